Background: an optimization exercise with open tools, aiming at small area, a short achievable clock period and few clock cycles per item. Do not read the settings as production practice.
In this exercise RTL edits were held to simulation tests only and were not proved equivalent to the original.
The runs stand in the order in which they began. Some may have run side by side, so a run need not build on the results above it, and the first need not be the original design.
Some runs may be left out. An edit can pass the tests and still lose a function that they never use.
Power and IR drop assume default switching activity.

==> flow/config.mk <==
export PLATFORM = sky130hd
export DESIGN_NAME = act_stream_unit
export DESIGN_NICKNAME = act_stream_unit
export VERILOG_FILES = /design/flow/design.v
export SDC_FILE = /design/flow/constraint.sdc
export NUM_CORES = 4
export LEC_CHECK = 0
export CAP_MARGIN = 20
export CORE_MARGIN = 2
export CORE_UTILIZATION = 30
export SLEW_MARGIN = 20
==> flow/constraint.sdc <==
create_clock -name core_clock -period 7.5 [get_ports {clk}]
set_input_delay 1.5000 -clock core_clock [delete_from_list [all_inputs] [get_ports {clk}]]
set_output_delay 1.5000 -clock core_clock [all_outputs]
set_load 0.01 [all_outputs]
==> flow/design.v <==
package act_pkg;
  localparam int LANE_W = 32;
  typedef enum logic [1:0] {
    ACT_BYPASS = 2'b00,
    ACT_RELU   = 2'b01,
    ACT_LEAKY  = 2'b10,
    ACT_CLIP   = 2'b11
  } act_mode_e;
  function automatic logic is_zero(input logic [LANE_W-1:0] x);
    is_zero = (x[LANE_W-2:0] == '0);
  endfunction
endpackage
module act_lane
#(
  parameter int SHW = 5
) (
  input  logic [act_pkg::LANE_W-1:0] x,
  input  act_pkg::act_mode_e         mode,
  input  logic [SHW-1:0]    shift,
  input  logic [act_pkg::LANE_W-1:0] clip,
  output logic [act_pkg::LANE_W-1:0] y,
  output logic              zero
);
  logic              sgn;
  logic [act_pkg::LANE_W-2:0] mag;
  logic [act_pkg::LANE_W-2:0] shifted;
  always_comb begin
    sgn     = x[act_pkg::LANE_W-1];
    mag     = x[act_pkg::LANE_W-2:0];
    shifted = mag >> shift;
    y       = x;
    case (mode)
      act_pkg::ACT_BYPASS: y = x;
      act_pkg::ACT_RELU:   y = sgn ? '0 : x;
      act_pkg::ACT_LEAKY: begin
        if (sgn) y = (shifted == '0) ? '0 : {1'b1, shifted};
      end
      act_pkg::ACT_CLIP: begin
        if (sgn)                          y = '0;
        else if (mag > clip[act_pkg::LANE_W-2:0])  y = clip;
      end
      default:    y = x;
    endcase
    zero = act_pkg::is_zero(y);
  end
endmodule
module act_stream_unit
#(
  parameter int LANES = 6,
  parameter int BEATS = 6,
  parameter int SHW   = 5,
  localparam int ZCW  = $clog2(LANES*BEATS+1),
  localparam int CW   = $clog2(BEATS)
) (
  input  logic                    clk,
  input  logic                    rst_n,
  input  logic [1:0]              mode_i,
  input  logic [SHW-1:0]          shift_i,
  input  logic [act_pkg::LANE_W-1:0]       clip_i,
  input  logic                    in_valid,
  output logic                    in_ready,
  input  logic [LANES*act_pkg::LANE_W-1:0] in_data,
  output logic                    out_valid,
  input  logic                    out_ready,
  output logic [LANES*act_pkg::LANE_W-1:0] out_data,
  output logic                    out_last,
  output logic [ZCW-1:0]          out_zero_cnt
);
  localparam logic [CW-1:0] LAST_BEAT = CW'(BEATS-1);
  logic [CW-1:0]           beat_cnt;
  act_pkg::act_mode_e               mode_q;
  logic [SHW-1:0]          shift_q;
  logic [act_pkg::LANE_W-1:0]       clip_q;
  logic                    v1;
  logic                    last1;
  logic [LANES*act_pkg::LANE_W-1:0] d1;
  logic                    v2;
  logic [ZCW-1:0]          acc;
  logic                    rdy1, rdy2, accept, load2;
  logic [LANES*act_pkg::LANE_W-1:0] y_all;
  logic [LANES-1:0]        zero_v;
  logic [ZCW-1:0]          beat_zeros;
  assign rdy2      = !v2 || out_ready;
  assign rdy1      = !v1 || rdy2;
  assign in_ready  = rdy1;
  assign accept    = in_valid && in_ready;
  assign load2     = v1 && rdy2;
  assign out_valid = v2;
  for (genvar g = 0; g < LANES; g++) begin : g_lane
    act_lane #(.SHW(SHW)) u_lane (
      .x     (d1[g*act_pkg::LANE_W +: act_pkg::LANE_W]),
      .mode  (mode_q),
      .shift (shift_q),
      .clip  (clip_q),
      .y     (y_all[g*act_pkg::LANE_W +: act_pkg::LANE_W]),
      .zero  (zero_v[g])
    );
  end
  always_comb begin
    beat_zeros = '0;
    for (int i = 0; i < LANES; i++) beat_zeros = beat_zeros + ZCW'(zero_v[i]);
  end
  always_ff @(posedge clk or negedge rst_n) begin
    if (!rst_n) begin
      beat_cnt     <= '0;
      mode_q       <= act_pkg::ACT_BYPASS;
      shift_q      <= '0;
      clip_q       <= '0;
      v1           <= 1'b0;
      last1        <= 1'b0;
      d1           <= '0;
      v2           <= 1'b0;
      acc          <= '0;
      out_data     <= '0;
      out_last     <= 1'b0;
      out_zero_cnt <= '0;
    end else begin
      if (accept) begin
        beat_cnt <= (beat_cnt == LAST_BEAT) ? '0 : beat_cnt + 1'b1;
        d1       <= in_data;
        last1    <= (beat_cnt == LAST_BEAT);
        if (beat_cnt == '0) begin
          mode_q  <= act_pkg::act_mode_e'(mode_i);
          shift_q <= shift_i;
          clip_q  <= clip_i;
        end
      end
      if (rdy1) v1 <= in_valid;
      if (rdy2) begin
        v2       <= v1;
        out_last <= v1 && last1;
      end
      if (load2) begin
        out_data <= y_all;
        if (last1) begin
          out_zero_cnt <= acc + beat_zeros;
          acc          <= '0;
        end else begin
          out_zero_cnt <= '0;
          acc          <= acc + beat_zeros;
        end
      end
    end
  end
endmodule
==> flow/run.sh <==
#!/bin/bash
# synth_recipe.tcl (not shown) runs the flow's synth.tcl, then flattens the netlist and writes it again
# the make line also repeats each setting of config.mk as NAME=value (left out here)
make -C /OpenROAD-flow-scripts/flow DESIGN_CONFIG=/design/flow/config.mk WORK_HOME=/design/flow/orfs CLKGATE_MAP_FILE= SYNTH_SCRIPT=/design/flow/synth_recipe.tcl finish
==> results of run 1 <==
## how the worst max path moves through the flow
stage	endpoint	slack (ps)
after floorplan	acc[4]$_DFFE_PN0P_	1260
after global placement	out_zero_cnt[2]$_DFFE_PN0P_	160
after detailed placement	out_zero_cnt[2]$_DFFE_PN0P_	150
after CTS	out_zero_cnt[2]$_DFFE_PN0P_	130
after global routing	acc[5]$_DFFE_PN0P_	20
final	out_zero_cnt[2]$_DFFE_PN0P_	250
## per-layer routing
layer	vias to the layer above	wire length (um)
met2	3132	94800
met3	562	34400
met5	-	123
met1	20900	106000
li1	17700	-
met4	18	15200
## stage by stage
stage | instances | total power, mW | instance area (um2)
final | 6769 | 24.5 | 47000
after global routing | 6762 | 25.1 | 47000
after CTS | 6756 | 23.6 | 46900
after detailed placement | 6657 | 20.7 | 45100
after global placement | 6656 | 20.8 | 45000
after floorplan | 4521 | 12.1 | 36800
## state kept, by name, summed over array words and instances (netlist names)
register	flops
acc	6
beat_cnt	3
clip_q	32
d1	192
last1	1
mode_q	2
out_data	192
out_last	1
out_zero_cnt	6
shift_q	5
v1	1
v2	1
## worst min-delay path: cells and delay by family, from the launching register on
family	cells	cell delay (ps)
flip-flops	1	340
AND/OR/NAND/NOR	2	100
## power by group
part	internal (mW)	switching, mW
clock	1.62	1.21
combinational	6.06	11.5
sequential	3.09	1.00
total	10.8	13.7
## cell usage after synthesis (18+ instances only)
cell	instances
buf_2	42
nand2b_1	19
a32oi_1	18
o211ai_1	46
a211oi_1	38
nor3_1	71
nor4_1	33
o221ai_1	20
dfrtp_1	442
inv_1	66
mux2i_1	175
nand3_1	68
o21a_1	31
buf_1	40
mux4_2	125
a221oi_1	36
a21oi_1	282
clkbuf_1	211
ha_1	189
nor2b_1	40
mux2_2	99
and3_1	19
a222oi_1	23
a21o_1	49
nand4_1	67
nand2_1	1215
o31ai_1	21
o22ai_1	27
and2_1	20
a22oi_1	33
nor2_1	304
a31oi_1	39
o21ai_0	319
## cells by family after synthesis
kind of cell	Yosys count
flip-flops	442
XOR/XNOR	5
AND/OR/NAND/NOR	1917
adder cells (fa/ha/maj)	196
buffers and inverters	394
multiplexers	404
AO/OA/AOI/OAI	1163
## area by class of cell
cell class / instances / area [um2] / area share [%]
clock buffers: 72 / 1540 / 3.28
clock inverters: 27 / 310 / 0.660
well taps: 1625 / 2030 / 4.32
repair buffers: 837 / 7630 / 16.2
diodes: 7 / 17.5 / 0.0372
flip-flops and latches: 442 / 11100 / 23.6
multi-input cells: 3685 / 24100 / 51.3
inverters: 74 / 289 / 0.615
## repair_timing
action                     in CTS  in global routing
setup endpoints to repair       0                  8
resized for setup               0                  8
setup buffers                   0                  5
hold buffers                    0                  0
==> flow_metrics.py, run 1 <==
metrics = {
    "timing": {
        "relSlewSlack_pct": 19.3,
        "finalCritPeriodShare_pct": 96.6,
        "tns_ps": 0,
        "report.final.slew_viol_count": 0,
        "rsz0062_at_grt": "no",
        "hold_slack_ps": 467,
        "setup_viol": 0,
        "post-route-min-period_ps": 7250,
        "fin_skew_ps": 42.7,
        "finalWorstSetupSlack_ps": 254,
        "tightestPinTransition_ps": 1200,
        "hold_viol": 0,
        "fmax_mhz": 138,
    },
    "critical_path": {
        "cp_cell_sequence": "ha_1, nand4_1, nor4_2, buf_4, nor2b_1, nand2_1, a21oi_2, nor2_1, buf_4, a21oi_1, o211ai_1, or4b_1, or4_1, nor4_4, buf_4, fa_1, fa_1, inv_1, fa_1, fa_1, buf_4, xor2_1, nor2_1, a22o_1",
        "rr_endpoint": "out_zero_cnt[2]$_DFFE_PN0P_",
        "startpoint_type": "flop",
        "r2r_cells": 24,
        "cp-end-kind": "flop",
        "max_stage_delay_ps": 560,
        "path_buf_inv": 5,
        "arrival_ps": 7800,
        "worstPathMaxFanout": 14,
        "cp.required_ps": 8060,
        "path_depth": 24,
        "critPathLaunch": "d1[28]$_DFFE_PN0P_",
        "critPathSlowestCell": "or4b_1",
        "timing.rr.start": "d1[28]$_DFFE_PN0P_",
        "cp_top_family": "simple AND/OR/NAND/NOR gates",
        "rrSetupSlack_ps": 250,
        "critPathKind": "flop to flop",
    },
    "floorplanning": {
        "initial_core_util_pct": 30.2,
        "die-area_um2": 125000,
        "ios": 436,
        "core_um2": 122000,
        "die-width_um": 354,
        "rows": 128,
        "die_h_um": 354,
    },
    "synthesis": {
        "yosys.cell_types.count": 93,
        "synthCells": 4521,
        "synth-edff-count": 0,
        "synth_top_area_share_pct": 30.1,
        "ys.flop_type": "dfrtp_1",
        "synthTopCellsByArea": "dfrtp_1 30%, nand2_1 12%, mux4_2 7.7%, ha_1 6.4%, mux2i_1 4.8%",
        "syn-num-nets": 4949,
        "syn-cell-area_um2": 36800,
        "yosysWarningCount": 2,
        "synthSimpleGateAreaFrac_pct": 22.1,
        "synthArstFlopShare_pct": 100,
        "synth_comb_area_leader": "simple AND/OR/NAND/NOR gates",
        "synth-compound-area-share_pct": 20.6,
        "synth_xor_area_share_pct": 0.119,
        "yosysTopAreaCell": "dfrtp_1",
        "synth_seq_cells": 442,
        "synth_fa_ha_area_share_pct": 6.73,
        "synth_mux_area_share_pct": 15.8,
        "synth_seq_area_share_pct": 30.1,
        "avgSynthCellArea_um2": 8.13,
    },
    "drt": {
        "wl_per_cell_um": 37.0,
        "ant_nets": 0,
        "wl_mm": 251,
        "drcViolationCount": 0,
        "vias": 42300,
        "dr.first_iter.drc_count": 7152,
        "vias_per_cell": 6.25,
        "firstDrtPassIters": 8,
    },
    "clock_tree": {
        "htree_levels": 2,
        "clkSinkCount": 442,
        "clockRootBuffer": "clkbuf_16",
        "cts_tree": "done",
        "clk_pin_slew_ps": 60,
        "clockBufferDepth": 3,
        "cts_buffers": 54,
        "clock_latency_ps": 700,
    },
    "pwr": {
        "ir_worst_vdd_v": 0.000235,
        "p_per_area_nw_per_um2": 521,
        "power.leakage_nw": 20.6,
    },
    "hold_path": {
        "holdPathStages": 2,
        "holdCritStartpoint": "out_data[86]$_DFFE_PN0P_",
        "hold_path_end": "out_data[86]$_DFFE_PN0P_",
        "hp-class": "flop to flop",
    },
    "place": {
        "hpwl_mm": 195,
        "io_buffer_count": 435,
        "gp_congestion": 1.11,
        "place_ws_ps": 152,
    },
    "grt": {
        "use_met1_pct": 54.5,
        "grt-ovfl-total": 0,
        "grt_max_degree": 204,
        "grt_pass1_wl_mm": 338,
        "track_usage_pct": 38.7,
        "use_met2_pct": 50.7,
        "gr-usage-met3_pct": 15.0,
        "antenna_found_initial": 27,
        "grt_pass1_vias": 39200,
        "grt.busiest_layer": "met1",
    },
    "finish": {
        "fillers": 12700,
        "final_common_cell": "nand2_1",
        "mostFrequentLayoutCells": "1214 x nand2_1, 437 x dfrtp_1, 434 x clkdlybuf4s50_1",
        "final_nets": 5522,
        "final_util_pct": 38.6,
        "layout-drive-gt1-share_pct": 15.2,
        "areaGrowthSynthToFinish_pct": 27.9,
    },
    "flow_run": {
        "cap_violations": 0,
    },
    "run_status": {
        "status": "finished clean",
    },
}
Testbench counts, summed over its fixed seeds: cycles 4,816, beats 4,800.
==> inputs of run 2 (changes only) <==
==> flow/design.v (replaced) <==
package act_pkg;
  localparam int LANE_W = 32;
  typedef enum logic [1:0] {
    ACT_BYPASS = 2'b00,
    ACT_RELU   = 2'b01,
    ACT_LEAKY  = 2'b10,
    ACT_CLIP   = 2'b11
  } act_mode_e;
  function automatic logic is_zero(input logic [LANE_W-1:0] x);
    is_zero = (x[LANE_W-2:0] == '0);
  endfunction
endpackage
module act_lane_pre
#(
  parameter int SHW = 5
) (
  input  logic [act_pkg::LANE_W-1:0] x,
  input  logic [1:0]                 mode,
  input  logic [SHW-1:0]             shift,
  input  logic [act_pkg::LANE_W-2:0] himask,    
  input  logic [act_pkg::LANE_W-1:0] clip,
  input  logic                       clip_zero,  
  output logic [act_pkg::LANE_W-1:0] r,
  output logic [2:0]                 fine,
  output logic                       csel,
  output logic                       zero
);
  localparam int MW = act_pkg::LANE_W - 1;
  logic          s;
  logic [MW-1:0] m;
  logic          m_nz, t_nz, gt, leaky_neg, kill;
  logic [MW-1:0] coarse;
  always_comb begin
    s         = x[MW];
    m         = x[MW-1:0];
    m_nz      = |m;
    t_nz      = |(m & himask);
    gt        = m > clip[MW-1:0];
    coarse    = m >> {shift[SHW-1:3], 3'b000};
    leaky_neg = (mode == act_pkg::ACT_LEAKY) && s;
    kill      = s && (mode == act_pkg::ACT_RELU || mode == act_pkg::ACT_CLIP);
    csel      = (mode == act_pkg::ACT_CLIP) && !s && gt;
    fine      = leaky_neg ? shift[2:0] : 3'd0;
    if (kill)           r[MW-1:0] = '0;
    else if (leaky_neg) r[MW-1:0] = coarse;
    else                r[MW-1:0] = m;
    case (mode)
      act_pkg::ACT_BYPASS: r[MW] = s;
      act_pkg::ACT_LEAKY:  r[MW] = s && t_nz;
      default:             r[MW] = 1'b0;
    endcase
    case (mode)
      act_pkg::ACT_BYPASS: zero = !m_nz;
      act_pkg::ACT_RELU:   zero = s || !m_nz;
      act_pkg::ACT_LEAKY:  zero = s ? !t_nz : !m_nz;
      default:             zero = s || !m_nz || clip_zero;
    endcase
  end
endmodule
module act_lane_post
(
  input  logic [act_pkg::LANE_W-1:0] r,
  input  logic [2:0]                 fine,
  input  logic                       csel,
  input  logic [act_pkg::LANE_W-1:0] clip,
  output logic [act_pkg::LANE_W-1:0] y
);
  localparam int MW = act_pkg::LANE_W - 1;
  always_comb begin
    if (csel) y = clip;
    else      y = {r[MW], r[MW-1:0] >> fine};
  end
endmodule
module act_stream_unit
#(
  parameter int LANES = 6,
  parameter int BEATS = 6,
  parameter int SHW   = 5,
  localparam int ZCW  = $clog2(LANES*BEATS+1),
  localparam int CW   = $clog2(BEATS)
) (
  input  logic                    clk,
  input  logic                    rst_n,
  input  logic [1:0]              mode_i,
  input  logic [SHW-1:0]          shift_i,
  input  logic [act_pkg::LANE_W-1:0]       clip_i,
  input  logic                    in_valid,
  output logic                    in_ready,
  input  logic [LANES*act_pkg::LANE_W-1:0] in_data,
  output logic                    out_valid,
  input  logic                    out_ready,
  output logic [LANES*act_pkg::LANE_W-1:0] out_data,
  output logic                    out_last,
  output logic [ZCW-1:0]          out_zero_cnt
);
  localparam int W  = act_pkg::LANE_W;
  localparam logic [CW-1:0] LAST_BEAT = CW'(BEATS-1);
  logic [CW-1:0]  beat_cnt;      
  logic           v_q;
  logic [1:0]     mode_q;
  logic [SHW-1:0] shift_q;
  logic [W-1:0]   clip_q;
  logic [LANES*W-1:0] r_q;
  logic [3*LANES-1:0] fine_q;
  logic [LANES-1:0]   csel_q;
  logic [LANES-1:0]   zero_q;
  logic               last_q;
  logic [ZCW-1:0]     zprev_q;   
  logic               first, accept;
  logic [1:0]         mode_e;
  logic [SHW-1:0]     shift_e;
  logic [W-1:0]       clip_e;
  logic [W-2:0]       himask;
  logic               clip_zero;
  logic [LANES*W-1:0] r_d;
  logic [3*LANES-1:0] fine_d;
  logic [LANES-1:0]   csel_d;
  logic [LANES-1:0]   zero_d;
  logic [ZCW-1:0]     zcur;
  assign in_ready  = !v_q || out_ready;
  assign accept    = in_valid && in_ready;
  assign out_valid = v_q;
  assign out_last  = last_q;
  assign first     = (beat_cnt == '0);
  assign mode_e    = first ? mode_i  : mode_q;
  assign shift_e   = first ? shift_i : shift_q;
  assign clip_e    = first ? clip_i  : clip_q;
  assign clip_zero = (clip_e[W-2:0] == '0);
  always_comb begin
    for (int i = 0; i < W-1; i++) himask[i] = (i >= shift_e);
  end
  for (genvar g = 0; g < LANES; g++) begin : g_lane
    act_lane_pre #(.SHW(SHW)) u_pre (
      .x         (in_data[g*W +: W]),
      .mode      (mode_e),
      .shift     (shift_e),
      .himask    (himask),
      .clip      (clip_e),
      .clip_zero (clip_zero),
      .r         (r_d[g*W +: W]),
      .fine      (fine_d[3*g +: 3]),
      .csel      (csel_d[g]),
      .zero      (zero_d[g])
    );
    act_lane_post u_post (
      .r    (r_q[g*W +: W]),
      .fine (fine_q[3*g +: 3]),
      .csel (csel_q[g]),
      .clip (clip_q),
      .y    (out_data[g*W +: W])
    );
  end
  always_comb begin
    zcur = '0;
    for (int i = 0; i < LANES; i++) zcur = zcur + ZCW'(zero_q[i]);
  end
  assign out_zero_cnt = zprev_q + zcur;
  always_ff @(posedge clk or negedge rst_n) begin
    if (!rst_n) begin
      beat_cnt <= '0;
      v_q      <= 1'b0;
    end else begin
      if (in_ready) v_q <= in_valid;
      if (accept)   beat_cnt <= (beat_cnt == LAST_BEAT) ? '0 : beat_cnt + 1'b1;
    end
  end
  always_ff @(posedge clk) begin
    if (in_ready) begin
      r_q    <= r_d;
      fine_q <= fine_d;
      csel_q <= csel_d;
    end
    if (accept) begin
      zero_q  <= zero_d;
      last_q  <= (beat_cnt == LAST_BEAT);
      zprev_q <= first ? '0 : zprev_q + zcur;
      if (first) begin
        mode_q  <= mode_i;
        shift_q <= shift_i;
        clip_q  <= clip_i;
      end
    end
  end
endmodule
==> run 2 against run 1 <==
Compared with the run above: still clean; clock skew is 17 ps lower; critical path depth decreased by 14; sequential share of layout area is 0.79 points higher; global-route usage fell by 7.9 points; maximum frequency grew 32%; combinational power fell by 59%; first-iteration DRC count is 29% lower; die area shrank 28%; synthesized area decreased by 28%; highest routed layer unchanged.
==> flow_metrics.py, run 2 <==
metrics = {
    "grt": {
        "grt_pass1_vias": 25300,
        "track_usage_pct": 30.8,
        "grt-ovfl-total": 0,
        "antenna_found_initial": 15,
        "grt_pass1_wl_mm": 197,
        "grt_max_degree": 74,
    },
    "finish": {
        "stdcell_area_um2": 33500,
        "areaGrowthSynthToFinish_pct": 26.6,
        "largest_reg_flops": 192,
        "reg.largest.list": "r_q x192, clip_q x32, fine_q x18",
        "mostFrequentLayoutCells": "435 x clkdlybuf4s50_1, 422 x nand2_1, 268 x edfxtp_1",
        "final_nets": 3680,
        "final_util_pct": 38.5,
        "final_common_cell": "clkdlybuf4s50_1",
        "largest_register": "r_q",
        "layout-drive-gt1-share_pct": 10.4,
        "instances_no_fill": 4440,
    },
    "clock_tree": {
        "cts_tree": "done",
        "hold_buffers": 0,
        "clockBufferDepth": 3,
        "clkSinkCount": 272,
        "cts-resized-gates": 0,
        "clockRootBuffer": "clkbuf_16",
        "cts_buffers": 37,
        "htree_levels": 2,
        "clock_latency_ps": 590,
        "postCtsSetupRepairBufs": 0,
        "clk_pin_slew_ps": 60,
    },
    "floorplanning": {
        "core_um2": 87000,
        "ios": 436,
        "initial_core_util_pct": 30.4,
        "rows": 108,
        "die-width_um": 301,
        "die_h_um": 301,
        "die-area_um2": 90500,
    },
    "timing": {
        "fin_skew_ps": 25.3,
        "tightestPinTransition_ps": 1320,
        "report.final.slew_viol_count": 0,
        "setup_viol": 0,
        "post-route-min-period_ps": 5490,
        "hold_viol": 0,
        "relSlewSlack_pct": 9.69,
        "finalCritPeriodShare_pct": 73.2,
        "finalWorstSetupSlack_ps": 2010,
        "fmax_mhz": 182,
        "rsz0062_at_grt": "no",
        "tns_ps": 0,
    },
    "pwr": {
        "p_per_area_nw_per_um2": 351,
        "power.switching_mw": 5.63,
        "power_frac_clock_pct": 15.7,
        "power.leakage_nw": 13.2,
        "swShare_pct": 47.9,
        "p_int_mw": 6.12,
        "combPwrFrac_pct": 61.6,
        "seqPwrFrac_pct": 22.7,
        "ir_worst_vdd_v": 0.000257,
    },
    "critical_path": {
        "cp_top_family": "adder cells",
        "worstSetupEndpoint": "out_zero_cnt[4]",
        "critPathSlowestCell": "clkdlybuf4s50_1",
        "cp.required_ps": 6000,
        "rrSetupSlack_ps": 2520,
        "rr_endpoint": "r_q[11]$_SDFFCE_PP0N_",
        "critPathKind": "flop to output pin",
        "path_buf_inv": 3,
        "startpoint_type": "flop",
        "max_stage_delay_ps": 570,
        "arrival_ps": 3990,
        "critPathLaunch": "zero_q[3]$_DFFE_PP_",
        "timing.rr.start": "beat_cnt[0]$_DFFE_PN0P_",
        "cp_cell_sequence": "fa_1, inv_1, fa_1, inv_1, fa_1, fa_1, a21o_1, nand2_1, xnor2_1, clkdlybuf4s50_1",
        "cp_common_cell": "fa_1",
        "cp-end-kind": "output pin",
        "path_depth": 10,
        "worstPathMaxFanout": 2,
        "r2r_cells": 9,
    },
    "drt": {
        "dr.first_iter.drc_count": 5077,
        "wl_met1_mm": 57.2,
        "wl_mm": 145,
        "ant_nets": 0,
        "top_layer": "met5",
        "vias": 28000,
        "wl_met2_mm": 58.4,
        "vias_per_cell": 6.30,
        "firstDrtPassIters": 11,
        "wl_per_cell_um": 32.7,
        "drcViolationCount": 0,
        "wl_met3_mm": 21.9,
    },
    "synthesis": {
        "syn-num-nets": 3306,
        "yosysWarningCount": 3,
        "avgSynthCellArea_um2": 9.18,
        "yosys-top-cells-count": "422 x nand2_1, 268 x edfxtp_1, 214 x nor2_1",
        "yosys.cell_types.count": 81,
        "synth_top_area_share_pct": 30.4,
        "synth-edff-count": 268,
        "yosysMostFrequentCell": "nand2_1",
        "syn-cell-area_um2": 26400,
        "yosysTopAreaCell": "edfxtp_1",
        "synthTopCellsByArea": "edfxtp_1 30%, mux4_2 9.0%, ha_1 8.9%, mux2i_1 7.7%, nand2_1 6.0%",
        "synth_seq_area_share_pct": 30.8,
        "synthCells": 2878,
        "ys.flop_type": "edfxtp_1",
        "synth_seq_cells": 272,
        "synthArstFlopShare_pct": 1.47,
    },
    "place": {
        "gp_congestion": 1.02,
        "dp.cells": 4367,
        "place_area_um2": 32200,
        "hpwl_mm": 106,
        "place_ws_ps": 2200,
        "io_buffer_count": 435,
    },
    "run_status": {
        "status": "finished clean",
    },
    "flow_run": {
        "cap_violations": 0,
    },
    "hold_path": {
        "hp-class": "flop to flop",
    },
}
==> run 2: power by group through the flow <==
stage	clock [mW]	sequential, mW	combinational [mW]
after floorplan	0	2.36	3.88
after global placement	0	2.66	6.88
after detailed placement	0	2.66	6.93
after CTS	1.86	2.63	6.96
after global routing	1.91	2.68	7.56
final	1.85	2.67	7.24
==> run 2: layout make-up <==
| class | count | area [um2] |
|---|---|---|
| inverter | 66 | 248 |
| fill | 8730 | 53600 |
| sequential | 272 | 8150 |
| clock inverter | 26 | 277 |
| antenna | 6 | 15.0 |
| multi-input combinational | 2345 | 17300 |
| timing repair buffer | 530 | 5070 |
| clock buffer | 40 | 937 |
| tap | 1155 | 1450 |
==> run 2: worst min-delay path by stage <==
stage / start / to / slack, ps / depth (start not counted)
after floorplan: beat_cnt[0]$_DFFE_PN0P_ / beat_cnt[0]$_DFFE_PN0P_ / 530 / 1
after global placement: beat_cnt[0]$_DFFE_PN0P_ / beat_cnt[0]$_DFFE_PN0P_ / 600 / 1
after detailed placement: beat_cnt[2]$_DFFE_PN0P_ / beat_cnt[2]$_DFFE_PN0P_ / 630 / 2
after CTS: beat_cnt[0]$_DFFE_PN0P_ / beat_cnt[0]$_DFFE_PN0P_ / 640 / 1
after global routing: beat_cnt[0]$_DFFE_PN0P_ / beat_cnt[0]$_DFFE_PN0P_ / 690 / 1
final: beat_cnt[0]$_DFFE_PN0P_ / beat_cnt[0]$_DFFE_PN0P_ / 640 / 1
==> run 2: kinds of logic (layout without fill, tap and decap cells) <==
group,after synthesis,count (layout),synth area share [%]
flops,272,272,30.8
xor+xnor,5,5,0.166
other cells,0,6,0
simple gates,986,986,17.2
fa+ha+maj,193,193,9.25
mux,353,353,18.7
buf+inv,261,662,3.91
compound gates,808,808,19.9
==> run 2: metal layers <==
layer / track usage [%] / vias to the layer above
li1: - / 11900
met1: 40.9 / 13500
met2: 42.7 / 2157
met3: 13.7 / 404
met4: 13.3 / 28
met5: 1.59 / -
==> run 2: stage by stage <==
stage                     hold WS [ps]  power [mW]
after CTS                          643        11.4
after global placement             605        9.54
after floorplan                    529        6.24
final                              637        11.7
after global routing               690        12.1
after detailed placement           634        9.59
Testbench counts for the RTL of run 2, summed over its fixed seeds: cycles 4,808, beats 4,800.
==> inputs of run 3 (changes only) <==
==> flow/design.v (replaced) <==
package act_pkg;
  localparam int LANE_W = 32;
  typedef enum logic [1:0] {
    ACT_BYPASS = 2'b00,
    ACT_RELU   = 2'b01,
    ACT_LEAKY  = 2'b10,
    ACT_CLIP   = 2'b11
  } act_mode_e;
  function automatic logic is_zero(input logic [LANE_W-1:0] x);
    is_zero = (x[LANE_W-2:0] == '0);
  endfunction
endpackage
module act_lane
#(
  parameter int SHW = 5
) (
  input  logic [act_pkg::LANE_W-1:0] x,
  input  logic [act_pkg::LANE_W-1:0] q,
  input  logic                       hold,
  input  logic [1:0]                 mode,
  input  logic [SHW-1:0]             shift,
  input  logic [act_pkg::LANE_W-2:0] himask,
  input  logic [act_pkg::LANE_W-1:0] clip,
  input  logic                       clip_zero,
  output logic [act_pkg::LANE_W-1:0] d,
  output logic                       zero
);
  localparam int MW = act_pkg::LANE_W - 1;
  logic          s;
  logic [MW-1:0] m;
  logic [MW-1:0] t;
  logic          m_nz, t_nz, gt, leaky_neg, kill, csel, sgn;
  logic          sel_x, sel_t, sel_c;
  assign s         = x[MW];
  assign m         = x[MW-1:0];
  assign t         = m >> shift;
  assign m_nz      = |m;
  assign t_nz      = |(m & himask);
  logic [31:0] g0, e0;
  logic [15:0] g1, e1;
  logic [7:0]  g2, e2;
  logic [3:0]  g3, e3;
  logic [1:0]  g4, e4;
  always_comb begin
    for (int i = 0; i < 32; i++) begin
      if (i < MW) begin g0[i] = m[i] & ~clip[i]; e0[i] = m[i] | ~clip[i]; end
      else        begin g0[i] = 1'b0;            e0[i] = 1'b1;            end
    end
    for (int i = 0; i < 16; i++) begin
      g1[i] = g0[2*i+1] | (e0[2*i+1] & g0[2*i]);
      e1[i] = g0[2*i+1] | (e0[2*i+1] & e0[2*i]);
    end
    for (int i = 0; i < 8; i++) begin
      g2[i] = g1[2*i+1] | (e1[2*i+1] & g1[2*i]);
      e2[i] = g1[2*i+1] | (e1[2*i+1] & e1[2*i]);
    end
    for (int i = 0; i < 4; i++) begin
      g3[i] = g2[2*i+1] | (e2[2*i+1] & g2[2*i]);
      e3[i] = g2[2*i+1] | (e2[2*i+1] & e2[2*i]);
    end
    for (int i = 0; i < 2; i++) begin
      g4[i] = g3[2*i+1] | (e3[2*i+1] & g3[2*i]);
      e4[i] = g3[2*i+1] | (e3[2*i+1] & e3[2*i]);
    end
  end
  assign gt        = g4[1] | (e4[1] & g4[0]);
  assign leaky_neg = (mode == act_pkg::ACT_LEAKY) && s;
  assign kill      = s && (mode == act_pkg::ACT_RELU || mode == act_pkg::ACT_CLIP);
  assign csel      = (mode == act_pkg::ACT_CLIP) && !s && gt;
  assign sel_x = !hold && !kill && !leaky_neg && !csel;
  assign sel_t = !hold && leaky_neg;
  assign sel_c = !hold && csel;
  always_comb begin
    case (mode)
      act_pkg::ACT_BYPASS: sgn = s;
      act_pkg::ACT_RELU:   sgn = 1'b0;
      act_pkg::ACT_LEAKY:  sgn = s && t_nz;
      default:             sgn = csel && clip[MW];
    endcase
    case (mode)
      act_pkg::ACT_BYPASS: zero = !m_nz;
      act_pkg::ACT_RELU:   zero = s || !m_nz;
      act_pkg::ACT_LEAKY:  zero = s ? !t_nz : !m_nz;
      default:             zero = s || !m_nz || clip_zero;
    endcase
  end
  assign d[MW]     = hold ? q[MW] : sgn;
  assign d[MW-1:0] = (q[MW-1:0] & {MW{hold}})
                   | (m         & {MW{sel_x}})
                   | (t         & {MW{sel_t}})
                   | (clip[MW-1:0] & {MW{sel_c}});
endmodule
module act_stream_unit
#(
  parameter int LANES = 6,
  parameter int BEATS = 6,
  parameter int SHW   = 5,
  localparam int ZCW  = $clog2(LANES*BEATS+1),
  localparam int CW   = $clog2(BEATS),
  localparam int PCW  = $clog2(LANES+1)
) (
  input  logic                    clk,
  input  logic                    rst_n,
  input  logic [1:0]              mode_i,
  input  logic [SHW-1:0]          shift_i,
  input  logic [act_pkg::LANE_W-1:0]       clip_i,
  input  logic                    in_valid,
  output logic                    in_ready,
  input  logic [LANES*act_pkg::LANE_W-1:0] in_data,
  output logic                    out_valid,
  input  logic                    out_ready,
  output logic [LANES*act_pkg::LANE_W-1:0] out_data,
  output logic                    out_last,
  output logic [ZCW-1:0]          out_zero_cnt
);
  localparam int W  = act_pkg::LANE_W;
  localparam logic [CW-1:0] LAST_BEAT = CW'(BEATS-1);
  logic [CW-1:0]  beat_cnt;      
  logic           first_q;       
  logic           v_q;
  logic [1:0]     mode_q;
  logic [SHW-1:0] shift_q;
  logic [W-1:0]   clip_q;
  logic [LANES*W-1:0] y_q;
  logic               last_q;
  logic [PCW-1:0]     pop_q;
  logic [ZCW-1:0]     zprev_q;
  logic               accept, hold;
  logic [1:0]         mode_e;
  logic [SHW-1:0]     shift_e;
  logic [W-1:0]       clip_e;
  logic [W-2:0]       himask;
  logic               clip_zero;
  logic [LANES*W-1:0] y_d;
  logic [LANES-1:0]   zero_d;
  logic [PCW-1:0]     pop_d;
  assign in_ready  = !v_q || out_ready;
  assign hold      = !in_ready;
  assign accept    = in_valid && in_ready;
  assign out_valid = v_q;
  assign out_last  = last_q;
  assign out_data  = y_q;
  logic [2:0] zg, zp;
  logic [5:0] zc;
  assign zg = zprev_q[2:0] & pop_q;
  assign zp = zprev_q[2:0] ^ pop_q;
  assign zc[0] = 1'b0;
  assign zc[1] = zg[0];
  assign zc[2] = zg[1] | (zp[1] & zg[0]);
  assign zc[3] = zg[2] | (zp[2] & zg[1]) | (zp[2] & zp[1] & zg[0]);
  assign zc[4] = zprev_q[3] & zc[3];
  assign zc[5] = zprev_q[4] & zprev_q[3] & zc[3];
  assign out_zero_cnt = {zprev_q[5:3], zp} ^ zc;
  assign mode_e    = first_q ? mode_i  : mode_q;
  assign shift_e   = first_q ? shift_i : shift_q;
  assign clip_e    = first_q ? clip_i  : clip_q;
  assign clip_zero = (clip_e[W-2:0] == '0);
  for (genvar i = 0; i < W-1; i++) begin : g_mask
    assign himask[i] = (i >= shift_e);
  end
  for (genvar g = 0; g < LANES; g++) begin : g_lane
    act_lane #(.SHW(SHW)) u_lane (
      .x         (in_data[g*W +: W]),
      .q         (y_q[g*W +: W]),
      .hold      (hold),
      .mode      (mode_e),
      .shift     (shift_e),
      .himask    (himask),
      .clip      (clip_e),
      .clip_zero (clip_zero),
      .d         (y_d[g*W +: W]),
      .zero      (zero_d[g])
    );
  end
  logic [2:0] po, pa;
  logic       ge1, ge2, ge3, ge4, ge5, ge6;
  for (genvar k = 0; k < 3; k++) begin : g_pair
    assign po[k] = zero_d[2*k] | zero_d[2*k+1];
    assign pa[k] = zero_d[2*k] & zero_d[2*k+1];
  end
  assign ge1 = po[0] | po[1] | po[2];
  assign ge2 = pa[0] | pa[1] | pa[2] | (po[0] & po[1]) | (po[0] & po[2]) | (po[1] & po[2]);
  assign ge3 = (pa[0] & (po[1] | po[2])) | (pa[1] & (po[0] | po[2])) | (pa[2] & (po[0] | po[1]))
             | (po[0] & po[1] & po[2]);
  assign ge4 = (pa[0] & pa[1]) | (pa[0] & pa[2]) | (pa[1] & pa[2])
             | (pa[0] & po[1] & po[2]) | (pa[1] & po[0] & po[2]) | (pa[2] & po[0] & po[1]);
  assign ge5 = (pa[0] & pa[1] & po[2]) | (pa[0] & pa[2] & po[1]) | (pa[1] & pa[2] & po[0]);
  assign ge6 = pa[0] & pa[1] & pa[2];
  assign pop_d = {ge4, (ge2 & !ge4) | ge6, (ge1 & !ge2) | (ge3 & !ge4) | (ge5 & !ge6)};
  always_ff @(posedge clk or negedge rst_n) begin
    if (!rst_n) begin
      beat_cnt <= '0;
      first_q  <= 1'b1;
      v_q      <= 1'b0;
    end else begin
      if (in_ready) v_q <= in_valid;
      if (accept) begin
        beat_cnt <= (beat_cnt == LAST_BEAT) ? '0 : beat_cnt + 1'b1;
        first_q  <= (beat_cnt == LAST_BEAT);
      end
    end
  end
  always_ff @(posedge clk) begin
    y_q <= y_d;
    if (accept) begin
      last_q  <= (beat_cnt == LAST_BEAT);
      pop_q   <= pop_d;
      zprev_q <= first_q ? '0 : out_zero_cnt;
      if (first_q) begin
        mode_q  <= mode_i;
        shift_q <= shift_i;
        clip_q  <= clip_i;
      end
    end
  end
endmodule
==> flow/flow/run.sh (new file) <==
#!/bin/bash
# The standard layout (standard.sh, unchanged synthesis and steps),
# with the port buffers made from buf_2 cells instead of the resizer's
# default pick, a slow delay buffer. Every port still gets its buffer.
set -o pipefail
export BUFFER_PORTS_ARGS="-buffer_cell sky130_fd_sc_hd__buf_2"
bash standard.sh > standard.log 2>&1
==> flow/standard.sh (new file) <==
#!/bin/bash
# synth_recipe.tcl (not shown) runs the flow's synth.tcl, then flattens the netlist and writes it again
# the make line also repeats each setting of config.mk as NAME=value (left out here)
make -C /OpenROAD-flow-scripts/flow DESIGN_CONFIG=/design/flow/config.mk WORK_HOME=/design/flow/orfs CLKGATE_MAP_FILE= SYNTH_SCRIPT=/design/flow/synth_recipe.tcl "${@:-finish}"
--- a/flow/config.mk
+++ b/flow/config.mk
@@ -7,5 +7,6 @@
 export LEC_CHECK = 0
 export CAP_MARGIN = 20
 export CORE_MARGIN = 2
-export CORE_UTILIZATION = 30
+export CORE_UTILIZATION = 65
+export SETUP_SLACK_MARGIN = 3.6
 export SLEW_MARGIN = 20
removed: flow/run.sh
==> run 3 against run 2 <==
Compared with the run above: synthesized cell count is 24% higher; the flow now stops in global routing (5_1_grt); synthesized area is 2.3% lower.
==> flow_metrics.py, run 3 <==
metrics = {
    "floorplanning": {
        "ios": 436,
        "die_h_um": 203,
        "initial_core_util_pct": 65.5,
        "rows": 73,
        "die-width_um": 203,
    },
    "synthesis": {
        "synth_seq_area_share_pct": 21.3,
        "yosys.cell_types.count": 112,
        "synth_seq_cells": 246,
        "yosysMostFrequentCell": "nand2_1",
        "synthCells": 3581,
        "avgSynthCellArea_um2": 7.21,
        "synth_top_area_share_pct": 15.7,
        "synthArstFlopShare_pct": 2.03,
        "synthTopCellsByArea": "mux2i_1 16%, dfxtp_1 14%, nand2_1 6.5%, edfxtp_1 6.4%, a21oi_1 5.8%",
        "ys.flop_type": "dfxtp_1",
        "yosysTopAreaCell": "mux2i_1",
        "syn-num-nets": 3821,
        "synth-edff-count": 55,
        "syn-cell-area_um2": 25800,
        "yosys-top-cells-count": "450 x nand2_1, 405 x mux2i_1, 356 x nor2_1",
        "yosysWarningCount": 2,
    },
    "clock_tree": {
        "htree_levels": 1,
        "clockBufferDepth": 3,
        "cts_buffers": 28,
        "hold_buffers": 0,
        "clockRootBuffer": "clkbuf_16",
        "clkSinkCount": 246,
    },
    "place": {
        "gp_congestion": 1.20,
        "io_buffer_count": 435,
        "dp.cells": 4250,
        "hpwl_mm": 101,
    },
    "run_status": {
        "lastStage": "global routing (5_1_grt)",
        "status": "stopped before the end",
        "error": "[ERROR GRT-0232] Routing congestion too high. Check the congestion heatmap in the GUI.",
    },
    "grt": {
        "grt_max_degree": 85,
        "track_usage_pct": 83.1,
        "grt-ovfl-total": 12,
    },
}
[run 3: cell types whose count changed after synthesis, moves of 53 or more]
cell and delta:
dfxtp_1 +186, edfxtp_1 -213, a31oi_1 +59, a21oi_1 +88, clkbuf_1 +75, a22oi_1 -58, mux2i_1 +202, ha_1 -185
mux4_2 -105, buf_2 +80, nand3_1 +53, nor2_1 +142, a32oi_1 +53
[run 3: kinds of logic after synthesis]
logic type	share of synthesized area, %
compound gates	32.4
simple gates	20.6
buf+inv	7.88
mux	16.0
flops	21.3
fa+ha+maj	1.74
xor+xnor	0.136
[run 3: what timing repair did]
item	CTS
setup buffers	85
cloned	19
endpoints found under the setup margin	196
gates resized for setup	149
pin swaps	16
[run 3: worst min-delay path by stage]
stage,startpoint,to,slack [ps],cells after the start
floorplan,beat_cnt[2]$_DFFE_PN0P_,beat_cnt[2]$_DFFE_PN0P_,480,1
CTS,y_q[170]$_DFF_P_,y_q[170]$_DFF_P_,470,1
detailed placement,y_q[170]$_DFF_P_,y_q[170]$_DFF_P_,450,1
global placement,y_q[170]$_DFF_P_,y_q[170]$_DFF_P_,450,1
[run 3: per-layer routing]
layer  overflow  GRT usage, %
met5          0          55.4
met4          6          75.9
met3          1          74.2
met2          5          94.4
met1          0          84.5
[run 3: stage by stage]
step / area (um2) / setup slack (ps)
4_1_cts: 30800 / 3500
3_5_place_dp: 28000 / 1770
2_1_floorplan: 26100 / 3490
3_3_place_gp: 28000 / 1840
[run 3: power by group through the flow]
stage          clock (mW)  combinational, mW  sequential (mW)
3_3_place_gp            0               5.37             2.03
2_1_floorplan           0               3.37             2.10
3_5_place_dp            0               5.46             2.04
4_1_cts              1.54               6.09             2.00
Testbench counts for the RTL of run 3, summed over its fixed seeds: cycles 4,808, beats 4,800.
==> inputs of run 4 (changes only) <==
--- a/flow/config.mk
+++ b/flow/config.mk
@@ -5,8 +5,9 @@
 export SDC_FILE = /design/flow/constraint.sdc
 export NUM_CORES = 4
 export LEC_CHECK = 0
+export ABC_AREA = 1
 export CAP_MARGIN = 20
 export CORE_MARGIN = 2
-export CORE_UTILIZATION = 65
-export SETUP_SLACK_MARGIN = 3.6
+export CORE_UTILIZATION = 42
+export SETUP_SLACK_MARGIN = 4.0
 export SLEW_MARGIN = 20
==> run 4 against run 3 <==
Compared with the run above: now clean on timing, DRC and antenna; synthesized area fell by 1.1%; synthesized cell count rose by 26%.
==> flow_metrics.py, run 4 <==
metrics = {
    "run_status": {
        "status": "finished clean",
    },
    "hold_path": {
        "hp-class": "flop to flop",
        "holdCritStartpoint": "y_q[16]$_DFF_P_",
        "hold_path_end": "y_q[16]$_DFF_P_",
        "holdPathStages": 2,
    },
    "critical_path": {
        "rr_endpoint": "pop_q[0]$_DFFE_PP_",
        "timing.rr.start": "first_q$_DFFE_PN1P_",
        "cp_cell_sequence": "ha_4, nand3_4, nand2_4, ha_4, inv_2, or2_4, nand2_2, buf_6",
        "max_stage_delay_ps": 440,
        "cp_top_family": "adder cells",
        "cp.required_ps": 6000,
        "path_buf_inv": 2,
        "cp-end-kind": "output pin",
        "arrival_ps": 2130,
        "worstPathMaxFanout": 3,
        "startpoint_type": "flop",
        "cp_common_cell": "ha_4",
        "critPathKind": "flop to output pin",
        "critPathSlowestCell": "edfxtp_1",
        "r2r_cells": 20,
        "rrSetupSlack_ps": 3920,
    },
    "synthesis": {
        "yosysMostFrequentCell": "nand2_1",
        "synth_top_area_share_pct": 20.6,
        "ys.flop_type": "dfxtp_1",
        "synthTopCellsByArea": "nand2_1 21%, dfxtp_1 15%, o21ai_0 10%, edfxtp_1 6.5%, nand3_1 6.4%",
        "yosys-top-cells-count": "1400 x nand2_1, 533 x o21ai_0, 408 x inv_1",
        "yosysWarningCount": 2,
        "synthArstFlopShare_pct": 2.03,
        "syn-num-nets": 4737,
        "syn-cell-area_um2": 25500,
        "synth-edff-count": 55,
        "avgSynthCellArea_um2": 5.68,
        "synthCells": 4497,
        "yosys.cell_types.count": 61,
        "synth_seq_area_share_pct": 21.5,
        "yosysTopAreaCell": "nand2_1",
        "synth_seq_cells": 246,
    },
    "grt": {
        "grt-ovfl-total": 0,
        "track_usage_pct": 54.6,
        "grt_max_degree": 73,
        "antenna_found_initial": 5,
        "grt_pass1_wl_mm": 249,
        "grt_pass1_vias": 35100,
    },
    "drt": {
        "wl_per_cell_um": 31.9,
        "firstDrtPassIters": 11,
        "vias_per_cell": 6.74,
        "ant_nets": 0,
        "drcViolationCount": 0,
        "vias": 38600,
        "wl_mm": 183,
        "dr.first_iter.drc_count": 6424,
    },
    "finish": {
        "largest_register": "y_q",
        "final_nets": 5151,
        "reg.largest.list": "y_q x192, clip_q x32, zprev_q x6",
        "fillers": 6310,
        "final_common_cell": "nand2_1",
        "final_util_pct": 54.8,
        "areaGrowthSynthToFinish_pct": 29.3,
        "layout-drive-gt1-share_pct": 21.9,
        "mostFrequentLayoutCells": "1306 x nand2_1, 490 x o21ai_0, 419 x buf_2",
        "largest_reg_flops": 192,
    },
    "timing": {
        "finalCritPeriodShare_pct": 48.4,
        "relSlewSlack_pct": 35.1,
        "tightestPinTransition_ps": 971,
        "rsz0062_at_grt": "yes",
        "hold_viol": 0,
        "setup_viol": 0,
        "fin_skew_ps": 35.6,
        "report.final.slew_viol_count": 0,
        "tns_ps": 0,
        "post-route-min-period_ps": 3630,
        "fmax_mhz": 276,
    },
    "pwr": {
        "power_frac_clock_pct": 10.6,
        "p_per_area_nw_per_um2": 447,
        "power.leakage_nw": 15.1,
        "ir_worst_vdd_v": 0.000243,
        "power.switching_mw": 8.83,
        "p_int_mw": 5.94,
        "swShare_pct": 59.8,
        "combPwrFrac_pct": 74.3,
        "seqPwrFrac_pct": 15.1,
    },
    "clock_tree": {
        "cts_buffers": 31,
        "clk_pin_slew_ps": 70,
        "clockBufferDepth": 3,
        "clock_latency_ps": 630,
        "clkSinkCount": 246,
        "htree_levels": 1,
        "hold_buffers": 0,
        "cts_tree": "done",
        "clockRootBuffer": "clkbuf_16",
    },
    "place": {
        "io_buffer_count": 435,
        "hpwl_mm": 123,
        "gp_congestion": 1.05,
    },
    "floorplanning": {
        "core_um2": 60200,
        "die_h_um": 251,
        "initial_core_util_pct": 42.4,
        "ios": 436,
        "rows": 90,
        "die-width_um": 251,
        "die-area_um2": 62800,
    },
    "flow_run": {
        "cap_violations": 0,
    },
}
==> run 4: cell count changes after synthesis, sizes merged, moves of 40 or more <==
cell / delta
a21oi: -163
inv: +352
a32oi: -48
clkbuf: -102
o211ai: -40
mux2i: -390
a221oi: -45
o21ai: +354
nand2: +981
nand3: +241
nand4: +119
a211oi: -50
==> run 4: worst max path at each step <==
stage,from,end,slack (ps),cells past startpoint
after floorplan,out_ready,in_ready,3950,4
after global placement,clip_i[19],y_q[159]$_DFFE_PN_,2240,14
after detailed placement,clip_i[19],y_q[159]$_DFFE_PN_,2200,14
after CTS,pop_q[2]$_DFFE_PP_,out_zero_cnt[4],3880,8
after global routing,shift_i[0],pop_q[0]$_DFFE_PP_,3800,20
final,pop_q[2]$_DFFE_PP_,out_zero_cnt[4],3870,8
==> run 4: repair_timing <==
item	CTS	global route
pin swaps	36	100
resized for setup	245	325
gates cloned	27	10
setup endpoints to repair	200	200
setup buffers	62	81
==> run 4: logic make-up after synthesis <==
| group | count (synthesis) | share of synthesized area, % |
|---|---|---|
| XOR/XNOR | 1 | 0.0343 |
| flip-flops | 246 | 21.5 |
| AND/OR/NAND/NOR | 2400 | 40.3 |
| adder cells (fa/ha/maj) | 5 | 0.274 |
| buffers and inverters | 740 | 12.2 |
| multiplexers | 18 | 0.706 |
| AO/OA/AOI/OAI | 1087 | 24.9 |
==> run 4: per-layer routing <==
layer	wire, um	vias up	GRT usage [%]	part of all wire (%)
met2	73200	3616	79.6	40
met4	21200	4	48.2	12
met5	25	-	0.386	0.014
met1	60300	17600	62.3	33
li1	-	16200	-	-
met3	27900	1203	20.4	15
==> run 4: through the flow <==
| stage | instances | total power [mW] | worst slack (ps) | hold slack, ps | area (um2) |
|---|---|---|---|---|---|
| finish | 5724 | 14.8 | 3870 | 476 | 33000 |
| floorplan | 4497 | 7.17 | 3950 | 481 | 25600 |
| CTS | 5626 | 13.0 | 3880 | 477 | 30900 |
| detailed placement | 5480 | 10.4 | 2200 | 459 | 27800 |
| global route | 5717 | 15.1 | 3800 | 487 | 33000 |
| global placement | 5480 | 10.4 | 2240 | 459 | 27800 |
==> run 4: worst register-to-register path, stage by stage, from the launching register on <==
cell and delay, ps:
dfstp_2 560, buf_12 170, inv_12 140, nand2_2 380
nand2_8 190, nand2_8 170, nand2_2 150, nand3_1 100
o21ai_0 90, nor2_1 120, nand2_1 100, nor2_4 330
nand2_2 130, a21oi_2 160, nand2_2 80, nand2_4 130
nand3_2 100, nand3_2 90, nor2_4 50, nand2_1 60
nand2_1 50
==> run 4: layout make-up <==
| type | count | area [um2] | area share [%] |
|---|---|---|---|
| multi-input combinational | 3536 | 19000 | 57.4 |
| sequential | 246 | 5500 | 16.7 |
| timing repair buffer | 656 | 4800 | 14.5 |
| inverter | 440 | 1770 | 5.36 |
| tap | 782 | 978 | 2.96 |
| clock buffer | 44 | 855 | 2.59 |
| clock inverter | 13 | 146 | 0.443 |
| antenna | 7 | 17.5 | 0.0530 |
==> run 4: power groups by stage <==
stage	registers, mW	clock network, mW	logic, mW
floorplan	2.31	0	4.87
global placement	2.21	0	8.22
detailed placement	2.21	0	8.20
CTS	2.20	1.55	9.26
global route	2.25	1.60	11.2
finish	2.23	1.56	11.0
==> inputs of run 5 (changes only) <==
--- a/flow/design.v
+++ b/flow/design.v
@@ -125,6 +125,7 @@
   logic               last_q;
   logic [PCW-1:0]     pop_q;
   logic [ZCW-1:0]     zprev_q;
+  logic [ZCW-4:0]     zhi1_q;    
   logic               accept, hold;
   logic [1:0]         mode_e;
   logic [SHW-1:0]     shift_e;
@@ -141,16 +142,13 @@
   assign out_last  = last_q;
   assign out_data  = y_q;
   logic [2:0] zg, zp;
-  logic [5:0] zc;
-  assign zg = zprev_q[2:0] & pop_q;
-  assign zp = zprev_q[2:0] ^ pop_q;
-  assign zc[0] = 1'b0;
+  logic [3:1] zc;
+  assign zg    = zprev_q[2:0] & pop_q;
+  assign zp    = zprev_q[2:0] ^ pop_q;
   assign zc[1] = zg[0];
   assign zc[2] = zg[1] | (zp[1] & zg[0]);
   assign zc[3] = zg[2] | (zp[2] & zg[1]) | (zp[2] & zp[1] & zg[0]);
-  assign zc[4] = zprev_q[3] & zc[3];
-  assign zc[5] = zprev_q[4] & zprev_q[3] & zc[3];
-  assign out_zero_cnt = {zprev_q[5:3], zp} ^ zc;
+  assign out_zero_cnt = {zc[3] ? zhi1_q : zprev_q[5:3], zp ^ {zc[2:1], 1'b0}};
   assign mode_e    = first_q ? mode_i  : mode_q;
   assign shift_e   = first_q ? shift_i : shift_q;
   assign clip_e    = first_q ? clip_i  : clip_q;
@@ -202,15 +200,14 @@
   end
   always_ff @(posedge clk) begin
     y_q <= y_d;
+    mode_q  <= mode_e;
+    shift_q <= shift_e;
+    clip_q  <= clip_e;
     if (accept) begin
       last_q  <= (beat_cnt == LAST_BEAT);
       pop_q   <= pop_d;
       zprev_q <= first_q ? '0 : out_zero_cnt;
-      if (first_q) begin
-        mode_q  <= mode_i;
-        shift_q <= shift_i;
-        clip_q  <= clip_i;
-      end
+      zhi1_q  <= first_q ? 3'd1 : out_zero_cnt[5:3] + 3'd1;
     end
   end
 endmodule
==> run 5 against run 4 <==
Compared with the run above: via count is 2.7% lower; clock power is 6% higher; first-iteration DRC count is 7.2% higher; clock skew is 7.5 ps higher; critical path type is now flop to flop; largest cell class unchanged; largest power group unchanged; highest routed layer unchanged.
==> flow_metrics.py, run 5 <==
metrics = {
    "finish": {
        "instances_no_fill": 5832,
        "final_nets": 5266,
        "largest_reg_flops": 192,
        "stdcell_area_um2": 33300,
        "final_util_pct": 56.3,
        "reg.largest.list": "y_q x192, clip_q x32, zprev_q x6",
        "areaGrowthSynthToFinish_pct": 32.2,
        "layout-drive-gt1-share_pct": 22.2,
        "mostFrequentLayoutCells": "1441 x nand2_1, 483 x o21ai_0, 448 x inv_1",
        "final_common_cell": "nand2_1",
        "largest_register": "y_q",
    },
    "clock_tree": {
        "clock_latency_ps": 670,
        "hold_buffers": 0,
        "clockBufferDepth": 3,
        "clkSinkCount": 249,
        "htree_levels": 1,
        "cts_buffers": 31,
        "clockRootBuffer": "clkbuf_16",
        "cts_tree": "done",
        "clk_pin_slew_ps": 70,
    },
    "critical_path": {
        "cp-end-kind": "flop",
        "critPathSlowestCell": "dfstp_4",
        "arrival_ps": 4310,
        "rr_endpoint": "y_q[32]$_DFF_P_",
        "timing.rr.start": "first_q$_DFFE_PN1P_",
        "critPathKind": "flop to flop",
        "cp_common_cell": "o21ai_0",
        "cp_cell_sequence": "buf_12, inv_16, nand2_8, nand2_8, clkbuf_16, o21ai_0, inv_1, o21ai_0, inv_1, o21ai_0, nand2_1, nand2_1, o21ai_0, nand4_1",
        "rrSetupSlack_ps": 3790,
        "r2r_cells": 14,
        "startpoint_type": "flop",
        "cp.required_ps": 8090,
        "worstPathMaxFanout": 42,
        "max_stage_delay_ps": 700,
    },
    "drt": {
        "wl_met1_mm": 62.4,
        "ant_nets": 0,
        "top_layer": "met5",
        "wl_met3_mm": 29.1,
        "firstDrtPassIters": 12,
        "wl_mm": 171,
        "wl_per_cell_um": 29.3,
        "vias": 37600,
        "wl_met2_mm": 66.0,
        "vias_per_cell": 6.44,
        "drcViolationCount": 0,
        "dr.first_iter.drc_count": 6889,
    },
    "timing": {
        "tightestPinTransition_ps": 1140,
        "finalCritPeriodShare_pct": 49.5,
        "report.final.slew_viol_count": 0,
        "rsz0062_at_grt": "yes",
        "post-route-min-period_ps": 3710,
        "fin_skew_ps": 43.0,
        "relSlewSlack_pct": 24.2,
        "setup_viol": 0,
        "hold_viol": 0,
        "finalWorstSetupSlack_ps": 3790,
        "tns_ps": 0,
        "fmax_mhz": 269,
    },
    "place": {
        "dp.cells": 5545,
        "io_buffer_count": 435,
        "place_area_um2": 27500,
        "gp_congestion": 1.12,
        "place_ws_ps": 2370,
        "hpwl_mm": 119,
    },
    "hold_path": {
        "holdPathStages": 2,
        "holdCritStartpoint": "clip_q[31]$_DFF_P_",
        "hp-class": "flop to flop",
        "hold_path_end": "clip_q[31]$_DFF_P_",
    },
    "floorplanning": {
        "core_um2": 59200,
        "die-area_um2": 62000,
        "rows": 89,
        "die_h_um": 249,
        "die-width_um": 249,
        "initial_core_util_pct": 42.6,
        "ios": 436,
    },
    "pwr": {
        "ir_worst_vdd_v": 0.000309,
        "power.leakage_nw": 15.8,
        "p_per_area_nw_per_um2": 620,
    },
    "synthesis": {
        "synth_seq_cells": 249,
        "yosysWarningCount": 2,
        "syn-cell-area_um2": 25200,
        "yosysTopAreaCell": "nand2_1",
        "synthArstFlopShare_pct": 2.01,
        "synthTopCellsByArea": "nand2_1 23%, dfxtp_1 18%, o21ai_0 11%, inv_1 6.9%, nand3_1 6.1%",
        "avgSynthCellArea_um2": 5.51,
        "ys.flop_type": "dfxtp_1",
        "synth-edff-count": 19,
        "yosys.cell_types.count": 61,
        "syn-num-nets": 4815,
        "yosys-top-cells-count": "1539 x nand2_1, 549 x o21ai_0, 461 x inv_1",
        "yosysMostFrequentCell": "nand2_1",
        "synth_seq_area_share_pct": 20.6,
        "synthCells": 4575,
        "synth_top_area_share_pct": 22.9,
    },
    "grt": {
        "antenna_found_initial": 12,
        "track_usage_pct": 50.3,
        "grt_pass1_wl_mm": 231,
        "grt_max_degree": 99,
        "grt-ovfl-total": 0,
        "grt_pass1_vias": 32100,
    },
    "run_status": {
        "status": "finished clean",
    },
    "flow_run": {
        "cap_violations": 0,
    },
}
==> run 5: changes by cell type after synthesis, sizes merged, moves of 10 or more <==
| cell | change |
|---|---|
| a32o | +13 |
| nand3b | +10 |
| edfxtp | -36 |
| dfxtp | +39 |
| nand4 | -75 |
| nand2 | +120 |
| nand3 | -19 |
| a221oi | +17 |
| o211ai | +11 |
| nor2 | -35 |
| inv | +50 |
| o21ai | +21 |
==> run 5: worst max-delay path by stage <==
stage / startpoint / endpoint / slack [ps]
after global placement: clip_i[30] / y_q[91]$_DFF_P_ / 2390
after CTS: shift_i[2] / y_q[84]$_DFF_P_ / 3940
after global routing: shift_i[3] / pop_q[1]$_DFFE_PP_ / 3750
after floorplan: out_ready / in_ready / 3970
after detailed placement: clip_i[30] / y_q[82]$_DFF_P_ / 2370
final: first_q$_DFFE_PN1P_ / y_q[32]$_DFF_P_ / 3790
==> run 5: power breakdown <==
group / switching [mW] / internal, mW / leakage [nW] / total [mW]
logic: 11.6 / 4.87 / 13.2 / 16.5
registers: 0.520 / 2.03 / 2.13 / 2.55
clock network: 0.731 / 0.915 / 0.499 / 1.65
==> run 5: what timing repair did <==
| action | CTS | global route |
|---|---|---|
| pin swaps | 44 | 68 |
| cloned | 26 | 16 |
| setup buffers | 78 | 101 |
| gates resized for setup | 323 | 292 |
| setup endpoints to repair | 200 | 199 |
| endpoints found under the hold margin | 0 | 0 |
==> run 5: critical path: cells and delay by family (launching register included) <==
kind | cells | cell delay, ps
AO/OA/AOI/OAI | 4 | 1380
buffers and inverters | 5 | 660
flip-flops | 1 | 700
AND/OR/NAND/NOR | 5 | 860
==> run 5: layout make-up <==
type | instances | area, um2
Antenna cell | 9 | 22.5
Clock buffer | 37 | 818
Sequential cell | 249 | 5200
Clock inverter | 20 | 225
Tap cell | 773 | 967
Timing Repair inverter | 4 | 31.3
Inverter | 489 | 1950
Fill cell | 6146 | 25900
Multi-Input combinational cell | 3560 | 18900
Timing Repair Buffer | 691 | 5260
==> run 5: metrics by stage <==
stage	total power, mW	hold WS [ps]
after floorplan	9.74	416
after global placement	14.6	430
after detailed placement	14.5	433
after CTS	17.8	450
after global routing	21.0	469
final	20.7	450
==> run 5: kinds of logic after synthesis <==
logic type	share of synthesized area, %
flops	20.6
compound gates	26.0
simple gates	39.6
fa+ha+maj	0.278
buf+inv	12.8
mux	0.675
==> run 5: routing by layer <==
| layer | global-route usage (%) | up-vias |
|---|---|---|
| met5 | 2.63 | - |
| met4 | 28.7 | 10 |
| met2 | 70.8 | 3567 |
| met1 | 65.5 | 16900 |
| li1 | - | 16300 |
| met3 | 18.7 | 749 |
Testbench counts for the RTL of run 5, summed over its fixed seeds: cycles 4,808, beats 4,800.
==> inputs of run 6 (changes only) <==
--- a/flow/config.mk
+++ b/flow/config.mk
@@ -9,5 +9,8 @@
 export CAP_MARGIN = 20
 export CORE_MARGIN = 2
 export CORE_UTILIZATION = 42
+export CTS_CLUSTER_DIAMETER = 100
+export CTS_CLUSTER_SIZE = 20
 export SETUP_SLACK_MARGIN = 4.0
 export SLEW_MARGIN = 20
+export TNS_END_PERCENT = 10
==> run 6 against run 5 <==
Compared with the run above: combinational power shrank 5%; utilization shrank 2.6 points; register-to-register slack worse by 80 ps; flip-flop and latch count did not move; global-route usage down 0.39 points; sequential share of layout area up 0.76 points.
==> flow_metrics.py, run 6 <==
metrics = {
    "timing": {
        "tightestPinTransition_ps": 1080,
        "fmax_mhz": 263,
        "hold_viol": 0,
        "setup_viol": 0,
        "hold_slack_ps": 454,
        "finalCritPeriodShare_pct": 50.7,
        "tns_ps": 0,
        "fin_skew_ps": 32.6,
        "report.final.slew_viol_count": 0,
        "relSlewSlack_pct": 27.8,
        "rsz0062_at_grt": "yes",
        "post-route-min-period_ps": 3800,
    },
    "critical_path": {
        "critPathKind": "primary input to flop",
        "timing.rr.start": "first_q$_DFFE_PN1P_",
        "startpoint_type": "primary input",
        "r2r_cells": 14,
        "arrival_ps": 4360,
        "max_stage_delay_ps": 620,
        "worstPathMaxFanout": 39,
        "cp.required_ps": 8060,
        "rrSetupSlack_ps": 3710,
        "cp_common_cell": "o21ai_0",
        "cp_cell_sequence": "buf_2, nand2_8, nand2_8, clkbuf_16, o21ai_0, inv_1, o21ai_0, inv_1, o21ai_0, nand2_1, nand2_1, o21ai_0, nand4_1",
        "cp_top_family": "compound AO/OA/AOI/OAI gates",
        "rr_endpoint": "y_q[32]$_DFF_P_",
        "path_buf_inv": 4,
        "cp-end-kind": "flop",
        "critPathSlowestCell": "o21ai_0",
    },
    "pwr": {
        "power.leakage_nw": 15.1,
        "ir_worst_vdd_v": 0.000404,
        "p_per_area_nw_per_um2": 612,
    },
    "drt": {
        "vias_per_cell": 6.40,
        "firstDrtPassIters": 10,
        "wl_mm": 168,
        "drcViolationCount": 0,
        "wl_per_cell_um": 29.2,
        "dr.first_iter.drc_count": 6935,
        "ant_nets": 0,
        "vias": 36800,
    },
    "floorplanning": {
        "die-area_um2": 62000,
        "ios": 436,
        "initial_core_util_pct": 42.6,
        "core_um2": 59200,
        "die_h_um": 249,
        "die-width_um": 249,
        "rows": 89,
    },
    "finish": {
        "instances_no_fill": 5745,
        "stdcell_area_um2": 31800,
        "mostFrequentLayoutCells": "1451 x nand2_1, 508 x o21ai_0, 450 x inv_1",
        "largest_reg_flops": 192,
        "areaGrowthSynthToFinish_pct": 26.1,
        "largest_register": "y_q",
        "final_common_cell": "nand2_1",
        "layout-drive-gt1-share_pct": 19.8,
        "fillers": 6338,
        "reg.largest.list": "y_q x192, clip_q x32, zprev_q x6",
        "final_nets": 5190,
    },
    "synthesis": {
        "synth_mux_area_share_pct": 0.675,
        "synth_seq_cells": 249,
        "synth_top_area_share_pct": 22.9,
        "yosysTopAreaCell": "nand2_1",
        "synthTopCellsByArea": "nand2_1 23%, dfxtp_1 18%, o21ai_0 11%, inv_1 6.9%, nand3_1 6.1%",
        "avgSynthCellArea_um2": 5.51,
        "synth_seq_area_share_pct": 20.6,
        "ys.flop_type": "dfxtp_1",
        "synth-edff-count": 19,
        "yosysWarningCount": 2,
        "syn-cell-area_um2": 25200,
        "yosys.cell_types.count": 61,
        "synthArstFlopShare_pct": 2.01,
        "synthCells": 4575,
        "synth_comb_area_leader": "simple AND/OR/NAND/NOR gates",
        "yosysMostFrequentCell": "nand2_1",
        "synth_xor_area_share_pct": 0,
        "syn-num-nets": 4815,
        "synth_fa_ha_area_share_pct": 0.278,
        "synthSimpleGateAreaFrac_pct": 39.6,
        "synth-compound-area-share_pct": 26.0,
        "yosys-top-cells-count": "1539 x nand2_1, 549 x o21ai_0, 461 x inv_1",
    },
    "clock_tree": {
        "cts_tree": "done",
        "clockRootBuffer": "clkbuf_16",
        "clk_pin_slew_ps": 90,
        "clockBufferDepth": 3,
        "hold_buffers": 0,
        "cts_buffers": 22,
        "clock_latency_ps": 620,
        "htree_levels": 1,
        "clkSinkCount": 249,
    },
    "hold_path": {
        "hp-class": "flop to flop",
        "hold_path_end": "clip_q[31]$_DFF_P_",
        "holdPathStages": 2,
        "holdCritStartpoint": "clip_q[31]$_DFF_P_",
    },
    "flow_run": {
        "cap_violations": 0,
    },
    "grt": {
        "grt_pass1_wl_mm": 230,
        "track_usage_pct": 50.0,
        "grt_pass1_vias": 31900,
        "grt_max_degree": 99,
        "antenna_found_initial": 9,
        "grt-ovfl-total": 0,
    },
    "place": {
        "hpwl_mm": 119,
        "dp.cells": 5545,
        "place_area_um2": 27500,
        "io_buffer_count": 435,
        "gp_congestion": 1.12,
    },
    "run_status": {
        "status": "finished clean",
    },
}
[run 6: cell counts after synthesis]
No cell type changed its count.
[run 6: metal layers]
layer / part of all wire (%) / GRT usage (%) / vias up
li1: - / - / 16100
met5: 0.028 / 0 / -
met3: 16 / 18.5 / 686
met2: 39 / 71.0 / 3316
met1: 37 / 65.3 / 16700
met4: 7.7 / 26.7 / 8
[run 6: worst max path at each step]
stage,from,to,slack (ps),cells past startpoint
global placement,clip_i[30],y_q[91]$_DFF_P_,2390,15
detailed placement,clip_i[30],y_q[82]$_DFF_P_,2370,15
global route,first_q$_DFFE_PN1P_,pop_q[1]$_DFFE_PP_,3770,25
floorplan,out_ready,in_ready,3970,4
CTS,shift_i[1],pop_q[2]$_DFFE_PP_,3910,22
finish,shift_i[0],y_q[32]$_DFF_P_,3700,13
[run 6: kinds of logic after synthesis]
logic type / Yosys count
AOI/OAI and AO/OA: 1118
adders and majority gates: 5
muxes: 17
buffers and inverters: 784
and+or+nand+nor: 2402
DFF: 249
[run 6: power breakdown]
part,total [mW],internal (mW),switching (mW)
registers,2.53,2.03,0.505
clock network,1.34,0.623,0.718
logic,15.6,4.39,11.2
[run 6: what timing repair did]
| action | 4_1_cts | 5_1_grt |
|---|---|---|
| setup buffers | 62 | 57 |
| setup endpoints to repair | 199 | 199 |
| gates cloned | 24 | 11 |
| pin swaps | 29 | 54 |
| gates resized for setup | 259 | 217 |
[run 6: area by class of cell]
cell class                 instances  area, um2  share of cell area (%)
antenna                            7       17.5                  0.0551
clock buffer                      25        572                    1.80
clock inverter                    14        201                   0.634
inverter                         489       1950                    6.13
multi-input combinational       3559      18400                    57.7
sequential                       249       5200                    16.4
tap                              773        967                    3.04
timing repair buffer             625       4490                    14.1
timing repair inverter             4       31.3                  0.0984
[run 6: worst reg2reg max path, stage by stage, from the launching register on]
cell and delay (ps):
dfstp_4 640, buf_12 180, inv_16 150, nand2_8 240, nand2_8 180, clkbuf_16 310, o21ai_0 350, inv_1 70
o21ai_0 230, inv_1 70, o21ai_0 620, nand2_1 120, nand2_1 290, o21ai_0 180, nand4_1 120
[run 6: through the flow]
step / setup slack (ps) / power [mW] / utilization [%]
2_1_floorplan: 3970 / 9.74 / -
3_3_place_gp: 2390 / 14.6 / 46.5
3_5_place_dp: 2370 / 14.5 / 46.5
4_1_cts: 3910 / 17.2 / 51.0
5_1_grt: 3770 / 19.9 / 53.7
6_report: 3700 / 19.4 / 53.7
==> inputs of run 7 (changes only) <==
--- a/flow/design.v
+++ b/flow/design.v
@@ -125,7 +125,6 @@
   logic               last_q;
   logic [PCW-1:0]     pop_q;
   logic [ZCW-1:0]     zprev_q;
-  logic [ZCW-4:0]     zhi1_q;    
   logic               accept, hold;
   logic [1:0]         mode_e;
   logic [SHW-1:0]     shift_e;
@@ -142,13 +141,16 @@
   assign out_last  = last_q;
   assign out_data  = y_q;
   logic [2:0] zg, zp;
-  logic [3:1] zc;
-  assign zg    = zprev_q[2:0] & pop_q;
-  assign zp    = zprev_q[2:0] ^ pop_q;
+  logic [5:0] zc;
+  assign zg = zprev_q[2:0] & pop_q;
+  assign zp = zprev_q[2:0] ^ pop_q;
+  assign zc[0] = 1'b0;
   assign zc[1] = zg[0];
   assign zc[2] = zg[1] | (zp[1] & zg[0]);
   assign zc[3] = zg[2] | (zp[2] & zg[1]) | (zp[2] & zp[1] & zg[0]);
-  assign out_zero_cnt = {zc[3] ? zhi1_q : zprev_q[5:3], zp ^ {zc[2:1], 1'b0}};
+  assign zc[4] = zprev_q[3] & zc[3];
+  assign zc[5] = zprev_q[4] & zprev_q[3] & zc[3];
+  assign out_zero_cnt = {zprev_q[5:3], zp} ^ zc;
   assign mode_e    = first_q ? mode_i  : mode_q;
   assign shift_e   = first_q ? shift_i : shift_q;
   assign clip_e    = first_q ? clip_i  : clip_q;
@@ -200,14 +202,15 @@
   end
   always_ff @(posedge clk) begin
     y_q <= y_d;
-    mode_q  <= mode_e;
-    shift_q <= shift_e;
-    clip_q  <= clip_e;
     if (accept) begin
       last_q  <= (beat_cnt == LAST_BEAT);
       pop_q   <= pop_d;
       zprev_q <= first_q ? '0 : out_zero_cnt;
-      zhi1_q  <= first_q ? 3'd1 : out_zero_cnt[5:3] + 3'd1;
+      if (first_q) begin
+        mode_q  <= mode_i;
+        shift_q <= shift_i;
+        clip_q  <= clip_i;
+      end
     end
   end
 endmodule
==> run 7 against run 6 <==
Compared with the run above: cell count is 1.0% lower; design area increased by 0.53%; sequential share of layout area is 0.85 points higher; flip-flop and latch count shrank 3; maximum frequency is 1.4% higher; power decreased by 28%; first-iteration DRC count shrank 4.5%; sequential power down 12%; global-route usage up 4.3 points; worst hold slack better by 25 ps; synthesized cell count is 1.7% lower; largest cell class unchanged; largest power group unchanged.
==> flow_metrics.py, run 7 <==
metrics = {
    "finish": {
        "mostFrequentLayoutCells": "1329 x nand2_1, 504 x o21ai_0, 429 x buf_2",
        "reg.largest.list": "y_q x192, clip_q x32, zprev_q x6",
        "fillers": 6480,
        "final_common_cell": "nand2_1",
        "areaGrowthSynthToFinish_pct": 25.2,
        "final_nets": 5127,
        "layout-drive-gt1-share_pct": 20.2,
        "largest_reg_flops": 192,
        "final_util_pct": 53.1,
        "largest_register": "y_q",
    },
    "timing": {
        "fin_skew_ps": 29.5,
        "post-route-min-period_ps": 3750,
        "fmax_mhz": 267,
        "tightestPinTransition_ps": 1160,
        "rsz0062_at_grt": "yes",
        "hold_viol": 0,
        "tns_ps": 0,
        "relSlewSlack_pct": 22.7,
        "setup_viol": 0,
        "report.final.slew_viol_count": 0,
        "hold_slack_ps": 479,
        "finalCritPeriodShare_pct": 50.0,
    },
    "clock_tree": {
        "clk_pin_slew_ps": 90,
        "clockRootBuffer": "clkbuf_16",
        "clock_latency_ps": 600,
        "htree_levels": 1,
        "hold_buffers": 0,
        "clkSinkCount": 246,
        "cts_tree": "done",
        "clockBufferDepth": 3,
        "cts_buffers": 19,
    },
    "pwr": {
        "power.leakage_nw": 14.7,
        "p_per_area_nw_per_um2": 438,
        "ir_worst_vdd_v": 0.000231,
    },
    "floorplanning": {
        "die_h_um": 251,
        "die-width_um": 251,
        "initial_core_util_pct": 42.4,
        "ios": 436,
        "rows": 90,
        "core_um2": 60200,
        "die-area_um2": 62800,
    },
    "drt": {
        "top_layer": "met5",
        "wl_per_cell_um": 32.1,
        "wl_mm": 183,
        "drcViolationCount": 0,
        "wl_met2_mm": 73.1,
        "vias": 38400,
        "dr.first_iter.drc_count": 6623,
        "firstDrtPassIters": 9,
        "ant_nets": 0,
        "wl_met1_mm": 61.0,
        "wl_met3_mm": 26.9,
        "vias_per_cell": 6.75,
    },
    "synthesis": {
        "syn-cell-area_um2": 25500,
        "ys.flop_type": "dfxtp_1",
        "synth_top_area_share_pct": 20.6,
        "synthTopCellsByArea": "nand2_1 21%, dfxtp_1 15%, o21ai_0 10%, edfxtp_1 6.5%, nand3_1 6.4%",
        "yosysMostFrequentCell": "nand2_1",
        "synthArstFlopShare_pct": 2.03,
        "synthCells": 4497,
        "syn-num-nets": 4737,
        "yosys.cell_types.count": 61,
        "synth_seq_area_share_pct": 21.5,
        "yosysWarningCount": 2,
        "avgSynthCellArea_um2": 5.68,
        "yosysTopAreaCell": "nand2_1",
        "synth_seq_cells": 246,
        "synth-edff-count": 55,
        "yosys-top-cells-count": "1400 x nand2_1, 533 x o21ai_0, 408 x inv_1",
    },
    "hold_path": {
        "holdCritStartpoint": "y_q[121]$_DFF_P_",
        "holdPathStages": 2,
        "hp-class": "flop to flop",
        "hold_path_end": "y_q[121]$_DFF_P_",
    },
    "place": {
        "hpwl_mm": 123,
        "gp_congestion": 1.09,
        "io_buffer_count": 435,
    },
    "critical_path": {
        "rr_endpoint": "pop_q[0]$_DFFE_PP_",
        "rrSetupSlack_ps": 3810,
        "r2r_cells": 18,
        "timing.rr.start": "first_q$_DFFE_PN1P_",
        "cp-end-kind": "flop",
        "max_stage_delay_ps": 570,
        "cp.required_ps": 7840,
        "startpoint_type": "primary input",
        "arrival_ps": 4090,
        "cp_common_cell": "nand2_1",
        "critPathLaunch": "clip_i[10]",
        "cp_cell_sequence": "buf_2, nand2_1, nand2_8, inv_2, nand4_1, nor4_4, nand3_2, nor2_4, inv_2, buf_4, nand3_4, inv_2, nand2_1, nand2_1, nand3_1, nand2_1, inv_2, nand2_1",
        "worstPathMaxFanout": 18,
        "critPathSlowestCell": "nor4_4",
        "critPathKind": "primary input to flop",
    },
    "flow_run": {
        "cap_violations": 0,
    },
    "grt": {
        "track_usage_pct": 54.2,
        "grt-ovfl-total": 0,
        "grt_pass1_wl_mm": 248,
        "grt_pass1_vias": 34500,
        "antenna_found_initial": 7,
        "grt_max_degree": 131,
    },
    "run_status": {
        "status": "finished clean",
    },
}
-- run 7: cell types whose count changed in the layout (fill, tap and decap cells not counted), sizes merged, moves of 13 or more --
cell    previous run  this run
nor2             333       368
inv              479       437
dfxtp            225       186
a221oi            25         8
nand2           1563      1459
edfxtp            19        55
nand3            310       329
nand4             97       172
o21ai            612       591
a32o              17         4
-- run 7: kinds of logic after synthesis --
group | count (synthesis) | synth area share (%)
xor+xnor | 1 | 0.0343
simple gates | 2400 | 40.3
buf+inv | 740 | 12.2
compound gates | 1087 | 24.9
fa+ha+maj | 5 | 0.274
flops | 246 | 21.5
mux | 18 | 0.706
-- run 7: how the worst max path moves through the flow --
stage                               endpoint  cells after the start
after floorplan                     in_ready                      4
after global placement    y_q[159]$_DFFE_PN_                     14
final                     pop_q[0]$_DFFE_PP_                     18
after global routing      pop_q[0]$_DFFE_PP_                     19
after CTS                           in_ready                      5
after detailed placement  y_q[159]$_DFFE_PN_                     14
-- run 7: final cells by class --
class	instances	area, um2	share of cell area, %
tap	782	978	3.06
inverter	440	1740	5.43
clock inverter	8	92.6	0.290
clock buffer	25	498	1.56
sequential	246	5510	17.2
multi-input combinational	3542	18600	58.3
antenna	4	10.0	0.0313
timing repair inverter	2	15.0	0.0470
timing repair buffer	636	4510	14.1
-- run 7: metrics by stage --
step | power [mW] | cells | instance area (um2) | worst slack, ps
floorplan | 7.17 | 4497 | 25500 | 3710
global placement | 10.4 | 5473 | 27800 | 1990
detailed placement | 10.4 | 5473 | 27800 | 1980
CTS | 12.3 | 5584 | 30000 | 3870
global route | 14.3 | 5682 | 32000 | 3730
finish | 14.0 | 5685 | 32000 | 3750
-- run 7: repair_timing --
action | 4_1_cts | 5_1_grt
pin swaps | 35 | 79
cloned | 25 | 18
setup buffers | 53 | 79
resized for setup | 195 | 240
setup endpoints to repair | 200 | 200
hold endpoints to repair | 0 | 0
-- run 7: per-layer routing --
layer / vias up / global-route usage [%]
met5: - / 0
met4: 10 / 48.3
met3: 1203 / 16.4
met2: 3649 / 79.6
met1: 17400 / 63.8
li1: 16100 / -
-- run 7: worst max-delay path: cells and delay by family --
family,cells,cell delay (ps)
buffers and inverters,6,540
AND/OR/NAND/NOR,12,2000
-- run 7: power breakdown --
part	switching [mW]	leakage, nW	total, mW	internal [mW]
sequential	0.359	2.15	2.23	1.87
clock	0.650	0.283	1.14	0.494
combinational	7.64	12.3	10.6	2.98
Testbench counts for the RTL of run 7, summed over its fixed seeds: cycles 4,808, beats 4,800.
==> inputs of run 8 (changes only) <==
--- a/flow/design.v
+++ b/flow/design.v
@@ -17,7 +17,7 @@
   input  logic [act_pkg::LANE_W-1:0] x,
   input  logic [act_pkg::LANE_W-1:0] q,
   input  logic                       hold,
-  input  logic [1:0]                 mode,
+  input  logic [3:0]                 mode,
   input  logic [SHW-1:0]             shift,
   input  logic [act_pkg::LANE_W-2:0] himask,
   input  logic [act_pkg::LANE_W-1:0] clip,
@@ -64,26 +64,19 @@
     end
   end
   assign gt        = g4[1] | (e4[1] & g4[0]);
-  assign leaky_neg = (mode == act_pkg::ACT_LEAKY) && s;
-  assign kill      = s && (mode == act_pkg::ACT_RELU || mode == act_pkg::ACT_CLIP);
-  assign csel      = (mode == act_pkg::ACT_CLIP) && !s && gt;
+  assign leaky_neg = mode[act_pkg::ACT_LEAKY] && s;
+  assign kill      = s && (mode[act_pkg::ACT_RELU] || mode[act_pkg::ACT_CLIP]);
+  assign csel      = mode[act_pkg::ACT_CLIP] && !s && gt;
   assign sel_x = !hold && !kill && !leaky_neg && !csel;
   assign sel_t = !hold && leaky_neg;
   assign sel_c = !hold && csel;
-  always_comb begin
-    case (mode)
-      act_pkg::ACT_BYPASS: sgn = s;
-      act_pkg::ACT_RELU:   sgn = 1'b0;
-      act_pkg::ACT_LEAKY:  sgn = s && t_nz;
-      default:             sgn = csel && clip[MW];
-    endcase
-    case (mode)
-      act_pkg::ACT_BYPASS: zero = !m_nz;
-      act_pkg::ACT_RELU:   zero = s || !m_nz;
-      act_pkg::ACT_LEAKY:  zero = s ? !t_nz : !m_nz;
-      default:             zero = s || !m_nz || clip_zero;
-    endcase
-  end
+  assign sgn  = (mode[act_pkg::ACT_BYPASS] && s)
+             || (mode[act_pkg::ACT_LEAKY]  && s && t_nz)
+             || (mode[act_pkg::ACT_CLIP]   && csel && clip[MW]);
+  assign zero = (mode[act_pkg::ACT_BYPASS] && !m_nz)
+             || (mode[act_pkg::ACT_RELU]   && (s || !m_nz))
+             || (mode[act_pkg::ACT_LEAKY]  && (s ? !t_nz : !m_nz))
+             || (mode[act_pkg::ACT_CLIP]   && (s || !m_nz || clip_zero));
   assign d[MW]     = hold ? q[MW] : sgn;
   assign d[MW-1:0] = (q[MW-1:0] & {MW{hold}})
                    | (m         & {MW{sel_x}})
@@ -116,17 +109,19 @@
   localparam int W  = act_pkg::LANE_W;
   localparam logic [CW-1:0] LAST_BEAT = CW'(BEATS-1);
   logic [CW-1:0]  beat_cnt;      
-  logic           first_q;       
+  logic           mid_q;         
   logic           v_q;
-  logic [1:0]     mode_q;
+  logic [3:0]     mode_q;        
+  logic           czero_q;       
   logic [SHW-1:0] shift_q;
   logic [W-1:0]   clip_q;
   logic [LANES*W-1:0] y_q;
   logic               last_q;
   logic [PCW-1:0]     pop_q;
   logic [ZCW-1:0]     zprev_q;
+  logic [ZCW-4:0]     zhi1_q;    
   logic               accept, hold;
-  logic [1:0]         mode_e;
+  logic [3:0]         mode_e, mode_i_oh;
   logic [SHW-1:0]     shift_e;
   logic [W-1:0]       clip_e;
   logic [W-2:0]       himask;
@@ -141,20 +136,20 @@
   assign out_last  = last_q;
   assign out_data  = y_q;
   logic [2:0] zg, zp;
-  logic [5:0] zc;
-  assign zg = zprev_q[2:0] & pop_q;
-  assign zp = zprev_q[2:0] ^ pop_q;
-  assign zc[0] = 1'b0;
+  logic [3:1] zc;
+  assign zg    = zprev_q[2:0] & pop_q;
+  assign zp    = zprev_q[2:0] ^ pop_q;
   assign zc[1] = zg[0];
   assign zc[2] = zg[1] | (zp[1] & zg[0]);
   assign zc[3] = zg[2] | (zp[2] & zg[1]) | (zp[2] & zp[1] & zg[0]);
-  assign zc[4] = zprev_q[3] & zc[3];
-  assign zc[5] = zprev_q[4] & zprev_q[3] & zc[3];
-  assign out_zero_cnt = {zprev_q[5:3], zp} ^ zc;
-  assign mode_e    = first_q ? mode_i  : mode_q;
-  assign shift_e   = first_q ? shift_i : shift_q;
-  assign clip_e    = first_q ? clip_i  : clip_q;
-  assign clip_zero = (clip_e[W-2:0] == '0);
+  assign out_zero_cnt = {zc[3] ? zhi1_q : zprev_q[5:3], zp ^ {zc[2:1], 1'b0}};
+  for (genvar k = 0; k < 4; k++) begin : g_mode
+    assign mode_i_oh[k] = (mode_i == 2'(k));
+  end
+  assign mode_e    = mid_q ? mode_q  : mode_i_oh;
+  assign shift_e   = mid_q ? shift_q : shift_i;
+  assign clip_e    = mid_q ? clip_q  : clip_i;
+  assign clip_zero = mid_q ? czero_q : (clip_i[W-2:0] == '0);
   for (genvar i = 0; i < W-1; i++) begin : g_mask
     assign himask[i] = (i >= shift_e);
   end
@@ -190,27 +185,27 @@
   always_ff @(posedge clk or negedge rst_n) begin
     if (!rst_n) begin
       beat_cnt <= '0;
-      first_q  <= 1'b1;
+      mid_q    <= 1'b0;
       v_q      <= 1'b0;
     end else begin
       if (in_ready) v_q <= in_valid;
       if (accept) begin
         beat_cnt <= (beat_cnt == LAST_BEAT) ? '0 : beat_cnt + 1'b1;
-        first_q  <= (beat_cnt == LAST_BEAT);
+        mid_q    <= (beat_cnt != LAST_BEAT);
       end
     end
   end
   always_ff @(posedge clk) begin
     y_q <= y_d;
+    mode_q  <= mode_e;
+    czero_q <= clip_zero;
+    shift_q <= shift_e;
+    clip_q  <= clip_e;
     if (accept) begin
       last_q  <= (beat_cnt == LAST_BEAT);
       pop_q   <= pop_d;
-      zprev_q <= first_q ? '0 : out_zero_cnt;
-      if (first_q) begin
-        mode_q  <= mode_i;
-        shift_q <= shift_i;
-        clip_q  <= clip_i;
-      end
+      zprev_q <= !mid_q ? '0 : out_zero_cnt;
+      zhi1_q  <= !mid_q ? 3'd1 : out_zero_cnt[5:3] + 3'd1;
     end
   end
 endmodule
==> run 8 against run 7 <==
Compared with the run above: clock power rose by 9%; setup slack got worse by 31 ps; register-to-register slack about the same; largest cell class unchanged; sequential share of layout area decreased by 1.5 points; critical endpoint is now y_q[38]$_DFF_P_; design area up 4.4%; power is 3.9% lower; combinational power fell by 6%; global-route usage down 5.1 points; wire length shrank 6.9%; maximum frequency down 0.81%; clock-buffer cell count did not move; still clean on timing, DRC and antenna; non-clock buffer count increased by 71.
==> flow_metrics.py, run 8 <==
metrics = {
    "drt": {
        "vias_per_cell": 6.38,
        "wl_per_cell_um": 29.0,
        "drcViolationCount": 0,
        "firstDrtPassIters": 8,
        "wl_mm": 170,
        "vias": 37400,
        "dr.first_iter.drc_count": 6654,
        "ant_nets": 0,
    },
    "synthesis": {
        "synth_seq_cells": 252,
        "syn-num-nets": 4820,
        "yosysWarningCount": 2,
        "synth_fa_ha_area_share_pct": 0.353,
        "synthArstFlopShare_pct": 1.98,
        "yosysTopAreaCell": "nand2_1",
        "syn-cell-area_um2": 25500,
        "synthTopCellsByArea": "nand2_1 23%, dfxtp_1 18%, o21ai_0 11%, inv_1 6.2%, nand3_1 5.6%",
        "synth_top_area_share_pct": 23.3,
        "synthCells": 4580,
        "yosysMostFrequentCell": "nand2_1",
        "synth_mux_area_share_pct": 0.627,
        "synth-compound-area-share_pct": 25.9,
        "synth_seq_area_share_pct": 20.6,
        "avgSynthCellArea_um2": 5.57,
        "synth_comb_area_leader": "simple AND/OR/NAND/NOR gates",
        "ys.flop_type": "dfxtp_1",
        "synth-edff-count": 19,
        "synthSimpleGateAreaFrac_pct": 40.4,
        "yosys.cell_types.count": 64,
        "yosys-top-cells-count": "1582 x nand2_1, 566 x o21ai_0, 424 x inv_1",
        "synth_xor_area_share_pct": 0,
    },
    "timing": {
        "tightestPinTransition_ps": 1020,
        "hold_viol": 0,
        "finalCritPeriodShare_pct": 50.4,
        "hold_slack_ps": 462,
        "fin_skew_ps": 28.2,
        "report.final.slew_viol_count": 0,
        "fmax_mhz": 265,
        "tns_ps": 0,
        "rsz0062_at_grt": "yes",
        "post-route-min-period_ps": 3780,
        "relSlewSlack_pct": 31.8,
        "setup_viol": 0,
    },
    "critical_path": {
        "path_buf_inv": 4,
        "cp_common_cell": "nand2_8",
        "max_stage_delay_ps": 790,
        "cp_top_family": "compound AO/OA/AOI/OAI gates",
        "arrival_ps": 4330,
        "worstPathMaxFanout": 7,
        "startpoint_type": "primary input",
        "cp.required_ps": 8050,
        "cp_cell_sequence": "buf_8, inv_8, nand2_8, nand2_8, nand2_8, buf_12, inv_1, nand2_1, o22ai_1, a221oi_1, nand3_1",
        "r2r_cells": 12,
        "path_depth": 11,
        "cp-end-kind": "flop",
        "critPathKind": "primary input to flop",
        "critPathSlowestCell": "o22ai_1",
    },
    "finish": {
        "layout-drive-gt1-share_pct": 22.0,
        "final_nets": 5298,
        "areaGrowthSynthToFinish_pct": 30.7,
        "reg.largest.list": "y_q x192, clip_q x32, zprev_q x6",
        "fillers": 6316,
        "stdcell_area_um2": 33400,
        "final_common_cell": "nand2_1",
        "mostFrequentLayoutCells": "1492 x nand2_1, 536 x o21ai_0, 428 x buf_2",
        "final_util_pct": 55.4,
        "largest_reg_flops": 192,
        "largest_register": "y_q",
    },
    "floorplanning": {
        "ios": 436,
        "die-width_um": 251,
        "die-area_um2": 62800,
        "rows": 90,
        "die_h_um": 251,
        "core_um2": 60200,
        "initial_core_util_pct": 42.4,
    },
    "grt": {
        "antenna_found_initial": 14,
        "grt_pass1_wl_mm": 227,
        "track_usage_pct": 49.2,
        "grt_pass1_vias": 31800,
        "grt_max_degree": 79,
        "grt-ovfl-total": 0,
    },
    "pwr": {
        "ir_worst_vdd_v": 0.000248,
        "power.leakage_nw": 15.8,
        "p_per_area_nw_per_um2": 403,
    },
    "clock_tree": {
        "htree_levels": 1,
        "clockRootBuffer": "clkbuf_16",
        "clockBufferDepth": 3,
        "cts_tree": "done",
        "hold_buffers": 0,
        "clock_latency_ps": 610,
        "cts_buffers": 21,
        "clk_pin_slew_ps": 90,
        "clkSinkCount": 252,
    },
    "flow_run": {
        "cap_violations": 0,
    },
    "hold_path": {
        "holdPathStages": 2,
        "hp-class": "flop to flop",
    },
    "place": {
        "gp_congestion": 1.06,
        "hpwl_mm": 114,
        "place_area_um2": 27800,
        "io_buffer_count": 435,
    },
    "run_status": {
        "status": "finished clean",
    },
}
run 8: cell count changes after synthesis, moves of 13 or more:
cell | before | now
o22ai_1 | 90 | 64
nand3b_1 | 4 | 30
nand4_1 | 172 | 63
edfxtp_1 | 55 | 19
a31oi_1 | 66 | 52
o21ai_0 | 533 | 566
nand2_1 | 1400 | 1582
dfxtp_1 | 186 | 228
inv_1 | 408 | 424
nand3_1 | 325 | 288
a21oi_1 | 134 | 149
clkbuf_1 | 128 | 98
nor2_1 | 345 | 332
run 8: cell type report:
class                           count  area [um2]  share of cell area (%)
Antenna cell                        9        22.5                  0.0675
Clock buffer                       25         541                    1.62
Clock inverter                     10         129                   0.386
Inverter                          456        1820                    5.45
Multi-Input combinational cell   3617       18900                    56.7
Sequential cell                   252        5260                    15.8
Tap cell                          782         978                    2.93
Timing Repair Buffer              707        5660                    16.9
Timing Repair inverter              3        30.0                  0.0900
run 8: routing by layer:
layer | routed length [um] | GRT usage, % | vias to the layer above | part of all wire [%]
met2 | 64700 | 67.7 | 3381 | 38
met1 | 64700 | 66.1 | 17000 | 38
met3 | 28700 | 17.7 | 673 | 17
li1 | - | - | 16300 | -
met5 | 55 | 0 | - | 0.032
met4 | 11800 | 26.5 | 10 | 7.0
run 8: power breakdown:
| group | total, mW | switching [mW] | leakage (nW) | internal [mW] |
|---|---|---|---|---|
| sequential | 2.21 | 0.356 | 2.16 | 1.86 |
| clock | 1.24 | 0.691 | 0.326 | 0.546 |
| combinational | 9.99 | 6.91 | 13.3 | 3.08 |
run 8: cell families (layout without fill, tap and decap cells):
family          Yosys count  in the layout
compound gates         1111           1111
fa+ha+maj                 7              7
buf+inv                 734           1201
flops                   252            252
mux                      16             16
other cells               0              9
simple gates           2460           2483
run 8: what timing repair did:
action,CTS,global route
pin swaps,30,127
endpoints found under the hold margin,0,0
resized for setup,185,335
cloned,30,28
setup endpoints to repair,200,201
setup buffers,65,122
run 8: worst reg2reg max path: cells and delay by family, from the launching register on:
kind	cells	cell delay, ps
buffers and inverters	5	1040
AOI/OAI and AO/OA	2	1120
and+or+nand+nor	5	930
DFF	1	530
run 8: metrics by stage:
stage               total power [mW]  setup WS, ps  instances
floorplan                       6.73          3920       4580
global placement                9.61          2500       5572
detailed placement              9.60          2480       5572
CTS                             11.7          3850       5702
global route                    13.8          3890       5858
finish                          13.4          3720       5861
run 8: final timing paths:
kind                                     from                      end  slack [ps]
max                                shift_i[1]          y_q[38]$_DFF_P_        3720
min                        clip_q[31]$_DFF_P_       clip_q[31]$_DFF_P_         460
max reg2reg                 mid_q$_DFFE_PN0P_          y_q[38]$_DFF_P_        3820
min reg2reg                clip_q[31]$_DFF_P_       clip_q[31]$_DFF_P_         460
max in group asynchronous               rst_n        mid_q$_DFFE_PN0P_        6520
min in group asynchronous               rst_n  beat_cnt[0]$_DFFE_PN0P_         740
Testbench counts for the RTL of run 8, summed over its fixed seeds: cycles 4,808, beats 4,800.
==> inputs of run 9 (changes only) <==
--- a/flow/config.mk
+++ b/flow/config.mk
@@ -13,4 +13,3 @@
 export CTS_CLUSTER_SIZE = 20
 export SETUP_SLACK_MARGIN = 4.0
 export SLEW_MARGIN = 20
-export TNS_END_PERCENT = 10
==> run 9 against run 8 <==
Compared with the run above: critical path type unchanged; synthesized area did not move; non-clock buffer count fell by 14; cell count down 0.22%; sequential share of layout area about the same; critical endpoint unchanged; clock-buffer cell count did not move; utilization fell by 0.15 points.
==> flow_metrics.py, run 9 <==
metrics = {
    "run_status": {
        "status": "finished clean",
    },
    "grt": {
        "grt_pass1_vias": 32100,
        "grt_max_degree": 79,
        "grt_pass1_wl_mm": 229,
        "track_usage_pct": 49.8,
        "grt-ovfl-total": 0,
        "antenna_found_initial": 14,
    },
    "place": {
        "dp.cells": 5572,
        "gp_congestion": 1.06,
        "hpwl_mm": 114,
        "io_buffer_count": 435,
    },
    "drt": {
        "vias": 37400,
        "wl_per_cell_um": 29.0,
        "dr.first_iter.drc_count": 6708,
        "wl_mm": 170,
        "vias_per_cell": 6.39,
        "drcViolationCount": 0,
        "firstDrtPassIters": 10,
        "ant_nets": 0,
    },
    "finish": {
        "seq_area_um2": 5260,
        "areaGrowthSynthToFinish_pct": 30.4,
        "largest_reg_flops": 192,
        "fillers": 6259,
        "instances_no_fill": 5848,
        "largest_register": "y_q",
        "reg.largest.list": "y_q x192, clip_q x32, zprev_q x6",
        "final_common_cell": "nand2_1",
        "layout-drive-gt1-share_pct": 22.3,
        "mostFrequentLayoutCells": "1485 x nand2_1, 523 x o21ai_0, 424 x buf_2",
        "multi_input_area_um2": 19100,
        "final_nets": 5284,
    },
    "synthesis": {
        "synthArstFlopShare_pct": 1.98,
        "yosys-top-cells-count": "1582 x nand2_1, 566 x o21ai_0, 424 x inv_1",
        "syn-num-nets": 4820,
        "synth_seq_area_share_pct": 20.6,
        "yosysTopAreaCell": "nand2_1",
        "avgSynthCellArea_um2": 5.57,
        "yosysMostFrequentCell": "nand2_1",
        "yosys.cell_types.count": 64,
        "synth_seq_cells": 252,
        "yosysWarningCount": 2,
        "syn-cell-area_um2": 25500,
        "synth-edff-count": 19,
        "ys.flop_type": "dfxtp_1",
        "synthCells": 4580,
        "synth_top_area_share_pct": 23.3,
        "synthTopCellsByArea": "nand2_1 23%, dfxtp_1 18%, o21ai_0 11%, inv_1 6.2%, nand3_1 5.6%",
    },
    "clock_tree": {
        "cts_tree": "done",
        "hold_buffers": 0,
        "clockRootBuffer": "clkbuf_16",
        "clockBufferDepth": 3,
        "clk_pin_slew_ps": 90,
        "clock_latency_ps": 620,
        "cts_buffers": 21,
        "htree_levels": 1,
        "clkSinkCount": 252,
    },
    "critical_path": {
        "max_stage_delay_ps": 740,
        "cp_cell_sequence": "buf_6, inv_4, nand2_8, nand2_8, nand2_8, buf_12, inv_1, nand2_1, o22ai_1, a221oi_1, nand3_1",
        "timing.rr.start": "mid_q$_DFFE_PN0P_",
        "cp_common_cell": "nand2_8",
        "startpoint_type": "primary input",
        "critPathSlowestCell": "o22ai_1",
        "cp.required_ps": 8040,
        "worstPathMaxFanout": 11,
        "critPathLaunch": "shift_i[1]",
        "arrival_ps": 4300,
        "critPathKind": "primary input to flop",
        "cp-end-kind": "flop",
    },
    "pwr": {
        "ir_worst_vdd_v": 0.000276,
        "fin_total_pwr_mw": 13.4,
        "p_per_area_nw_per_um2": 404,
        "power.leakage_nw": 15.9,
    },
    "floorplanning": {
        "die-area_um2": 62800,
        "rows": 90,
        "die-width_um": 251,
        "initial_core_util_pct": 42.4,
        "core_um2": 60200,
        "die_h_um": 251,
        "ios": 436,
    },
    "timing": {
        "report.final.slew_viol_count": 0,
        "finalCritPeriodShare_pct": 50.1,
        "post-route-min-period_ps": 3760,
        "tns_ps": 0,
        "tightestPinTransition_ps": 985,
        "setup_viol": 0,
        "fin_skew_ps": 36.8,
        "relSlewSlack_pct": 34.3,
        "fmax_mhz": 266,
        "rsz0062_at_grt": "yes",
        "hold_viol": 0,
    },
    "flow_run": {
        "cap_violations": 0,
    },
    "hold_path": {
        "hp-class": "flop to flop",
        "holdCritStartpoint": "clip_q[31]$_DFF_P_",
    },
}
-- run 9: cell counts after synthesis --
Identical to the previous run, type by type.
-- run 9: what timing repair did --
item / in CTS / in global routing
setup buffers: 82 / 96
pin swaps: 38 / 111
endpoints found under the setup margin: 200 / 199
cloned: 34 / 19
resized for setup: 220 / 331
-- run 9: per-stage QoR --
stage / hold slack [ps] / util (%) / setup WS, ps / cell area [um2]
after floorplan: 422 / - / 3920 / 25600
after global placement: 436 / 46.1 / 2500 / 27800
after detailed placement: 441 / 46.1 / 2480 / 27800
after CTS: 463 / 51.1 / 3950 / 30800
after global routing: 499 / 55.2 / 3810 / 33300
final: 461 / 55.3 / 3740 / 33300
-- run 9: layout make-up --
type                            count  area share (%)
Antenna cell                       10          0.0752
Clock buffer                       25            1.62
Clock inverter                     10           0.387
Inverter                          456            5.35
Multi-Input combinational cell   3617            57.3
Sequential cell                   252            15.8
Tap cell                          782            2.94
Timing Repair Buffer              693            16.5
Timing Repair inverter              3          0.0752
-- run 9: worst max-delay path: cells and delay by family --
kind / cells / cell delay [ps]
AOI/OAI and AO/OA: 2 / 1020
buffers and inverters: 4 / 780
and+or+nand+nor: 5 / 960
-- run 9: worst paths after layout --
| check | endpoint | slack, ps | depth (start not counted) |
|---|---|---|---|
| max | y_q[38]$_DFF_P_ | 3740 | 11 |
| min | clip_q[31]$_DFF_P_ | 460 | 2 |
| max reg2reg | y_q[38]$_DFF_P_ | 3810 | 11 |
| min reg2reg | clip_q[31]$_DFF_P_ | 460 | 2 |
| max in group asynchronous | mid_q$_DFFE_PN0P_ | 6520 | 1 |
| min in group asynchronous | beat_cnt[0]$_DFFE_PN0P_ | 750 | 1 |
-- run 9: cells by family (layout without fill, tap and decap cells) --
family,count (synthesis),count (layout),share of synthesized area [%]
AOI/OAI and AO/OA,1111,1111,25.9
DFF,252,252,20.6
buffers and inverters,734,1187,12.2
and+or+nand+nor,2460,2483,40.4
adders and majority gates,7,7,0.353
muxes,16,16,0.627
other,0,10,0
-- run 9: routing by layer --
metal,part of all wire [%],vias up,track usage (%)
li1,-,16200,-
met5,0.032,-,0
met3,17,676,17.6
met4,7.1,10,27.8
met1,38,17000,67.2
met2,38,3425,68.1
-- run 9: power breakdown --
group / switching, mW / internal (mW) / total (mW)
sequential: 0.362 / 1.86 / 2.22
clock: 0.686 / 0.546 / 1.23
combinational: 6.93 / 3.06 / 9.99
==> inputs of run 10 (changes only) <==
==> flow/design.v: back to that of run 3 <==
==> flow/flow/run.sh (replaced) <==
#!/bin/bash
# The standard layout (standard.sh and its steps) with two changes:
#  - synthesis maps the logic with flow/area.abc (see flow/synth.tcl);
#    everything else in synthesis is synth_recipe.tcl as is;
#  - the port buffers are buf_2 cells instead of the resizer's default pick,
#    a slow delay buffer. Every port still gets its buffer.
set -o pipefail
HERE=$(pwd)
export FLOW_ABC_SCRIPT=$HERE/flow/area.abc
export BUFFER_PORTS_ARGS="-buffer_cell sky130_fd_sc_hd__buf_2"
bash standard.sh SYNTH_SCRIPT=$HERE/flow/synth.tcl finish > standard.log 2>&1
==> flow/flow/area.abc (new file) <==
strash
ifraig
scorr
dc2
strash
dch -f
map -B 0.9
topo
stime -c
buffer -c
upsize -c
dnsize -c
==> flow/flow/synth.tcl (new file) <==
# The standard synthesis (synth_recipe.tcl), with one change: abc maps
# with flow/area.abc, a variant of ORFS's abc_area.script that runs a
# fraig / scorr / dc2 pass on the logic before mapping. Registers are not
# touched by abc, so they keep the standard synthesis's names and cells.
proc synth {args} { yosys synth -nofsm -noshare {*}$args }
proc abc {args} {
  set i [lsearch $args -script]
  if {$i >= 0} { lset args [expr {$i + 1}] $::env(FLOW_ABC_SCRIPT) }
  yosys abc {*}$args
}
source $::env(SCRIPTS_DIR)/synth.tcl
# left out here: clear keep_hierarchy, flatten, clean up, hide names made inside functions, write 1_2_yosys.v
--- a/flow/config.mk
+++ b/flow/config.mk
@@ -13,3 +13,4 @@
 export CTS_CLUSTER_SIZE = 20
 export SETUP_SLACK_MARGIN = 4.0
 export SLEW_MARGIN = 20
+export TNS_END_PERCENT = 10
==> run 10 against run 9 <==
Compared with the run above: sequential share of layout area up 1.1 points; register-to-register slack worse by 130 ps; power down 0.62%; global-route usage up 6.6 points; setup slack worse by 88 ps; die area up 0.44%; wire length up 15%; combinational power about the same; critical path type unchanged; highest routed layer unchanged.
==> flow_metrics.py, run 10 <==
metrics = {
    "run_status": {
        "status": "finished clean",
    },
    "synthesis": {
        "synthTopCellsByArea": "nand2_1 19%, dfxtp_1 15%, o21ai_0 10%, nand3_1 9.2%, edfxtp_1 6.4%",
        "yosys.cell_types.count": 60,
        "yosysWarningCount": 2,
        "synthCells": 4477,
        "syn-num-nets": 4717,
        "yosys-top-cells-count": "1295 x nand2_1, 538 x o21ai_0, 473 x nand3_1",
        "avgSynthCellArea_um2": 5.73,
        "yosysTopAreaCell": "nand2_1",
        "yosysMostFrequentCell": "nand2_1",
        "synthArstFlopShare_pct": 2.03,
        "synth_seq_area_share_pct": 21.5,
        "synth-edff-count": 55,
        "synth_top_area_share_pct": 19.0,
        "synth_seq_cells": 246,
        "syn-cell-area_um2": 25600,
        "ys.flop_type": "dfxtp_1",
    },
    "critical_path": {
        "critPathSlowestCell": "a31oi_1",
        "startpoint_type": "primary input",
        "max_stage_delay_ps": 460,
        "cp.required_ps": 8030,
        "cp_cell_sequence": "buf_2, nand2_8, nand2_8, o21ai_1, inv_1, o21ai_1, nor2_1, a31oi_1, nand2_1, o21ai_2, nand2_1, o31ai_1, a22oi_1, nand3_1",
        "critPathKind": "primary input to flop",
        "worstPathMaxFanout": 57,
        "arrival_ps": 4380,
        "cp-end-kind": "flop",
        "rrSetupSlack_ps": 3680,
    },
    "drt": {
        "vias": 39900,
        "wl_mm": 195,
        "drcViolationCount": 0,
        "dr.first_iter.drc_count": 8945,
        "firstDrtPassIters": 14,
        "wl_per_cell_um": 34.4,
        "vias_per_cell": 7.03,
        "ant_nets": 0,
    },
    "timing": {
        "setup_viol": 0,
        "fin_skew_ps": 30.8,
        "post-route-min-period_ps": 3850,
        "rsz0062_at_grt": "yes",
        "tns_ps": 0,
        "finalCritPeriodShare_pct": 51.3,
        "relSlewSlack_pct": 30.0,
        "report.final.slew_viol_count": 0,
        "tightestPinTransition_ps": 1050,
        "hold_viol": 0,
        "fmax_mhz": 260,
    },
    "finish": {
        "areaGrowthSynthToFinish_pct": 26.6,
        "final_common_cell": "nand2_1",
        "largest_reg_flops": 192,
        "layout-drive-gt1-share_pct": 20.7,
        "final_util_pct": 53.8,
        "reg.largest.list": "y_q x192, clip_q x32, zprev_q x6",
        "final_nets": 5113,
        "stdcell_area_um2": 32500,
        "mostFrequentLayoutCells": "1227 x nand2_1, 486 x o21ai_0, 463 x nand3_1",
        "largest_register": "y_q",
    },
    "place": {
        "gp_congestion": 1.12,
        "io_buffer_count": 435,
        "place_area_um2": 28000,
        "hpwl_mm": 132,
    },
    "clock_tree": {
        "htree_levels": 1,
        "cts_buffers": 19,
        "clock_latency_ps": 600,
        "clk_pin_slew_ps": 90,
        "clkSinkCount": 246,
        "hold_buffers": 0,
        "clockRootBuffer": "clkbuf_16",
        "cts_tree": "done",
        "clockBufferDepth": 3,
    },
    "floorplanning": {
        "die_h_um": 251,
        "core_um2": 60400,
        "die-area_um2": 63100,
        "initial_core_util_pct": 42.5,
        "die-width_um": 251,
        "rows": 90,
        "ios": 436,
    },
    "pwr": {
        "power.leakage_nw": 15.1,
        "p_per_area_nw_per_um2": 411,
        "ir_worst_vdd_v": 0.000320,
    },
    "grt": {
        "grt_pass1_wl_mm": 255,
        "track_usage_pct": 56.4,
        "grt_pass1_vias": 33600,
        "grt_max_degree": 106,
        "antenna_found_initial": 16,
        "grt-ovfl-total": 0,
    },
    "hold_path": {
        "hp-class": "flop to flop",
    },
    "flow_run": {
        "cap_violations": 0,
    },
}
## run 10: changes by cell type in the layout (fill, tap and decap cells not counted), sizes merged, moves of 37 or more
| cell | delta |
|---|---|
| nand3 | +185 |
| a21oi | -37 |
| dfxtp | -42 |
| nor2 | -101 |
| nand2 | -274 |
| nand4 | +162 |
| o21ai | -62 |
## run 10: worst max-delay path: cells and delay by family
kind | cells | cell delay (ps)
compound gates | 6 | 1700
buf+inv | 2 | 200
simple gates | 6 | 960
## run 10: layer usage
| metal | vias up | global-route usage (%) | wire length (um) |
|---|---|---|---|
| met2 | 4411 | 75.1 | 70500 |
| met4 | 20 | 28.6 | 15300 |
| li1 | 16300 | - | - |
| met5 | - | 1.62 | 445 |
| met1 | 18100 | 71.8 | 69100 |
| met3 | 1122 | 31.4 | 40100 |
## run 10: cell type report
type	count	area, um2
sequential	246	5500
timing repair buffer	668	4920
clock buffer	25	541
antenna	16	40.0
timing repair inverter	3	26.3
multi-input combinational	3481	18500
tap	782	978
fill	6279	27900
clock inverter	8	114
inverter	454	1830
## run 10: cells by family after synthesis
family	share of synthesized area, %
muxes	0.820
and+or+nand+nor	41.0
buffers and inverters	12.4
AOI/OAI and AO/OA	23.9
DFF	21.5
adders and majority gates	0.273
xor gates and xnor gates	0.0683
## run 10: repair_timing
| item | in CTS | in global routing |
|---|---|---|
| gates resized for setup | 232 | 184 |
| setup buffers | 78 | 61 |
| endpoints found under the setup margin | 200 | 200 |
| gates cloned | 28 | 20 |
| pin swaps | 34 | 29 |
## run 10: where the power goes
part,internal (mW),switching [mW]
clock network,0.565,0.635
logic,2.78,7.19
registers,1.82,0.359
## run 10: path summary, 6_finish.rpt
check	start	endpoint	cells after the start
max reg2reg	first_q$_DFFE_PN1P_	y_q[37]$_DFF_P_	13
min in group asynchronous	rst_n	beat_cnt[0]$_DFFE_PN0P_	1
max in group asynchronous	rst_n	first_q$_DFFE_PN1P_	1
min	y_q[39]$_DFF_P_	y_q[39]$_DFF_P_	2
min reg2reg	y_q[39]$_DFF_P_	y_q[39]$_DFF_P_	2
max	shift_i[0]	y_q[35]$_DFF_P_	14
## run 10: through the flow
step	cells	total power [mW]	hold slack (ps)	setup WS [ps]
5_1_grt	5670	13.3	514	3760
3_3_place_gp	5445	9.52	459	2350
4_1_cts	5584	11.5	484	3820
2_1_floorplan	4477	6.38	446	3840
3_5_place_dp	5445	9.50	459	2340
6_report	5683	13.4	486	3650
Testbench counts for the RTL of run 10, summed over its fixed seeds: cycles 4,808, beats 4,800.
==> inputs of run 11 (changes only) <==
==> flow/flow/run.sh (replaced) <==
#!/bin/bash
# The standard layout (standard.sh, unchanged synthesis and steps),
# with the port buffers made from buf_2 cells instead of the resizer's
# default pick, a slow delay buffer. Every port still gets its buffer.
set -o pipefail
export BUFFER_PORTS_ARGS="-buffer_cell sky130_fd_sc_hd__buf_2"
bash standard.sh > standard.log 2>&1
--- a/flow/config.mk
+++ b/flow/config.mk
@@ -8,7 +8,7 @@
 export ABC_AREA = 1
 export CAP_MARGIN = 20
 export CORE_MARGIN = 2
-export CORE_UTILIZATION = 42
+export CORE_UTILIZATION = 46
 export CTS_CLUSTER_DIAMETER = 100
 export CTS_CLUSTER_SIZE = 20
 export SETUP_SLACK_MARGIN = 4.0
removed: flow/flow/area.abc
removed: flow/flow/synth.tcl
==> run 11 against run 10 <==
Compared with the run above: die area is 8.9% lower; flip-flop and latch count is the same; global-route usage rose by 1.3 points; worst hold slack worse by 7.3 ps; critical path depth fell by 1; first-iteration DRC count shrank 16%; synthesized area is 0.42% lower; synthesized cell count is 0.45% higher; register-to-register slack better by 140 ps; sequential share of layout area grew 0.39 points.
==> flow_metrics.py, run 11 <==
metrics = {
    "drt": {
        "drcViolationCount": 0,
        "vias": 38900,
        "firstDrtPassIters": 14,
        "wl_mm": 176,
        "wl_per_cell_um": 31.3,
        "vias_per_cell": 6.89,
        "dr.first_iter.drc_count": 7550,
        "ant_nets": 0,
    },
    "clock_tree": {
        "cts_tree": "done",
        "clock_latency_ps": 590,
        "clk_pin_slew_ps": 80,
        "clockRootBuffer": "clkbuf_16",
        "clkSinkCount": 246,
        "clockBufferDepth": 3,
        "htree_levels": 1,
        "cts_buffers": 19,
    },
    "critical_path": {
        "worstPathMaxFanout": 46,
        "critPathKind": "primary input to flop",
        "startpoint_type": "primary input",
        "arrival_ps": 4230,
        "cp.required_ps": 8000,
        "r2r_cells": 13,
        "cp-end-kind": "flop",
    },
    "finish": {
        "stdcell_area_um2": 31800,
        "largest_reg_flops": 192,
        "seq_area_um2": 5510,
        "areaGrowthSynthToFinish_pct": 24.3,
        "final_nets": 5115,
        "final_util_pct": 57.7,
        "reg.largest.list": "y_q x192, clip_q x32, zprev_q x6",
        "final_common_cell": "nand2_1",
        "layout-drive-gt1-share_pct": 19.7,
        "mostFrequentLayoutCells": "1335 x nand2_1, 508 x o21ai_0, 429 x buf_2",
        "largest_register": "y_q",
        "fillers": 5681,
        "multi_input_area_um2": 18500,
    },
    "pwr": {
        "fin_total_pwr_mw": 13.9,
        "p_per_area_nw_per_um2": 439,
        "power.leakage_nw": 14.6,
        "ir_worst_vdd_v": 0.000232,
    },
    "hold_path": {
        "hp-class": "flop to flop",
        "holdPathStages": 2,
    },
    "place": {
        "place_area_um2": 27700,
        "gp_congestion": 1.12,
        "io_buffer_count": 435,
        "place_ws_ps": 2160,
        "hpwl_mm": 118,
    },
    "synthesis": {
        "yosysMostFrequentCell": "nand2_1",
        "yosysWarningCount": 2,
        "yosysTopAreaCell": "nand2_1",
        "synth-compound-area-share_pct": 24.9,
        "synth_fa_ha_area_share_pct": 0.274,
        "yosys-top-cells-count": "1400 x nand2_1, 533 x o21ai_0, 408 x inv_1",
        "synth_top_area_share_pct": 20.6,
        "synthSimpleGateAreaFrac_pct": 40.3,
        "synth_seq_area_share_pct": 21.5,
        "synthArstFlopShare_pct": 2.03,
        "avgSynthCellArea_um2": 5.68,
        "syn-num-nets": 4737,
        "synth_seq_cells": 246,
        "synthCells": 4497,
        "synth_comb_area_leader": "simple AND/OR/NAND/NOR gates",
        "syn-cell-area_um2": 25500,
        "synthTopCellsByArea": "nand2_1 21%, dfxtp_1 15%, o21ai_0 10%, edfxtp_1 6.5%, nand3_1 6.4%",
        "ys.flop_type": "dfxtp_1",
        "yosys.cell_types.count": 61,
        "synth_xor_area_share_pct": 0.0343,
        "synth-edff-count": 55,
        "synth_mux_area_share_pct": 0.706,
    },
    "timing": {
        "finalWorstSetupSlack_ps": 3780,
        "post-route-min-period_ps": 3720,
        "hold_viol": 0,
        "report.final.slew_viol_count": 0,
        "tightestPinTransition_ps": 1090,
        "fmax_mhz": 269,
        "finalCritPeriodShare_pct": 49.6,
        "setup_viol": 0,
        "relSlewSlack_pct": 27.5,
        "fin_skew_ps": 28.6,
        "rsz0062_at_grt": "yes",
        "tns_ps": 0,
    },
    "floorplanning": {
        "ios": 436,
        "die_h_um": 240,
        "die-width_um": 240,
        "rows": 86,
        "core_um2": 55000,
        "initial_core_util_pct": 46.4,
        "die-area_um2": 57400,
    },
    "grt": {
        "grt-ovfl-total": 0,
        "grt_pass1_vias": 34400,
        "antenna_found_initial": 11,
        "track_usage_pct": 57.7,
        "grt_pass1_wl_mm": 240,
        "grt_max_degree": 104,
    },
    "run_status": {
        "status": "finished clean",
    },
    "flow_run": {
        "cap_violations": 0,
    },
}
==> run 11: path summary, 6_finish.rpt <==
path,startpoint,slack (ps),endpoint
worst min-delay path,y_q[81]$_DFF_P_,480,y_q[81]$_DFF_P_
max in group asynchronous,rst_n,6560,first_q$_DFFE_PN1P_
worst max register to register,first_q$_DFFE_PN1P_,3820,y_q[101]$_DFF_P_
min in group asynchronous,rst_n,730,v_q$_DFFE_PN0N_
worst min register to register,y_q[81]$_DFF_P_,480,y_q[81]$_DFF_P_
worst max-delay path,shift_i[0],3780,y_q[67]$_DFF_P_
==> run 11: through the flow <==
stage	hold WS, ps	std cells
5_1_grt	503	5636
3_3_place_gp	457	5433
4_1_cts	479	5551
6_report	479	5642
3_5_place_dp	459	5433
2_1_floorplan	481	4497
==> run 11: worst max-delay path: stages <==
cell and delay (ps):
buf_6 110, nand2_8 160, nand2_8 170, bufbuf_16 380
o21ai_0 170, inv_1 70, o21ai_0 350, mux2i_1 230
o22ai_1 320, nor2_1 120, a211oi_1 430, a21oi_1 80
nand3_1 110
==> run 11: metal layers <==
layer | global-route usage (%) | vias to the layer above | wire length [um]
met5 | 2.08 | - | 310
met1 | 66.8 | 17200 | 57000
met3 | 24.2 | 1429 | 29800
met4 | 52.1 | 18 | 21700
met2 | 80.1 | 4088 | 67600
li1 | - | 16100 | -
==> run 11: where the power goes <==
group          switching, mW  total (mW)  internal (mW)
Combinational           7.59        10.6           2.98
Sequential             0.354        2.23           1.87
Clock                  0.613        1.14          0.528
Total                   8.56        13.9           5.38
==> run 11: cells by family after synthesis <==
group           after synthesis
flops                       246
xor+xnor                      1
simple gates               2400
compound gates             1087
mux                          18
buf+inv                     740
fa+ha+maj                     5
==> run 11: layout make-up <==
class / count / share of cell area, %
multi-input cells: 3543 / 58.2
repair buffers: 624 / 13.9
diodes: 7 / 0.0552
repair inverters: 1 / 0.0276
inverters: 440 / 5.58
clock buffers: 24 / 1.56
well taps: 748 / 2.95
flip-flops and latches: 246 / 17.3
clock inverters: 9 / 0.402
==> run 11: repair_timing <==
item / CTS / global route
endpoints found under the setup margin: 201 / 202
hold endpoints to repair: 0 / 0
gates cloned: 33 / 12
hold buffers: 0 / 0
pin swaps: 32 / 64
resized for setup: 193 / 198
setup buffers: 52 / 72
==> inputs of run 12 (changes only) <==
--- a/flow/config.mk
+++ b/flow/config.mk
@@ -8,9 +8,10 @@
 export ABC_AREA = 1
 export CAP_MARGIN = 20
 export CORE_MARGIN = 2
-export CORE_UTILIZATION = 46
+export CORE_UTILIZATION = 42
 export CTS_CLUSTER_DIAMETER = 100
 export CTS_CLUSTER_SIZE = 20
+export PLACE_DENSITY = 0.7
 export SETUP_SLACK_MARGIN = 4.0
 export SLEW_MARGIN = 20
 export TNS_END_PERCENT = 10
==> run 12 against run 11 <==
Compared with the run above: via count shrank 0.31%; flip-flop and latch count stayed put; sequential share of layout area grew 0.15 points; largest cell class unchanged.
==> flow_metrics.py, run 12 <==
metrics = {
    "grt": {
        "grt-ovfl-total": 0,
        "antenna_found_initial": 15,
        "track_usage_pct": 54.7,
        "grt_max_degree": 125,
        "grt_pass1_wl_mm": 249,
        "grt_pass1_vias": 34700,
    },
    "synthesis": {
        "synth_seq_cells": 246,
        "synth_top_area_share_pct": 20.6,
        "yosysTopAreaCell": "nand2_1",
        "synth_seq_area_share_pct": 21.5,
        "synth_comb_area_leader": "simple AND/OR/NAND/NOR gates",
        "synthArstFlopShare_pct": 2.03,
        "synth-edff-count": 55,
        "synth_mux_area_share_pct": 0.706,
        "yosysWarningCount": 2,
        "yosys-top-cells-count": "1400 x nand2_1, 533 x o21ai_0, 408 x inv_1",
        "yosysMostFrequentCell": "nand2_1",
        "ys.flop_type": "dfxtp_1",
        "syn-num-nets": 4737,
        "syn-cell-area_um2": 25500,
        "synthTopCellsByArea": "nand2_1 21%, dfxtp_1 15%, o21ai_0 10%, edfxtp_1 6.5%, nand3_1 6.4%",
        "avgSynthCellArea_um2": 5.68,
        "synth_fa_ha_area_share_pct": 0.274,
        "yosys.cell_types.count": 61,
        "synthCells": 4497,
        "synthSimpleGateAreaFrac_pct": 40.3,
        "synth_xor_area_share_pct": 0.0343,
        "synth-compound-area-share_pct": 24.9,
    },
    "timing": {
        "setup_viol": 0,
        "tns_ps": 0,
        "rsz0062_at_grt": "yes",
        "hold_viol": 0,
        "post-route-min-period_ps": 3830,
        "finalWorstSetupSlack_ps": 3670,
        "fin_skew_ps": 32.1,
        "report.final.slew_viol_count": 0,
        "hold_slack_ps": 485,
        "finalCritPeriodShare_pct": 51.1,
        "tightestPinTransition_ps": 1180,
        "fmax_mhz": 261,
        "relSlewSlack_pct": 21.4,
    },
    "floorplanning": {
        "die_h_um": 251,
        "ios": 436,
        "die-width_um": 251,
        "core_um2": 60200,
        "die-area_um2": 62800,
        "initial_core_util_pct": 42.4,
        "rows": 90,
    },
    "clock_tree": {
        "clockRootBuffer": "clkbuf_16",
        "clock_latency_ps": 610,
        "htree_levels": 1,
        "hold_buffers": 0,
        "clkSinkCount": 246,
        "cts_buffers": 21,
        "cts_tree": "done",
        "clk_pin_slew_ps": 80,
        "clockBufferDepth": 3,
    },
    "drt": {
        "wl_mm": 180,
        "wl_per_cell_um": 31.9,
        "vias_per_cell": 6.85,
        "drcViolationCount": 0,
        "firstDrtPassIters": 12,
        "ant_nets": 0,
        "dr.first_iter.drc_count": 7728,
        "vias": 38800,
    },
    "place": {
        "hpwl_mm": 121,
        "io_buffer_count": 435,
        "place_ws_ps": 2160,
        "place_area_um2": 27800,
        "gp_congestion": 1.09,
    },
    "finish": {
        "multi_input_area_um2": 18100,
        "largest_register": "y_q",
        "largest_reg_flops": 192,
        "reg.largest.list": "y_q x192, clip_q x32, zprev_q x6",
        "mostFrequentLayoutCells": "1344 x nand2_1, 516 x o21ai_0, 433 x buf_2",
        "areaGrowthSynthToFinish_pct": 23.2,
        "final_nets": 5102,
        "final_common_cell": "nand2_1",
        "stdcell_area_um2": 31500,
        "fillers": 6394,
        "seq_area_um2": 5500,
        "layout-drive-gt1-share_pct": 18.6,
    },
    "flow_run": {
        "cap_violations": 0,
    },
    "pwr": {
        "power.leakage_nw": 14.6,
        "p_per_area_nw_per_um2": 438,
        "ir_worst_vdd_v": 0.000192,
        "fin_total_pwr_mw": 13.8,
    },
    "critical_path": {
        "cp.required_ps": 7970,
        "cp-end-kind": "flop",
        "critPathKind": "primary input to flop",
        "arrival_ps": 4300,
        "startpoint_type": "primary input",
        "worstPathMaxFanout": 29,
    },
    "hold_path": {
        "hp-class": "flop to flop",
    },
    "run_status": {
        "status": "finished clean",
    },
}
-- run 12: cell counts after synthesis --
No cell type changed its count.
-- run 12: layer usage --
metal  vias up  part of all wire, %  global-route usage (%)
li1      16100                    -                       -
met1     17300                   33                    62.5
met2      4073                   39                    77.0
met3      1338                   16                    22.6
met4        18                   12                    50.4
met5         -                 0.15                    2.24
-- run 12: power by group --
part	switching [mW]	total [mW]	leakage, nW	internal (mW)
clock	0.663	1.22	0.326	0.552
combinational	7.43	10.3	12.2	2.91
sequential	0.366	2.24	2.15	1.87
-- run 12: metrics by stage --
stage | util [%] | cells
final | 52.2 | 5662
after global routing | 52.2 | 5657
after floorplan | - | 4497
after detailed placement | 46.2 | 5474
after global placement | 46.2 | 5474
after CTS | 50.8 | 5610
-- run 12: timing repair --
| item | 4_1_cts | 5_1_grt |
|---|---|---|
| setup buffers | 61 | 43 |
| cloned | 39 | 3 |
| resized for setup | 204 | 85 |
| endpoints found under the setup margin | 200 | 228 |
| pin swaps | 34 | 21 |
-- run 12: worst max-delay path: stages --
cell	delay, ps
buf_2	160
nand2_8	110
nand2_8	180
buf_4	300
o21ai_0	190
o21ai_0	300
o21ai_0	180
a22oi_1	640
nand2_1	320
a32oi_1	280
nand3_1	100
-- run 12: cell type report --
type                    count  share of cell area [%]
multi-input cells        3536                    57.7
repair buffers            617                    14.0
diodes                      5                  0.0398
inverters                 440                    5.51
clock buffers              27                    1.74
well taps                 782                    3.11
clock inverters             9                   0.414
flip-flops and latches    246                    17.5
-- run 12: kinds of logic after synthesis --
| logic type | Yosys count |
|---|---|
| AOI/OAI and AO/OA | 1087 |
| adders and majority gates | 5 |
| DFF | 246 |
| buffers and inverters | 740 |
| and+or+nand+nor | 2400 |
| xor gates and xnor gates | 1 |
| muxes | 18 |
-- run 12: worst paths after layout --
| path | startpoint | slack, ps | depth (start not counted) | endpoint |
|---|---|---|---|---|
| setup / recovery | shift_i[0] | 3670 | 11 | y_q[100]$_DFF_P_ |
| hold / removal | y_q[86]$_DFF_P_ | 480 | 2 | y_q[86]$_DFF_P_ |
| setup reg to reg | first_q$_DFFE_PN1P_ | 3720 | 13 | y_q[166]$_DFF_P_ |
| hold reg to reg | y_q[86]$_DFF_P_ | 480 | 2 | y_q[86]$_DFF_P_ |
| max in group asynchronous | rst_n | 6570 | 1 | first_q$_DFFE_PN1P_ |
| min in group asynchronous | rst_n | 710 | 1 | v_q$_DFFE_PN0N_ |
==> inputs of run 13 (changes only) <==
--- a/flow/design.v
+++ b/flow/design.v
@@ -26,16 +26,18 @@
   output logic                       zero
 );
   localparam int MW = act_pkg::LANE_W - 1;
-  logic          s;
-  logic [MW-1:0] m;
-  logic [MW-1:0] t;
-  logic          m_nz, t_nz, gt, leaky_neg, kill, csel, sgn;
-  logic          sel_x, sel_t, sel_c;
+  logic           s;
+  logic [MW-1:0]  m;
+  logic [SHW-1:0] shl;
+  logic [MW-1:0]  u;
+  logic           m_nz, t_nz, gt, leaky_neg, kill, csel, pass, sgn;
+  logic           sel_lo, sel_hi, sel_c;
   assign s         = x[MW];
   assign m         = x[MW-1:0];
-  assign t         = m >> shift;
   assign m_nz      = |m;
   assign t_nz      = |(m & himask);
+  assign leaky_neg = (mode == act_pkg::ACT_LEAKY) && s;
+  assign kill      = s && (mode == act_pkg::ACT_RELU || mode == act_pkg::ACT_CLIP);
   logic [31:0] g0, e0;
   logic [15:0] g1, e1;
   logic [7:0]  g2, e2;
@@ -64,12 +66,13 @@
     end
   end
   assign gt        = g4[1] | (e4[1] & g4[0]);
-  assign leaky_neg = (mode == act_pkg::ACT_LEAKY) && s;
-  assign kill      = s && (mode == act_pkg::ACT_RELU || mode == act_pkg::ACT_CLIP);
   assign csel      = (mode == act_pkg::ACT_CLIP) && !s && gt;
-  assign sel_x = !hold && !kill && !leaky_neg && !csel;
-  assign sel_t = !hold && leaky_neg;
-  assign sel_c = !hold && csel;
+  assign pass   = !kill && !csel;
+  assign shl    = leaky_neg ? shift : '0;
+  assign u      = m >> shl[SHW-2:0];
+  assign sel_lo = !hold && pass && !shl[SHW-1];
+  assign sel_hi = !hold && pass && shl[SHW-1];
+  assign sel_c  = !hold && csel;
   always_comb begin
     case (mode)
       act_pkg::ACT_BYPASS: sgn = s;
@@ -84,11 +87,14 @@
       default:             zero = s || !m_nz || clip_zero;
     endcase
   end
-  assign d[MW]     = hold ? q[MW] : sgn;
-  assign d[MW-1:0] = (q[MW-1:0] & {MW{hold}})
-                   | (m         & {MW{sel_x}})
-                   | (t         & {MW{sel_t}})
-                   | (clip[MW-1:0] & {MW{sel_c}});
+  assign d[MW] = (q[MW] & hold) | (sgn & !hold);
+  for (genvar i = 0; i < MW; i++) begin : g_bit
+    if (i + 16 < MW) begin : g_two
+      assign d[i] = (q[i] & hold) | (u[i] & sel_lo) | (u[i+16] & sel_hi) | (clip[i] & sel_c);
+    end else begin : g_one
+      assign d[i] = (q[i] & hold) | (u[i] & sel_lo) | (clip[i] & sel_c);
+    end
+  end
 endmodule
 module act_stream_unit
 #(
--- a/flow/config.mk
+++ b/flow/config.mk
@@ -11,7 +11,6 @@
 export CORE_UTILIZATION = 42
 export CTS_CLUSTER_DIAMETER = 100
 export CTS_CLUSTER_SIZE = 20
-export PLACE_DENSITY = 0.7
 export SETUP_SLACK_MARGIN = 4.0
 export SLEW_MARGIN = 20
 export TNS_END_PERCENT = 10
==> run 13 against run 12 <==
Compared with the run above: utilization grew 0.68 points; cell count grew 3.2%; combinational power shrank 19%; die area shrank 0.12%; critical path type unchanged; clock-buffer cell count shrank 3; still clean; first-iteration DRC count shrank 33%; sequential power grew 3%; global-route usage shrank 14 points.
==> flow_metrics.py, run 13 <==
metrics = {
    "run_status": {
        "status": "finished clean",
    },
    "drt": {
        "wl_met3_mm": 19.4,
        "wl_met1_mm": 52.5,
        "ant_nets": 0,
        "wl_mm": 138,
        "wl_met2_mm": 57.3,
        "dr.first_iter.drc_count": 5150,
        "wl_per_cell_um": 23.7,
        "vias_per_cell": 5.89,
        "drcViolationCount": 0,
        "top_layer": "met5",
        "firstDrtPassIters": 9,
        "vias": 34400,
    },
    "hold_path": {
        "holdCritStartpoint": "y_q[152]$_DFF_P_",
        "hp-class": "flop to flop",
        "hold_path_end": "y_q[152]$_DFF_P_",
        "holdPathStages": 2,
    },
    "critical_path": {
        "r2r_cells": 26,
        "rrSetupSlack_ps": 3920,
        "cp.required_ps": 7810,
        "timing.rr.start": "first_q$_DFFE_PN1P_",
        "cp-end-kind": "flop",
        "rr_endpoint": "pop_q[0]$_DFFE_PP_",
        "worstPathMaxFanout": 5,
        "arrival_ps": 3990,
        "critPathKind": "primary input to flop",
        "startpoint_type": "primary input",
    },
    "timing": {
        "post-route-min-period_ps": 3680,
        "fmax_mhz": 272,
        "setup_viol": 0,
        "report.final.slew_viol_count": 0,
        "fin_skew_ps": 23.5,
        "relSlewSlack_pct": 41.6,
        "tns_ps": 0,
        "hold_viol": 0,
        "finalCritPeriodShare_pct": 49.0,
        "tightestPinTransition_ps": 875,
        "rsz0062_at_grt": "yes",
    },
    "grt": {
        "antenna_found_initial": 36,
        "grt_max_degree": 132,
        "grt-ovfl-total": 0,
        "grt_pass1_wl_mm": 192,
        "track_usage_pct": 41.2,
        "grt_pass1_vias": 29600,
    },
    "pwr": {
        "power.switching_mw": 6.48,
        "fin_total_pwr_mw": 11.7,
        "combPwrFrac_pct": 71.5,
        "p_int_mw": 5.18,
        "swShare_pct": 55.6,
        "power.leakage_nw": 15.9,
        "p_per_area_nw_per_um2": 366,
        "ir_worst_vdd_v": 0.000165,
        "seqPwrFrac_pct": 19.8,
        "power_frac_clock_pct": 8.8,
    },
    "synthesis": {
        "synth_seq_area_share_pct": 21.6,
        "yosysTopAreaCell": "nand2_1",
        "ys.flop_type": "dfxtp_1",
        "syn-cell-area_um2": 25500,
        "yosysWarningCount": 2,
        "yosysMostFrequentCell": "nand2_1",
        "avgSynthCellArea_um2": 5.59,
        "synth_top_area_share_pct": 27.1,
        "synthTopCellsByArea": "nand2_1 27%, dfxtp_1 15%, o21ai_0 9.6%, edfxtp_1 6.5%, inv_1 5.3%",
        "synth_seq_cells": 246,
        "yosys-top-cells-count": "1840 x nand2_1, 489 x o21ai_0, 359 x inv_1",
        "syn-num-nets": 4805,
        "synth-edff-count": 55,
        "synthArstFlopShare_pct": 2.03,
        "yosys.cell_types.count": 55,
        "synthCells": 4565,
    },
    "flow_run": {
        "cap_violations": 0,
    },
    "clock_tree": {
        "cts_buffers": 17,
        "clk_pin_slew_ps": 90,
        "clockRootBuffer": "clkbuf_16",
        "clkSinkCount": 246,
        "cts_tree": "done",
        "clockBufferDepth": 3,
        "hold_buffers": 0,
        "htree_levels": 1,
        "clock_latency_ps": 550,
    },
    "floorplanning": {
        "die_h_um": 250,
        "rows": 90,
        "core_um2": 60200,
        "ios": 436,
        "die-width_um": 250,
        "initial_core_util_pct": 42.3,
        "die-area_um2": 62700,
    },
    "place": {
        "hpwl_mm": 94.5,
        "gp_congestion": 1.02,
        "io_buffer_count": 435,
    },
    "finish": {
        "final_nets": 5261,
        "largest_reg_flops": 186,
        "final_common_cell": "nand2_1",
        "largest_register": "y_q",
        "layout-drive-gt1-share_pct": 19.6,
        "areaGrowthSynthToFinish_pct": 25.0,
        "reg.largest.list": "y_q x186, clip_q x32, zprev_q x6",
        "mostFrequentLayoutCells": "1789 x nand2_1, 460 x o21ai_0, 432 x buf_2",
    },
}
-- run 13: changes by cell type in the layout (fill, tap and decap cells not counted), moves of 39 or more --
cell / change
nand2_1: +445
nand3_1: -91
a21oi_1: -73
nand3b_1: +71
inv_1: -64
nor2_1: -59
o21ai_0: -56
o21ai_1: +55
o22ai_1: -53
nand4_1: -48
mux2i_1: +39
-- run 13: repair_timing --
item / 4_1_cts / 5_1_grt
gates resized for setup: 189 / 166
setup buffers: 91 / 80
endpoints found under the setup margin: 200 / 198
cloned: 20 / 9
pin swaps: 44 / 40
-- run 13: logic make-up (layout without fill, tap and decap cells) --
family,Yosys count,count (layout),share of synthesized area (%)
AO/OA/AOI/OAI,869,869,19.2
XOR/XNOR,1,1,0.0343
adder cells (fa/ha/maj),5,5,0.275
buffers and inverters,651,1107,10.8
flip-flops,246,246,21.6
multiplexers,57,57,2.24
other,0,30,0
AND/OR/NAND/NOR,2736,2745,45.9
-- run 13: how the worst max path moves through the flow --
| stage | start | endpoint | slack [ps] |
|---|---|---|---|
| floorplan | out_ready | in_ready | 3830 |
| global placement | clip_i[23] | y_q[171]$_DFF_P_ | 2290 |
| detailed placement | clip_i[17] | y_q[181]$_DFF_P_ | 2270 |
| CTS | clip_i[0] | y_q[131]$_DFF_P_ | 3910 |
| global route | shift_i[1] | pop_q[0]$_DFFE_PP_ | 3740 |
| finish | shift_i[3] | pop_q[0]$_DFFE_PP_ | 3820 |
-- run 13: power groups by stage --
stage | clock [mW] | combinational, mW | sequential, mW
after floorplan | 0 | 3.88 | 2.49
after global placement | 0 | 6.66 | 2.33
after detailed placement | 0 | 6.70 | 2.32
after CTS | 1.03 | 7.45 | 2.30
after global routing | 1.07 | 8.72 | 2.36
final | 1.02 | 8.33 | 2.31
-- run 13: layer usage --
layer  global-route usage, %  up-vias
met2                    60.2     2274
li1                        -    16000
met5                       0        -
met3                    11.1      481
met4                    23.3       20
met1                    54.6    15600
-- run 13: layout make-up --
class,instances,area [um2]
Antenna cell,30,75.1
Clock buffer,24,504
Clock inverter,4,37.5
Fill cell,6414,28400
Inverter,396,1700
Multi-Input combinational cell,3677,18200
Sequential cell,246,5500
Tap cell,782,978
Timing Repair Buffer,669,4810
Timing Repair inverter,14,100
-- run 13: metrics by stage --
stage | std cells | hold slack [ps] | cell area [um2] | setup WS [ps] | utilization, %
after floorplan | 4565 | 481 | 25500 | 3830 | -
after global placement | 5584 | 454 | 27900 | 2290 | 46.3
after detailed placement | 5584 | 454 | 27900 | 2270 | 46.3
after CTS | 5723 | 477 | 30400 | 3910 | 50.5
after global routing | 5834 | 496 | 31900 | 3740 | 52.9
final | 5842 | 473 | 31900 | 3820 | 52.9
-- run 13: worst max-delay path: stages --
cell and delay (ps):
buf_6 70, nand2_4 60, nand2_4 120, buf_6 140, nor2_4 50, nor2_4 310
clkinvlp_4 290, buf_6 190, nand2_2 40, nand2_1 40, nor2_1 90, nand2_1 60
nor2_2 110, nand2_1 70, nand2_2 90, nand2_4 80, nand2_4 80, nand2_4 70
inv_4 60, nand2_2 40, nand2_1 60, nand2_1 60, nand2_2 90, nor2_4 50
nand2_1 60, nand2_1 70
Testbench counts for the RTL of run 13, summed over its fixed seeds: cycles 4,808, beats 4,800.
==> inputs of run 14 (changes only) <==
--- a/flow/config.mk
+++ b/flow/config.mk
@@ -11,6 +11,7 @@
 export CORE_UTILIZATION = 42
 export CTS_CLUSTER_DIAMETER = 100
 export CTS_CLUSTER_SIZE = 20
+export PLACE_DENSITY = 0.7
 export SETUP_SLACK_MARGIN = 4.0
 export SLEW_MARGIN = 20
 export TNS_END_PERCENT = 10
==> run 14 against run 13 <==
Compared with the run above: clock power grew 6%; synthesized cell count is the same; first-iteration DRC count grew 8.2%; worst hold slack lost 1.7 ps; global-route usage grew 0.74 points; non-clock buffer count shrank 37; power shrank 0.97%; critical path type unchanged; largest cell class unchanged; largest power group unchanged; highest routed layer unchanged.
==> flow_metrics.py, run 14 <==
metrics = {
    "synthesis": {
        "synth_top_area_share_pct": 27.1,
        "synthTopCellsByArea": "nand2_1 27%, dfxtp_1 15%, o21ai_0 9.6%, edfxtp_1 6.5%, inv_1 5.3%",
        "avgSynthCellArea_um2": 5.59,
        "yosys.cell_types.count": 55,
        "yosysMostFrequentCell": "nand2_1",
        "synth_seq_area_share_pct": 21.6,
        "synthArstFlopShare_pct": 2.03,
        "syn-num-nets": 4805,
        "yosys-top-cells-count": "1840 x nand2_1, 489 x o21ai_0, 359 x inv_1",
        "synth_seq_cells": 246,
        "yosysWarningCount": 2,
        "ys.flop_type": "dfxtp_1",
        "synth-edff-count": 55,
        "synthCells": 4565,
        "yosysTopAreaCell": "nand2_1",
        "syn-cell-area_um2": 25500,
    },
    "clock_tree": {
        "clock_latency_ps": 590,
        "clk_pin_slew_ps": 90,
        "cts_tree": "done",
        "clkSinkCount": 246,
        "cts_buffers": 18,
        "clockRootBuffer": "clkbuf_16",
        "clockBufferDepth": 3,
        "htree_levels": 1,
    },
    "grt": {
        "use_met1_pct": 52.4,
        "track_usage_pct": 41.9,
        "grt_pass1_vias": 30600,
        "antenna_found_initial": 31,
        "gr-usage-met3_pct": 13.1,
        "use_met2_pct": 60.4,
        "grt_pass1_wl_mm": 196,
        "grt-ovfl-total": 0,
        "grt.busiest_layer": "met2",
        "grt_max_degree": 74,
    },
    "critical_path": {
        "startpoint_type": "primary input",
        "cp.required_ps": 8020,
        "worstPathMaxFanout": 25,
        "critPathKind": "primary input to flop",
        "arrival_ps": 4140,
        "cp-end-kind": "flop",
    },
    "timing": {
        "fmax_mhz": 276,
        "post-route-min-period_ps": 3630,
        "hold_viol": 0,
        "tightestPinTransition_ps": 828,
        "report.final.slew_viol_count": 0,
        "rsz0062_at_grt": "yes",
        "finalCritPeriodShare_pct": 48.4,
        "relSlewSlack_pct": 44.6,
        "fin_skew_ps": 29.7,
        "tns_ps": 0,
        "setup_viol": 0,
    },
    "finish": {
        "mostFrequentLayoutCells": "1787 x nand2_1, 466 x o21ai_0, 433 x buf_2",
        "stdcell_area_um2": 31500,
        "areaGrowthSynthToFinish_pct": 23.3,
        "final_common_cell": "nand2_1",
        "fillers": 6317,
        "largest_reg_flops": 186,
        "layout-drive-gt1-share_pct": 18.8,
        "seq_area_um2": 5510,
        "largest_register": "y_q",
        "reg.largest.list": "y_q x186, clip_q x32, zprev_q x6",
        "final_nets": 5222,
        "instances_no_fill": 5802,
        "multi_input_area_um2": 18200,
    },
    "flow_run": {
        "cap_violations": 0,
    },
    "place": {
        "io_buffer_count": 435,
        "gp_congestion": 1.08,
        "hpwl_mm": 94.0,
        "place_area_um2": 27800,
        "dp.cells": 5579,
    },
    "floorplanning": {
        "core_um2": 60200,
        "die_h_um": 250,
        "rows": 90,
        "initial_core_util_pct": 42.3,
        "die-width_um": 250,
        "die-area_um2": 62700,
        "ios": 436,
    },
    "pwr": {
        "ir_worst_vdd_v": 0.000176,
        "p_per_area_nw_per_um2": 367,
        "power.leakage_nw": 15.8,
        "fin_total_pwr_mw": 11.6,
    },
    "drt": {
        "wl_per_cell_um": 24.1,
        "vias_per_cell": 6.03,
        "drcViolationCount": 0,
        "dr.first_iter.drc_count": 5573,
        "wl_mm": 140,
        "firstDrtPassIters": 10,
        "ant_nets": 0,
        "vias": 35000,
    },
    "run_status": {
        "status": "finished clean",
    },
    "hold_path": {
        "hp-class": "flop to flop",
    },
}
[run 14: cell types whose count changed in the layout (fill, tap and decap cells not counted), moves of 4 or more]
cell and delta:
nand2_4 +6, inv_12 +4, o21ai_1 -6, inv_6 -6, inv_8 +4, nand3_2 -4
o21ai_0 +6, nand3_1 +4, buf_4 -29, buf_6 +7, buf_12 -14
[run 14: timing repair]
item | 4_1_cts | 5_1_grt
resized for setup | 174 | 159
setup buffers | 74 | 65
cloned | 20 | 6
pin swaps | 36 | 41
setup endpoints to repair | 200 | 196
hold buffers | 0 | 0
[run 14: cell type report]
cell class	instances	area share [%]
tap	782	3.11
timing repair inverter	11	0.302
antenna	27	0.215
clock inverter	5	0.179
multi-input combinational	3677	57.7
clock buffer	26	1.66
sequential	246	17.5
inverter	396	5.49
timing repair buffer	632	13.8
[run 14: cells by family (layout without fill, tap and decap cells)]
group | Yosys count | count (layout) | synth area share (%)
and+or+nand+nor | 2736 | 2745 | 45.9
AOI/OAI and AO/OA | 869 | 869 | 19.2
xor gates and xnor gates | 1 | 1 | 0.0343
adders and majority gates | 5 | 5 | 0.275
buffers and inverters | 651 | 1070 | 10.8
DFF | 246 | 246 | 21.6
muxes | 57 | 57 | 2.24
other | 0 | 27 | 0
[run 14: where the power goes]
| part | switching (mW) | leakage [nW] | internal [mW] |
|---|---|---|---|
| combinational | 5.57 | 13.3 | 2.57 |
| sequential | 0.365 | 2.15 | 1.97 |
| clock | 0.573 | 0.283 | 0.502 |
[run 14: path summary, 6_finish.rpt]
kind,endpoint,slack (ps),depth (start not counted),start
max,y_q[138]$_DFF_P_,3870,12,mode_i[1]
min,y_q[148]$_DFF_P_,470,2,y_q[148]$_DFF_P_
max reg2reg,y_q[173]$_DFF_P_,3980,15,first_q$_DFFE_PN1P_
min reg2reg,y_q[148]$_DFF_P_,470,2,y_q[148]$_DFF_P_
max in group asynchronous,first_q$_DFFE_PN1P_,6550,1,rst_n
min in group asynchronous,beat_cnt[2]$_DFFE_PN0P_,730,1,rst_n
[run 14: metal layers]
metal	vias up	wire, um
met1	15800	50100
li1	15900	-
met5	-	110
met2	2614	56500
met4	16	12200
met3	708	20900
[run 14: through the flow]
step | util, % | worst slack (ps) | hold WS (ps)
CTS | 50.2 | 3890 | 477
floorplan | - | 3830 | 481
detailed placement | 46.2 | 2380 | 450
global placement | 46.2 | 2370 | 453
global route | 52.2 | 3750 | 499
finish | 52.2 | 3870 | 472
[run 14: critical path, stage by stage]
cell	delay [ps]
buf_2	100
nand2_1	70
nand2_2	200
nand3_4	220
nor2_2	260
inv_2	150
nor2_1	230
buf_4	340
clkinvlp_2	490
o21ai_0	390
nand2_1	100
nand3b_1	90
==> inputs of run 15 (changes only) <==
==> flow/flow/run.sh (replaced) <==
#!/bin/bash
# The standard layout (standard.sh, its synthesis script and steps)
# with two changes:
#  - the port buffers are buf_2 cells instead of the resizer's default pick,
#    a slow delay buffer. Every port still gets its buffer;
#  - the library's "_0" drive-strength cells are kept out of mapping and
#    repair (added to DONT_USE_CELLS; the platform's own list is appended by
#    its config). Each has an "_1" twin of the same area with more drive.
set -o pipefail
export BUFFER_PORTS_ARGS="-buffer_cell sky130_fd_sc_hd__buf_2"
export DONT_USE_CELLS="sky130_fd_sc_hd__a2111oi_0 sky130_fd_sc_hd__a21boi_0 sky130_fd_sc_hd__and2_0 sky130_fd_sc_hd__einvn_0 sky130_fd_sc_hd__o21ai_0 sky130_fd_sc_hd__o311ai_0 sky130_fd_sc_hd__or2_0"
bash standard.sh > standard.log 2>&1
--- a/flow/config.mk
+++ b/flow/config.mk
@@ -11,7 +11,6 @@
 export CORE_UTILIZATION = 42
 export CTS_CLUSTER_DIAMETER = 100
 export CTS_CLUSTER_SIZE = 20
-export PLACE_DENSITY = 0.7
 export SETUP_SLACK_MARGIN = 4.0
 export SLEW_MARGIN = 20
 export TNS_END_PERCENT = 10
==> run 15 against run 14 <==
Compared with the run above: synthesized area unchanged; global-route usage is 0.74 points lower; critical path depth grew 14; cell count rose by 0.69%; setup slack lost 47 ps; maximum frequency is 1.3% lower; flip-flop and latch count unchanged; sequential power about the same; highest routed layer unchanged.
==> flow_metrics.py, run 15 <==
metrics = {
    "drt": {
        "wl_mm": 138,
        "ant_nets": 0,
        "vias": 34400,
        "wl_per_cell_um": 23.7,
        "drcViolationCount": 0,
        "vias_per_cell": 5.89,
        "firstDrtPassIters": 9,
        "dr.first_iter.drc_count": 5150,
    },
    "pwr": {
        "fin_total_pwr_mw": 11.7,
        "ir_worst_vdd_v": 0.000165,
        "p_per_area_nw_per_um2": 366,
        "power.leakage_nw": 15.9,
    },
    "floorplanning": {
        "die-area_um2": 62700,
        "die_h_um": 250,
        "initial_core_util_pct": 42.3,
        "ios": 436,
        "core_um2": 60200,
        "rows": 90,
        "die-width_um": 250,
    },
    "timing": {
        "post-route-min-period_ps": 3680,
        "tightestPinTransition_ps": 875,
        "rsz0062_at_grt": "yes",
        "finalWorstSetupSlack_ps": 3820,
        "fin_skew_ps": 23.5,
        "fmax_mhz": 272,
        "finalCritPeriodShare_pct": 49.0,
        "tns_ps": 0,
        "setup_viol": 0,
        "report.final.slew_viol_count": 0,
        "hold_viol": 0,
        "relSlewSlack_pct": 41.6,
    },
    "place": {
        "place_ws_ps": 2270,
        "io_buffer_count": 435,
        "hpwl_mm": 94.5,
        "gp_congestion": 1.02,
    },
    "grt": {
        "grt_pass1_wl_mm": 192,
        "gr-usage-met3_pct": 11.1,
        "use_met2_pct": 60.2,
        "track_usage_pct": 41.2,
        "grt.busiest_layer": "met2",
        "grt_pass1_vias": 29600,
        "grt_max_degree": 132,
        "grt-ovfl-total": 0,
        "use_met1_pct": 54.6,
        "antenna_found_initial": 36,
    },
    "clock_tree": {
        "cts_tree": "done",
        "cts_buffers": 17,
        "clock_latency_ps": 550,
        "clockBufferDepth": 3,
        "clk_pin_slew_ps": 90,
        "htree_levels": 1,
        "clkSinkCount": 246,
        "hold_buffers": 0,
        "clockRootBuffer": "clkbuf_16",
    },
    "critical_path": {
        "r2r_cells": 26,
        "path_buf_inv": 5,
        "cp_common_cell": "nand2_1",
        "cp.required_ps": 7810,
        "cp-end-kind": "flop",
        "critPathSlowestCell": "nor2_4",
        "worstPathMaxFanout": 5,
        "critPathKind": "primary input to flop",
        "startpoint_type": "primary input",
        "path_depth": 26,
        "arrival_ps": 3990,
        "max_stage_delay_ps": 310,
        "cp_top_family": "simple AND/OR/NAND/NOR gates",
    },
    "synthesis": {
        "synthTopCellsByArea": "nand2_1 27%, dfxtp_1 15%, o21ai_0 9.6%, edfxtp_1 6.5%, inv_1 5.3%",
        "yosysTopAreaCell": "nand2_1",
        "ys.flop_type": "dfxtp_1",
        "synthCells": 4565,
        "synthArstFlopShare_pct": 2.03,
        "syn-num-nets": 4805,
        "synth_seq_cells": 246,
        "avgSynthCellArea_um2": 5.59,
        "syn-cell-area_um2": 25500,
        "synth_top_area_share_pct": 27.1,
        "yosys-top-cells-count": "1840 x nand2_1, 489 x o21ai_0, 359 x inv_1",
        "synth-edff-count": 55,
        "yosys.cell_types.count": 55,
        "synth_seq_area_share_pct": 21.6,
        "yosysWarningCount": 2,
        "yosysMostFrequentCell": "nand2_1",
    },
    "hold_path": {
        "holdPathStages": 2,
        "hp-class": "flop to flop",
    },
    "run_status": {
        "status": "finished clean",
    },
    "finish": {
        "mostFrequentLayoutCells": "1789 x nand2_1, 460 x o21ai_0, 432 x buf_2",
        "largest_register": "y_q",
        "final_util_pct": 52.9,
        "final_common_cell": "nand2_1",
        "reg.largest.list": "y_q x186, clip_q x32, zprev_q x6",
        "final_nets": 5261,
        "largest_reg_flops": 186,
        "layout-drive-gt1-share_pct": 19.6,
        "areaGrowthSynthToFinish_pct": 25.0,
    },
    "flow_run": {
        "cap_violations": 0,
    },
}
[run 15: cell types whose count changed in the layout (fill, tap and decap cells not counted), moves of 6 or more]
| cell | delta |
|---|---|
| buf_4 | +29 |
| buf_12 | +14 |
| buf_6 | -7 |
| inv_6 | +6 |
| nand2_4 | -6 |
| o21ai_0 | -6 |
| o21ai_1 | +6 |
[run 15: cell families (layout without fill, tap and decap cells)]
| logic type | after synthesis | in the layout | synth area share (%) |
|---|---|---|---|
| AOI/OAI and AO/OA | 869 | 869 | 19.2 |
| adders and majority gates | 5 | 5 | 0.275 |
| xor gates and xnor gates | 1 | 1 | 0.0343 |
| DFF | 246 | 246 | 21.6 |
| other | 0 | 30 | 0 |
| and+or+nand+nor | 2736 | 2745 | 45.9 |
| buffers and inverters | 651 | 1107 | 10.8 |
| muxes | 57 | 57 | 2.24 |
[run 15: what timing repair did]
| action | CTS | global route |
|---|---|---|
| pin swaps | 44 | 40 |
| endpoints found under the setup margin | 200 | 198 |
| gates resized for setup | 189 | 166 |
| setup buffers | 91 | 80 |
| gates cloned | 20 | 9 |
[run 15: where the power goes]
| group | total, mW | switching, mW | internal (mW) |
|---|---|---|---|
| clock network | 1.02 | 0.540 | 0.481 |
| registers | 2.31 | 0.340 | 1.97 |
| logic | 8.33 | 5.60 | 2.73 |
[run 15: cell type report]
| class | instances | area [um2] |
|---|---|---|
| Timing Repair Buffer | 669 | 4810 |
| Timing Repair inverter | 14 | 100 |
| Clock buffer | 24 | 504 |
| Multi-Input combinational cell | 3677 | 18200 |
| Clock inverter | 4 | 37.5 |
| Inverter | 396 | 1700 |
| Fill cell | 6414 | 28400 |
| Tap cell | 782 | 978 |
| Sequential cell | 246 | 5500 |
| Antenna cell | 30 | 75.1 |
[run 15: stage by stage]
stage	hold WS [ps]	area (um2)	cells
6_report	473	31900	5842
5_1_grt	496	31900	5834
4_1_cts	477	30400	5723
3_5_place_dp	454	27900	5584
3_3_place_gp	454	27900	5584
2_1_floorplan	481	25500	4565
[run 15: path summary, 6_finish.rpt]
path | start | to | slack (ps)
worst max-delay path | shift_i[3] | pop_q[0]$_DFFE_PP_ | 3820
worst min-delay path | y_q[152]$_DFF_P_ | y_q[152]$_DFF_P_ | 470
worst max register to register | first_q$_DFFE_PN1P_ | pop_q[0]$_DFFE_PP_ | 3920
worst min register to register | y_q[152]$_DFF_P_ | y_q[152]$_DFF_P_ | 470
max in group asynchronous | rst_n | first_q$_DFFE_PN1P_ | 6520
min in group asynchronous | rst_n | beat_cnt[0]$_DFFE_PN0P_ | 760
[run 15: worst min-delay path: stages, from the launching register on]
cell and delay (ps):
dfxtp_1 330, nand2_1 60, nand3_1 70
[run 15: layer usage]
metal	wire length, um	part of all wire (%)	vias to the layer above
li1	-	-	16000
met5	166	0.12	-
met4	9070	6.6	20
met1	52500	38	15600
met2	57300	41	2274
met3	19400	14	481
==> inputs of run 16 (changes only) <==
==> flow/flow/run.sh (replaced) <==
#!/bin/bash
# The standard layout (standard.sh, unchanged synthesis and steps),
# with the port buffers made from buf_2 cells instead of the resizer's
# default pick, a slow delay buffer. Every port still gets its buffer.
set -o pipefail
export BUFFER_PORTS_ARGS="-buffer_cell sky130_fd_sc_hd__buf_2"
bash standard.sh > standard.log 2>&1
--- a/flow/config.mk
+++ b/flow/config.mk
@@ -8,9 +8,10 @@
 export ABC_AREA = 1
 export CAP_MARGIN = 20
 export CORE_MARGIN = 2
-export CORE_UTILIZATION = 42
+export CORE_UTILIZATION = 46
 export CTS_CLUSTER_DIAMETER = 100
 export CTS_CLUSTER_SIZE = 20
+export PLACE_DENSITY = 0.7
 export SETUP_SLACK_MARGIN = 4.0
 export SLEW_MARGIN = 20
 export TNS_END_PERCENT = 10
==> run 16 against run 15 <==
Compared with the run above: clock power up 4%; critical endpoint is now pop_q[1]$_DFFE_PP_; non-clock buffer count down 12; critical path depth down 11; critical path type unchanged; wire length about the same; clock skew down 1.9 ps.
==> flow_metrics.py, run 16 <==
metrics = {
    "timing": {
        "tightestPinTransition_ps": 846,
        "finalCritPeriodShare_pct": 48.3,
        "tns_ps": 0,
        "fmax_mhz": 276,
        "setup_viol": 0,
        "relSlewSlack_pct": 43.6,
        "fin_skew_ps": 21.6,
        "hold_viol": 0,
        "report.final.slew_viol_count": 0,
        "rsz0062_at_grt": "yes",
        "post-route-min-period_ps": 3620,
    },
    "synthesis": {
        "yosys.cell_types.count": 55,
        "synth_xor_area_share_pct": 0.0343,
        "yosysTopAreaCell": "nand2_1",
        "avgSynthCellArea_um2": 5.59,
        "synth_seq_cells": 246,
        "synth_mux_area_share_pct": 2.24,
        "synthTopCellsByArea": "nand2_1 27%, dfxtp_1 15%, o21ai_0 9.6%, edfxtp_1 6.5%, inv_1 5.3%",
        "synth_comb_area_leader": "simple AND/OR/NAND/NOR gates",
        "synth_fa_ha_area_share_pct": 0.275,
        "yosysMostFrequentCell": "nand2_1",
        "synth-edff-count": 55,
        "ys.flop_type": "dfxtp_1",
        "synth_top_area_share_pct": 27.1,
        "synth-compound-area-share_pct": 19.2,
        "syn-num-nets": 4805,
        "synth_seq_area_share_pct": 21.6,
        "syn-cell-area_um2": 25500,
        "yosysWarningCount": 2,
        "yosys-top-cells-count": "1840 x nand2_1, 489 x o21ai_0, 359 x inv_1",
        "synthSimpleGateAreaFrac_pct": 45.9,
        "synthArstFlopShare_pct": 2.03,
        "synthCells": 4565,
    },
    "critical_path": {
        "max_stage_delay_ps": 480,
        "cp_cell_sequence": "buf_2, nand2_1, nand2_4, nor2_1, clkinv_1, nor2_1, nor2_1, nand2_2, nand2_4, nand2_2, nor2_1, nor2_2, nor2_4, nand2_1, nand2_1",
        "critPathKind": "primary input to flop",
        "critPathLaunch": "mode_i[0]",
        "startpoint_type": "primary input",
        "arrival_ps": 3940,
        "cp-end-kind": "flop",
        "timing.rr.start": "first_q$_DFFE_PN1P_",
        "cp.required_ps": 7820,
        "worstPathMaxFanout": 9,
        "critPathSlowestCell": "clkinv_1",
        "cp_common_cell": "nor2_1",
    },
    "flow_run": {
        "cap_violations": 0,
    },
    "finish": {
        "largest_reg_flops": 186,
        "instances_no_fill": 5793,
        "final_util_pct": 57.5,
        "final_common_cell": "nand2_1",
        "layout-drive-gt1-share_pct": 19.3,
        "areaGrowthSynthToFinish_pct": 24.0,
        "mostFrequentLayoutCells": "1792 x nand2_1, 447 x o21ai_0, 431 x buf_2",
        "largest_register": "y_q",
        "final_nets": 5252,
        "reg.largest.list": "y_q x186, clip_q x32, zprev_q x6",
    },
    "floorplanning": {
        "rows": 86,
        "die-area_um2": 57300,
        "die-width_um": 239,
        "die_h_um": 239,
        "initial_core_util_pct": 46.4,
        "core_um2": 55000,
        "ios": 436,
    },
    "clock_tree": {
        "cts_buffers": 18,
        "cts_tree": "done",
        "clockBufferDepth": 3,
        "clockRootBuffer": "clkbuf_16",
        "htree_levels": 1,
        "clkSinkCount": 246,
        "clk_pin_slew_ps": 80,
        "clock_latency_ps": 570,
    },
    "hold_path": {
        "hp-class": "flop to flop",
        "holdCritStartpoint": "y_q[147]$_DFF_P_",
    },
    "grt": {
        "grt_pass1_vias": 30000,
        "grt_max_degree": 74,
        "antenna_found_initial": 26,
        "grt-ovfl-total": 0,
        "grt_pass1_wl_mm": 189,
        "track_usage_pct": 44.6,
    },
    "drt": {
        "vias": 35100,
        "ant_nets": 0,
        "firstDrtPassIters": 8,
        "vias_per_cell": 6.07,
        "drcViolationCount": 0,
        "wl_per_cell_um": 23.9,
        "wl_mm": 138,
        "dr.first_iter.drc_count": 5157,
    },
    "run_status": {
        "status": "finished clean",
    },
    "place": {
        "hpwl_mm": 92.4,
        "io_buffer_count": 435,
        "gp_congestion": 1.08,
        "dp.cells": 5548,
    },
    "pwr": {
        "fin_total_pwr_mw": 11.7,
        "power.leakage_nw": 15.9,
        "ir_worst_vdd_v": 0.000219,
        "p_per_area_nw_per_um2": 368,
    },
}
## run 16: stage by stage
stage	area [um2]	setup slack [ps]	hold slack, ps
finish	31600	3880	473
global route	31600	3830	497
CTS	29900	3920	479
global placement	27800	2540	452
floorplan	25500	3830	481
detailed placement	27800	2410	450
## run 16: power by group
part / switching [mW] / internal (mW) / total, mW
sequential: 0.349 / 1.97 / 2.32
clock: 0.565 / 0.500 / 1.06
combinational: 5.61 / 2.66 / 8.27
## run 16: path summary, 6_finish.rpt
path / endpoint / slack, ps / cells after the start
max in group asynchronous: first_q$_DFFE_PN1P_ / 6540 / 1
worst min-delay path: y_q[147]$_DFF_P_ / 470 / 2
min in group asynchronous: v_q$_DFFE_PN0N_ / 730 / 1
worst max-delay path: pop_q[1]$_DFFE_PP_ / 3880 / 15
worst min register to register: y_q[147]$_DFF_P_ / 470 / 2
worst max register to register: pop_q[1]$_DFFE_PP_ / 3960 / 23
## run 16: area by class of cell
type | count | area [um2]
fill | 5601 | 23400
multi-input combinational | 3678 | 18200
sequential | 246 | 5500
timing repair buffer | 657 | 4590
inverter | 396 | 1700
tap | 748 | 936
clock buffer | 25 | 519
timing repair inverter | 15 | 105
clock inverter | 5 | 58.8
antenna | 23 | 57.6
## run 16: logic make-up after synthesis
family          Yosys count
simple gates           2736
compound gates          869
buf+inv                 651
flops                   246
mux                      57
fa+ha+maj                 5
xor+xnor                  1
## run 16: repair_timing
action,in CTS,in global routing
cloned,14,18
resized for setup,170,195
endpoints found under the hold margin,0,0
setup buffers,73,87
hold buffers,0,0
pin swaps,30,48
endpoints found under the setup margin,197,198
## run 16: per-layer routing
| layer | up-vias | global-route usage (%) | share of wire (%) |
|---|---|---|---|
| li1 | 15900 | - | - |
| met1 | 15800 | 57.5 | 37 |
| met2 | 2672 | 64.6 | 41 |
| met3 | 671 | 12.7 | 15 |
| met4 | 20 | 29.4 | 7.8 |
| met5 | - | 1.99 | 0.15 |
## run 16: worst max-delay path, delay by kind of cell
family                 cells  cell delay (ps)
AND/OR/NAND/NOR           13             1830
buffers and inverters      2              580
==> inputs of run 17 (changes only) <==
--- a/flow/config.mk
+++ b/flow/config.mk
@@ -8,10 +8,10 @@
 export ABC_AREA = 1
 export CAP_MARGIN = 20
 export CORE_MARGIN = 2
-export CORE_UTILIZATION = 46
+export CORE_UTILIZATION = 44
 export CTS_CLUSTER_DIAMETER = 100
 export CTS_CLUSTER_SIZE = 20
 export PLACE_DENSITY = 0.7
-export SETUP_SLACK_MARGIN = 4.0
+export SETUP_SLACK_MARGIN = 3.9
 export SLEW_MARGIN = 20
 export TNS_END_PERCENT = 10
==> run 17 against run 16 <==
Compared with the run above: global-route usage down 2.3 points; die area up 4.5%; maximum frequency down 2.1%; sequential share of layout area up 0.21 points; non-clock buffer count down 15; critical path type unchanged.
==> flow_metrics.py, run 17 <==
metrics = {
    "finish": {
        "final_nets": 5232,
        "areaGrowthSynthToFinish_pct": 22.5,
        "fillers": 6017,
        "reg.largest.list": "y_q x186, clip_q x32, zprev_q x6",
        "mostFrequentLayoutCells": "1797 x nand2_1, 468 x o21ai_0, 435 x buf_2",
        "layout-drive-gt1-share_pct": 18.7,
        "seq_area_um2": 5500,
        "largest_register": "y_q",
        "multi_input_area_um2": 18100,
        "instances_no_fill": 5798,
        "final_common_cell": "nand2_1",
        "largest_reg_flops": 186,
        "stdcell_area_um2": 31300,
    },
    "clock_tree": {
        "htree_levels": 1,
        "clockBufferDepth": 3,
        "cts_tree": "done",
        "hold_buffers": 0,
        "cts_buffers": 18,
        "clock_latency_ps": 570,
        "clkSinkCount": 246,
        "clockRootBuffer": "clkbuf_16",
        "clk_pin_slew_ps": 80,
    },
    "place": {
        "hpwl_mm": 93.7,
        "gp_congestion": 1.07,
        "dp.cells": 5565,
        "io_buffer_count": 435,
        "place_area_um2": 27800,
    },
    "synthesis": {
        "synth-compound-area-share_pct": 19.2,
        "synthCells": 4565,
        "synth_comb_area_leader": "simple AND/OR/NAND/NOR gates",
        "yosys.cell_types.count": 55,
        "yosysMostFrequentCell": "nand2_1",
        "synth-edff-count": 55,
        "synth_seq_cells": 246,
        "avgSynthCellArea_um2": 5.59,
        "yosys-top-cells-count": "1840 x nand2_1, 489 x o21ai_0, 359 x inv_1",
        "synth_xor_area_share_pct": 0.0343,
        "yosysWarningCount": 2,
        "synth_seq_area_share_pct": 21.6,
        "synth_mux_area_share_pct": 2.24,
        "yosysTopAreaCell": "nand2_1",
        "syn-num-nets": 4805,
        "synth_top_area_share_pct": 27.1,
        "syn-cell-area_um2": 25500,
        "synth_fa_ha_area_share_pct": 0.275,
        "synthTopCellsByArea": "nand2_1 27%, dfxtp_1 15%, o21ai_0 9.6%, edfxtp_1 6.5%, inv_1 5.3%",
        "ys.flop_type": "dfxtp_1",
        "synthArstFlopShare_pct": 2.03,
        "synthSimpleGateAreaFrac_pct": 45.9,
    },
    "critical_path": {
        "cp.required_ps": 8010,
        "rrSetupSlack_ps": 3940,
        "worstPathMaxFanout": 30,
        "cp-end-kind": "flop",
        "timing.rr.start": "first_q$_DFFE_PN1P_",
        "arrival_ps": 4210,
        "critPathLaunch": "mode_i[0]",
        "r2r_cells": 15,
        "rr_endpoint": "y_q[179]$_DFF_P_",
        "startpoint_type": "primary input",
        "critPathKind": "primary input to flop",
    },
    "timing": {
        "relSlewSlack_pct": 42.7,
        "finalCritPeriodShare_pct": 49.3,
        "hold_viol": 0,
        "tightestPinTransition_ps": 856,
        "rsz0062_at_grt": "yes",
        "tns_ps": 0,
        "fmax_mhz": 270,
        "setup_viol": 0,
        "fin_skew_ps": 21.4,
        "report.final.slew_viol_count": 0,
        "post-route-min-period_ps": 3700,
    },
    "grt": {
        "grt_max_degree": 73,
        "track_usage_pct": 42.3,
        "grt_pass1_wl_mm": 189,
        "grt_pass1_vias": 30000,
        "antenna_found_initial": 38,
        "grt-ovfl-total": 0,
    },
    "run_status": {
        "status": "finished clean",
    },
    "floorplanning": {
        "ios": 436,
        "core_um2": 57500,
        "die-width_um": 245,
        "rows": 88,
        "die-area_um2": 59900,
        "initial_core_util_pct": 44.4,
        "die_h_um": 245,
    },
    "drt": {
        "drcViolationCount": 0,
        "wl_per_cell_um": 23.6,
        "vias": 35000,
        "ant_nets": 0,
        "wl_mm": 137,
        "vias_per_cell": 6.04,
        "firstDrtPassIters": 10,
        "dr.first_iter.drc_count": 5370,
    },
    "pwr": {
        "ir_worst_vdd_v": 0.000188,
        "p_per_area_nw_per_um2": 367,
        "power.leakage_nw": 15.7,
    },
    "flow_run": {
        "cap_violations": 0,
    },
    "hold_path": {
        "hp-class": "flop to flop",
        "holdPathStages": 2,
        "hold_path_end": "y_q[111]$_DFF_P_",
        "holdCritStartpoint": "y_q[111]$_DFF_P_",
    },
}
run 17: cell types whose count changed in the layout (fill, tap and decap cells not counted), sizes merged, moves of 2 or more:
cell / delta
buf: -10
bufbuf: -2
clkbuf: -4
clkinvlp: -7
diode: +10
run 17: how the worst max path moves through the flow:
stage / depth (start not counted) / slack, ps / endpoint
2_1_floorplan: 4 / 3830 / in_ready
3_3_place_gp: 19 / 2110 / y_q[161]$_DFF_P_
3_5_place_dp: 17 / 2300 / y_q[90]$_DFF_P_
4_1_cts: 22 / 3800 / pop_q[0]$_DFFE_PP_
5_1_grt: 14 / 3750 / y_q[179]$_DFF_P_
6_report: 14 / 3800 / y_q[179]$_DFF_P_
run 17: per-stage QoR:
step           util, %  power (mW)  hold slack, ps  setup slack, ps
2_1_floorplan        -        6.36             481             3830
3_3_place_gp      48.4        8.89             454             2110
3_5_place_dp      48.4        8.93             455             2300
4_1_cts           51.7        10.5             478             3800
5_1_grt           54.3        11.9             494             3750
6_report          54.4        11.5             472             3800
run 17: power by group:
part / total, mW / internal [mW] / leakage [nW] / switching, mW
logic: 8.08 / 2.58 / 13.2 / 5.51
registers: 2.33 / 1.97 / 2.15 / 0.359
clock network: 1.07 / 0.502 / 0.279 / 0.570
total: 11.5 / 5.05 / 15.7 / 6.44
run 17: metal layers:
| metal | vias to the layer above | part of all wire (%) | track usage [%] | wire, um |
|---|---|---|---|---|
| met2 | 2706 | 41 | 62.4 | 56100 |
| met5 | - | 0.10 | 0 | 142 |
| met4 | 22 | 8.3 | 28.9 | 11400 |
| met1 | 15700 | 36 | 53.9 | 49000 |
| met3 | 649 | 15 | 11.2 | 20500 |
| li1 | 15900 | - | - | - |
run 17: cell type report:
class                           count  area share, %
Tap cell                          765           3.06
Clock buffer                       24           1.65
Inverter                          396           5.35
Antenna cell                       33          0.264
Timing Repair Buffer              642           13.8
Sequential cell                   246           17.6
Clock inverter                      4          0.192
Timing Repair inverter             10          0.232
Multi-Input combinational cell   3678           57.8
run 17: repair_timing:
action / 4_1_cts / 5_1_grt
pin swaps: 30 / 28
gates cloned: 13 / 10
setup buffers: 64 / 85
endpoints found under the setup margin: 197 / 196
gates resized for setup: 127 / 153
run 17: critical path, cell delays in order:
cell	delay, ps
buf_2	110
nand2_1	220
nand3_4	280
nor2_2	240
inv_2	90
nor2_1	170
buf_6	280
clkinvlp_4	130
buf_4	190
o21ai_0	310
o21ai_0	170
o21ai_1	290
nand2_1	120
nand3_1	70
run 17: cell families after synthesis:
family                   count (synthesis)
flip-flops                             246
buffers and inverters                  651
XOR/XNOR                                 1
AND/OR/NAND/NOR                       2736
AO/OA/AOI/OAI                          869
multiplexers                            57
adder cells (fa/ha/maj)                  5

-- re-timing with driven ports --
How much do the figures lean on ideal ports? The routed layouts below were timed once more, with nothing changed but the port constraints. Step 1: set_driving_cell puts a clkbuf_16 on clk and a buf_2 on each other input, an assumption about the parent block. Step 2 moves the port delays by t, midway between the first and last clock arrival at a register: inputs arrive t later, outputs are due t later. That takes back most of the time a late clock gives input paths. Slacks: no drivers / after step 1 / after step 2; pairs: no drivers / after step 1.
run	shift t [ns]	setup WS [ns]	worst hold slack (ns)	worst setup path at the end	pins driven straight from the clock port
run 1	0.750	0.254 / 0.254 / 0.254	0.467 / 0.467 / 0.467	register to register	1
run 2	0.641	2.012 / 1.945 / 2.003	0.637 / 0.637 / 0.637	input to register	1
run 4	0.684	3.871 / 3.799 / 3.250	0.476 / 0.476 / 0.476	input to register	1
run 5	0.716	3.788 / 3.788 / 3.144	0.450 / 0.450 / 0.450	input to register	1
run 6	0.668	3.698 / 3.707 / 3.077	0.454 / 0.454 / 0.454	input to register	1
run 7	0.658	3.750 / 3.770 / 3.140	0.479 / 0.479 / 0.479	input to register	1
run 8	0.665	3.720 / 3.738 / 3.073	0.462 / 0.462 / 0.462	input to register	1
run 9	0.669	3.742 / 3.769 / 3.100	0.461 / 0.461 / 0.461	input to register	1
run 10	0.660	3.654 / 3.677 / 3.042	0.486 / 0.486 / 0.486	input to register	1
run 11	0.637	3.779 / 3.794 / 3.158	0.479 / 0.479 / 0.479	input to register	1
run 12	0.661	3.668 / 3.703 / 3.054	0.485 / 0.485 / 0.485	input to register	1
run 13	0.608	3.825 / 3.794 / 3.186	0.473 / 0.473 / 0.473	input to register	1
run 14	0.635	3.872 / 3.827 / 3.265	0.472 / 0.472 / 0.472	input to register	1
run 15	0.608	3.825 / 3.794 / 3.186	0.473 / 0.473 / 0.473	input to register	1
run 16	0.627	3.876 / 3.844 / 3.295	0.473 / 0.473 / 0.473	input to register	1
run 17	0.621	3.799 / 3.832 / 3.221	0.472 / 0.472 / 0.472	input to register	1
After both steps setup and hold are still met in every run listed. For run 8, which loses most, drivers alone change the setup slack by +0.018 ns; drivers and shift together by -0.647 ns.
